What follows belongs to an exercise in optimizing a design on an open flow for small area; a production flow would make more cautious choices. At most, simulation tests tie the RTL to the original design; equivalence was not proved. Order is by start time. A run may have started before the one above it ended, and the first run may already hold edits. Some runs may be left out. An edit can pass the tests and still lose a function that they never use. For runs 2 to 5, 8, 15 and 19, only the layout was checked, not whether the RTL still works. No activity file was given, so power comes from the tool's default toggle rates.

File: flow/run.sh
#!/bin/bash
# synth_recipe.tcl (not shown) runs the flow's synth.tcl, then flattens the netlist and writes it again
# the make line also repeats each setting of config.mk as NAME=value (left out here)
make -C /OpenROAD-flow-scripts/flow DESIGN_CONFIG=/design/flow/config.mk WORK_HOME=/design/flow/orfs CLKGATE_MAP_FILE= SYNTH_SCRIPT=/design/flow/synth_recipe.tcl finish
File: flow/config.mk
export PLATFORM = sky130hd
export DESIGN_NAME = rtype_mc_datapath
export DESIGN_NICKNAME = rtype_mc_datapath
export VERILOG_FILES = /design/flow/design.v
export SDC_FILE = /design/flow/constraint.sdc
export NUM_CORES = 4
export LEC_CHECK = 0
export CAP_MARGIN = 20
export CELL_PAD_IN_SITES_DETAIL_PLACEMENT = 1
export CELL_PAD_IN_SITES_GLOBAL_PLACEMENT = 2
export CORE_MARGIN = 2
export CORE_UTILIZATION = 30
export PLACE_DENSITY = 0.45
export SLEW_MARGIN = 20
export SYNTH_HIERARCHICAL = 1
export SYNTH_MINIMUM_KEEP_SIZE = 0
File: flow/constraint.sdc
create_clock -name core_clock -period 8.0 [get_ports {clk}]
set_input_delay 1.6000 -clock core_clock [delete_from_list [all_inputs] [get_ports {clk}]]
set_output_delay 1.6000 -clock core_clock [all_outputs]
set_load 0.01 [all_outputs]
File: flow/design.v
module rf_aoi222 (
    input  logic a1, b1, a2, b2, a3, b3,
    output logic y
);
    assign y = ~((a1 & b1) | (a2 & b2) | (a3 & b3));
endmodule
module rf_nand2 (
    input  logic a, b,
    output logic y
);
    assign y = ~(a & b);
endmodule
module rf_aoi22 (
    input  logic a1, b1, a2, b2,
    output logic y
);
    assign y = ~((a1 & b1) | (a2 & b2));
endmodule
module rf_bitmux_lo (
    input  logic [30:0] sel,
    input  logic [30:0] d,
    input  logic        xs,
    input  logic        xd,
    output logic        y
);
    logic [10:0] t;
    for (genvar i = 0; i < 10; i++) begin : g
        rf_aoi222 u(.a1(sel[3*i]), .b1(d[3*i]), .a2(sel[3*i+1]), .b2(d[3*i+1]),
                    .a3(sel[3*i+2]), .b3(d[3*i+2]), .y(t[i]));
    end
    rf_aoi22 u_last(.a1(sel[30]), .b1(d[30]), .a2(xs), .b2(xd), .y(t[10]));
    assign y = ~&t;
endmodule
module rf_bitmux_hi (
    input  logic [30:0] sel,
    input  logic [30:0] d,
    output logic        y
);
    logic [10:0] t;
    for (genvar i = 0; i < 10; i++) begin : g
        rf_aoi222 u(.a1(sel[3*i]), .b1(d[3*i]), .a2(sel[3*i+1]), .b2(d[3*i+1]),
                    .a3(sel[3*i+2]), .b3(d[3*i+2]), .y(t[i]));
    end
    rf_nand2 u_last(.a(sel[30]), .b(d[30]), .y(t[10]));
    assign y = ~&t;
endmodule
module rtype_mc_datapath #(
    parameter int DATA_W = 32,
    parameter int NREGS  = 32
) (
    input  logic              clk,
    input  logic              reset,
    input  logic              instr_valid,
    output logic              instr_ready,
    input  logic [31:0]       instr,
    output logic [DATA_W-1:0] out,
    output logic [5:0]        op,
    output logic              zero,
    output logic              done,
    output logic              illegal,
    output logic              ovf,
    input  logic [4:0]        dbg_addr,
    output logic [DATA_W-1:0] dbg_data
);
    localparam logic [1:0] S_IDLE = 2'd0, S_LOAD = 2'd1, S_STEP = 2'd2, S_DONE = 2'd3;
    logic [1:0]  state_q, state_d;
    logic [31:0] instr_q;
    logic [31:0] a_q;
    logic [3:0]  cnt_q;
    logic        cy_q, f_q, z_q;
    logic [4:0]  g_q;
    logic        init_q;
    logic [31:0] ring_q [31];
    logic [5:0] opc, funct;
    logic [4:0] rs, rt, rd, shamt;
    assign opc   = instr_q[31:26];
    assign rs    = instr_q[25:21];
    assign rt    = instr_q[20:16];
    assign rd    = instr_q[15:11];
    assign shamt = instr_q[10:6];
    assign funct = instr_q[5:0];
    logic legal, is_add, is_sub, is_slt, is_sltu, is_and, is_or, is_xor, is_nor;
    logic is_sll, is_srl, is_sra, is_shift, is_cmp, is_addsub, inv_b;
    always_comb begin
        {is_add, is_sub, is_slt, is_sltu, is_and, is_or, is_xor, is_nor, is_sll, is_srl, is_sra} = '0;
        case (funct)
            6'h20: is_add  = 1'b1;
            6'h22: is_sub  = 1'b1;
            6'h24: is_and  = 1'b1;
            6'h25: is_or   = 1'b1;
            6'h26: is_xor  = 1'b1;
            6'h27: is_nor  = 1'b1;
            6'h2A: is_slt  = 1'b1;
            6'h2B: is_sltu = 1'b1;
            6'h00: is_sll  = 1'b1;
            6'h02: is_srl  = 1'b1;
            6'h03: is_sra  = 1'b1;
            default: ;
        endcase
    end
    assign legal     = (opc == 6'd0) && (is_add | is_sub | is_slt | is_sltu | is_and | is_or |
                                         is_xor | is_nor | is_sll | is_srl | is_sra);
    assign is_shift  = is_sll | is_srl | is_sra;
    assign is_cmp    = legal & (is_slt | is_sltu);
    assign is_addsub = legal & (is_add | is_sub);
    assign inv_b     = is_sub | is_slt | is_sltu;
    logic [4:0]  raddr;
    logic signed [5:0] dif;
    logic [4:0]  slot;
    logic        ren, uninit;
    logic [30:0] sel;
    logic [31:0] word;
    always_comb begin
        if (state_q == S_IDLE) raddr = dbg_addr;
        else if (state_q == S_LOAD) raddr = rs;
        else raddr = rt;
    end
    assign dif    = $signed({1'b0, raddr}) - $signed({1'b0, g_q});
    assign slot   = dif[5] ? 5'(dif + 6'sd31) : dif[4:0];
    assign uninit = init_q & ~dif[5] & (raddr != 5'd0);
    assign ren    = (raddr != 5'd0) & ~uninit;
    always_comb begin
        for (int k = 0; k < 31; k++) sel[k] = ren && (slot == 5'(k));
    end
    for (genvar b = 0; b < 32; b++) begin : g_rd
        logic [30:0] d;
        for (genvar k = 0; k < 31; k++) begin : g_k
            assign d[k] = ring_q[k][b];
        end
        if (b < 5) begin : g_lo
            rf_bitmux_lo u_mux(.sel(sel), .d(d), .xs(uninit), .xd(raddr[b]), .y(word[b]));
        end else begin : g_hi
            rf_bitmux_hi u_mux(.sel(sel), .d(d), .y(word[b]));
        end
    end
    assign dbg_data = word;
    logic [4:0] kk;
    logic [6:0] i0, i1;
    logic       oor0, oor1, fill, b0, b1, a0, a1, c1, c2, s0, s1, ins0, ins1, bb0, bb1;
    assign kk   = is_shift ? shamt : 5'd0;
    assign i0   = is_sll ? ({2'b0, cnt_q, 1'b0} - {2'b0, kk}) : ({2'b0, cnt_q, 1'b0} + {2'b0, kk});
    assign i1   = is_sll ? ({2'b0, cnt_q, 1'b1} - {2'b0, kk}) : ({2'b0, cnt_q, 1'b1} + {2'b0, kk});
    assign oor0 = i0[6] | i0[5];
    assign oor1 = i1[6] | i1[5];
    assign fill = is_sra & word[31];
    assign b0   = oor0 ? fill : word[i0[4:0]];
    assign b1   = oor1 ? fill : word[i1[4:0]];
    assign a0   = a_q[0];
    assign a1   = a_q[1];
    assign bb0  = b0 ^ inv_b;
    assign bb1  = b1 ^ inv_b;
    assign s0   = a0 ^ bb0 ^ cy_q;
    assign c1   = (a0 & bb0) | (a0 & cy_q) | (bb0 & cy_q);
    assign s1   = a1 ^ bb1 ^ c1;
    assign c2   = (a1 & bb1) | (a1 & c1) | (bb1 & c1);
    always_comb begin
        ins0 = 1'b0;
        ins1 = 1'b0;
        if (legal) begin
            if (is_add | is_sub) begin ins0 = s0; ins1 = s1; end
            else if (is_and) begin ins0 = a0 & b0; ins1 = a1 & b1; end
            else if (is_or)  begin ins0 = a0 | b0; ins1 = a1 | b1; end
            else if (is_xor) begin ins0 = a0 ^ b0; ins1 = a1 ^ b1; end
            else if (is_nor) begin ins0 = ~(a0 | b0); ins1 = ~(a1 | b1); end
            else if (is_shift) begin ins0 = b0; ins1 = b1; end
        end
    end
    logic [4:0] g_ahead;    
    logic       start, last, we;
    assign g_ahead = (g_q <= 5'd14) ? g_q + 5'd17 : g_q - 5'd14;
    assign start   = (rd == 5'd0) || (rd == g_ahead);
    assign last    = (cnt_q == 4'd15);
    assign instr_ready = (state_q == S_IDLE) || (state_q == S_DONE);
    assign done        = (state_q == S_DONE);
    always_comb begin
        state_d = state_q;
        case (state_q)
            S_IDLE:  if (instr_valid) state_d = S_LOAD;
            S_LOAD:  if (start) state_d = S_STEP;
            S_STEP:  if (last) state_d = S_DONE;
            default: state_d = instr_valid ? S_LOAD : S_IDLE;
        endcase
    end
    always_ff @(posedge clk or posedge reset) begin
        if (reset) begin
            state_q <= S_IDLE;
            g_q     <= 5'd1;
            init_q  <= 1'b1;
        end else begin
            state_q <= state_d;
            g_q     <= (g_q == 5'd31) ? 5'd1 : g_q + 5'd1;
            if (g_q == 5'd31) init_q <= 1'b0;
        end
    end
    always_ff @(posedge clk) begin
        if (instr_ready) instr_q <= instr;
        if (state_q == S_LOAD) a_q <= word;
        else a_q <= {ins1, ins0, a_q[31:2]};
        cnt_q <= (state_q == S_STEP) ? cnt_q + 4'd1 : 4'd0;
        cy_q  <= (state_q == S_STEP) ? c2 : inv_b;
        z_q   <= (state_q == S_STEP) ? (z_q & ~ins0 & ~ins1) : 1'b1;
        f_q   <= is_slt ? (s1 ^ c1 ^ c2) : is_sltu ? ~c2 : (c1 ^ c2);
    end
    assign out     = {a_q[31:1], a_q[0] | (is_cmp & f_q)};
    assign zero    = z_q & ~(is_cmp & f_q);
    assign illegal = ~legal;
    assign ovf     = is_addsub & f_q;
    assign op      = opc;
    assign we      = done & legal & ~ovf & (rd != 5'd0);
    always_ff @(posedge clk) begin
        for (int k = 0; k < 30; k++) ring_q[k] <= ring_q[k + 1];
        if (we)          ring_q[30] <= out;
        else if (init_q) ring_q[30] <= {27'd0, g_q};
        else             ring_q[30] <= ring_q[0];
    end
endmodule
==> results.sh, run 1 <==
export IMPL_drive_above_1_share_pct=27.56
export IMPL_pwr_share_clk_pct=29.0
export IMPL_start_kind="input pin"
export IMPL_instances_no_fill=4183
export IMPL_synth_async_reset_ratio_pct=0.7470
export IMPL_rsz0062_at_grt="false"
export IMPL_yosysSeqAreaShare_pct=72.81
export IMPL_crit_fanout=14
export IMPL_synth_warnings=8
export IMPL_area_delta_synth_final_pct=39.48
export IMPL_track_usage_pct=23.58
export IMPL_coreArea_um2=98710
export IMPL_clkSlewWorstSetupHoldPaths_ps=60
export IMPL_htree_levels=3
export IMPL_p_leak_uw=0.01640
export IMPL_netlist_area_um2=29940
export IMPL_netlist_cell_type_count=72
export IMPL_synth_seq_cells=1071
export IMPL_cp_arrival_ps=8360
export IMPL_grt_max_degree=38
export IMPL_initial_core_util_pct=30.34
export IMPL_seqPwrFrac_pct=30.0
export IMPL_grt_antenna_before_repair=6
export IMPL_cp_slowest_stage_delay_ps=540
export IMPL_r2r_slack_ps=390
export IMPL_first_global_vias=23240
export IMPL_cts_hold_buffers=0
export IMPL_dpl_cell_area_um2=36170
export IMPL_layout_nets=2878
export IMPL_cts_buffer_depth=3
export IMPL_die_area_um2=102400
export IMPL_cts_tree="built"
export IMPL_path_class="in2reg"
export IMPL_whs_path_depth=0
export IMPL_status="no timing/DRC/antenna violations"
export IMPL_critPathMostFrequentCell="buf_4"
export IMPL_p_switching_uw=6711
export IMPL_setup_violations=0
export IMPL_vias=21850
export IMPL_multiInputGateArea_um2=8558
export IMPL_dp_cells=3869
export IMPL_tightest_slew_ps=933.5
export IMPL_io_buffers=114
export IMPL_hold_path_class="reg2reg"
export IMPL_syn_avg_cell_area_um2=13.78
export IMPL_powerDensity_nw_per_um2=446.4
export IMPL_comb_power_share_pct=41.0
export IMPL_ff2ff_path_depth=38
export IMPL_period_share_pct=96.97
export IMPL_routed_wl_um=122500
export IMPL_fill_cells=10080
export IMPL_cts_root_buffer="clkbuf_16"
export IMPL_gp_congestion=0.8042
export IMPL_hpwl_um=85730
export IMPL_path_depth=37
export IMPL_clock_latency_ps=700
export IMPL_critPathCaptureType="flip-flop"
export IMPL_internal_power_uw=11930
export IMPL_grt_first_pass_wirelength_um=172100
export IMPL_period_minus_slack_ps=7757
export IMPL_maxCapViolations=0
export IMPL_synth_edf_count=32
export IMPL_syn_inst=2173
export IMPL_critical_path_top_delay_family="simple AND/OR/NAND/NOR gates"
export IMPL_finalInstanceArea_um2=41770
export IMPL_die_height_um=319.9
export IMPL_detail_route_wl_per_cell_um=29.29
export IMPL_cts_sinks=1071
export IMPL_cp_num_buf_inv=13
export IMPL_first_iter_violations=2212
export IMPL_final_antenna_net_count=0
export IMPL_via_per_inst=5.224
export IMPL_row_count=115
export IMPL_ir_drop_mv=0.4119
export IMPL_grt_overflow=0
export IMPL_fin_skew_ps=35.84
export IMPL_seqCellArea_um2=21800
export IMPL_die_w_um=319.9
export IMPL_slew_viol_final=0
export IMPL_slew_headroom_pct=37.54
export IMPL_slowest_stage="or4b_4"
export IMPL_numCtsBuffers=114
export IMPL_synth_top_flop_cell="dfxtp_1"
export IMPL_drc=0
export IMPL_cp_required_ps=8600
export IMPL_pin_count=115
export IMPL_switching_share_pct=36.00
export IMPL_drtPass1Iterations=8
export IMPL_fmax_mhz=128.9
export IMPL_hold_viol=0
[modules after synthesis, one instance, submodules excluded]
module	flip-flops and latches	cell area (µm²)	times used
rtype_mc_datapath	1071	25820	1
rf_bitmux_hi	0	23.77	27
rf_bitmux_lo	0	23.77	5
rf_aoi22	0	12.51	5
rf_aoi222	0	10.01	320
rf_nand2	0	3.754	27
[area by class of cell]
type                    count  area share (%)
flip-flops and latches   1071           52.20
diodes                      4         0.02397
multi-input cells        1019           20.49
inverters                  42          0.3775
repair buffers            553           13.72
well taps                1287           3.855
clock inverters            26          0.9137
clock buffers             181           8.418
[synthesized netlist by cell type, drive strengths merged (9+ instances only)]
library cell  number  area share (%)
buf               14            0.33
xor2              11            0.32
and3              14            0.31
nand3b            29            0.73
nor3              14            0.23
mux2              32             1.2
a211oi            12            0.30
o2111ai           11            0.32
a31oi             12            0.25
o21ai             35            0.60
or3               36            0.77
clkbuf            27            0.34
xnor2             17            0.50
nor2              63            0.79
a222oi           320              11
ha                28             1.2
mux2i             19            0.64
edfxtp            32             3.2
fa                 9            0.60
nand4             67             1.4
nand3             55            0.92
dfxtp           1031              69
nand2            132             1.7
a21oi             17            0.28
inv               42            0.53
[placed cells by master (no fill, tap or decap), types with 8 or more instances in the layout]
cell,instances
dfxtp_1,1031
a222oi_1,320
buf_4,318
nand2_1,129
clkbuf_16,115
buf_12,84
clkdlybuf4s50_1,80
nand4_1,67
nand3_1,52
clkbuf_8,39
inv_1,38
nor2_4,33
or3_4,32
edfxtp_1,32
mux2_2,31
nor2_1,30
nand3b_1,29
clkbuf_1,27
buf_6,27
o21ai_0,25
ha_1,25
dlygate4sd2_1,22
mux2i_1,17
a21oi_1,16
nor3_1,12
xnor2_1,12
clkinv_2,12
and3_1,11
a31oi_1,11
o2111ai_1,10
o21ai_2,9
a211oi_1,8
xor2_1,8
fa_1,8
[power groups by stage]
stage	Combinational [µW]	Sequential, µW	Clock (µW)
after floorplan	1770	5670	0
after global placement	6310	5710	0
after detailed placement	6430	5720	0
after CTS	7340	5600	5540
after global routing	7980	5610	5780
final	7650	5600	5400
[timing repair]
action,4_1_cts,5_1_grt
pin swaps,126,57
gates resized for setup,141,60
gates cloned,1,0
setup buffers,92,18
setup endpoints to repair,37,37
[worst reg2reg max path, delay by kind of cell, from the launching register on]
family                   cells  cell delay (ps)
AND/OR/NAND/NOR              9             1870
XOR/XNOR                     1              190
multiplexers                 2              400
adder cells (fa/ha/maj)      5             1230
AO/OA/AOI/OAI                8             1910
flip-flops                   1              400
buffers and inverters       13             1530
[state kept, by name, summed over array words and instances, names as in the netlist]
register	flops
g_q	5
state_q	2
z_q	1
init_q	1
ring_q	992
cnt_q	4
f_q	1
cy_q	1
a_q	32
instr_q	32
[metrics by stage]
stage / setup TNS, ps / setup WS (ps) / hold WS (ps) / total power, µW / util (%)
floorplan: 0 / 4.466 / 329.8 / 7439 / -
global placement: -30560 / -1516 / 331.4 / 12030 / 36.50
detailed placement: -32240 / -1526 / 336.1 / 12150 / 36.64
CTS: -7.720 / -7.720 / 330.0 / 18490 / 41.94
global route: 0 / 41.21 / 335.9 / 19370 / 42.30
finish: 0 / 242.8 / 324.1 / 18640 / 42.31
[cells by family after synthesis]
| family | Yosys count | synth area share (%) |
|---|---|---|
| flops | 1071 | 72.81 |
| compound gates | 455 | 13.88 |
| simple gates | 448 | 7.680 |
| buf+inv | 83 | 1.199 |
| mux | 51 | 1.838 |
| fa+ha+maj | 37 | 1.772 |
| xor+xnor | 28 | 0.8189 |
[path summary, 6_finish.rpt]
| check | start | end |
|---|---|---|
| worst max-delay path | dbg_addr[0] | z_q |
| worst min-delay path | ring_q[28][2] | ring_q[27][2] |
| worst min register to register | ring_q[28][2] | ring_q[27][2] |
| min in group asynchronous | reset | state_q[0] |
| worst max register to register | state_q[1] | z_q |
| max in group asynchronous | reset | g_q[0] |
[metal layers]
layer  part of all wire (%)  wire length (µm)  track usage (%)
met1                     46             55970            31.53
met2                     47             57100            38.69
met3                    4.6              5619            4.116
met4                    3.1              3835            7.470
met5                      0                 0                0
==> run 2: changes to the inputs <==
--- a/flow/design.v
+++ b/flow/design.v
@@ -62,23 +62,30 @@
     input  logic [4:0]        dbg_addr,
     output logic [DATA_W-1:0] dbg_data
 );
-    localparam logic [1:0] S_IDLE = 2'd0, S_LOAD = 2'd1, S_STEP = 2'd2, S_DONE = 2'd3;
-    logic [1:0]  state_q, state_d;
-    logic [31:0] instr_q;
+    localparam logic [4:0] T_IDLE = 5'd17, T_LOAD = 5'd30, T_PRE = 5'd31, T_DONE = 5'd16;
+    logic [4:0]  t_q, t_d;
+    logic [4:0]  rs_q;
+    logic [21:0] ins_q;     
+    logic        rdnz_q;
     logic [31:0] a_q;
-    logic [3:0]  cnt_q;
-    logic        cy_q, f_q, z_q;
+    logic        cy_q, f_q, z_q, b0_q, b1_q;
     logic [4:0]  g_q;
     logic        init_q;
     logic [31:0] ring_q [31];
+    logic is_load, is_pre, is_step, is_done, wait_in;
+    logic [4:0] t_inc;
+    assign t_inc   = t_q + 5'd1;
+    assign is_pre  = (t_q == T_PRE);
+    assign is_load = (t_q == T_LOAD);
+    assign is_step = ~t_q[4];
+    assign is_done = (t_q == T_DONE);
+    assign wait_in = (t_q == T_IDLE) | is_done;
     logic [5:0] opc, funct;
-    logic [4:0] rs, rt, rd, shamt;
-    assign opc   = instr_q[31:26];
-    assign rs    = instr_q[25:21];
-    assign rt    = instr_q[20:16];
-    assign rd    = instr_q[15:11];
-    assign shamt = instr_q[10:6];
-    assign funct = instr_q[5:0];
+    logic [4:0] rt, shamt;
+    assign opc   = ins_q[21:16];
+    assign rt    = ins_q[15:11];
+    assign shamt = ins_q[10:6];
+    assign funct = ins_q[5:0];
     logic legal, is_add, is_sub, is_slt, is_sltu, is_and, is_or, is_xor, is_nor;
     logic is_sll, is_srl, is_sra, is_shift, is_cmp, is_addsub, inv_b;
     always_comb begin
@@ -110,11 +117,7 @@
     logic        ren, uninit;
     logic [30:0] sel;
     logic [31:0] word;
-    always_comb begin
-        if (state_q == S_IDLE) raddr = dbg_addr;
-        else if (state_q == S_LOAD) raddr = rs;
-        else raddr = rt;
-    end
+    assign raddr  = is_load ? rs_q : (is_step | is_pre) ? rt : dbg_addr;
     assign dif    = $signed({1'b0, raddr}) - $signed({1'b0, g_q});
     assign slot   = dif[5] ? 5'(dif + 6'sd31) : dif[4:0];
     assign uninit = init_q & ~dif[5] & (raddr != 5'd0);
@@ -134,25 +137,28 @@
         end
     end
     assign dbg_data = word;
-    logic [4:0] kk;
-    logic [6:0] i0, i1;
-    logic       oor0, oor1, fill, b0, b1, a0, a1, c1, c2, s0, s1, ins0, ins1, bb0, bb1;
-    assign kk   = is_shift ? shamt : 5'd0;
-    assign i0   = is_sll ? ({2'b0, cnt_q, 1'b0} - {2'b0, kk}) : ({2'b0, cnt_q, 1'b0} + {2'b0, kk});
-    assign i1   = is_sll ? ({2'b0, cnt_q, 1'b1} - {2'b0, kk}) : ({2'b0, cnt_q, 1'b1} + {2'b0, kk});
-    assign oor0 = i0[6] | i0[5];
-    assign oor1 = i1[6] | i1[5];
-    assign fill = is_sra & word[31];
-    assign b0   = oor0 ? fill : word[i0[4:0]];
-    assign b1   = oor1 ? fill : word[i1[4:0]];
-    assign a0   = a_q[0];
-    assign a1   = a_q[1];
-    assign bb0  = b0 ^ inv_b;
-    assign bb1  = b1 ^ inv_b;
-    assign s0   = a0 ^ bb0 ^ cy_q;
-    assign c1   = (a0 & bb0) | (a0 & cy_q) | (bb0 & cy_q);
-    assign s1   = a1 ^ bb1 ^ c1;
-    assign c2   = (a1 & bb1) | (a1 & c1) | (bb1 & c1);
+    logic [4:0]  kk;
+    logic [6:0]  j;
+    logic [31:0] word1;
+    logic        oor0, oor1, fill, bn0, bn1, b0, b1, a0, a1, c1, c2, s0, s1, ins0, ins1, bb0, bb1;
+    assign kk    = is_shift ? shamt : 5'd0;
+    assign j     = is_sll ? ({2'b0, t_inc[3:0], 1'b0} - {2'b0, kk}) : ({2'b0, t_inc[3:0], 1'b0} + {2'b0, kk});
+    assign fill  = is_sra & word[31];
+    assign word1 = {is_sll ? word[0] : fill, word[31:1]};
+    assign oor0  = j[6] | j[5];
+    assign oor1  = is_sll ? (j[6] & ~(j[5:0] == 6'h3F)) : j[5];
+    assign bn0   = oor0 ? fill : word[j[4:0]];
+    assign bn1   = oor1 ? fill : word1[j[4:0]];
+    assign b0    = b0_q;
+    assign b1    = b1_q;
+    assign a0    = a_q[0];
+    assign a1    = a_q[1];
+    assign bb0   = b0 ^ inv_b;
+    assign bb1   = b1 ^ inv_b;
+    assign s0    = a0 ^ bb0 ^ cy_q;
+    assign c1    = (a0 & bb0) | (a0 & cy_q) | (bb0 & cy_q);
+    assign s1    = a1 ^ bb1 ^ c1;
+    assign c2    = (a1 & bb1) | (a1 & c1) | (bb1 & c1);
     always_comb begin
         ins0 = 1'b0;
         ins1 = 1'b0;
@@ -166,39 +172,42 @@
         end
     end
     logic [4:0] g_ahead;    
-    logic       start, last, we;
-    assign g_ahead = (g_q <= 5'd14) ? g_q + 5'd17 : g_q - 5'd14;
-    assign start   = (rd == 5'd0) || (rd == g_ahead);
-    assign last    = (cnt_q == 4'd15);
-    assign instr_ready = (state_q == S_IDLE) || (state_q == S_DONE);
-    assign done        = (state_q == S_DONE);
-    always_comb begin
-        state_d = state_q;
-        case (state_q)
-            S_IDLE:  if (instr_valid) state_d = S_LOAD;
-            S_LOAD:  if (start) state_d = S_STEP;
-            S_STEP:  if (last) state_d = S_DONE;
-            default: state_d = instr_valid ? S_LOAD : S_IDLE;
-        endcase
+    logic [4:0] rd_in;
+    logic       accept, we;
+    assign rd_in       = instr[15:11];
+    assign g_ahead     = (g_q <= 5'd12) ? g_q + 5'd19 : g_q - 5'd12;
+    assign instr_ready = wait_in & ((rd_in == 5'd0) | (rd_in == g_ahead));
+    assign accept      = instr_valid & instr_ready;
+    assign done        = is_done;
+    always_comb begin
+        if (accept) t_d = T_LOAD;
+        else if (t_q == T_IDLE) t_d = T_IDLE;
+        else t_d = t_inc;
     end
     always_ff @(posedge clk or posedge reset) begin
         if (reset) begin
-            state_q <= S_IDLE;
-            g_q     <= 5'd1;
-            init_q  <= 1'b1;
+            t_q    <= T_IDLE;
+            g_q    <= 5'd1;
+            init_q <= 1'b1;
         end else begin
-            state_q <= state_d;
-            g_q     <= (g_q == 5'd31) ? 5'd1 : g_q + 5'd1;
+            t_q    <= t_d;
+            g_q    <= (g_q == 5'd31) ? 5'd1 : g_q + 5'd1;
             if (g_q == 5'd31) init_q <= 1'b0;
         end
     end
     always_ff @(posedge clk) begin
-        if (instr_ready) instr_q <= instr;
-        if (state_q == S_LOAD) a_q <= word;
+        rs_q <= instr[25:21];
+        if (wait_in) begin
+            ins_q  <= {instr[31:26], instr[20:16], instr[10:6], instr[5:0]};
+            rdnz_q <= (rd_in != 5'd0);
+        end
+        if (is_load) a_q <= {word[29:0], word[31:30]};
+        else if (is_pre) a_q <= {a_q[1:0], a_q[31:2]};
         else a_q <= {ins1, ins0, a_q[31:2]};
-        cnt_q <= (state_q == S_STEP) ? cnt_q + 4'd1 : 4'd0;
-        cy_q  <= (state_q == S_STEP) ? c2 : inv_b;
-        z_q   <= (state_q == S_STEP) ? (z_q & ~ins0 & ~ins1) : 1'b1;
+        b0_q  <= bn0;
+        b1_q  <= bn1;
+        cy_q  <= is_step ? c2 : inv_b;
+        z_q   <= is_step ? (z_q & ~ins0 & ~ins1) : 1'b1;
         f_q   <= is_slt ? (s1 ^ c1 ^ c2) : is_sltu ? ~c2 : (c1 ^ c2);
     end
     assign out     = {a_q[31:1], a_q[0] | (is_cmp & f_q)};
@@ -206,11 +215,13 @@
     assign illegal = ~legal;
     assign ovf     = is_addsub & f_q;
     assign op      = opc;
-    assign we      = done & legal & ~ovf & (rd != 5'd0);
+    assign we      = is_done & legal & ~ovf & rdnz_q;
+    logic        keep;
+    logic [31:0] wdata;
+    assign keep  = ~we & ~init_q;
+    assign wdata = ({32{we}} & out) | ({32{keep}} & ring_q[0]) | {27'd0, {5{init_q & ~we}} & g_q};
     always_ff @(posedge clk) begin
         for (int k = 0; k < 30; k++) ring_q[k] <= ring_q[k + 1];
-        if (we)          ring_q[30] <= out;
-        else if (init_q) ring_q[30] <= {27'd0, g_q};
-        else             ring_q[30] <= ring_q[0];
-    end
-endmodule
+        ring_q[30] <= wdata;
+    end
+endmodule
--- a/flow/config.mk
+++ b/flow/config.mk
@@ -10,6 +10,8 @@
 export CELL_PAD_IN_SITES_GLOBAL_PLACEMENT = 2
 export CORE_MARGIN = 2
 export CORE_UTILIZATION = 30
+export CTS_BUF_LIST = sky130_fd_sc_hd__clkbuf_4
+export GPL_TIMING_DRIVEN = 0
 export PLACE_DENSITY = 0.45
 export SLEW_MARGIN = 20
 export SYNTH_HIERARCHICAL = 1
==> run 2 against run 1 <==
First-iteration DRC count up 5.6%. Maximum frequency decreased by 0.43%. Register-to-register slack improved by 1300 ps. Largest power group is now sequential cells. Final area down 5.7%. Utilization shrank 1.7 points. Clock skew up 46 ps. Final cell count down 0.26%. Clock power down 9.1%. Largest cell class unchanged. Sequential share of layout area up 2.8 points.
==> results.sh, run 2 <==
export IMPL_drc=0
export IMPL_crit_fanout=11
export IMPL_routed_wl_um=119800
export IMPL_slowest_stage="dfstp_2"
export IMPL_multiInputGateArea_um2=8117
export IMPL_critPathCaptureType="output port"
export IMPL_synth_common_cells="dfxtp_1, a222oi_1, nand2_1"
export IMPL_cp_required_ps=6400
export IMPL_cp_arrival_ps=6190
export IMPL_via_per_inst=5.199
export IMPL_netlist_area_um2=29440
export IMPL_yosys_top_cells_area="dfxtp_1, a222oi_1, edfxtp_1, nand2_1, nand4_1"
export IMPL_cts_hold_buffers=0
export IMPL_syn_avg_cell_area_um2=14.05
export IMPL_seqCellArea_um2=21670
export IMPL_slew_viol_final=0
export IMPL_fmax_mhz=128.4
export IMPL_track_usage_pct=23.61
export IMPL_yosysTopAreaCell="dfxtp_1"
export IMPL_die_w_um=317.3
export IMPL_grt_max_degree=25
export IMPL_cts_buffer_depth=4
export IMPL_die_height_um=317.3
export IMPL_fin_skew_ps=82.18
export IMPL_clock_latency_ps=1170
export IMPL_p_leak_uw=0.01544
export IMPL_cp_slowest_stage_delay_ps=560
export IMPL_first_iter_violations=2336
export IMPL_critical_path_cell_chain="ha_2, and3_4, inv_1, ha_4, buf_4, mux2i_1, a21oi_2, ha_1, a21boi_2, o21ai_2, nand4_1, buf_6, xnor2_4, or3_4, buf_4, nor2_4, buf_12, buf_16, a222oi_1, nand3_1, or3_4, clkdlybuf4s15_1"
export IMPL_clkSlewWorstSetupHoldPaths_ps=70
export IMPL_cts_tree="built"
export IMPL_hold_viol=0
export IMPL_cts_root_buffer="clkbuf_4"
export IMPL_slew_headroom_pct=30.29
export IMPL_setup_violations=0
export IMPL_ir_drop_mv=0.2988
export IMPL_finalPower_uw=14840
export IMPL_synth_async_reset_ratio_pct=1.030
export IMPL_yosysTopAreaCellShare_pct=70.30
export IMPL_top_register="ring_q"
export IMPL_grt_first_pass_wirelength_um=165900
export IMPL_cp_num_buf_inv=7
export IMPL_drtPass1Iterations=7
export IMPL_synth_seq_cells=1068
export IMPL_detail_route_wl_per_cell_um=28.70
export IMPL_grt_overflow=0
export IMPL_fill_cells=10120
export IMPL_final_antenna_net_count=0
export IMPL_yosysSeqAreaShare_pct=73.60
export IMPL_final_common_cell="dfxtp_1"
export IMPL_start_kind="flip-flop"
export IMPL_period_share_pct=97.38
export IMPL_netlist_cell_type_count=68
export IMPL_status="no timing/DRC/antenna violations"
export IMPL_final_cell_mix="dfxtp_1, clkbuf_4, a222oi_1"
export IMPL_numCtsBuffers=301
export IMPL_vias=21690
export IMPL_initial_core_util_pct=30.36
export IMPL_synth_edf_count=23
export IMPL_grt_antenna_before_repair=7
export IMPL_coreArea_um2=96990
export IMPL_synth_warnings=8
export IMPL_hold_path_class="reg2reg"
export IMPL_cts_sinks=1068
export IMPL_final_core_util_pct=40.62
export IMPL_pin_count=115
export IMPL_first_global_vias=22970
export IMPL_tightest_slew_ps=1046
export IMPL_row_count=114
export IMPL_htree_levels=5
export IMPL_path_class="reg2out"
export IMPL_synth_most_common_cell="dfxtp_1"
export IMPL_io_buffers=114
export IMPL_drive_above_1_share_pct=29.01
export IMPL_powerDensity_nw_per_um2=376.7
export IMPL_synth_top_flop_cell="dfxtp_1"
export IMPL_critical_path_top_delay_family="simple AND/OR/NAND/NOR gates"
export IMPL_hpwl_um=80080
export IMPL_reg_top3="ring_q x992, a_q x32, ins_q x22"
export IMPL_largest_reg_flops=992
export IMPL_period_minus_slack_ps=7791
export IMPL_die_area_um2=100700
export IMPL_maxCapViolations=0
export IMPL_syn_inst=2096
export IMPL_area_delta_synth_final_pct=33.80
export IMPL_gp_congestion=0.7509
export IMPL_layout_nets=2782
==> run 2: power by group <==
| group | switching, µW | internal (µW) | total [µW] |
|---|---|---|---|
| combinational | 2710 | 1690 | 4400 |
| sequential | 97.4 | 5440 | 5530 |
| clock | 2230 | 2680 | 4910 |
| total | 5040 | 9810 | 14800 |
==> run 2: layout make-up <==
type                       count  area share, %
antenna                        7        0.04446
buffer                        32         0.4542
clock buffer                 446          8.499
clock inverter                39         0.7210
inverter                      34         0.3240
multi-input combinational    958          20.60
sequential                  1068          55.01
tap                         1276          4.053
timing repair buffer         312          10.29
==> run 2: per-module statistics from Yosys (local to each module, per instance) <==
module	flip-flops and latches	copies in the design	cells
rf_bitmux_lo	0	5	4
rf_aoi22	0	5	1
rf_bitmux_hi	0	27	4
rtype_mc_datapath	1068	1	1616
rf_nand2	0	27	1
rf_aoi222	0	320	1
==> run 2: final timing paths <==
path	startpoint	endpoint	slack (ps)	cells after the start
hold reg to reg	ring_q[21][0]	ring_q[20][0]	290	0
setup / recovery	t_q[0]	dbg_data[7]	210	22
hold / removal	ring_q[21][0]	ring_q[20][0]	290	0
setup reg to reg	t_q[0]	b1_q	1660	25
min in group asynchronous	reset	t_q[1]	820	2
max in group asynchronous	reset	g_q[0]	6790	2
==> run 2: metal layers <==
layer	part of all wire (%)	global-route usage, %	wire length [µm]	vias up
met2	47	37.58	55710	748
met1	45	31.41	54460	11110
met4	2.9	9.251	3443	0
li1	-	-	-	9628
met5	0	0	0	-
met3	5.1	4.832	6145	205
==> run 2: timing repair <==
item	in CTS	in global routing
cloned	0	1
pin swaps	113	92
resized for setup	110	39
setup endpoints to repair	34	32
setup buffers	97	29
==> run 2: logic make-up (layout without fill, tap and decap cells) <==
kind of cell / Yosys count / in the layout / share of synthesized area [%]
other: 0 / 7 / 0
muxes: 69 / 69 / 2.613
xor gates and xnor gates: 25 / 25 / 0.7437
DFF: 1068 / 1068 / 73.60
adders and majority gates: 35 / 35 / 1.640
buffers and inverters: 70 / 863 / 1.079
AOI/OAI and AO/OA: 415 / 415 / 13.07
and+or+nand+nor: 414 / 414 / 7.250
==> run 2: stage by stage <==
stage | TNS, ps | std cells | hold slack (ps) | setup slack (ps) | instance area (µm²)
6_report | 0 | 4172 | 294.5 | 209.3 | 39400
5_1_grt | -2132 | 4172 | 296.0 | -111.1 | 39400
4_1_cts | -74.87 | 4135 | 287.8 | -74.87 | 39100
3_5_place_dp | -43450 | 3557 | 336.1 | -1466 | 34080
3_3_place_gp | -284030 | 3486 | 332.1 | -5461 | 32180
2_1_floorplan | 0 | 2096 | 329.8 | 724.1 | 29440
==> run 3: changes to the inputs <==
--- a/flow/config.mk
+++ b/flow/config.mk
@@ -10,7 +10,6 @@
 export CELL_PAD_IN_SITES_GLOBAL_PLACEMENT = 2
 export CORE_MARGIN = 2
 export CORE_UTILIZATION = 30
-export CTS_BUF_LIST = sky130_fd_sc_hd__clkbuf_4
 export GPL_TIMING_DRIVEN = 0
 export PLACE_DENSITY = 0.45
 export SLEW_MARGIN = 20
==> run 3 against run 2 <==
Critical endpoint is now dbg_data[14]. Total power is 1.7% higher. Register-to-register slack worse by 70 ps. Final cell count is 7.8% lower. Global-route usage is 0.64 points lower. Worst hold slack better by 39 ps. Non-clock buffer count is 44 lower. Via count is 5.9% lower. Clock-buffer cell count is 275 lower. Clock power is 8.6% higher. Critical path type is now in2out. Maximum frequency is 1.0% lower. Highest routed layer unchanged.
==> results.sh, run 3 <==
export IMPL_yosysTopAreaCell="dfxtp_1"
export IMPL_netlist_cell_type_count=68
export IMPL_synth_seq_cells=1068
export IMPL_gp_congestion=0.7509
export IMPL_syn_avg_cell_area_um2=14.05
export IMPL_tightest_slew_ps=1101
export IMPL_clock_latency_ps=700
export IMPL_final_common_cell="dfxtp_1"
export IMPL_synth_edf_count=23
export IMPL_reg_top3="ring_q x992, a_q x32, ins_q x22"
export IMPL_cts_hold_buffers=0
export IMPL_hold_path_class="reg2reg"
export IMPL_pin_count=115
export IMPL_cp_required_ps=6400
export IMPL_final_cell_mix="dfxtp_1, a222oi_1, nand2_1"
export IMPL_syn_inst=2096
export IMPL_status="no timing/DRC/antenna violations"
export IMPL_numCtsBuffers=112
export IMPL_largest_reg_flops=992
export IMPL_initial_core_util_pct=30.36
export IMPL_yosysTopAreaCellShare_pct=70.30
export IMPL_drc=0
export IMPL_setup_violations=0
export IMPL_synth_most_common_cell="dfxtp_1"
export IMPL_vias=20420
export IMPL_synth_warnings=8
export IMPL_row_count=114
export IMPL_routed_wl_um=116500
export IMPL_finalInstanceArea_um2=39220
export IMPL_drtPass1Iterations=7
export IMPL_cts_sinks=1068
export IMPL_coreArea_um2=96990
export IMPL_critical_path_top_delay_family="compound AO/OA/AOI/OAI gates"
export IMPL_cp_num_buf_inv=4
export IMPL_final_antenna_net_count=0
export IMPL_die_area_um2=100700
export IMPL_cts_root_buffer="clkbuf_16"
export IMPL_fill_cells=9802
export IMPL_grt_antenna_before_repair=3
export IMPL_hpwl_um=80080
export IMPL_netlist_area_um2=29440
export IMPL_timing_rr_start="t_q[0]"
export IMPL_whs_ps=333.3
export IMPL_whs_path_depth=0
export IMPL_ff2ff_path_depth=26
export IMPL_period_minus_slack_ps=7873
export IMPL_first_global_vias=21290
export IMPL_drive_above_1_share_pct=19.31
export IMPL_clkSlewWorstSetupHoldPaths_ps=60
export IMPL_maxCapViolations=0
export IMPL_layout_nets=2549
export IMPL_synth_common_cells="dfxtp_1, a222oi_1, nand2_1"
export IMPL_track_usage_pct=22.97
export IMPL_period_share_pct=98.41
export IMPL_slew_viol_final=0
export IMPL_grt_first_pass_wirelength_um=161500
export IMPL_slew_headroom_pct=26.63
export IMPL_grt_overflow=0
export IMPL_cp_arrival_ps=6270
export IMPL_ir_drop_mv=0.3349
export IMPL_final_core_util_pct=40.43
export IMPL_reg2reg_to="b1_q"
export IMPL_first_iter_violations=2196
export IMPL_top_register="ring_q"
export IMPL_critical_path_cell_chain="clkdlybuf4s50_1, mux2i_1, a21oi_1, ha_1, a21boi_4, o21a_2, nor3_4, xnor2_2, or2_4, buf_4, nor2_4, buf_12, a222oi_1, nand4_1, or3_4, clkdlybuf4s50_1"
export IMPL_io_buffers=114
export IMPL_fin_skew_ps=31.40
export IMPL_p_leak_uw=0.01486
export IMPL_die_w_um=317.3
export IMPL_critPathMostFrequentCell="clkdlybuf4s50_1"
export IMPL_slowest_stage="clkdlybuf4s50_1"
export IMPL_crit_fanout=15
export IMPL_grt_max_degree=25
export IMPL_critPathCaptureType="output port"
export IMPL_area_delta_synth_final_pct=33.19
export IMPL_cp_slowest_stage_delay_ps=510
export IMPL_min_to="ring_q[9][6]"
export IMPL_synth_top_flop_cell="dfxtp_1"
export IMPL_hold_viol=0
export IMPL_cts_buffer_depth=3
export IMPL_r2r_slack_ps=1590
export IMPL_synth_async_reset_ratio_pct=1.030
export IMPL_via_per_inst=5.310
export IMPL_die_height_um=317.3
export IMPL_yosysSeqAreaShare_pct=73.60
export IMPL_start_kind="input pin"
export IMPL_yosys_top_cells_area="dfxtp_1, a222oi_1, edfxtp_1, nand2_1, nand4_1"
export IMPL_powerDensity_nw_per_um2=384.9
export IMPL_multiInputGateArea_um2=8061
export IMPL_dpl_cell_area_um2=34080
export IMPL_worstHoldStart="ring_q[10][6]"
export IMPL_path_class="in2out"
export IMPL_detail_route_wl_per_cell_um=30.29
export IMPL_htree_levels=3
export IMPL_seqCellArea_um2=21670
export IMPL_cts_tree="built"
export IMPL_fmax_mhz=127.0
export IMPL_rsz0062_at_grt="true"
-- run 3: cell counts after synthesis --
Identical to the previous run, type by type.
-- run 3: worst max-delay path by stage --
stage	start	cells past startpoint	endpoint	slack, ps
4_1_cts	t_q[0]	25	dbg_data[28]	50
5_1_grt	t_q[0]	24	dbg_data[13]	-30
2_1_floorplan	dbg_addr[1]	16	dbg_data[31]	720
3_3_place_gp	dbg_addr[1]	18	dbg_data[7]	-5460
6_report	dbg_addr[3]	16	dbg_data[14]	130
3_5_place_dp	dbg_addr[1]	20	dbg_data[28]	-1470
-- run 3: power breakdown --
part | total (µW) | switching, µW | internal, µW | leakage (µW)
combinational | 4230 | 2640 | 1590 | 0.00431
clock | 5330 | 2190 | 3140 | 0.00189
sequential | 5540 | 98.2 | 5440 | 0.00866
-- run 3: cell type report --
type / instances / area share, %
Inverter: 34 / 0.3254
Clock inverter: 37 / 1.021
Sequential cell: 1068 / 55.26
Timing Repair Buffer: 268 / 9.556
Tap cell: 1276 / 4.071
Clock buffer: 171 / 8.748
Antenna cell: 1 / 0.006381
Buffer: 32 / 0.4562
Multi-Input combinational cell: 958 / 20.56
-- run 3: repair_timing --
item	CTS	global route
gates resized for setup	61	19
pin swaps	33	37
setup buffers	69	14
setup endpoints to repair	34	32
gates cloned	0	0
-- run 3: modules after synthesis, one instance, submodules excluded --
module	times used	flops+latches	area (µm²)	cells inside
rf_bitmux_lo	5	0	23.77	4
rf_aoi222	320	0	10.01	1
rf_aoi22	5	0	12.51	1
rf_bitmux_hi	27	0	23.77	4
rtype_mc_datapath	1	1068	25320	1616
rf_nand2	27	0	3.754	1
-- run 3: cell families (layout without fill, tap and decap cells) --
group	Yosys count	count (layout)	share of synthesized area, %
muxes	69	69	2.613
AOI/OAI and AO/OA	415	415	13.07
adders and majority gates	35	35	1.640
buffers and inverters	70	542	1.079
and+or+nand+nor	414	414	7.250
xor gates and xnor gates	25	25	0.7437
DFF	1068	1068	73.60
other	0	1	0
-- run 3: worst reg2reg max path, delay by kind of cell (launching register included) --
kind	cells	cell delay [ps]
buffers and inverters	7	1000
and+or+nand+nor	9	1790
xor gates and xnor gates	1	190
muxes	1	440
DFF	1	580
AOI/OAI and AO/OA	6	1620
adders and majority gates	2	630
-- run 3: layer usage --
metal,vias to the layer above,track usage [%],part of all wire (%)
li1,9012,-,-
met4,0,8.461,3.7
met2,631,36.37,45
met1,10570,31.46,46
met5,-,0,0
met3,204,3.880,5.1
-- run 3: through the flow --
step	worst slack (ps)	power, µW	TNS (ps)	cells
2_1_floorplan	724.1	6744	0	2096
3_3_place_gp	-5461	8262	-284030	3486
3_5_place_dp	-1466	9146	-43450	3557
4_1_cts	51.80	15050	0	3830
5_1_grt	-25.89	15580	-49.26	3844
6_report	127.0	15090	0	3845
==> run 4: changes to the inputs <==
==> flow/flow/run.sh (new file) <==
#!/bin/bash
# Standard ORFS layout with two changes: ports are buffered with buf_1 (the smallest
# buffer) instead of ORFS's default pick, and CTS inserts no dummy loads.
set -euo pipefail
bash standard.sh synth > synth.log 2>&1
bash standard.sh finish \
  "BUFFER_PORTS_ARGS=-buffer_cell sky130_fd_sc_hd__buf_1" \
  "CTS_ARGS=-sink_clustering_enable -repair_clock_nets -dont_use_dummy_load" \
  > layout.log 2>&1
==> flow/standard.sh (new file) <==
#!/bin/bash
# synth_recipe.tcl (not shown) runs the flow's synth.tcl, then flattens the netlist and writes it again
# the make line also repeats each setting of config.mk as NAME=value (left out here)
make -C /OpenROAD-flow-scripts/flow DESIGN_CONFIG=/design/flow/config.mk WORK_HOME=/design/flow/orfs CLKGATE_MAP_FILE= SYNTH_SCRIPT=/design/flow/synth_recipe.tcl "${@:-finish}"
removed: flow/run.sh
==> run 4 against run 3 <==
First-iteration DRC count grew 0.36%. Sequential power hardly changed. Sequential share of layout area rose by 3.3 points. Clock power down 17%. Highest routed layer unchanged. Synthesized cell count is the same. Utilization fell by 2.3 points. Routed wire length fell by 1.9%. Still clean. Final cell count fell by 3.4%. Clock-buffer cell count fell by 57. Non-clock buffer count fell by 36.
==> results.sh, run 4 <==
export IMPL_status="no timing/DRC/antenna violations"
export IMPL_final_core_util_pct=38.17
export IMPL_finalPower_uw=13820
export IMPL_final_antenna_net_count=0
export IMPL_slew_viol_final=0
export IMPL_routed_wl_um=114200
export IMPL_grt_overflow=0
export IMPL_synth_xor_area_share_pct=0.7437
export IMPL_pre_cts_ws_ps=-885.2
export IMPL_synth_async_reset_ratio_pct=1.030
export IMPL_cp_arrival_ps=6170
export IMPL_cts_hold_buffers=0
export IMPL_netlist_area_um2=29440
export IMPL_path_class="reg2out"
export IMPL_seqCellArea_um2=21670
export IMPL_period_share_pct=97.11
export IMPL_io_buffers=114
export IMPL_vias=19970
export IMPL_drive_above_1_share_pct=15.30
export IMPL_hpwl_um=80480
export IMPL_synth_warnings=8
export IMPL_p_leak_uw=0.01380
export IMPL_yosysTopAreaCell="dfxtp_1"
export IMPL_die_w_um=317.3
export IMPL_powerDensity_nw_per_um2=373.2
export IMPL_synth_comb_area_leader="compound AO/OA/AOI/OAI gates"
export IMPL_cts_sinks=1068
export IMPL_top_register="ring_q"
export IMPL_cts_tree="built"
export IMPL_layout_nets=2515
export IMPL_muxShareOfSynthArea_pct=2.613
export IMPL_synthAdderAreaFrac_pct=1.640
export IMPL_tightest_slew_ps=1178
export IMPL_yosys_top_cells_area="dfxtp_1, a222oi_1, edfxtp_1, nand2_1, nand4_1"
export IMPL_cp_required_ps=6400
export IMPL_final_common_cell="dfxtp_1"
export IMPL_synth_compound_area_share_pct=13.07
export IMPL_area_delta_synth_final_pct=25.75
export IMPL_grt_max_degree=25
export IMPL_maxCapViolations=0
export IMPL_pin_count=115
export IMPL_slew_headroom_pct=21.44
export IMPL_die_height_um=317.3
export IMPL_hold_path_class="reg2reg"
export IMPL_synth_most_common_cell="dfxtp_1"
export IMPL_detail_route_wl_per_cell_um=30.75
export IMPL_instances_no_fill=3714
export IMPL_syn_inst=2096
export IMPL_cts_buffer_depth=3
export IMPL_synth_simple_area_share_pct=7.250
export IMPL_drc=0
export IMPL_yosysTopAreaCellShare_pct=70.30
export IMPL_track_usage_pct=22.55
export IMPL_die_area_um2=100700
export IMPL_via_per_inst=5.376
export IMPL_hold_viol=0
export IMPL_fmax_mhz=128.7
export IMPL_setup_violations=0
export IMPL_coreArea_um2=96990
export IMPL_first_global_vias=20990
export IMPL_syn_avg_cell_area_um2=14.05
export IMPL_row_count=114
export IMPL_critPathCaptureType="output port"
export IMPL_first_iter_violations=2204
export IMPL_numCtsBuffers=114
export IMPL_fill_cells=9948
export IMPL_ir_drop_mv=0.2006
export IMPL_reg_top3="ring_q x992, a_q x32, ins_q x22"
export IMPL_setup_tns_ps=0
export IMPL_clock_latency_ps=680
export IMPL_multiInputGateArea_um2=7946
export IMPL_synth_top_flop_cell="dfxtp_1"
export IMPL_htree_levels=3
export IMPL_n_antenna_cell=0
export IMPL_synth_seq_cells=1068
export IMPL_dp_cells=3563
export IMPL_synth_common_cells="dfxtp_1, a222oi_1, nand2_1"
export IMPL_cts_root_buffer="clkbuf_16"
export IMPL_grt_antenna_before_repair=5
export IMPL_grt_first_pass_wirelength_um=158700
export IMPL_crit_fanout=12
export IMPL_netlist_cell_type_count=68
export IMPL_clkSlewWorstSetupHoldPaths_ps=60
export IMPL_fin_ws_ps=231.2
export IMPL_initial_core_util_pct=30.36
export IMPL_gp_congestion=0.7563
export IMPL_final_cell_mix="dfxtp_1, a222oi_1, nand2_1"
export IMPL_synth_edf_count=23
export IMPL_yosysSeqAreaShare_pct=73.60
export IMPL_fin_skew_ps=70.49
export IMPL_period_minus_slack_ps=7769
export IMPL_drtPass1Iterations=8
export IMPL_start_kind="flip-flop"
export IMPL_largest_reg_flops=992
==> run 4: metrics by stage <==
| step | hold WS (ps) | area, µm² |
|---|---|---|
| 2_1_floorplan | 329.8 | 29440 |
| 3_3_place_gp | 332.1 | 31470 |
| 3_5_place_dp | 336.3 | 33490 |
| 4_1_cts | 297.2 | 36780 |
| 5_1_grt | 305.0 | 37030 |
| 6_report | 307.4 | 37030 |
==> run 4: per-layer routing <==
layer | global-route usage [%] | vias to the layer above | wire length (µm)
li1 | - | 8849 | -
met5 | 0 | - | 0
met1 | 30.70 | 10400 | 52190
met4 | 5.762 | 0 | 2680
met3 | 3.835 | 159 | 5644
met2 | 37.10 | 560 | 53700
==> run 4: critical path, cell delays in order (launching register included) <==
cell and delay [ps]:
dfstp_2 590, ha_1 190, and3_1 200, inv_1 50, ha_2 260, mux2i_1 150
a21oi_1 460, ha_1 400, o21ai_1 190, a21boi_2 150, o21ai_4 240, nand4_1 250
xnor2_2 260, or3_4 500, nor2_4 580, buf_12 270, a222oi_1 120, nand4_1 70
or3_1 370, buf_1 210
==> run 4: worst paths after layout <==
path / start / end / slack, ps / cells after the start
min in group asynchronous: reset / t_q[2] / 980 / 2
worst min register to register: ring_q[13][6] / ring_q[12][6] / 310 / 0
max in group asynchronous: reset / g_q[0] / 6650 / 2
worst min-delay path: ring_q[13][6] / ring_q[12][6] / 310 / 0
worst max register to register: t_q[0] / b1_q / 1340 / 25
worst max-delay path: t_q[0] / dbg_data[28] / 230 / 19
==> run 4: cell type report <==
| cell class | instances | share of cell area (%) |
|---|---|---|
| buffer | 32 | 0.4866 |
| multi-input combinational | 958 | 21.46 |
| tap | 1276 | 4.312 |
| timing repair buffer | 232 | 7.161 |
| inverter | 34 | 0.3447 |
| sequential | 1068 | 58.53 |
| clock buffer | 114 | 7.705 |
==> run 4: where the power goes <==
part	internal, µW	total (µW)	switching, µW	leakage, µW
Combinational	1340	3870	2530	0.00374
Sequential	5440	5530	94.4	0.00866
Clock	2470	4410	1940	0.00140
==> run 4: logic make-up (layout without fill, tap and decap cells) <==
family	Yosys count	in the layout
XOR/XNOR	25	25
AND/OR/NAND/NOR	414	414
multiplexers	69	69
flip-flops	1068	1068
AO/OA/AOI/OAI	415	415
buffers and inverters	70	412
adder cells (fa/ha/maj)	35	35
==> run 4: Yosys stat by module, one instance, submodules excluded <==
module	area, µm²	cells
rtype_mc_datapath	25320	1616
rf_bitmux_hi	23.77	4
rf_bitmux_lo	23.77	4
rf_aoi22	12.51	1
rf_aoi222	10.01	1
rf_nand2	3.754	1
==> run 4: timing repair <==
item | in CTS | in global routing
setup endpoints to repair | 34 | 32
endpoints found under the hold margin | 0 | 0
pin swaps | 12 | 8
gates resized for setup | 33 | 22
setup buffers | 28 | 13
==> run 5: changes to the inputs <==
==> flow/flow/run.sh (replaced) <==
#!/bin/bash
# Standard ORFS layout with these changes: ports are buffered with buf_1 (the smallest
# buffer) instead of ORFS's default pick; CTS uses clkbuf_8, larger sink clusters and
# no dummy loads.
set -euo pipefail
bash standard.sh synth > synth.log 2>&1
bash standard.sh finish \
  "BUFFER_PORTS_ARGS=-buffer_cell sky130_fd_sc_hd__buf_1" \
  "CTS_ARGS=-sink_clustering_enable -repair_clock_nets -dont_use_dummy_load -buf_list sky130_fd_sc_hd__clkbuf_8 -sink_clustering_size 30" \
  > layout.log 2>&1
--- a/flow/config.mk
+++ b/flow/config.mk
@@ -5,13 +5,13 @@
 export SDC_FILE = /design/flow/constraint.sdc
 export NUM_CORES = 4
 export LEC_CHECK = 0
-export CAP_MARGIN = 20
+export CAP_MARGIN = 5
 export CELL_PAD_IN_SITES_DETAIL_PLACEMENT = 1
 export CELL_PAD_IN_SITES_GLOBAL_PLACEMENT = 2
 export CORE_MARGIN = 2
 export CORE_UTILIZATION = 30
 export GPL_TIMING_DRIVEN = 0
 export PLACE_DENSITY = 0.45
-export SLEW_MARGIN = 20
+export SLEW_MARGIN = 5
 export SYNTH_HIERARCHICAL = 1
 export SYNTH_MINIMUM_KEEP_SIZE = 0
==> run 5 against run 4 <==
Still clean on timing, DRC and antenna. Combinational power shrank 3%. Routed wire length increased by 1.2%. Sequential cell count is the same. Clock skew increased by 7.6 ps. Register-to-register slack better by 100 ps. Final area decreased by 1.9%. Global-route usage is 0.17 points higher. Die area unchanged. Utilization decreased by 0.73 points. Synthesized cell count unchanged. Worst setup slack better by 64 ps. Final cell count is 1.8% higher. Largest cell class unchanged. Highest routed layer is now met5.
==> results.sh, run 5 <==
export IMPL_status="no timing/DRC/antenna violations"
export IMPL_yosysSeqAreaShare_pct=73.60
export IMPL_vias=20330
export IMPL_pin_count=115
export IMPL_crit_fanout=14
export IMPL_grt_overflow=0
export IMPL_start_kind="flip-flop"
export IMPL_first_global_vias=21550
export IMPL_cts_buffer_depth=3
export IMPL_period_minus_slack_ps=7705
export IMPL_maxCapViolations=0
export IMPL_clock_latency_ps=830
export IMPL_numCtsBuffers=178
export IMPL_track_usage_pct=22.72
export IMPL_finalInstanceArea_um2=36310
export IMPL_tightest_slew_ps=1215
export IMPL_grt_first_pass_wirelength_um=160000
export IMPL_cts_sinks=1068
export IMPL_hpwl_um=77840
export IMPL_cp_num_buf_inv=5
export IMPL_grt_max_degree=25
export IMPL_internal_power_uw=8591
export IMPL_comb_power_share_pct=28.4
export IMPL_synth_seq_cells=1068
export IMPL_layout_nets=2576
export IMPL_top_register="ring_q"
export IMPL_reg_top3="ring_q x992, a_q x32, ins_q x22"
export IMPL_final_common_cell="dfxtp_1"
export IMPL_yosysTopAreaCellShare_pct=70.30
export IMPL_period_share_pct=96.31
export IMPL_critical_path_cell_chain="ha_1, and3_1, inv_1, ha_2, mux2i_1, a21oi_2, inv_1, ha_1, fa_1, xor2_4, o21a_1, nand4_1, xnor2_2, or3_4, nor2_4, buf_12, buf_12, a222oi_1, nand4_1, or3_4, buf_1"
export IMPL_instances_no_fill=3779
export IMPL_path_class="reg2out"
export IMPL_fmax_mhz=129.8
export IMPL_die_area_um2=100700
export IMPL_initial_core_util_pct=30.36
export IMPL_syn_avg_cell_area_um2=14.05
export IMPL_seqPwrFrac_pct=42.0
export IMPL_synth_warnings=8
export IMPL_dp_cells=3548
export IMPL_synth_async_reset_ratio_pct=1.030
export IMPL_pwr_share_clk_pct=29.5
export IMPL_muxShareOfSynthArea_pct=2.613
export IMPL_cp_slowest_stage_delay_ps=580
export IMPL_p_switching_uw=4585
export IMPL_die_w_um=317.3
export IMPL_drive_above_1_share_pct=17.61
export IMPL_netlist_area_um2=29440
export IMPL_grt_antenna_before_repair=4
export IMPL_detail_route_wl_per_cell_um=30.59
export IMPL_critPathCaptureType="output port"
export IMPL_whs_ps=311.0
export IMPL_setup_violations=0
export IMPL_final_cell_mix="dfxtp_1, a222oi_1, clkbuf_8"
export IMPL_powerDensity_nw_per_um2=362.8
export IMPL_synth_most_common_cell="dfxtp_1"
export IMPL_dpl_cell_area_um2=33030
export IMPL_row_count=114
export IMPL_coreArea_um2=96990
export IMPL_fin_ws_ps=295.1
export IMPL_setup_tns_ps=0
export IMPL_syn_inst=2096
export IMPL_fin_skew_ps=78.07
export IMPL_first_iter_violations=2053
export IMPL_yosysTopAreaCell="dfxtp_1"
export IMPL_p_leak_uw=0.01357
export IMPL_clkSlewWorstSetupHoldPaths_ps=50
export IMPL_netlist_cell_type_count=68
export IMPL_largest_reg_flops=992
export IMPL_final_antenna_net_count=0
export IMPL_critical_path_top_delay_family="simple AND/OR/NAND/NOR gates"
export IMPL_routed_wl_um=115600
export IMPL_cp_arrival_ps=6100
export IMPL_cts_tree="built"
export IMPL_slowest_stage="dfstp_2"
export IMPL_ir_drop_mv=0.2072
export IMPL_seqCellArea_um2=21670
export IMPL_fill_cells=10130
export IMPL_hold_path_class="reg2reg"
export IMPL_synth_comb_area_leader="compound AO/OA/AOI/OAI gates"
export IMPL_yosys_top_cells_area="dfxtp_1, a222oi_1, edfxtp_1, nand2_1, nand4_1"
export IMPL_cts_root_buffer="clkbuf_8"
export IMPL_htree_levels=4
export IMPL_switching_share_pct=34.80
export IMPL_synth_edf_count=23
export IMPL_drtPass1Iterations=6
export IMPL_hold_viol=0
export IMPL_synth_compound_area_share_pct=13.07
export IMPL_drc=0
export IMPL_slew_headroom_pct=19.00
export IMPL_cp_required_ps=6400
export IMPL_cts_hold_buffers=0
export IMPL_synthAdderAreaFrac_pct=1.640
export IMPL_via_per_inst=5.380
export IMPL_synth_top_flop_cell="dfxtp_1"
export IMPL_area_delta_synth_final_pct=23.34
export IMPL_synth_common_cells="dfxtp_1, a222oi_1, nand2_1"
export IMPL_pre_cts_ws_ps=-818.7
export IMPL_synth_simple_area_share_pct=7.250
export IMPL_multiInputGateArea_um2=7998
export IMPL_io_buffers=114
export IMPL_gp_congestion=0.7563
export IMPL_slew_viol_final=0
export IMPL_synth_xor_area_share_pct=0.7437
export IMPL_die_height_um=317.3
[run 5: power by group through the flow]
stage | Sequential (µW) | Clock [µW] | Combinational (µW)
after global routing | 5550 | 4260 | 3890
after CTS | 5550 | 4030 | 3580
after floorplan | 5610 | 0 | 1130
after global placement | 5650 | 0 | 2530
after detailed placement | 5660 | 0 | 3290
final | 5540 | 3890 | 3750
[run 5: final timing paths]
path | end | depth (start not counted) | from | slack, ps
max in group asynchronous | t_q[4] | 2 | reset | 6780
min reg2reg | ring_q[24][0] | 0 | ring_q[25][0] | 310
min | ring_q[24][0] | 0 | ring_q[25][0] | 310
max reg2reg | b1_q | 25 | t_q[0] | 1440
min in group asynchronous | g_q[3] | 2 | reset | 850
max | dbg_data[9] | 21 | t_q[0] | 300
[run 5: cell families (layout without fill, tap and decap cells)]
kind of cell,count (synthesis),after routing
DFF,1068,1068
xor gates and xnor gates,25,25
AOI/OAI and AO/OA,415,415
buffers and inverters,70,473
adders and majority gates,35,35
other,0,4
and+or+nand+nor,414,414
muxes,69,69
[run 5: per-module statistics from Yosys (local to each module, per instance)]
module | flops+latches | cells inside
rf_aoi222 | 0 | 1
rf_aoi22 | 0 | 1
rf_nand2 | 0 | 1
rf_bitmux_hi | 0 | 4
rf_bitmux_lo | 0 | 4
rtype_mc_datapath | 1068 | 1616
[run 5: worst register-to-register path: cells and delay by family, from the launching register on]
kind / cells / cell delay, ps
buf+inv: 4 / 490
xor+xnor: 2 / 570
simple gates: 8 / 1970
mux: 2 / 590
flops: 1 / 580
compound gates: 5 / 1130
fa+ha+maj: 4 / 1130
[run 5: layer usage]
layer	GRT usage, %	wire (µm)	vias up
li1	-	-	8947
met1	30.86	53280	10540
met2	36.55	53420	658
met3	4.200	6068	181
met4	7.192	2805	2
met5	0	13	-
[run 5: timing repair]
item                       CTS  global route
setup buffers               40            13
setup endpoints to repair   34            32
gates resized for setup     48            17
pin swaps                   24            15
[run 5: area by class of cell]
cell class / instances / area share [%]
flip-flops and latches: 1068 / 59.67
multi-input cells: 958 / 22.02
clock buffers: 178 / 6.746
repair buffers: 229 / 6.295
well taps: 1276 / 4.396
plain buffers: 32 / 0.4858
inverters: 34 / 0.3514
diodes: 4 / 0.02756
[run 5: stage by stage]
| step | util [%] | power [µW] |
|---|---|---|
| after floorplan | - | 6744 |
| after global placement | 32.44 | 8186 |
| after global routing | 37.44 | 13690 |
| after detailed placement | 34.05 | 8947 |
| final | 37.44 | 13180 |
| after CTS | 37.22 | 13160 |
==> run 6: changes to the inputs <==
--- a/flow/design.v
+++ b/flow/design.v
@@ -43,6 +43,30 @@
     end
     rf_nand2 u_last(.a(sel[30]), .b(d[30]), .y(t[10]));
     assign y = ~&t;
+endmodule
+module rf_dec (
+    input  logic [4:0]  slot,
+    input  logic        en,
+    output logic [30:0] sel
+);
+    logic [3:0] lo;
+    logic [7:0] hi;
+    always_comb begin
+        for (int i = 0; i < 4; i++) lo[i] = (slot[1:0] == 2'(i));
+        for (int i = 0; i < 8; i++) hi[i] = en && (slot[4:2] == 3'(i));
+        for (int k = 0; k < 31; k++) sel[k] = lo[k % 4] & hi[k / 4];
+    end
+endmodule
+module rf_slot (
+    input  logic [4:0] r,
+    input  logic [4:0] g,
+    output logic [4:0] slot,
+    output logic       ge
+);
+    logic [5:0] dif;
+    assign dif  = {1'b0, r} - {1'b0, g};
+    assign ge   = ~dif[5];
+    assign slot = dif[5] ? dif[4:0] - 5'd1 : dif[4:0];
 endmodule
 module rtype_mc_datapath #(
     parameter int DATA_W = 32,
@@ -64,7 +88,8 @@
 );
     localparam logic [4:0] T_IDLE = 5'd17, T_LOAD = 5'd30, T_PRE = 5'd31, T_DONE = 5'd16;
     logic [4:0]  t_q, t_d;
-    logic [4:0]  rs_q;
+    logic [4:0]  ia_q;      
+    logic        busy_q;    
     logic [21:0] ins_q;     
     logic        rdnz_q;
     logic [31:0] a_q;
@@ -112,19 +137,16 @@
     assign is_addsub = legal & (is_add | is_sub);
     assign inv_b     = is_sub | is_slt | is_sltu;
     logic [4:0]  raddr;
-    logic signed [5:0] dif;
     logic [4:0]  slot;
     logic        ren, uninit;
     logic [30:0] sel;
     logic [31:0] word;
-    assign raddr  = is_load ? rs_q : (is_step | is_pre) ? rt : dbg_addr;
-    assign dif    = $signed({1'b0, raddr}) - $signed({1'b0, g_q});
-    assign slot   = dif[5] ? 5'(dif + 6'sd31) : dif[4:0];
-    assign uninit = init_q & ~dif[5] & (raddr != 5'd0);
+    assign raddr  = busy_q ? ia_q : dbg_addr;
+    logic ge;
+    rf_slot u_slot(.r(raddr), .g(g_q), .slot(slot), .ge(ge));
+    assign uninit = init_q & ge & (raddr != 5'd0);
     assign ren    = (raddr != 5'd0) & ~uninit;
-    always_comb begin
-        for (int k = 0; k < 31; k++) sel[k] = ren && (slot == 5'(k));
-    end
+    rf_dec u_dec(.slot(slot), .en(ren), .sel(sel));
     for (genvar b = 0; b < 32; b++) begin : g_rd
         logic [30:0] d;
         for (genvar k = 0; k < 31; k++) begin : g_k
@@ -187,16 +209,18 @@
     always_ff @(posedge clk or posedge reset) begin
         if (reset) begin
             t_q    <= T_IDLE;
+            busy_q <= 1'b0;
             g_q    <= 5'd1;
             init_q <= 1'b1;
         end else begin
             t_q    <= t_d;
+            busy_q <= (t_d != T_IDLE) && (t_d != T_DONE);
             g_q    <= (g_q == 5'd31) ? 5'd1 : g_q + 5'd1;
             if (g_q == 5'd31) init_q <= 1'b0;
         end
     end
     always_ff @(posedge clk) begin
-        rs_q <= instr[25:21];
+        ia_q <= wait_in ? instr[25:21] : rt;
         if (wait_in) begin
             ins_q  <= {instr[31:26], instr[20:16], instr[10:6], instr[5:0]};
             rdnz_q <= (rd_in != 5'd0);
==> flow/flow/run.sh (replaced) <==
#!/bin/bash
# Standard ORFS layout with these changes: ports are buffered with buf_1 (the smallest
# buffer) instead of ORFS's default pick; CTS uses clkbuf_8 with sink clusters of up to
# 16 flip-flops within 50 um, and no dummy loads.
set -euo pipefail
bash standard.sh synth > synth.log 2>&1
bash standard.sh finish \
  "BUFFER_PORTS_ARGS=-buffer_cell sky130_fd_sc_hd__buf_1" \
  "CTS_ARGS=-sink_clustering_enable -repair_clock_nets -dont_use_dummy_load -buf_list sky130_fd_sc_hd__clkbuf_8 -sink_clustering_size 16 -sink_clustering_max_diameter 50" \
  > layout.log 2>&1
--- a/flow/config.mk
+++ b/flow/config.mk
@@ -9,9 +9,9 @@
 export CELL_PAD_IN_SITES_DETAIL_PLACEMENT = 1
 export CELL_PAD_IN_SITES_GLOBAL_PLACEMENT = 2
 export CORE_MARGIN = 2
-export CORE_UTILIZATION = 30
+export CORE_UTILIZATION = 50
 export GPL_TIMING_DRIVEN = 0
-export PLACE_DENSITY = 0.45
+export PLACE_DENSITY = 0.6
 export SLEW_MARGIN = 5
 export SYNTH_HIERARCHICAL = 1
 export SYNTH_MINIMUM_KEEP_SIZE = 0
==> run 6 against run 5 <==
Sequential power is essentially flat. Sequential cell count rose by 1. Highest routed layer unchanged. Worst setup slack worse by 170 ps. Clock skew decreased by 12 ps. Combinational power is 26% lower. Non-clock buffer count decreased by 75. Utilization up 20 points. Register-to-register slack gained 120 ps. Clock-buffer cell count shrank 92.
==> results.sh, run 6 <==
export IMPL_status="no timing/DRC/antenna violations"
export IMPL_maxCapViolations=0
export IMPL_first_iter_violations=2465
export IMPL_final_cell_mix="dfxtp_1, a222oi_1, nand2_1"
export IMPL_synth_edf_count=23
export IMPL_setup_violations=0
export IMPL_first_global_vias=20330
export IMPL_detail_route_wl_per_cell_um=30.67
export IMPL_hold_path_class="reg2reg"
export IMPL_cts_sinks=1069
export IMPL_cts_buffer_depth=3
export IMPL_grt_first_pass_wirelength_um=135200
export IMPL_vias=19490
export IMPL_cp_arrival_ps=6270
export IMPL_final_common_cell="dfxtp_1"
export IMPL_critical_path_cell_chain="buf_1, mux2_2, inv_1, ha_1, fa_1, ha_1, nand2_1, a2bb2oi_2, xnor2_1, nand4b_1, nor2_4, buf_12, a222oi_1, nand4_1, or3_1, buf_1"
export IMPL_cp_slowest_stage_delay_ps=810
export IMPL_p_leak_uw=0.01243
export IMPL_track_usage_pct=30.72
export IMPL_period_minus_slack_ps=7874
export IMPL_cts_tree="built"
export IMPL_instances_no_fill=3080
export IMPL_ir_drop_mv=0.3544
export IMPL_finalPower_uw=10880
export IMPL_grt_antenna_before_repair=6
export IMPL_htree_levels=3
export IMPL_synth_seq_cells=1069
export IMPL_final_antenna_net_count=0
export IMPL_top_register="ring_q"
export IMPL_reg_top3="ring_q x992, a_q x32, ins_q x22"
export IMPL_initial_core_util_pct=50.84
export IMPL_routed_wl_um=94470
export IMPL_powerDensity_nw_per_um2=328.7
export IMPL_hold_viol=0
export IMPL_io_buffers=114
export IMPL_drive_above_1_share_pct=10.51
export IMPL_slew_headroom_pct=31.87
export IMPL_slowest_stage="nor2_4"
export IMPL_fmax_mhz=127.0
export IMPL_clkSlewWorstSetupHoldPaths_ps=90
export IMPL_die_height_um=246.7
export IMPL_critPathCaptureType="output port"
export IMPL_hpwl_um=61140
export IMPL_layout_nets=2388
export IMPL_area_delta_synth_final_pct=12.44
export IMPL_largest_reg_flops=992
export IMPL_period_share_pct=98.42
export IMPL_netlist_area_um2=29440
export IMPL_drc=0
export IMPL_synth_async_reset_ratio_pct=1.123
export IMPL_dp_cells=2981
export IMPL_yosys_top_cells_area="dfxtp_1, a222oi_1, edfxtp_1, mux2_2, nand4_1"
export IMPL_via_per_inst=6.329
export IMPL_path_class="in2out"
export IMPL_yosysSeqAreaShare_pct=73.69
export IMPL_synth_most_common_cell="dfxtp_1"
export IMPL_synth_warnings=9
export IMPL_crit_fanout=19
export IMPL_grt_overflow=0
export IMPL_coreArea_um2=57920
export IMPL_die_area_um2=60840
export IMPL_fin_skew_ps=66.13
export IMPL_clock_latency_ps=700
export IMPL_grt_max_degree=24
export IMPL_die_w_um=246.7
export IMPL_start_kind="input pin"
export IMPL_yosysTopAreaCell="dfxtp_1"
export IMPL_cts_root_buffer="clkbuf_8"
export IMPL_syn_inst=2071
export IMPL_numCtsBuffers=86
export IMPL_slew_viol_final=0
export IMPL_syn_avg_cell_area_um2=14.22
export IMPL_cp_required_ps=6400
export IMPL_synth_top_flop_cell="dfxtp_1"
export IMPL_netlist_cell_type_count=69
export IMPL_pin_count=115
export IMPL_synth_common_cells="dfxtp_1, a222oi_1, nand2_1"
export IMPL_yosysTopAreaCellShare_pct=70.30
export IMPL_drtPass1Iterations=8
export IMPL_cts_hold_buffers=0
export IMPL_row_count=88
export IMPL_gp_congestion=0.8236
export IMPL_tightest_slew_ps=1020
run 6: cell types whose count changed in the layout (fill, tap and decap cells not counted), moves of 8 or more:
| cell | previous run | this run |
|---|---|---|
| buf_12 | 60 | 37 |
| or3_4 | 25 | 0 |
| mux2i_1 | 33 | 41 |
| buf_16 | 12 | 3 |
| clkbuf_8 | 178 | 86 |
| or3_1 | 13 | 33 |
| buf_4 | 49 | 10 |
run 6: routing by layer:
metal / vias to the layer above / wire [µm] / GRT usage (%)
li1: 8514 / - / -
met1: 10050 / 39660 / 40.57
met2: 742 / 44950 / 51.36
met3: 185 / 6678 / 4.689
met4: 2 / 3171 / 10.99
met5: - / 9 / 0
run 6: through the flow:
stage / util, % / setup WS [ps] / TNS, ps / instance area (µm²) / hold slack (ps)
4_1_cts: 56.79 / 118.2 / 0 / 32890 / 290.1
2_1_floorplan: - / 945.1 / 0 / 29440 / 329.8
3_5_place_dp: 54.74 / 149.4 / 0 / 31700 / 335.8
5_1_grt: 57.16 / -80.31 / -385.6 / 33100 / 292.7
3_3_place_gp: 53.23 / -2678 / -116930 / 30830 / 332.3
6_report: 57.16 / 126.1 / 0 / 33110 / 288.7
run 6: critical path: cells and delay by family:
| kind | cells | cell delay (ps) |
|---|---|---|
| compound gates | 2 | 260 |
| xor+xnor | 1 | 560 |
| fa+ha+maj | 3 | 1070 |
| buf+inv | 4 | 620 |
| mux | 1 | 190 |
| simple gates | 5 | 1950 |
run 6: logic make-up after synthesis:
kind of cell,after synthesis,synth area share (%)
flops,1069,73.69
simple gates,404,7.241
compound gates,391,12.59
xor+xnor,24,0.7394
mux,84,3.115
fa+ha+maj,34,1.598
buf+inv,65,1.028
run 6: repair_timing:
action | CTS | global route
setup buffers | 0 | 11
endpoints found under the setup margin | 0 | 15
resized for setup | 0 | 7
run 6: Yosys stat by module (local to each module, per instance):
module	area [µm²]	flops+latches	copies in the design	cells inside
rf_nand2	3.754	0	27	1
rf_slot	302.8	0	1	38
rtype_mc_datapath	24780	1069	1	1507
rf_bitmux_hi	23.77	0	27	4
rf_aoi22	12.51	0	5	1
rf_dec	230.2	0	1	46
rf_aoi222	10.01	0	320	1
rf_bitmux_lo	23.77	0	5	4
run 6: area by class of cell:
type	instances	area [µm²]
Multi-Input combinational cell	937	7690
Buffer	30	178.9
Antenna cell	3	7.507
Sequential cell	1069	21700
Fill cell	5649	24810
Tap cell	765	957.2
Clock buffer	86	1184
Inverter	34	127.6
Timing Repair Buffer	156	1266
run 6: worst paths after layout:
check | from | to | slack, ps | cells past startpoint
max | dbg_addr[0] | dbg_data[30] | 130 | 16
min | ring_q[9][12] | ring_q[8][12] | 290 | 0
max reg2reg | busy_q | b1_q | 1560 | 21
min reg2reg | ring_q[9][12] | ring_q[8][12] | 290 | 0
max in group asynchronous | reset | t_q[4] | 6700 | 2
min in group asynchronous | reset | t_q[3] | 920 | 2
run 6: where the power goes:
group | internal, µW | switching [µW]
logic | 725 | 2070
registers | 5430 | 89.3
clock network | 962 | 1610
==> run 7: changes to the inputs <==
--- a/flow/config.mk
+++ b/flow/config.mk
@@ -12,6 +12,7 @@
 export CORE_UTILIZATION = 50
 export GPL_TIMING_DRIVEN = 0
 export PLACE_DENSITY = 0.6
+export SETUP_SLACK_MARGIN = 0.15
 export SLEW_MARGIN = 5
 export SYNTH_HIERARCHICAL = 1
 export SYNTH_MINIMUM_KEEP_SIZE = 0
==> run 7 against run 6 <==
Still clean on timing, DRC and antenna. Die area did not move. Critical path depth rose by 1. Worst setup slack improved by 38 ps. Combinational power rose by 5%. Synthesized cell count did not move. Final area rose by 0.88%. Sequential share of layout area fell by 0.57 points. Non-clock buffer count rose by 21. Global-route usage did not move. Maximum frequency rose by 0.48%. Critical path type unchanged. Largest power group unchanged. Highest routed layer unchanged.
==> results.sh, run 7 <==
export IMPL_row_count=88
export IMPL_cts_buffer_depth=3
export IMPL_die_area_um2=60840
export IMPL_cts_sinks=1069
export IMPL_final_cell_mix="dfxtp_1, a222oi_1, nand2_1"
export IMPL_whs_ps=288.7
export IMPL_die_height_um=246.7
export IMPL_syn_inst=2071
export IMPL_grt_first_pass_wirelength_um=135200
export IMPL_slew_headroom_pct=32.05
export IMPL_detail_route_wl_per_cell_um=30.88
export IMPL_tightest_slew_ps=1017
export IMPL_drive_above_1_share_pct=11.40
export IMPL_layout_nets=2409
export IMPL_synth_top_flop_cell="dfxtp_1"
export IMPL_yosysTopAreaCellShare_pct=70.30
export IMPL_first_global_vias=20330
export IMPL_top_register="ring_q"
export IMPL_track_usage_pct=30.72
export IMPL_synth_seq_cells=1069
export IMPL_powerDensity_nw_per_um2=330.1
export IMPL_synth_common_cells="dfxtp_1, a222oi_1, nand2_1"
export IMPL_final_common_cell="dfxtp_1"
export IMPL_setup_tns_ps=0
export IMPL_slew_viol_final=0
export IMPL_clock_latency_ps=700
export IMPL_final_core_util_pct=57.67
export IMPL_cts_tree="built"
export IMPL_cp_slowest_stage_delay_ps=890
export IMPL_vias=19760
export IMPL_pre_cts_ws_ps=149.4
export IMPL_period_minus_slack_ps=7836
export IMPL_synth_warnings=9
export IMPL_status="no timing/DRC/antenna violations"
export IMPL_setup_violations=0
export IMPL_drtPass1Iterations=6
export IMPL_crit_fanout=17
export IMPL_netlist_cell_type_count=69
export IMPL_final_antenna_net_count=0
export IMPL_p_leak_uw=0.01258
export IMPL_initial_core_util_pct=50.84
export IMPL_first_iter_violations=2325
export IMPL_fill_cells=5637
export IMPL_synth_edf_count=23
export IMPL_grt_max_degree=24
export IMPL_critical_path_cell_chain="buf_1, mux2_2, inv_1, ha_1, fa_1, ha_1, nand2_1, a2bb2oi_2, nor3_2, xnor2_2, nand4_1, nor2_4, buf_12, a222oi_1, nand4_1, or3_1, buf_1"
export IMPL_coreArea_um2=57920
export IMPL_hold_path_class="reg2reg"
export IMPL_grt_overflow=0
export IMPL_fmax_mhz=127.6
export IMPL_yosys_top_cells_area="dfxtp_1, a222oi_1, edfxtp_1, mux2_2, nand4_1"
export IMPL_yosysTopAreaCell="dfxtp_1"
export IMPL_period_share_pct=97.95
export IMPL_cts_root_buffer="clkbuf_8"
export IMPL_critPathCaptureType="output port"
export IMPL_synth_most_common_cell="dfxtp_1"
export IMPL_grt_antenna_before_repair=7
export IMPL_area_delta_synth_final_pct=13.44
export IMPL_clkSlewWorstSetupHoldPaths_ps=90
export IMPL_numCtsBuffers=86
export IMPL_drc=0
export IMPL_via_per_inst=6.374
export IMPL_routed_wl_um=95720
export IMPL_netlist_area_um2=29440
export IMPL_ir_drop_mv=0.3113
export IMPL_rsz0062_at_grt="false"
export IMPL_pin_count=115
export IMPL_hpwl_um=61140
export IMPL_start_kind="input pin"
export IMPL_fin_ws_ps=163.9
export IMPL_cp_arrival_ps=6240
export IMPL_hold_viol=0
export IMPL_io_buffers=114
export IMPL_htree_levels=3
export IMPL_cts_hold_buffers=0
export IMPL_synth_async_reset_ratio_pct=1.123
export IMPL_slowest_stage="nor2_4"
export IMPL_reg_top3="ring_q x992, a_q x32, ins_q x22"
export IMPL_syn_avg_cell_area_um2=14.22
export IMPL_cp_required_ps=6400
export IMPL_largest_reg_flops=992
export IMPL_fin_skew_ps=65.68
export IMPL_path_class="in2out"
export IMPL_gp_congestion=0.8236
export IMPL_die_w_um=246.7
export IMPL_maxCapViolations=0
export IMPL_yosysSeqAreaShare_pct=73.69
==> run 7: kinds of logic after synthesis <==
family / count (synthesis) / synth area share, %
flip-flops: 1069 / 73.69
AND/OR/NAND/NOR: 404 / 7.241
AO/OA/AOI/OAI: 391 / 12.59
multiplexers: 84 / 3.115
buffers and inverters: 65 / 1.028
adder cells (fa/ha/maj): 34 / 1.598
XOR/XNOR: 24 / 0.7394
==> run 7: Yosys stat by module, one instance, submodules excluded <==
module             cell area, µm²  cells inside  copies in the design  flip-flops and latches
rf_aoi22                    12.51             1                     5                       0
rtype_mc_datapath           24780          1507                     1                    1069
rf_bitmux_lo                23.77             4                     5                       0
rf_nand2                    3.754             1                    27                       0
rf_aoi222                   10.01             1                   320                       0
rf_dec                      230.2            46                     1                       0
rf_slot                     302.8            38                     1                       0
rf_bitmux_hi                23.77             4                    27                       0
==> run 7: worst max-delay path: cells and delay by family <==
family	cells	cell delay (ps)
buf+inv	4	650
fa+ha+maj	3	950
mux	1	300
compound gates	2	390
simple gates	6	1970
xor+xnor	1	360
==> run 7: layer usage <==
metal	vias up	global-route usage [%]	part of all wire, %
met5	-	0	0.037
met2	800	51.36	48
met3	211	4.689	7.0
li1	8569	-	-
met1	10170	40.57	42
met4	6	10.99	3.6
==> run 7: worst paths after layout <==
path	start	to	slack, ps	cells past startpoint
max	dbg_addr[0]	dbg_data[1]	160	17
min	ring_q[9][12]	ring_q[8][12]	290	0
max reg2reg	busy_q	b1_q	1610	22
min reg2reg	ring_q[9][12]	ring_q[8][12]	290	0
max in group asynchronous	reset	t_q[4]	6700	2
min in group asynchronous	reset	t_q[3]	930	2
==> run 7: layout make-up <==
cell class                      instances  area (µm²)  share of cell area [%]
Tap cell                              765       957.2                   2.866
Antenna cell                            2       5.005                 0.01498
Multi-Input combinational cell        937        7697                   23.05
Inverter                               34       127.6                  0.3821
Clock buffer                           86        1184                   3.544
Buffer                                 31       178.9                  0.5357
Timing Repair Buffer                  176        1554                   4.653
Sequential cell                      1069       21700                   64.96
==> run 7: report_power, final <==
| part | total, µW | internal [µW] | leakage, µW | switching [µW] |
|---|---|---|---|---|
| Combinational | 2930 | 822 | 0.00329 | 2110 |
| Sequential | 5520 | 5430 | 0.00867 | 89.5 |
| Clock | 2570 | 962 | 0.000618 | 1610 |
==> run 7: timing repair <==
| action | CTS | global route |
|---|---|---|
| endpoints found under the setup margin | 4 | 30 |
| pin swaps | 0 | 19 |
| gates resized for setup | 2 | 6 |
| setup buffers | 0 | 31 |
==> run 7: stage by stage <==
step | cell area, µm² | total power, µW | cells
2_1_floorplan | 29440 | 6692 | 2071
6_report | 33400 | 11020 | 3100
3_5_place_dp | 31700 | 8273 | 2981
5_1_grt | 33400 | 11350 | 3100
4_1_cts | 32890 | 10780 | 3067
3_3_place_gp | 30830 | 7758 | 2950
==> run 8: changes to the inputs <==
--- a/flow/design.v
+++ b/flow/design.v
@@ -146,7 +146,9 @@
     rf_slot u_slot(.r(raddr), .g(g_q), .slot(slot), .ge(ge));
     assign uninit = init_q & ge & (raddr != 5'd0);
     assign ren    = (raddr != 5'd0) & ~uninit;
+    logic [30:0] sel_hi;
     rf_dec u_dec(.slot(slot), .en(ren), .sel(sel));
+    rf_dec u_dec_hi(.slot(slot), .en(ren), .sel(sel_hi));
     for (genvar b = 0; b < 32; b++) begin : g_rd
         logic [30:0] d;
         for (genvar k = 0; k < 31; k++) begin : g_k
@@ -155,7 +157,7 @@
         if (b < 5) begin : g_lo
             rf_bitmux_lo u_mux(.sel(sel), .d(d), .xs(uninit), .xd(raddr[b]), .y(word[b]));
         end else begin : g_hi
-            rf_bitmux_hi u_mux(.sel(sel), .d(d), .y(word[b]));
+            rf_bitmux_hi u_mux(.sel(b < 16 ? sel : sel_hi), .d(d), .y(word[b]));
         end
     end
     assign dbg_data = word;
--- a/flow/config.mk
+++ b/flow/config.mk
@@ -12,7 +12,6 @@
 export CORE_UTILIZATION = 50
 export GPL_TIMING_DRIVEN = 0
 export PLACE_DENSITY = 0.6
-export SETUP_SLACK_MARGIN = 0.15
 export SLEW_MARGIN = 5
 export SYNTH_HIERARCHICAL = 1
 export SYNTH_MINIMUM_KEEP_SIZE = 0
==> run 8 against run 7 <==
Die area increased by 0.77%. Area after synthesis increased by 0.78%. First-iteration DRC count increased by 8.9%. Final cell count increased by 1.5%. Final area increased by 0.61%. Via count about the same. Worst hold slack got worse by 6.6 ps. Largest cell class unchanged. Highest routed layer is now met4.
==> results.sh, run 8 <==
export IMPL_status="no timing/DRC/antenna violations"
export IMPL_slew_headroom_pct=27.37
export IMPL_final_core_util_pct=57.15
export IMPL_yosysTopAreaCellShare_pct=69.76
export IMPL_cts_buffer_depth=3
export IMPL_gp_congestion=0.8155
export IMPL_coreArea_um2=58800
export IMPL_critPathCaptureType="output port"
export IMPL_die_area_um2=61310
export IMPL_netlist_cell_type_count=69
export IMPL_first_iter_violations=2532
export IMPL_synth_warnings=9
export IMPL_synth_async_reset_ratio_pct=1.123
export IMPL_syn_avg_cell_area_um2=14.02
export IMPL_period_minus_slack_ps=7856
export IMPL_yosysTopAreaCell="dfxtp_1"
export IMPL_slowest_stage="nor2_4"
export IMPL_setup_violations=0
export IMPL_synth_top_flop_cell="dfxtp_1"
export IMPL_routed_wl_um=92770
export IMPL_powerDensity_nw_per_um2=330.4
export IMPL_cp_arrival_ps=6260
export IMPL_largest_reg_flops=992
export IMPL_cts_root_buffer="clkbuf_8"
export IMPL_io_buffers=114
export IMPL_clock_latency_ps=700
export IMPL_crit_fanout=16
export IMPL_track_usage_pct=30.17
export IMPL_drtPass1Iterations=8
export IMPL_area_delta_synth_final_pct=13.25
export IMPL_tightest_slew_ps=1089
export IMPL_die_w_um=247.6
export IMPL_hold_viol=0
export IMPL_layout_nets=2450
export IMPL_n_antenna_cell=0
export IMPL_initial_core_util_pct=50.47
export IMPL_clkSlewWorstSetupHoldPaths_ps=90
export IMPL_row_count=89
export IMPL_dpl_cell_area_um2=32300
export IMPL_syn_inst=2117
export IMPL_final_antenna_net_count=0
export IMPL_hold_path_class="reg2reg"
export IMPL_netlist_area_um2=29670
export IMPL_slew_viol_final=0
export IMPL_cts_tree="built"
export IMPL_cp_required_ps=6400
export IMPL_synth_most_common_cell="dfxtp_1"
export IMPL_grt_overflow=0
export IMPL_vias=19740
export IMPL_fin_skew_ps=65.24
export IMPL_whs_ps=282.2
export IMPL_final_common_cell="dfxtp_1"
export IMPL_rsz0062_at_grt="false"
export IMPL_pin_count=115
export IMPL_cts_hold_buffers=0
export IMPL_via_per_inst=6.272
export IMPL_cp_slowest_stage_delay_ps=870
export IMPL_hpwl_um=63180
export IMPL_final_cell_mix="dfxtp_1, a222oi_1, nand2_1"
export IMPL_drc=0
export IMPL_numCtsBuffers=88
export IMPL_reg_top3="ring_q x992, a_q x32, ins_q x22"
export IMPL_period_share_pct=98.20
export IMPL_p_leak_uw=0.01266
export IMPL_path_class="in2out"
export IMPL_grt_max_degree=24
export IMPL_htree_levels=3
export IMPL_finalInstanceArea_um2=33600
export IMPL_die_height_um=247.6
export IMPL_start_kind="input pin"
export IMPL_synth_edf_count=23
export IMPL_first_global_vias=20720
export IMPL_top_register="ring_q"
export IMPL_synth_common_cells="dfxtp_1, a222oi_1, nand2_1"
export IMPL_drive_above_1_share_pct=12.38
export IMPL_synth_seq_cells=1069
export IMPL_critPathMostFrequentCell="buf_1"
export IMPL_cts_sinks=1069
export IMPL_yosys_top_cells_area="dfxtp_1, a222oi_1, edfxtp_1, mux2_2, nand4_1"
export IMPL_fmax_mhz=127.3
export IMPL_maxCapViolations=0
export IMPL_critical_path_cell_chain="buf_1, mux2_2, inv_1, ha_1, fa_1, xnor2_1, nor3_1, nand2_1, xnor2_2, nand4b_1, nor2_4, a222oi_1, nand3_1, or3_1, buf_1"
export IMPL_detail_route_wl_per_cell_um=29.48
export IMPL_grt_first_pass_wirelength_um=135300
export IMPL_grt_antenna_before_repair=0
export IMPL_yosysSeqAreaShare_pct=73.12
export IMPL_ir_drop_mv=0.2330
run 8: layout make-up:
class                   count  area [µm²]
repair buffers            172        1516
fillers                  5636       25190
plain buffers              31       175.2
multi-input cells         980        7911
well taps                 773       967.2
flip-flops and latches   1069       21700
clock buffers              88        1211
inverters                  34       127.6
run 8: worst paths after layout:
check                                       to  depth (start not counted)            from  slack, ps
min in group asynchronous               t_q[2]                          2           reset        910
worst min register to register  ring_q[25][31]                          0  ring_q[26][31]        280
worst min-delay path            ring_q[25][31]                          0  ring_q[26][31]        280
worst max register to register            b1_q                         20          busy_q       1510
max in group asynchronous               init_q                          2           reset       6700
worst max-delay path              dbg_data[18]                         15     dbg_addr[0]        140
run 8: where the power goes:
part           leakage [µW]  internal [µW]  switching, µW
clock              0.000633            983           1610
sequential          0.00867           5430           85.3
combinational       0.00336            851           2140
run 8: timing repair:
item,in CTS,in global routing
endpoints found under the setup margin,28,12
gates resized for setup,4,1
setup buffers,0,5
gates cloned,0,0
pin swaps,0,2
run 8: cells by family (layout without fill, tap and decap cells):
logic type | Yosys count | after routing | synth area share, %
mux | 84 | 84 | 3.091
fa+ha+maj | 34 | 34 | 1.585
buf+inv | 68 | 325 | 1.058
simple gates | 447 | 447 | 7.923
xor+xnor | 24 | 24 | 0.7337
flops | 1069 | 1069 | 73.12
compound gates | 391 | 391 | 12.49
run 8: metrics by stage:
stage | setup slack, ps | total power, µW | cells | setup TNS [ps]
global route | 6.378 | 11460 | 3147 | 0
finish | 144.1 | 11100 | 3147 | 0
floorplan | 1335 | 6845 | 2117 | 0
global placement | -1233 | 7892 | 3004 | -34540
detailed placement | -349.1 | 8539 | 3057 | -3846
CTS | 36.48 | 11080 | 3145 | 0
run 8: worst max-delay path: cells and delay by family:
kind                       cells  cell delay, ps
buffers and inverters          3             350
muxes                          1             210
adders and majority gates      2             700
AOI/OAI and AO/OA              1             230
and+or+nand+nor                6            2300
xor gates and xnor gates       2             840
run 8: routing by layer:
metal  up-vias  track usage (%)  wire (µm)
li1       8695                -          -
met4         0            11.61       3427
met2       704            50.88      45050
met5         -           0.3975          0
met3       195            4.542       5518
met1     10150            39.15      38770
run 8: Yosys stat by module, one instance, submodules excluded:
module             flops+latches  cells inside
rf_slot                        0            38
rf_aoi222                      0             1
rf_aoi22                       0             1
rf_bitmux_lo                   0             4
rf_nand2                       0             1
rf_bitmux_hi                   0             4
rtype_mc_datapath           1069          1507
rf_dec                         0            46
==> run 9: changes to the inputs <==
--- a/flow/design.v
+++ b/flow/design.v
@@ -44,6 +44,12 @@
     rf_nand2 u_last(.a(sel[30]), .b(d[30]), .y(t[10]));
     assign y = ~&t;
 endmodule
+module rf_and2 (
+    input  logic a, b,
+    output logic y
+);
+    assign y = a & b;
+endmodule
 module rf_dec (
     input  logic [4:0]  slot,
     input  logic        en,
@@ -54,7 +60,9 @@
     always_comb begin
         for (int i = 0; i < 4; i++) lo[i] = (slot[1:0] == 2'(i));
         for (int i = 0; i < 8; i++) hi[i] = en && (slot[4:2] == 3'(i));
-        for (int k = 0; k < 31; k++) sel[k] = lo[k % 4] & hi[k / 4];
+    end
+    for (genvar k = 0; k < 31; k++) begin : g_sel
+        rf_and2 u(.a(lo[k % 4]), .b(hi[k / 4]), .y(sel[k]));
     end
 endmodule
 module rf_slot (
@@ -146,9 +154,7 @@
     rf_slot u_slot(.r(raddr), .g(g_q), .slot(slot), .ge(ge));
     assign uninit = init_q & ge & (raddr != 5'd0);
     assign ren    = (raddr != 5'd0) & ~uninit;
-    logic [30:0] sel_hi;
     rf_dec u_dec(.slot(slot), .en(ren), .sel(sel));
-    rf_dec u_dec_hi(.slot(slot), .en(ren), .sel(sel_hi));
     for (genvar b = 0; b < 32; b++) begin : g_rd
         logic [30:0] d;
         for (genvar k = 0; k < 31; k++) begin : g_k
@@ -157,7 +163,7 @@
         if (b < 5) begin : g_lo
             rf_bitmux_lo u_mux(.sel(sel), .d(d), .xs(uninit), .xd(raddr[b]), .y(word[b]));
         end else begin : g_hi
-            rf_bitmux_hi u_mux(.sel(b < 16 ? sel : sel_hi), .d(d), .y(word[b]));
+            rf_bitmux_hi u_mux(.sel(sel), .d(d), .y(word[b]));
         end
     end
     assign dbg_data = word;
==> flow/flow/run.sh (replaced) <==
#!/bin/bash
# Standard ORFS layout with these changes: ports are buffered with buf_1 (the smallest
# buffer) instead of ORFS's default pick; before repair_design, drivers of nets with 16
# or more loads get drive strength 4 (flow/presize.tcl); CTS uses clkbuf_8 with sink
# clusters of up to 16 flip-flops within 50 um, and no dummy loads.
set -euo pipefail
here=$(pwd)
bash standard.sh synth > synth.log 2>&1
bash standard.sh finish \
  "BUFFER_PORTS_ARGS=-buffer_cell sky130_fd_sc_hd__buf_1" \
  "PRE_RESIZE_TCL=$here/flow/presize.tcl" \
  "CTS_ARGS=-sink_clustering_enable -repair_clock_nets -dont_use_dummy_load -buf_list sky130_fd_sc_hd__clkbuf_8 -sink_clustering_size 16 -sink_clustering_max_diameter 50" \
  > layout.log 2>&1
==> flow/flow/presize.tcl (new file) <==
# Before repair_design: give each combinational driver of a net with 16 or more loads the
# _4 drive strength of its own cell, so the net needs no slew buffers.
set n_up 0
foreach inst [get_cells *] {
  set master [get_property $inst ref_name]
  if {![regexp {^(sky130_fd_sc_hd__[a-z0-9]+)_([0-9]+)$} $master -> base size]} { continue }
  if {[string match "*df*" $base] || [string match "*buf*" $base] || [string match "*inv*" $base]} { continue }
  if {$size >= 4} { continue }
  set fo 0
  foreach pin [get_pins -of_objects $inst -filter "direction==output"] {
    set net [get_nets -quiet -of_objects $pin]
    if {$net eq ""} { continue }
    set n [llength [get_pins -quiet -of_objects $net -filter "direction==input"]]
    if {$n > $fo} { set fo $n }
  }
  if {$fo < 16} { continue }
  set target [get_lib_cells -quiet */${base}_4]
  if {$target eq ""} { continue }
  replace_cell $inst [get_name $target]
  incr n_up
}
puts "presize: $n_up drivers set to drive strength 4"
==> run 9 against run 8 <==
Via count hardly changed. Clock power hardly changed. Area after synthesis hardly changed. Die area hardly changed. Register-to-register slack better by 390 ps. Global-route usage is 1.1 points higher. Final cell count is 1.9% lower. Maximum frequency is 2.1% higher. Clock-buffer cell count is 2 higher. Routed wire length is 4.0% higher. Clock skew is 34 ps higher.
==> results.sh, run 9 <==
export IMPL_status="no timing/DRC/antenna violations"
export IMPL_slowest_stage="or3_1"
export IMPL_powerDensity_nw_per_um2=326.0
export IMPL_fin_skew_ps=99.42
export IMPL_rsz0062_at_grt="false"
export IMPL_synth_edf_count=23
export IMPL_critPathCaptureType="output port"
export IMPL_grt_overflow=0
export IMPL_track_usage_pct=31.22
export IMPL_numCtsBuffers=90
export IMPL_drtPass1Iterations=9
export IMPL_area_delta_synth_final_pct=9.152
export IMPL_finalPower_uw=10550
export IMPL_tightest_slew_ps=1010
export IMPL_hold_path_class="reg2reg"
export IMPL_cp_num_buf_inv=3
export IMPL_grt_antenna_before_repair=3
export IMPL_synth_seq_cells=1069
export IMPL_drc=0
export IMPL_yosys_top_cells_area="dfxtp_1, a222oi_1, edfxtp_1, nand2_1, mux2_2"
export IMPL_first_iter_violations=2371
export IMPL_synth_async_reset_ratio_pct=1.123
export IMPL_setup_violations=0
export IMPL_netlist_cell_type_count=78
export IMPL_drive_above_1_share_pct=9.775
export IMPL_cts_buffer_depth=3
export IMPL_slew_viol_final=0
export IMPL_synth_top_flop_cell="dfxtp_1"
export IMPL_syn_avg_cell_area_um2=14.07
export IMPL_ir_drop_mv=0.4176
export IMPL_cp_slowest_stage_delay_ps=650
export IMPL_cts_resized_gates=0
export IMPL_yosysTopAreaCellShare_pct=69.81
export IMPL_cp_arrival_ps=6090
export IMPL_period_share_pct=96.18
export IMPL_critical_path_top_delay_family="simple AND/OR/NAND/NOR gates"
export IMPL_final_antenna_net_count=0
export IMPL_via_per_inst=6.401
export IMPL_netlist_area_um2=29650
export IMPL_fmax_mhz=130.0
export IMPL_vias=19750
export IMPL_largest_reg_flops=992
export IMPL_cts_hold_buffers=0
export IMPL_yosysTopAreaCell="dfxtp_1"
export IMPL_p_leak_uw=0.01218
export IMPL_period_minus_slack_ps=7694
export IMPL_htree_levels=3
export IMPL_die_w_um=247.5
export IMPL_cp_required_ps=6400
export IMPL_cts_root_buffer="clkbuf_8"
export IMPL_maxCapViolations=0
export IMPL_cts_tree="built"
export IMPL_synth_most_common_cell="dfxtp_1"
export IMPL_coreArea_um2=58800
export IMPL_path_class="in2out"
export IMPL_hpwl_um=53140
export IMPL_dp_cells=2995
export IMPL_instances_no_fill=3086
export IMPL_hold_viol=0
export IMPL_pin_count=115
export IMPL_cts_sinks=1069
export IMPL_grt_first_pass_wirelength_um=138100
export IMPL_cts_setup_buffers=0
export IMPL_detail_route_wl_per_cell_um=31.25
export IMPL_yosysSeqAreaShare_pct=73.16
export IMPL_row_count=89
export IMPL_clock_latency_ps=720
export IMPL_grt_max_degree=33
export IMPL_crit_fanout=32
export IMPL_die_area_um2=61270
export IMPL_final_cell_mix="dfxtp_1, a222oi_1, nand2_1"
export IMPL_slew_headroom_pct=32.61
export IMPL_die_height_um=247.5
export IMPL_r2r_slack_ps=1900
export IMPL_synth_common_cells="dfxtp_1, a222oi_1, nand2_1"
export IMPL_routed_wl_um=96440
export IMPL_gp_congestion=0.8220
export IMPL_synth_warnings=9
export IMPL_critical_path_cell_chain="buf_1, mux2_2, inv_1, ha_1, fa_1, ha_1, nand2_1, a2bb2oi_2, nor3_2, xnor2_1, and4b_2, and2_4, a222oi_1, nand4_1, or3_1, buf_1"
export IMPL_top_register="ring_q"
export IMPL_setup_tns_ps=0
export IMPL_first_global_vias=20710
export IMPL_final_common_cell="dfxtp_1"
export IMPL_syn_inst=2108
export IMPL_layout_nets=2388
export IMPL_initial_core_util_pct=50.43
export IMPL_io_buffers=114
export IMPL_start_kind="input pin"
export IMPL_reg_top3="ring_q x992, a_q x32, ins_q x22"
export IMPL_clkSlewWorstSetupHoldPaths_ps=90
-- run 9: cell count changes after synthesis, sizes merged, moves of 5 or more --
cell	before	now
nand4bb	7	0
buf	15	25
a21oi	16	31
nand2	119	155
nor2	89	29
nand2b	13	8
nand4b	6	0
nor3	14	9
mux2i	43	21
and2	5	37
clkbuf	19	8
nand3	41	47
-- run 9: metrics by stage --
| stage | hold slack [ps] | util (%) | worst slack [ps] | area (µm²) |
|---|---|---|---|---|
| floorplan | 329.8 | - | 1341 | 29650 |
| global placement | 332.2 | 52.81 | -1147 | 31050 |
| detailed placement | 335.8 | 52.94 | 396.7 | 31130 |
| CTS | 264.1 | 55.05 | 370.5 | 32360 |
| global route | 279.0 | 55.05 | 204.3 | 32370 |
| finish | 266.4 | 55.05 | 305.9 | 32370 |
-- run 9: where the power goes --
part | internal [µW] | total, µW | switching (µW)
sequential | 5430 | 5520 | 91.1
clock | 1000 | 2620 | 1610
combinational | 490 | 2410 | 1920
-- run 9: cell type report --
cell class	count	area (µm²)
fill	5836	26430
sequential	1069	21700
multi-input combinational	974	7696
clock buffer	90	1239
tap	773	967.2
timing repair buffer	114	427.9
buffer	33	219.0
inverter	32	120.1
antenna	1	2.502
-- run 9: Yosys stat by module (local to each module, per instance), a selection --
module	cells	copies in the design	flops+latches	cell area [µm²]
rf_and2	1	31	0	6.256
rf_bitmux_lo	4	5	0	23.77
rf_nand2	1	27	0	3.754
rf_bitmux_hi	4	27	0	23.77
rtype_mc_datapath	1547	1	1069	24910
rf_dec	12	1	0	118.9
-- run 9: per-layer routing --
metal  up-vias  wire length [µm]  GRT usage [%]
met1     10100             39070          40.12
li1       8562                 -              -
met5         -                 0              0
met4         0              3513          11.10
met2       860             46040          52.92
met3       226              7813          5.590
-- run 9: path summary, 6_finish.rpt --
check | startpoint | to | depth (start not counted)
max in group asynchronous | reset | t_q[4] | 2
min in group asynchronous | reset | t_q[2] | 2
setup / recovery | dbg_addr[0] | dbg_data[31] | 16
hold / removal | ring_q[9][31] | ring_q[8][31] | 0
setup reg to reg | busy_q | b1_q | 18
hold reg to reg | ring_q[9][31] | ring_q[8][31] | 0
-- run 9: worst register-to-register path: stages (launching register included) --
cell and delay [ps]:
dfrtp_1 520, mux2_2 450, inv_1 80, ha_1 190, fa_1 460, ha_1 260, nand2_1 80, a2bb2oi_2 190
nor3_2 60, xnor2_1 480, and4bb_2 340, and2_4 380, a222oi_1 520, nand4_1 140, or3_1 430, mux2i_1 630
mux2i_1 200, a2111oi_2 470, nor4_2 70
-- run 9: kinds of logic after synthesis --
logic type	Yosys count	synth area share, %
DFF	1069	73.16
and+or+nand+nor	447	8.186
AOI/OAI and AO/OA	408	12.87
buffers and inverters	65	1.143
muxes	62	2.304
adders and majority gates	34	1.587
xor gates and xnor gates	23	0.7426
==> run 10: changes to the inputs <==
==> flow/flow/run.sh (replaced) <==
#!/bin/bash
# Standard ORFS layout with these changes: ports are buffered with buf_1 (the smallest
# buffer) instead of ORFS's default pick; CTS uses clkbuf_8 with sink clusters of up to
# 16 flip-flops within 50 um, and no dummy loads.
set -euo pipefail
bash standard.sh synth > synth.log 2>&1
bash standard.sh finish \
  "BUFFER_PORTS_ARGS=-buffer_cell sky130_fd_sc_hd__buf_1" \
  "CTS_ARGS=-sink_clustering_enable -repair_clock_nets -dont_use_dummy_load -buf_list sky130_fd_sc_hd__clkbuf_8 -sink_clustering_size 16 -sink_clustering_max_diameter 50" \
  > layout.log 2>&1
removed: flow/flow/presize.tcl
==> run 10 against run 9 <==
Clock-buffer cell count unchanged. Sequential cell count unchanged. First-iteration DRC count increased by 5.1%. Non-clock buffer count increased by 18. Global-route usage increased by 0.23 points. Sequential power about the same. Via count about the same. Sequential share of layout area decreased by 0.73 points. Clock skew decreased by 7.1 ps. Maximum frequency decreased by 0.18%. Worst hold slack improved by 12 ps. Largest power group unchanged.
==> results.sh, run 10 <==
export IMPL_powerDensity_nw_per_um2=326.5
export IMPL_cts_setup_buffers=0
export IMPL_via_per_inst=6.357
export IMPL_htree_levels=3
export IMPL_pin_count=115
export IMPL_area_delta_synth_final_pct=10.35
export IMPL_cts_tree="built"
export IMPL_netlist_area_um2=29650
export IMPL_crit_fanout=20
export IMPL_fmax_mhz=129.7
export IMPL_fill_cells=5705
export IMPL_tightest_slew_ps=1031
export IMPL_comb_power_share_pct=23.7
export IMPL_pwr_share_clk_pct=24.6
export IMPL_grt_first_pass_wirelength_um=139100
export IMPL_vias=19740
export IMPL_layout_nets=2406
export IMPL_slowest_stage="or3_1"
export IMPL_setup_tns_ps=0
export IMPL_synth_async_reset_ratio_pct=1.123
export IMPL_final_cell_mix="dfxtp_1, a222oi_1, nand2_1"
export IMPL_grt_overflow=0
export IMPL_internal_power_uw=7034
export IMPL_cts_sinks=1069
export IMPL_dpl_cell_area_um2=31470
export IMPL_critical_path_startpoint="dbg_addr[0]"
export IMPL_critical_path_cell_chain="buf_1, mux2_2, inv_1, ha_1, fa_1, ha_1, nand2_1, a2bb2oi_2, nor3_2, xnor2_2, and4b_2, and2_2, buf_12, a222oi_1, nand4_1, or3_1, buf_1"
export IMPL_top_register="ring_q"
export IMPL_largest_reg_flops=992
export IMPL_maxCapViolations=0
export IMPL_yosysTopAreaCell="dfxtp_1"
export IMPL_finalInstanceArea_um2=32720
export IMPL_period_minus_slack_ps=7708
export IMPL_gp_congestion=0.8220
export IMPL_cp_slowest_stage_delay_ps=640
export IMPL_cts_root_buffer="clkbuf_8"
export IMPL_first_global_vias=20910
export IMPL_yosysTopAreaCellShare_pct=69.81
export IMPL_synth_seq_cells=1069
export IMPL_dp_cells=3013
export IMPL_r2r_slack_ps=2000
export IMPL_initial_core_util_pct=50.43
export IMPL_synth_warnings=9
export IMPL_io_buffers=114
export IMPL_path_depth=17
export IMPL_clock_latency_ps=710
export IMPL_instances_no_fill=3105
export IMPL_hold_viol=0
export IMPL_fin_ws_ps=292.4
export IMPL_synth_edf_count=23
export IMPL_cp_num_buf_inv=4
export IMPL_synth_top_flop_cell="dfxtp_1"
export IMPL_grt_antenna_before_repair=2
export IMPL_final_common_cell="dfxtp_1"
export IMPL_grt_max_degree=33
export IMPL_yosys_top_cells_area="dfxtp_1, a222oi_1, edfxtp_1, nand2_1, mux2_2"
export IMPL_critical_path_top_delay_family="simple AND/OR/NAND/NOR gates"
export IMPL_fin_skew_ps=92.35
export IMPL_status="no timing/DRC/antenna violations"
export IMPL_die_w_um=247.5
export IMPL_rsz0062_at_grt="false"
export IMPL_path_class="in2out"
export IMPL_synth_most_common_cell="dfxtp_1"
export IMPL_drc=0
export IMPL_hold_path_class="reg2reg"
export IMPL_ff2ff_path_depth=19
export IMPL_p_switching_uw=3649
export IMPL_coreArea_um2=58800
export IMPL_netlist_cell_type_count=78
export IMPL_detail_route_wl_per_cell_um=31.17
export IMPL_track_usage_pct=31.46
export IMPL_switching_share_pct=34.16
export IMPL_yosysSeqAreaShare_pct=73.16
export IMPL_slew_headroom_pct=31.19
export IMPL_cts_buffer_depth=3
export IMPL_cts_hold_buffers=0
export IMPL_hpwl_um=58700
export IMPL_syn_inst=2108
export IMPL_seqPwrFrac_pct=51.7
export IMPL_pre_cts_ws_ps=186.0
export IMPL_endpoint="dbg_data[31]"
export IMPL_numCtsBuffers=90
export IMPL_reg2reg_to="b1_q"
export IMPL_drive_above_1_share_pct=10.52
export IMPL_die_area_um2=61270
export IMPL_start_kind="input pin"
export IMPL_ir_drop_mv=0.3505
export IMPL_setup_violations=0
export IMPL_critPathCaptureType="output port"
export IMPL_drtPass1Iterations=7
export IMPL_routed_wl_um=96790
export IMPL_timing_rr_start="busy_q"
export IMPL_slew_viol_final=0
export IMPL_cp_required_ps=6400
export IMPL_first_iter_violations=2493
export IMPL_clkSlewWorstSetupHoldPaths_ps=90
export IMPL_period_share_pct=96.35
export IMPL_final_antenna_net_count=0
export IMPL_syn_avg_cell_area_um2=14.07
export IMPL_p_leak_uw=0.01233
export IMPL_synth_common_cells="dfxtp_1, a222oi_1, nand2_1"
export IMPL_die_height_um=247.5
export IMPL_reg_top3="ring_q x992, a_q x32, ins_q x22"
export IMPL_row_count=89
export IMPL_cp_arrival_ps=6110
run 10: cell counts after synthesis:
No cell type changed its count.
run 10: logic make-up after synthesis:
logic type | synth area share, %
DFF | 73.16
and+or+nand+nor | 8.186
AOI/OAI and AO/OA | 12.87
buffers and inverters | 1.143
muxes | 2.304
adders and majority gates | 1.587
xor gates and xnor gates | 0.7426
run 10: repair_timing:
item | 4_1_cts | 5_1_grt
endpoints found under the hold margin | 0 | 0
resized for setup | 0 | 1
endpoints found under the setup margin | 0 | 2
run 10: worst min-delay path by stage:
stage                               from              to  slack [ps]  depth (start not counted)
after global routing       ring_q[9][31]   ring_q[8][31]         270                          0
after global placement    ring_q[27][21]  ring_q[26][21]         330                          0
after floorplan            ring_q[12][0]   ring_q[11][0]         330                          0
after CTS                  ring_q[9][31]   ring_q[8][31]         260                          0
final                      ring_q[9][31]   ring_q[8][31]         280                          0
after detailed placement   ring_q[1][15]   ring_q[0][15]         340                          0
run 10: final cells by class:
cell class | instances | area (µm²) | area share (%)
Buffer | 33 | 219.0 | 0.6691
Inverter | 32 | 120.1 | 0.3671
Sequential cell | 1069 | 21700 | 66.30
Tap cell | 773 | 967.2 | 2.956
Clock buffer | 90 | 1239 | 3.785
Timing Repair Buffer | 132 | 795.8 | 2.432
Antenna cell | 2 | 5.005 | 0.01529
Multi-Input combinational cell | 974 | 7681 | 23.47
run 10: modules after synthesis (local to each module, per instance), a selection:
| module | area, µm² | times used |
|---|---|---|
| rf_and2 | 6.256 | 31 |
| rtype_mc_datapath | 24910 | 1 |
| rf_nand2 | 3.754 | 27 |
| rf_aoi22 | 12.51 | 5 |
| rf_bitmux_lo | 23.77 | 5 |
| rf_bitmux_hi | 23.77 | 27 |
| rf_dec | 118.9 | 1 |
| rf_aoi222 | 10.01 | 320 |
run 10: layer usage:
layer / vias to the layer above / wire length [µm] / track usage [%] / part of all wire, %
met5: - / 0 / 0 / 0
met4: 0 / 3453 / 11.80 / 3.6
met3: 220 / 6838 / 5.396 / 7.1
met2: 806 / 47000 / 53.54 / 49
met1: 10130 / 39500 / 40.14 / 41
li1: 8584 / - / - / -
run 10: power by group through the flow:
stage | Sequential [µW] | Clock [µW] | Combinational, µW
2_1_floorplan | 5610 | 0 | 1130
3_3_place_gp | 5640 | 0 | 2250
3_5_place_dp | 5650 | 0 | 2470
4_1_cts | 5520 | 2670 | 2480
5_1_grt | 5540 | 2880 | 2600
6_report | 5520 | 2620 | 2540
run 10: metrics by stage:
| stage | total power [µW] | hold WS [ps] | util (%) |
|---|---|---|---|
| 2_1_floorplan | 6741 | 329.8 | - |
| 6_report | 10680 | 278.5 | 55.65 |
| 3_5_place_dp | 8119 | 336.1 | 53.53 |
| 4_1_cts | 10670 | 263.3 | 55.63 |
| 5_1_grt | 11010 | 274.2 | 55.65 |
| 3_3_place_gp | 7893 | 332.2 | 52.81 |
==> run 11: changes to the inputs <==
==> flow/flow/run.sh (replaced) <==
#!/bin/bash
# Standard ORFS layout with these changes: ports are buffered with buf_1 (the smallest
# buffer) instead of ORFS's default pick; synthesis buffers are removed at floorplan;
# before repair_design, drivers of nets with 10
# or more loads get drive strength 4 (flow/presize.tcl); CTS uses clkbuf_8 with sink
# clusters of up to 16 flip-flops within 50 um, and no dummy loads.
set -euo pipefail
here=$(pwd)
bash standard.sh synth > synth.log 2>&1
bash standard.sh finish \
  "BUFFER_PORTS_ARGS=-buffer_cell sky130_fd_sc_hd__buf_1" \
  "PRE_RESIZE_TCL=$here/flow/presize.tcl" \
  "REMOVE_ABC_BUFFERS=1" \
  "CTS_ARGS=-sink_clustering_enable -repair_clock_nets -dont_use_dummy_load -buf_list sky130_fd_sc_hd__clkbuf_8 -sink_clustering_size 16 -sink_clustering_max_diameter 50" \
  > layout.log 2>&1
==> flow/flow/presize.tcl (new file) <==
# Before repair_design: give each combinational driver of a net with 10 or more loads the
# _4 drive strength of its own cell, so the net needs no slew buffers.
set n_up 0
foreach inst [get_cells *] {
  set master [get_property $inst ref_name]
  if {![regexp {^(sky130_fd_sc_hd__[a-z0-9]+)_([0-9]+)$} $master -> base size]} { continue }
  if {[string match "*df*" $base] || [string match "*buf*" $base] || [string match "*inv*" $base]} { continue }
  if {$size >= 4} { continue }
  set fo 0
  foreach pin [get_pins -of_objects $inst -filter "direction==output"] {
    set net [get_nets -quiet -of_objects $pin]
    if {$net eq ""} { continue }
    set n [llength [get_pins -quiet -of_objects $net -filter "direction==input"]]
    if {$n > $fo} { set fo $n }
  }
  if {$fo < 10} { continue }
  set target [get_lib_cells -quiet */${base}_4]
  if {$target eq ""} { continue }
  replace_cell $inst [get_name $target]
  incr n_up
}
puts "presize: $n_up drivers set to drive strength 4"
==> run 11 against run 10 <==
Still clean on timing, DRC and antenna. Total power shrank 1.8%. Worst setup slack improved by 140 ps. Combinational power decreased by 7%. Maximum frequency increased by 1.8%. Routed wire length decreased by 0.67%. Global-route usage fell by 0.49 points. Via count fell by 1.1%. Highest routed layer unchanged.
==> results.sh, run 11 <==
export IMPL_status="no timing/DRC/antenna violations"
export IMPL_multiInputGateArea_um2=7750
export IMPL_dpl_cell_area_um2=31010
export IMPL_coreArea_um2=58800
export IMPL_endpoint="dbg_data[28]"
export IMPL_slew_viol_final=0
export IMPL_yosys_top_cells_area="dfxtp_1, a222oi_1, edfxtp_1, nand2_1, mux2_2"
export IMPL_track_usage_pct=30.97
export IMPL_dp_cells=2965
export IMPL_syn_inst=2108
export IMPL_netlist_cell_type_count=78
export IMPL_grt_first_pass_wirelength_um=135600
export IMPL_vias=19530
export IMPL_critical_path_startpoint="dbg_addr[0]"
export IMPL_die_height_um=247.5
export IMPL_cts_root_buffer="clkbuf_8"
export IMPL_synth_top_flop_cell="dfxtp_1"
export IMPL_crit_fanout=32
export IMPL_grt_max_degree=36
export IMPL_period_share_pct=94.61
export IMPL_clock_latency_ps=710
export IMPL_drtPass1Iterations=7
export IMPL_via_per_inst=6.395
export IMPL_hpwl_um=51340
export IMPL_area_delta_synth_final_pct=8.654
export IMPL_p_leak_uw=0.01208
export IMPL_layout_nets=2356
export IMPL_htree_levels=3
export IMPL_maxCapViolations=0
export IMPL_cts_buffer_depth=3
export IMPL_initial_core_util_pct=50.43
export IMPL_period_minus_slack_ps=7569
export IMPL_hold_viol=0
export IMPL_timing_rr_start="busy_q"
export IMPL_routed_wl_um=96140
export IMPL_grt_overflow=0
export IMPL_grt_busiest_layer="met2"
export IMPL_slowest_stage="or3_1"
export IMPL_cp_slowest_stage_delay_ps=630
export IMPL_met2_usage_pct=48.60
export IMPL_setup_tns_ps=0
export IMPL_ir_drop_mv=0.6303
export IMPL_path_depth=16
export IMPL_reg2reg_to="b1_q"
export IMPL_gp_congestion=0.7969
export IMPL_first_iter_violations=2891
export IMPL_whs_path_depth=0
export IMPL_cts_resized_gates=0
export IMPL_synth_async_reset_ratio_pct=1.123
export IMPL_seqCellArea_um2=21700
export IMPL_r2r_slack_ps=2260
export IMPL_cp_num_buf_inv=3
export IMPL_finalInstanceArea_um2=32220
export IMPL_drive_above_1_share_pct=9.211
export IMPL_reg_top3="ring_q x992, a_q x32, ins_q x22"
export IMPL_row_count=89
export IMPL_largest_reg_flops=992
export IMPL_die_w_um=247.5
export IMPL_final_cell_mix="dfxtp_1, a222oi_1, nand2_1"
export IMPL_syn_avg_cell_area_um2=14.07
export IMPL_use_met3_pct=5.244
export IMPL_fin_skew_ps=82.94
export IMPL_synth_seq_cells=1069
export IMPL_die_area_um2=61270
export IMPL_pin_count=115
export IMPL_use_met1_pct=42.97
export IMPL_cts_setup_buffers=0
export IMPL_yosysTopAreaCellShare_pct=69.81
export IMPL_cts_tree="built"
export IMPL_fill_cells=5768
export IMPL_yosysTopAreaCell="dfxtp_1"
export IMPL_first_global_vias=20050
export IMPL_yosysSeqAreaShare_pct=73.16
export IMPL_tightest_slew_ps=1221
export IMPL_cp_arrival_ps=5970
export IMPL_grt_antenna_before_repair=1
export IMPL_drc=0
export IMPL_io_buffers=114
export IMPL_powerDensity_nw_per_um2=325.6
export IMPL_final_antenna_net_count=0
export IMPL_critical_path_top_delay_family="simple AND/OR/NAND/NOR gates"
export IMPL_cp_required_ps=6400
export IMPL_cts_sinks=1069
export IMPL_hold_path_class="reg2reg"
export IMPL_ff2ff_path_depth=22
export IMPL_instances_no_fill=3054
export IMPL_synth_warnings=9
export IMPL_fmax_mhz=132.1
export IMPL_critPathCaptureType="output port"
export IMPL_synth_edf_count=23
export IMPL_cts_hold_buffers=0
export IMPL_numCtsBuffers=88
export IMPL_critical_path_cell_chain="buf_1, mux2_2, inv_1, ha_1, fa_1, ha_1, nand2_1, a2bb2oi_2, nor3_2, xnor2_1, and4b_2, and2_4, a222oi_1, nand4_1, or3_1, buf_1"
export IMPL_slew_headroom_pct=18.59
export IMPL_detail_route_wl_per_cell_um=31.48
export IMPL_rsz0062_at_grt="false"
export IMPL_clkSlewWorstSetupHoldPaths_ps=100
export IMPL_start_kind="input pin"
export IMPL_path_class="in2out"
export IMPL_synth_common_cells="dfxtp_1, a222oi_1, nand2_1"
export IMPL_netlist_area_um2=29650
export IMPL_final_common_cell="dfxtp_1"
export IMPL_setup_violations=0
export IMPL_synth_most_common_cell="dfxtp_1"
export IMPL_top_register="ring_q"
==> run 11: modules after synthesis (local to each module, per instance), a selection <==
module | cells inside | flops+latches
rf_aoi222 | 1 | 0
rf_nand2 | 1 | 0
rf_bitmux_hi | 4 | 0
rtype_mc_datapath | 1547 | 1069
rf_bitmux_lo | 4 | 0
rf_and2 | 1 | 0
rf_aoi22 | 1 | 0
==> run 11: through the flow <==
step	worst slack, ps	hold WS, ps	utilization (%)	power (µW)
after global routing	169.1	298.4	54.80	10820
after floorplan	1341	329.8	-	6687
final	431.3	302.0	54.80	10490
after CTS	417.1	296.4	54.79	10490
after global placement	-1018	332.0	52.43	7845
after detailed placement	423.1	336.1	52.73	7969
==> run 11: metal layers <==
metal	share of wire, %	up-vias
met4	3.9	0
met3	8.6	215
met5	0	-
met1	43	9955
met2	45	871
li1	-	8488
==> run 11: cell type report <==
class / count / area share [%]
timing repair buffer: 117 / 1.468
clock buffer: 88 / 3.759
multi-input combinational: 974 / 24.05
tap: 773 / 3.002
inverter: 32 / 0.3728
sequential: 1069 / 67.34
antenna: 1 / 0.007767
==> run 11: power by group <==
part           internal [µW]  switching, µW  total (µW)
clock network            984           1610        2590
registers               5430            102        5530
logic                    458           1910        2360
==> run 11: how the worst min path moves through the flow <==
stage	start	endpoint	slack (ps)
detailed placement	ring_q[16][10]	ring_q[15][10]	340
global placement	ring_q[12][16]	ring_q[11][16]	330
CTS	ring_q[9][16]	ring_q[8][16]	300
floorplan	ring_q[12][0]	ring_q[11][0]	330
global route	ring_q[9][16]	ring_q[8][16]	300
finish	ring_q[9][16]	ring_q[8][16]	300
==> run 11: kinds of logic after synthesis <==
kind of cell / Yosys count / share of synthesized area (%)
AO/OA/AOI/OAI: 408 / 12.87
AND/OR/NAND/NOR: 447 / 8.186
buffers and inverters: 65 / 1.143
adder cells (fa/ha/maj): 34 / 1.587
multiplexers: 62 / 2.304
XOR/XNOR: 23 / 0.7426
flip-flops: 1069 / 73.16
==> run 12: changes to the inputs <==
--- a/flow/design.v
+++ b/flow/design.v
@@ -43,6 +43,25 @@
     end
     rf_nand2 u_last(.a(sel[30]), .b(d[30]), .y(t[10]));
     assign y = ~&t;
+endmodule
+module rf_ao22 (
+    input  logic a1, b1, a2, b2,
+    output logic y
+);
+    assign y = (a1 & b1) | (a2 & b2);
+endmodule
+module rf_ao222 (
+    input  logic a1, b1, a2, b2, a3, b3,
+    output logic y
+);
+    assign y = (a1 & b1) | (a2 & b2) | (a3 & b3);
+endmodule
+module rf_mux16 (
+    input  logic [15:0] d,
+    input  logic [3:0]  s,
+    output logic        y
+);
+    assign y = d[s];
 endmodule
 module rf_and2 (
     input  logic a, b,
@@ -100,7 +119,7 @@
     logic        busy_q;    
     logic [21:0] ins_q;     
     logic        rdnz_q;
-    logic [31:0] a_q;
+    logic [31:0] a_q, a_d;
     logic        cy_q, f_q, z_q, b0_q, b1_q;
     logic [4:0]  g_q;
     logic        init_q;
@@ -168,17 +187,25 @@
     end
     assign dbg_data = word;
     logic [4:0]  kk;
-    logic [6:0]  j;
-    logic [31:0] word1;
-    logic        oor0, oor1, fill, bn0, bn1, b0, b1, a0, a1, c1, c2, s0, s1, ins0, ins1, bb0, bb1;
-    assign kk    = is_shift ? shamt : 5'd0;
-    assign j     = is_sll ? ({2'b0, t_inc[3:0], 1'b0} - {2'b0, kk}) : ({2'b0, t_inc[3:0], 1'b0} + {2'b0, kk});
-    assign fill  = is_sra & word[31];
-    assign word1 = {is_sll ? word[0] : fill, word[31:1]};
-    assign oor0  = j[6] | j[5];
-    assign oor1  = is_sll ? (j[6] & ~(j[5:0] == 6'h3F)) : j[5];
-    assign bn0   = oor0 ? fill : word[j[4:0]];
-    assign bn1   = oor1 ? fill : word1[j[4:0]];
+    logic [6:0]  j0, j1;
+    logic [15:0] w_even, w_odd;
+    logic        oor0, oor1, fill, m_even, m_odd, bn0, bn1, b0, b1, a0, a1, c1, c2, s0, s1, ins0, ins1, bb0, bb1;
+    assign kk     = is_shift ? shamt : 5'd0;
+    assign j0     = is_sll ? ({2'b0, t_inc[3:0], 1'b0} - {2'b0, kk}) : ({2'b0, t_inc[3:0], 1'b0} + {2'b0, kk});
+    assign j1     = is_sll ? ({2'b0, t_inc[3:0], 1'b1} - {2'b0, kk}) : ({2'b0, t_inc[3:0], 1'b1} + {2'b0, kk});
+    always_comb begin
+        for (int i = 0; i < 16; i++) begin
+            w_even[i] = word[2 * i];
+            w_odd[i]  = word[2 * i + 1];
+        end
+    end
+    rf_mux16 u_even(.d(w_even), .s(j1[4:1]), .y(m_even));
+    rf_mux16 u_odd(.d(w_odd), .s(j0[4:1]), .y(m_odd));
+    assign fill   = is_sra & word[31];
+    assign oor0   = j0[6] | j0[5];
+    assign oor1   = j1[6] | j1[5];
+    assign bn0    = oor0 ? fill : (j0[0] ? m_odd : m_even);
+    assign bn1    = oor1 ? fill : (j0[0] ? m_even : m_odd);
     assign b0    = b0_q;
     assign b1    = b1_q;
     assign a0    = a_q[0];
@@ -227,15 +254,23 @@
             if (g_q == 5'd31) init_q <= 1'b0;
         end
     end
+    logic not_load, shift_in;
+    logic [31:0] a_rot;
+    assign not_load = ~is_load;
+    assign shift_in = ~is_load & ~is_pre;
+    assign a_rot    = {word[29:0], word[31:30]};
+    for (genvar b = 0; b < 30; b++) begin : g_a
+        rf_ao22 u(.a1(is_load), .b1(a_rot[b]), .a2(not_load), .b2(a_q[b + 2]), .y(a_d[b]));
+    end
+    rf_ao222 u_a30(.a1(is_load), .b1(a_rot[30]), .a2(is_pre), .b2(a_q[0]), .a3(shift_in), .b3(ins0), .y(a_d[30]));
+    rf_ao222 u_a31(.a1(is_load), .b1(a_rot[31]), .a2(is_pre), .b2(a_q[1]), .a3(shift_in), .b3(ins1), .y(a_d[31]));
     always_ff @(posedge clk) begin
         ia_q <= wait_in ? instr[25:21] : rt;
         if (wait_in) begin
             ins_q  <= {instr[31:26], instr[20:16], instr[10:6], instr[5:0]};
             rdnz_q <= (rd_in != 5'd0);
         end
-        if (is_load) a_q <= {word[29:0], word[31:30]};
-        else if (is_pre) a_q <= {a_q[1:0], a_q[31:2]};
-        else a_q <= {ins1, ins0, a_q[31:2]};
+        a_q <= a_d;
         b0_q  <= bn0;
         b1_q  <= bn1;
         cy_q  <= is_step ? c2 : inv_b;
@@ -248,10 +283,17 @@
     assign ovf     = is_addsub & f_q;
     assign op      = opc;
     assign we      = is_done & legal & ~ovf & rdnz_q;
-    logic        keep;
+    logic        keep, iw;
     logic [31:0] wdata;
     assign keep  = ~we & ~init_q;
-    assign wdata = ({32{we}} & out) | ({32{keep}} & ring_q[0]) | {27'd0, {5{init_q & ~we}} & g_q};
+    assign iw    = init_q & ~we;
+    for (genvar b = 0; b < 32; b++) begin : g_w
+        if (b < 5) begin : g_lo
+            rf_ao222 u(.a1(we), .b1(out[b]), .a2(keep), .b2(ring_q[0][b]), .a3(iw), .b3(g_q[b]), .y(wdata[b]));
+        end else begin : g_hi
+            rf_ao22 u(.a1(we), .b1(out[b]), .a2(keep), .b2(ring_q[0][b]), .y(wdata[b]));
+        end
+    end
     always_ff @(posedge clk) begin
         for (int k = 0; k < 30; k++) ring_q[k] <= ring_q[k + 1];
         ring_q[30] <= wdata;
==> run 12 against run 11 <==
Clock-buffer cell count increased by 1. Clock power about the same. Sequential share of layout area increased by 0.82 points. Clock skew increased by 16 ps. Still clean. Die area decreased by 1.8%. Worst hold slack got worse by 8.9 ps. Utilization increased by 0.48 points. Highest routed layer unchanged. Sequential power decreased by 1%. Final area decreased by 1.2%. Routed wire length decreased by 5.4%.
==> results.sh, run 12 <==
export IMPL_top_register="ring_q"
export IMPL_slew_headroom_pct=12.10
export IMPL_die_height_um=245.3
export IMPL_detail_route_wl_per_cell_um=31.10
export IMPL_critPathCaptureType="output port"
export IMPL_cp_slowest_stage_delay_ps=540
export IMPL_clkSlewWorstSetupHoldPaths_ps=90
export IMPL_track_usage_pct=29.88
export IMPL_syn_inst=1964
export IMPL_row_count=88
export IMPL_fin_ws_ps=498.2
export IMPL_largest_reg_flops=992
export IMPL_yosys_top_cells_area="dfxtp_1, a222oi_1, edfxtp_1, a22o_1, nand4_1"
export IMPL_numCtsBuffers=89
export IMPL_synth_warnings=10
export IMPL_synth_most_common_cell="dfxtp_1"
export IMPL_grt_overflow=0
export IMPL_synth_top_flop_cell="dfxtp_1"
export IMPL_grt_max_degree=35
export IMPL_gp_congestion=0.8199
export IMPL_syn_avg_cell_area_um2=14.83
export IMPL_final_antenna_net_count=0
export IMPL_drtPass1Iterations=9
export IMPL_netlist_cell_type_count=71
export IMPL_synth_common_cells="dfxtp_1, a222oi_1, nand4_1"
export IMPL_synth_edf_count=23
export IMPL_cts_sinks=1069
export IMPL_cp_required_ps=6400
export IMPL_fin_skew_ps=98.57
export IMPL_cts_tree="built"
export IMPL_die_w_um=245.3
export IMPL_path_class="in2out"
export IMPL_r2r_slack_ps=1860
export IMPL_layout_nets=2236
export IMPL_clock_latency_ps=710
export IMPL_ir_drop_mv=0.3587
export IMPL_grt_first_pass_wirelength_um=130500
export IMPL_drc=0
export IMPL_final_common_cell="dfxtp_1"
export IMPL_crit_fanout=32
export IMPL_whs_ps=293.1
export IMPL_initial_core_util_pct=50.57
export IMPL_ff2ff_path_depth=19
export IMPL_maxCapViolations=0
export IMPL_die_area_um2=60190
export IMPL_pin_count=115
export IMPL_hpwl_um=48280
export IMPL_slowest_stage="or3_1"
export IMPL_start_kind="input pin"
export IMPL_powerDensity_nw_per_um2=333.4
export IMPL_period_minus_slack_ps=7502
export IMPL_final_cell_mix="dfxtp_1, a222oi_1, buf_1"
export IMPL_timing_rr_start="busy_q"
export IMPL_io_buffers=114
export IMPL_p_leak_uw=0.01204
export IMPL_via_per_inst=6.382
export IMPL_coreArea_um2=57590
export IMPL_pre_cts_ws_ps=568.9
export IMPL_yosysTopAreaCellShare_pct=71.08
export IMPL_cp_arrival_ps=5900
export IMPL_area_delta_synth_final_pct=9.302
export IMPL_cts_hold_buffers=0
export IMPL_drive_above_1_share_pct=7.974
export IMPL_rsz0062_at_grt="false"
export IMPL_first_global_vias=19710
export IMPL_status="no timing/DRC/antenna violations"
export IMPL_endpoint="dbg_data[9]"
export IMPL_period_share_pct=93.77
export IMPL_vias=18660
export IMPL_synth_seq_cells=1069
export IMPL_final_core_util_pct=55.28
export IMPL_synth_async_reset_ratio_pct=1.123
export IMPL_reg2reg_to="b0_q"
export IMPL_cts_setup_buffers=0
export IMPL_hold_viol=0
export IMPL_cts_resized_gates=0
export IMPL_hold_path_class="reg2reg"
export IMPL_first_iter_violations=2499
export IMPL_htree_levels=3
export IMPL_cts_buffer_depth=3
export IMPL_fmax_mhz=133.3
export IMPL_tightest_slew_ps=1318
export IMPL_critical_path_startpoint="dbg_addr[0]"
export IMPL_reg_top3="ring_q x992, a_q x32, ins_q x22"
export IMPL_setup_violations=0
export IMPL_cts_root_buffer="clkbuf_8"
export IMPL_slew_viol_final=0
export IMPL_routed_wl_um=90910
export IMPL_grt_antenna_before_repair=1
export IMPL_yosysTopAreaCell="dfxtp_1"
export IMPL_critical_path_cell_chain="buf_1, mux2_2, inv_1, ha_1, fa_1, ha_1, nand2_1, a2bb2oi_2, nor3_2, xnor2_1, and4b_2, and2_4, a222oi_1, nand4_1, or3_1, buf_1"
export IMPL_yosysSeqAreaShare_pct=74.50
export IMPL_setup_tns_ps=0
export IMPL_netlist_area_um2=29120
-- run 12: changes by cell type in the layout (fill, tap and decap cells not counted), moves of 7 or more --
cell	change
mux4_1	+8
nand2_1	-102
inv_1	+12
nor2_1	-9
a22o_1	+57
a21oi_1	-9
nand3b_1	-28
a222oi_1	+7
mux2i_1	-8
mux2_2	-30
-- run 12: through the flow --
step	total power (µW)	area, µm²	std cells
4_1_cts	10600	31820	2921
3_3_place_gp	7922	30430	2829
5_1_grt	10920	31830	2923
2_1_floorplan	6662	29040	1950
3_5_place_dp	8061	30600	2832
6_report	10610	31830	2923
-- run 12: modules after synthesis, one instance, submodules excluded, a selection --
module,cell area [µm²],flip-flops and latches,copies in the design
rf_bitmux_hi,23.77,0,27
rtype_mc_datapath,23510,1069,1
rf_aoi22,12.51,0,5
rf_aoi222,10.01,0,320
rf_nand2,3.754,0,27
rf_ao22,8.758,0,57
-- run 12: routing by layer --
layer | wire (µm) | global-route usage (%) | vias to the layer above
li1 | - | - | 8165
met1 | 37420 | 37.80 | 9582
met2 | 43750 | 50.66 | 698
met3 | 6368 | 5.359 | 210
met4 | 3369 | 12.14 | 0
met5 | 0 | 0 | -
-- run 12: cell families (layout without fill, tap and decap cells) --
family	count (synthesis)	count (layout)	synth area share (%)
DFF	1069	1069	74.50
AOI/OAI and AO/OA	454	454	14.74
and+or+nand+nor	289	289	5.736
buffers and inverters	58	251	0.8378
adders and majority gates	37	37	1.796
muxes	32	32	1.590
xor gates and xnor gates	25	25	0.8034
other	0	1	0
-- run 12: power by group --
part / switching (µW) / internal [µW]
sequential: 54.8 / 5410
clock: 1610 / 993
combinational: 2110 / 444
-- run 12: how the worst min path moves through the flow --
| stage | cells past startpoint | startpoint | end |
|---|---|---|---|
| 5_1_grt | 0 | ring_q[1][29] | ring_q[0][29] |
| 3_3_place_gp | 0 | ring_q[18][4] | ring_q[17][4] |
| 2_1_floorplan | 0 | ring_q[12][0] | ring_q[11][0] |
| 3_5_place_dp | 0 | ring_q[21][29] | ring_q[20][29] |
| 4_1_cts | 0 | ring_q[1][29] | ring_q[0][29] |
| 6_report | 0 | ring_q[1][29] | ring_q[0][29] |
-- run 12: area by class of cell --
type / instances / area, µm²
Fill cell: 5557 / 25750
Sequential cell: 1069 / 21700
Multi-Input combinational cell: 837 / 7301
Clock buffer: 89 / 1225
Tap cell: 765 / 957.2
Timing Repair Buffer: 118 / 484.2
Inverter: 44 / 165.2
Antenna cell: 1 / 2.502
-- run 12: critical path, delay by kind of cell --
kind | cells | cell delay [ps]
and+or+nand+nor | 6 | 1520
muxes | 1 | 290
AOI/OAI and AO/OA | 2 | 710
xor gates and xnor gates | 1 | 500
buffers and inverters | 3 | 320
adders and majority gates | 3 | 920
==> run 13: changes to the inputs <==
--- a/flow/design.v
+++ b/flow/design.v
@@ -187,23 +187,25 @@
     end
     assign dbg_data = word;
     logic [4:0]  kk;
-    logic [6:0]  j0, j1;
+    logic [6:0]  j0;
+    logic [5:0]  pe, po;
     logic [15:0] w_even, w_odd;
     logic        oor0, oor1, fill, m_even, m_odd, bn0, bn1, b0, b1, a0, a1, c1, c2, s0, s1, ins0, ins1, bb0, bb1;
     assign kk     = is_shift ? shamt : 5'd0;
-    assign j0     = is_sll ? ({2'b0, t_inc[3:0], 1'b0} - {2'b0, kk}) : ({2'b0, t_inc[3:0], 1'b0} + {2'b0, kk});
-    assign j1     = is_sll ? ({2'b0, t_inc[3:0], 1'b1} - {2'b0, kk}) : ({2'b0, t_inc[3:0], 1'b1} + {2'b0, kk});
+    assign j0     = {2'b0, t_inc[3:0], 1'b0} + ({7{is_sll}} ^ {2'b0, kk}) + {6'd0, is_sll};
+    assign po     = j0[6:1];
+    assign pe     = po + {5'd0, j0[0]};
     always_comb begin
         for (int i = 0; i < 16; i++) begin
             w_even[i] = word[2 * i];
             w_odd[i]  = word[2 * i + 1];
         end
     end
-    rf_mux16 u_even(.d(w_even), .s(j1[4:1]), .y(m_even));
-    rf_mux16 u_odd(.d(w_odd), .s(j0[4:1]), .y(m_odd));
+    rf_mux16 u_even(.d(w_even), .s(pe[3:0]), .y(m_even));
+    rf_mux16 u_odd(.d(w_odd), .s(po[3:0]), .y(m_odd));
     assign fill   = is_sra & word[31];
-    assign oor0   = j0[6] | j0[5];
-    assign oor1   = j1[6] | j1[5];
+    assign oor0   = po[5] | po[4];
+    assign oor1   = pe[5] | pe[4];
     assign bn0    = oor0 ? fill : (j0[0] ? m_odd : m_even);
     assign bn1    = oor1 ? fill : (j0[0] ? m_even : m_odd);
     assign b0    = b0_q;
==> run 13 against run 12 <==
Utilization down 0.097 points. Non-clock buffer count down 2. Worst setup slack better by 100 ps. Clock-buffer cell count up 1. Total power down 0.96%. Maximum frequency up 1.4%. Final cell count down 0.31%. Clock power about the same.
==> results.sh, run 13 <==
export IMPL_powerDensity_nw_per_um2=331.5
export IMPL_row_count=88
export IMPL_cp_slowest_stage_delay_ps=550
export IMPL_reg2reg_to="b0_q"
export IMPL_initial_core_util_pct=50.46
export IMPL_period_share_pct=92.48
export IMPL_period_minus_slack_ps=7399
export IMPL_htree_levels=3
export IMPL_netlist_area_um2=29000
export IMPL_layout_nets=2221
export IMPL_grt_overflow=0
export IMPL_synth_seq_cells=1069
export IMPL_worstHoldStart="ring_q[7][3]"
export IMPL_ir_drop_mv=0.3174
export IMPL_timing_rr_start="busy_q"
export IMPL_detail_route_wl_per_cell_um=30.29
export IMPL_numCtsBuffers=90
export IMPL_setup_violations=0
export IMPL_fin_skew_ps=63.51
export IMPL_gp_congestion=0.7884
export IMPL_fin_ws_ps=601.2
export IMPL_critPathCaptureType="output port"
export IMPL_cts_hold_buffers=0
export IMPL_track_usage_pct=29.25
export IMPL_drive_above_1_share_pct=8.007
export IMPL_syn_avg_cell_area_um2=14.84
export IMPL_pre_cts_ws_ps=595.0
export IMPL_start_kind="input pin"
export IMPL_routed_wl_um=88260
export IMPL_min_to="ring_q[6][3]"
export IMPL_dr_wl_met3_um=6038
export IMPL_ff2ff_path_depth=19
export IMPL_p_leak_uw=0.01190
export IMPL_pwr_share_clk_pct=24.9
export IMPL_slew_viol_final=0
export IMPL_via_per_inst=6.384
export IMPL_tightest_slew_ps=975.2
export IMPL_synth_common_cells="dfxtp_1, a222oi_1, nand4_1"
export IMPL_syn_inst=1954
export IMPL_io_buffers=114
export IMPL_cts_resized_gates=0
export IMPL_final_cell_mix="dfxtp_1, a222oi_1, buf_1"
export IMPL_synth_top_flop_cell="dfxtp_1"
export IMPL_whs_path_depth=0
export IMPL_r2r_slack_ps=1810
export IMPL_first_global_vias=19690
export IMPL_maxCapViolations=0
export IMPL_grt_antenna_before_repair=1
export IMPL_final_core_util_pct=55.18
export IMPL_slew_headroom_pct=34.76
export IMPL_synth_edf_count=23
export IMPL_final_common_cell="dfxtp_1"
export IMPL_hpwl_um=47820
export IMPL_first_iter_violations=2424
export IMPL_crit_fanout=32
export IMPL_slowest_stage="a222oi_1"
export IMPL_die_height_um=244.9
export IMPL_synth_warnings=10
export IMPL_status="no timing/DRC/antenna violations"
export IMPL_coreArea_um2=57480
export IMPL_cp_arrival_ps=5800
export IMPL_setup_tns_ps=0
export IMPL_clkSlewWorstSetupHoldPaths_ps=90
export IMPL_fmax_mhz=135.2
export IMPL_synth_most_common_cell="dfxtp_1"
export IMPL_die_area_um2=59950
export IMPL_cts_buffer_depth=3
export IMPL_switching_share_pct=35.04
export IMPL_drtPass1Iterations=6
export IMPL_drc=0
export IMPL_critical_path_cell_chain="buf_1, mux2_2, inv_1, ha_1, fa_1, ha_1, nand2_1, a2bb2oi_2, nor3_2, xnor2_1, and4b_2, and2_4, a222oi_1, nand4_1, or3_1, buf_1"
export IMPL_final_antenna_net_count=0
export IMPL_grt_max_degree=35
export IMPL_dr_wl_met2_um=42230
export IMPL_synth_async_reset_ratio_pct=1.123
export IMPL_area_delta_synth_final_pct=9.344
export IMPL_largest_reg_flops=992
export IMPL_netlist_cell_type_count=75
export IMPL_hold_viol=0
export IMPL_comb_power_share_pct=23.2
export IMPL_die_w_um=244.9
export IMPL_highest_layer="met4"
export IMPL_hold_path_class="reg2reg"
export IMPL_path_class="in2out"
export IMPL_cp_required_ps=6400
export IMPL_cts_setup_buffers=0
export IMPL_rsz0062_at_grt="false"
export IMPL_pin_count=115
export IMPL_grt_first_pass_wirelength_um=128700
export IMPL_clock_latency_ps=720
export IMPL_reg_top3="ring_q x992, a_q x32, ins_q x22"
export IMPL_yosys_top_cells_area="dfxtp_1, a222oi_1, edfxtp_1, a22o_1, nand4_1"
export IMPL_whs_ps=294.4
export IMPL_yosysSeqAreaShare_pct=74.80
export IMPL_cts_sinks=1069
export IMPL_seqPwrFrac_pct=52.0
export IMPL_wl_met1_um=37270
export IMPL_cts_root_buffer="clkbuf_8"
export IMPL_cts_tree="built"
export IMPL_top_register="ring_q"
export IMPL_internal_power_uw=6829
export IMPL_vias=18600
export IMPL_yosysTopAreaCellShare_pct=71.37
export IMPL_p_switching_uw=3683
export IMPL_yosysTopAreaCell="dfxtp_1"
-- run 13: cell type report --
class,instances,area (µm²)
well taps,765,957.2
repair buffers,116,475.5
fillers,5609,25760
clock buffers,90,1239
diodes,1,2.502
inverters,38,142.6
flip-flops and latches,1069,21700
multi-input cells,835,7202
-- run 13: Yosys stat by module, one instance, submodules excluded, a selection --
module	cell area (µm²)	flip-flops and latches	cells inside
rtype_mc_datapath	23390	1069	1309
rf_nand2	3.754	0	1
rf_aoi22	12.51	0	1
rf_and2	6.256	0	1
rf_bitmux_lo	23.77	0	4
rf_slot	304.0	0	37
rf_ao22	8.758	0	1
rf_bitmux_hi	23.77	0	4
rf_dec	118.9	0	12
-- run 13: power by group through the flow --
| stage | sequential (µW) | clock (µW) | combinational [µW] |
|---|---|---|---|
| after floorplan | 5570 | 0 | 1050 |
| after global placement | 5580 | 0 | 2240 |
| after detailed placement | 5590 | 0 | 2370 |
| after CTS | 5460 | 2670 | 2370 |
| after global routing | 5470 | 2890 | 2460 |
| final | 5460 | 2610 | 2440 |
-- run 13: metrics by stage --
stage | total power [µW] | cells | instance area, µm²
3_3_place_gp | 7823 | 2821 | 30320
6_report | 10510 | 2914 | 31710
5_1_grt | 10830 | 2914 | 31710
4_1_cts | 10510 | 2913 | 31710
2_1_floorplan | 6616 | 1942 | 28930
3_5_place_dp | 7954 | 2823 | 30470
-- run 13: logic make-up after synthesis --
kind of cell / share of synthesized area [%]
flip-flops: 74.80
AO/OA/AOI/OAI: 14.60
AND/OR/NAND/NOR: 6.074
buffers and inverters: 0.7463
multiplexers: 1.648
adder cells (fa/ha/maj): 1.467
XOR/XNOR: 0.6644
-- run 13: critical path: cells and delay by family --
family / cells / cell delay (ps)
fa+ha+maj: 3 / 900
buf+inv: 3 / 310
simple gates: 6 / 1460
xor+xnor: 1 / 470
compound gates: 2 / 740
mux: 1 / 290
-- run 13: worst max path at each step --
stage / startpoint / endpoint / slack [ps] / cells past startpoint
6_report: dbg_addr[0] / dbg_data[22] / 600 / 16
5_1_grt: dbg_addr[0] / dbg_data[24] / 270 / 16
4_1_cts: dbg_addr[0] / dbg_data[31] / 590 / 16
3_5_place_dp: dbg_addr[0] / dbg_data[31] / 590 / 16
3_3_place_gp: dbg_addr[0] / dbg_data[28] / -880 / 16
2_1_floorplan: dbg_addr[0] / dbg_data[31] / 1380 / 14
-- run 13: per-layer routing --
metal / global-route usage [%] / vias up
li1: - / 8137
met1: 38.35 / 9634
met2: 48.87 / 664
met3: 4.866 / 168
met4: 10.67 / 0
met5: 0 / -
==> run 14: changes to the inputs <==
==> flow/flow/run.sh (replaced) <==
#!/bin/bash
# Standard ORFS layout with these changes: ports are buffered with buf_1 (the smallest
# buffer) instead of ORFS's default pick; synthesis buffers are removed at floorplan;
# before repair_design, drivers of nets with 10
# or more loads get drive strength 4 (flow/presize.tcl); CTS uses clkbuf_8 with sink
# clusters of up to 20 flip-flops within 50 um, and no dummy loads.
set -euo pipefail
here=$(pwd)
bash standard.sh synth > synth.log 2>&1
bash standard.sh finish \
  "BUFFER_PORTS_ARGS=-buffer_cell sky130_fd_sc_hd__buf_1" \
  "PRE_RESIZE_TCL=$here/flow/presize.tcl" \
  "REMOVE_ABC_BUFFERS=1" \
  "CTS_ARGS=-sink_clustering_enable -repair_clock_nets -dont_use_dummy_load -buf_list sky130_fd_sc_hd__clkbuf_8 -sink_clustering_size 20 -sink_clustering_max_diameter 50" \
  > layout.log 2>&1
==> run 14 against run 13 <==
Clock-buffer cell count decreased by 8. Non-clock buffer count unchanged. Critical path depth unchanged. Sequential share of layout area increased by 0.24 points. First-iteration DRC count decreased by 0.17%. Sequential cell count unchanged. Area after synthesis unchanged. Die area unchanged. Largest power group unchanged. Highest routed layer is now met5.
==> results.sh, run 14 <==
export IMPL_largest_reg_flops=992
export IMPL_hold_path_class="reg2reg"
export IMPL_initial_core_util_pct=50.46
export IMPL_gp_congestion=0.7884
export IMPL_reg_top3="ring_q x992, a_q x32, ins_q x22"
export IMPL_die_area_um2=59950
export IMPL_track_usage_pct=29.27
export IMPL_synth_common_cells="dfxtp_1, a222oi_1, nand4_1"
export IMPL_fin_ws_ps=536.4
export IMPL_finalPower_uw=10410
export IMPL_multiInputGateArea_um2=7202
export IMPL_powerDensity_nw_per_um2=329.4
export IMPL_synth_most_common_cell="dfxtp_1"
export IMPL_ir_drop_mv=0.3019
export IMPL_cts_setup_buffers=0
export IMPL_netlist_cell_type_count=75
export IMPL_cp_arrival_ps=5860
export IMPL_grt_first_pass_wirelength_um=128700
export IMPL_final_antenna_net_count=0
export IMPL_cts_buffer_depth=3
export IMPL_syn_inst=1954
export IMPL_final_cell_mix="dfxtp_1, a222oi_1, buf_1"
export IMPL_clkSlewWorstSetupHoldPaths_ps=110
export IMPL_io_buffers=114
export IMPL_rsz0062_at_grt="false"
export IMPL_fmax_mhz=134.0
export IMPL_row_count=88
export IMPL_synth_warnings=10
export IMPL_cp_required_ps=6400
export IMPL_start_kind="input pin"
export IMPL_period_minus_slack_ps=7464
export IMPL_cts_root_buffer="clkbuf_8"
export IMPL_routed_wl_um=88360
export IMPL_yosysTopAreaCell="dfxtp_1"
export IMPL_die_height_um=244.9
export IMPL_vias=18510
export IMPL_htree_levels=3
export IMPL_numCtsBuffers=82
export IMPL_slew_headroom_pct=36.36
export IMPL_status="no timing/DRC/antenna violations"
export IMPL_via_per_inst=6.369
export IMPL_synth_async_reset_ratio_pct=1.123
export IMPL_yosysTopAreaCellShare_pct=71.37
export IMPL_syn_avg_cell_area_um2=14.84
export IMPL_critPathCaptureType="output port"
export IMPL_slowest_stage="or3_1"
export IMPL_seqCellArea_um2=21700
export IMPL_yosys_top_cells_area="dfxtp_1, a222oi_1, edfxtp_1, a22o_1, nand4_1"
export IMPL_grt_max_degree=35
export IMPL_setup_violations=0
export IMPL_die_w_um=244.9
export IMPL_drive_above_1_share_pct=7.664
export IMPL_crit_fanout=32
export IMPL_pin_count=115
export IMPL_detail_route_wl_per_cell_um=30.41
export IMPL_slew_viol_final=0
export IMPL_yosysSeqAreaShare_pct=74.80
export IMPL_cp_slowest_stage_delay_ps=550
export IMPL_cts_resized_gates=0
export IMPL_pre_cts_ws_ps=595.0
export IMPL_netlist_area_um2=29000
export IMPL_maxCapViolations=0
export IMPL_coreArea_um2=57480
export IMPL_first_global_vias=19630
export IMPL_p_leak_uw=0.01184
export IMPL_clock_latency_ps=710
export IMPL_cts_hold_buffers=0
export IMPL_fill_cells=5607
export IMPL_fin_skew_ps=75.42
export IMPL_cts_sinks=1069
export IMPL_finalInstanceArea_um2=31600
export IMPL_grt_antenna_before_repair=2
export IMPL_drtPass1Iterations=6
export IMPL_tightest_slew_ps=951.4
export IMPL_layout_nets=2213
export IMPL_top_register="ring_q"
export IMPL_path_class="in2out"
export IMPL_synth_edf_count=23
export IMPL_drc=0
export IMPL_critical_path_cell_chain="buf_1, mux2_2, inv_1, ha_1, fa_1, ha_1, nand2_1, a2bb2oi_2, nor3_2, xnor2_1, and4b_2, and2_4, a222oi_1, nand4_1, or3_1, buf_1"
export IMPL_cts_tree="built"
export IMPL_grt_overflow=0
export IMPL_dpl_cell_area_um2=30470
export IMPL_synth_seq_cells=1069
export IMPL_synth_top_flop_cell="dfxtp_1"
export IMPL_setup_tns_ps=0
export IMPL_final_common_cell="dfxtp_1"
export IMPL_hpwl_um=47820
export IMPL_whs_ps=295.1
export IMPL_period_share_pct=93.30
export IMPL_hold_viol=0
export IMPL_first_iter_violations=2420
export IMPL_area_delta_synth_final_pct=8.964
[run 14: cell counts after synthesis]
No cell type changed its count.
[run 14: final timing paths]
path	startpoint	end	slack, ps	cells past startpoint
max in group asynchronous	reset	g_q[0]	6700	2
worst max register to register	busy_q	b0_q	1930	19
worst max-delay path	dbg_addr[0]	dbg_data[31]	540	16
worst min register to register	ring_q[21][5]	ring_q[20][5]	300	0
worst min-delay path	ring_q[21][5]	ring_q[20][5]	300	0
min in group asynchronous	reset	t_q[1]	920	2
[run 14: worst max-delay path, delay by kind of cell]
kind / cells / cell delay (ps)
adders and majority gates: 3 / 900
buffers and inverters: 3 / 330
AOI/OAI and AO/OA: 2 / 700
xor gates and xnor gates: 1 / 470
muxes: 1 / 290
and+or+nand+nor: 6 / 1530
[run 14: stage by stage]
stage	cells	util [%]
after global placement	2821	52.75
after detailed placement	2823	53.02
after floorplan	1942	-
after global routing	2906	54.99
final	2906	54.99
after CTS	2905	54.98
[run 14: cells by family (layout without fill, tap and decap cells)]
kind of cell / count (synthesis) / after routing / synth area share, %
XOR/XNOR: 22 / 22 / 0.6644
other: 0 / 1 / 0
adder cells (fa/ha/maj): 31 / 31 / 1.467
flip-flops: 1069 / 1069 / 74.80
multiplexers: 33 / 33 / 1.648
AND/OR/NAND/NOR: 303 / 303 / 6.074
AO/OA/AOI/OAI: 446 / 446 / 14.60
buffers and inverters: 50 / 236 / 0.7463
[run 14: report_power, final]
part           leakage (µW)  switching, µW  internal [µW]  total, µW
Combinational       0.00259           2010            419       2430
Sequential          0.00867           55.5           5410       5460
Clock              0.000590           1600            920       2520
Total                0.0118           3660           6750      10400
[run 14: modules after synthesis (local to each module, per instance), excerpt]
module | area (µm²) | flip-flops and latches
rtype_mc_datapath | 23390 | 1069
rf_slot | 304.0 | 0
rf_mux16 | 135.1 | 0
rf_dec | 118.9 | 0
rf_bitmux_hi | 23.77 | 0
rf_bitmux_lo | 23.77 | 0
rf_ao222 | 13.76 | 0
rf_aoi22 | 12.51 | 0
rf_aoi222 | 10.01 | 0
rf_ao22 | 8.758 | 0
rf_and2 | 6.256 | 0
[run 14: layout make-up]
cell class | count | share of cell area, %
Timing Repair Buffer | 116 | 1.504
Inverter | 38 | 0.4513
Tap cell | 765 | 3.029
Antenna cell | 1 | 0.007918
Sequential cell | 1069 | 68.65
Multi-Input combinational cell | 835 | 22.79
Clock buffer | 82 | 3.571
[run 14: metal layers]
layer  vias to the layer above  GRT usage [%]  wire, µm
li1                       8120              -         -
met1                      9569          38.66     37260
met2                       636          48.62     42220
met3                       181          4.592      6021
met4                         2          11.03      2840
met5                         -              0        13
==> run 15: changes to the inputs <==
--- a/flow/design.v
+++ b/flow/design.v
@@ -90,10 +90,8 @@
     output logic [4:0] slot,
     output logic       ge
 );
-    logic [5:0] dif;
-    assign dif  = {1'b0, r} - {1'b0, g};
-    assign ge   = ~dif[5];
-    assign slot = dif[5] ? dif[4:0] - 5'd1 : dif[4:0];
+    assign ge   = (r >= g);
+    assign slot = r + ~g + {4'd0, ge};
 endmodule
 module rtype_mc_datapath #(
     parameter int DATA_W = 32,
==> flow/flow/run.sh (replaced) <==
#!/bin/bash
# Standard ORFS layout with these changes: ports are buffered with buf_1 (the smallest
# buffer) instead of ORFS's default pick; synthesis buffers are removed at floorplan;
# before repair_design, drivers of nets with 10
# or more loads get drive strength 4 (flow/presize.tcl); CTS uses clkbuf_8 with sink
# clusters of up to 16 flip-flops within 50 um, and no dummy loads.
set -euo pipefail
here=$(pwd)
bash standard.sh synth > synth.log 2>&1
bash standard.sh finish \
  "BUFFER_PORTS_ARGS=-buffer_cell sky130_fd_sc_hd__buf_1" \
  "PRE_RESIZE_TCL=$here/flow/presize.tcl" \
  "REMOVE_ABC_BUFFERS=1" \
  "CTS_ARGS=-sink_clustering_enable -repair_clock_nets -dont_use_dummy_load -buf_list sky130_fd_sc_hd__clkbuf_8 -sink_clustering_size 16 -sink_clustering_max_diameter 50" \
  > layout.log 2>&1
==> run 15 against run 14 <==
Now fails the layout checks on setup timing. Die area grew 0.11%. First-iteration DRC count is 32% higher. Non-clock buffer count up 17. Final area is 2.6% higher. Register-to-register slack got worse by 750 ps. Sequential cell count is the same. Synthesized cell count barely moved. Worst setup slack lost 550 ps. Sequential share of layout area decreased by 1.8 points. Routed wire length grew 22%. Worst hold slack better by 12 ps. Critical path type unchanged. Critical endpoint is now dbg_data[26]. Highest routed layer is now met4.
==> results.sh, run 15 <==
export IMPL_initial_core_util_pct=50.42
export IMPL_status="failed layout checks"
export IMPL_clkSlewWorstSetupHoldPaths_ps=80
export IMPL_grt_antenna_before_repair=2
export IMPL_slew_headroom_pct=28.76
export IMPL_synth_async_reset_ratio_pct=1.123
export IMPL_final_core_util_pct=56.33
export IMPL_detail_route_wl_per_cell_um=36.11
export IMPL_track_usage_pct=31.55
export IMPL_drtPass1Iterations=9
export IMPL_die_w_um=245.0
export IMPL_hold_viol=0
export IMPL_synth_common_cells="dfxtp_1, a222oi_1, nand4_1"
export IMPL_slew_viol_final=0
export IMPL_first_iter_violations=3198
export IMPL_numCtsBuffers=90
export IMPL_netlist_area_um2=29040
export IMPL_yosysSeqAreaShare_pct=74.72
export IMPL_io_buffers=114
export IMPL_netlist_cell_type_count=74
export IMPL_fin_ws_ps=-14.72
export IMPL_area_delta_synth_final_pct=11.72
export IMPL_synth_warnings=10
export IMPL_grt_first_pass_wirelength_um=136600
export IMPL_powerDensity_nw_per_um2=331.2
export IMPL_final_common_cell="dfxtp_1"
export IMPL_crit_fanout=16
export IMPL_period_share_pct=100.2
export IMPL_vias=19970
export IMPL_final_antenna_net_count=0
export IMPL_critical_path_cell_chain="buf_1, mux2_2, ha_2, o211a_1, o31ai_1, and3_1, fa_1, fa_1, nand2b_1, a21oi_2, xor2_2, buf_4, and4b_2, and2_4, a222oi_1, nand4_1, or3_4, buf_1"
export IMPL_so_violations="setup timing"
export IMPL_grt_max_degree=35
export IMPL_die_area_um2=60020
export IMPL_top_register="ring_q"
export IMPL_start_kind="input pin"
export IMPL_synth_edf_count=23
export IMPL_instances_no_fill=2973
export IMPL_first_global_vias=20110
export IMPL_setup_violations=1
export IMPL_yosysTopAreaCellShare_pct=71.29
export IMPL_yosys_top_cells_area="dfxtp_1, a222oi_1, edfxtp_1, a22o_1, nand4_1"
export IMPL_via_per_inst=6.717
export IMPL_rsz0062_at_grt="true"
export IMPL_synth_top_flop_cell="dfxtp_1"
export IMPL_ir_drop_mv=0.1892
export IMPL_maxCapViolations=0
export IMPL_grt_overflow=0
export IMPL_routed_wl_um=107400
export IMPL_path_class="in2out"
export IMPL_htree_levels=3
export IMPL_slowest_stage="a222oi_1"
export IMPL_hpwl_um=48720
export IMPL_p_leak_uw=0.01219
export IMPL_syn_inst=1955
export IMPL_largest_reg_flops=992
export IMPL_gp_congestion=0.7672
export IMPL_cp_slowest_stage_delay_ps=500
export IMPL_layout_nets=2278
export IMPL_coreArea_um2=57590
export IMPL_fmax_mhz=124.8
export IMPL_row_count=88
export IMPL_tightest_slew_ps=1065
export IMPL_fill_cells=5535
export IMPL_drc=0
export IMPL_period_minus_slack_ps=8015
export IMPL_cts_tree="built"
export IMPL_critPathCaptureType="output port"
export IMPL_yosysTopAreaCell="dfxtp_1"
export IMPL_reg_top3="ring_q x992, a_q x32, ins_q x22"
export IMPL_die_height_um=245.0
export IMPL_hold_path_class="reg2reg"
export IMPL_drive_above_1_share_pct=11.11
export IMPL_synth_most_common_cell="dfxtp_1"
export IMPL_cp_required_ps=6400
export IMPL_clock_latency_ps=730
export IMPL_dp_cells=2822
export IMPL_final_cell_mix="dfxtp_1, a222oi_1, buf_1"
export IMPL_fin_skew_ps=86.36
export IMPL_cp_num_buf_inv=3
export IMPL_cts_root_buffer="clkbuf_8"
export IMPL_critical_path_top_delay_family="simple AND/OR/NAND/NOR gates"
export IMPL_cts_buffer_depth=3
export IMPL_cts_hold_buffers=0
export IMPL_syn_avg_cell_area_um2=14.85
export IMPL_cts_sinks=1069
export IMPL_cp_arrival_ps=6410
export IMPL_synth_seq_cells=1069
export IMPL_pin_count=115
-- run 15: kinds of logic after synthesis --
family / share of synthesized area, %
flops: 74.72
compound gates: 14.69
simple gates: 6.080
buf+inv: 0.8360
fa+ha+maj: 1.491
mux: 1.525
xor+xnor: 0.6550
-- run 15: power breakdown --
group | switching, µW | total, µW | internal (µW)
Combinational | 2110 | 2640 | 537
Clock | 1650 | 2650 | 1000
Sequential | 52.6 | 5450 | 5400
-- run 15: through the flow --
stage / TNS (ps) / worst slack, ps / cell area (µm²) / power (µW) / hold slack [ps]
global placement: -54840 / -1693 / 30320 / 7330 / 332.5
floorplan: 0 / 660.0 / 28940 / 6390 / 329.8
finish: -14.72 / -14.72 / 32440 / 10740 / 307.4
global route: -1552 / -180.1 / 32430 / 10930 / 280.5
CTS: 0 / 0.01865 / 31880 / 10170 / 302.6
detailed placement: -4043 / -237.5 / 30470 / 7430 / 335.8
-- run 15: per-module statistics from Yosys, one instance, submodules excluded, a selection --
module             times used  flops+latches  area [µm²]
rf_slot                     1              0       257.7
rf_aoi22                    5              0       12.51
rf_nand2                   27              0       3.754
rf_bitmux_hi               27              0       23.77
rf_mux16                    2              0       135.1
rf_dec                      1              0       118.9
rtype_mc_datapath           1           1069       23470
rf_aoi222                 320              0       10.01
-- run 15: layout make-up --
| class | count | area [µm²] | share of cell area [%] |
|---|---|---|---|
| repair buffers | 133 | 695.7 | 2.145 |
| multi-input cells | 874 | 7696 | 23.73 |
| inverters | 39 | 146.4 | 0.4513 |
| well taps | 765 | 957.2 | 2.951 |
| diodes | 3 | 7.507 | 0.02314 |
| flip-flops and latches | 1069 | 21700 | 66.89 |
| clock buffers | 90 | 1239 | 3.819 |
-- run 15: path summary, 6_finish.rpt --
check                             start      endpoint  slack, ps  depth (start not counted)
setup reg to reg                 busy_q          b1_q       1180                         24
min in group asynchronous         reset        g_q[3]        940                          2
hold reg to reg            ring_q[7][1]  ring_q[6][1]        310                          0
hold / removal             ring_q[7][1]  ring_q[6][1]        310                          0
setup / recovery            dbg_addr[4]  dbg_data[26]        -10                         18
max in group asynchronous         reset        t_q[4]       6660                          2
-- run 15: timing repair --
item	CTS	global route
pin swaps	5	29
setup buffers	4	13
endpoints found under the setup margin	32	32
gates cloned	10	31
resized for setup	19	50
-- run 15: routing by layer --
layer | up-vias | wire length [µm] | GRT usage [%]
met5 | - | 0 | 0
met4 | 0 | 4542 | 11.53
met3 | 266 | 10240 | 5.696
met2 | 1068 | 49290 | 52.79
met1 | 10330 | 43280 | 40.99
li1 | 8306 | - | -
==> run 16: changes to the inputs <==
--- a/flow/design.v
+++ b/flow/design.v
@@ -90,8 +90,10 @@
     output logic [4:0] slot,
     output logic       ge
 );
-    assign ge   = (r >= g);
-    assign slot = r + ~g + {4'd0, ge};
+    logic [5:0] dif;
+    assign dif  = {1'b0, r} - {1'b0, g};
+    assign ge   = ~dif[5];
+    assign slot = dif[5] ? dif[4:0] - 5'd1 : dif[4:0];
 endmodule
 module rtype_mc_datapath #(
     parameter int DATA_W = 32,
--- a/flow/config.mk
+++ b/flow/config.mk
@@ -9,9 +9,9 @@
 export CELL_PAD_IN_SITES_DETAIL_PLACEMENT = 1
 export CELL_PAD_IN_SITES_GLOBAL_PLACEMENT = 2
 export CORE_MARGIN = 2
-export CORE_UTILIZATION = 50
+export CORE_UTILIZATION = 65
 export GPL_TIMING_DRIVEN = 0
-export PLACE_DENSITY = 0.6
+export PLACE_DENSITY = 0.75
 export SLEW_MARGIN = 5
 export SYNTH_HIERARCHICAL = 1
 export SYNTH_MINIMUM_KEEP_SIZE = 0
==> run 16 against run 15 <==
The run now finishes clean. Largest cell class unchanged. Synthesized cell count is essentially flat. Highest routed layer unchanged. Register-to-register slack gained 490 ps. Clock power shrank 6%. Critical path depth shrank 2.
==> results.sh, run 16 <==
export IMPL_die_w_um=215.2
export IMPL_instances_no_fill=2731
export IMPL_slew_viol_final=0
export IMPL_htree_levels=3
export IMPL_largest_reg_flops=992
export IMPL_cts_resized_gates=0
export IMPL_critPathCaptureType="output port"
export IMPL_top_register="ring_q"
export IMPL_path_class="in2out"
export IMPL_reg_top3="ring_q x992, a_q x32, ins_q x22"
export IMPL_p_leak_uw=0.01182
export IMPL_cts_buffer_depth=3
export IMPL_cts_root_buffer="clkbuf_8"
export IMPL_layout_nets=2210
export IMPL_final_antenna_net_count=0
export IMPL_period_share_pct=96.32
export IMPL_cts_hold_buffers=0
export IMPL_synth_warnings=10
export IMPL_synth_top_flop_cell="dfxtp_1"
export IMPL_detail_route_wl_per_cell_um=35.49
export IMPL_finalPower_uw=10400
export IMPL_synth_async_reset_ratio_pct=1.123
export IMPL_cp_required_ps=6400
export IMPL_r2r_slack_ps=1670
export IMPL_final_common_cell="dfxtp_1"
export IMPL_pin_count=115
export IMPL_cts_setup_buffers=0
export IMPL_row_count=77
export IMPL_dp_cells=2650
export IMPL_start_kind="input pin"
export IMPL_vias=20050
export IMPL_coreArea_um2=44120
export IMPL_yosysSeqAreaShare_pct=74.80
export IMPL_track_usage_pct=41.53
export IMPL_first_global_vias=21670
export IMPL_maxCapViolations=0
export IMPL_grt_max_degree=35
export IMPL_hold_viol=0
export IMPL_gp_congestion=0.7966
export IMPL_die_area_um2=46330
export IMPL_fin_skew_ps=65.81
export IMPL_synth_common_cells="dfxtp_1, a222oi_1, nand4_1"
export IMPL_whs_ps=329.8
export IMPL_first_iter_violations=3613
export IMPL_yosysTopAreaCell="dfxtp_1"
export IMPL_grt_antenna_before_repair=1
export IMPL_synth_edf_count=23
export IMPL_grt_first_pass_wirelength_um=141600
export IMPL_fill_cells=3978
export IMPL_netlist_area_um2=29000
export IMPL_io_buffers=114
export IMPL_rsz0062_at_grt="false"
export IMPL_fmax_mhz=129.8
export IMPL_synth_most_common_cell="dfxtp_1"
export IMPL_clkSlewWorstSetupHoldPaths_ps=100
export IMPL_drive_above_1_share_pct=7.534
export IMPL_synth_seq_cells=1069
export IMPL_initial_core_util_pct=65.73
export IMPL_clock_latency_ps=710
export IMPL_yosys_top_cells_area="dfxtp_1, a222oi_1, edfxtp_1, a22o_1, nand4_1"
export IMPL_grt_overflow=0
export IMPL_area_delta_synth_final_pct=8.084
export IMPL_cts_sinks=1069
export IMPL_syn_avg_cell_area_um2=14.84
export IMPL_netlist_cell_type_count=75
export IMPL_status="no timing/DRC/antenna violations"
export IMPL_hpwl_um=53930
export IMPL_drtPass1Iterations=9
export IMPL_routed_wl_um=96940
export IMPL_setup_violations=0
export IMPL_numCtsBuffers=79
export IMPL_die_height_um=215.2
export IMPL_powerDensity_nw_per_um2=331.7
export IMPL_crit_fanout=32
export IMPL_tightest_slew_ps=991.7
export IMPL_hold_path_class="reg2reg"
export IMPL_cp_arrival_ps=6110
export IMPL_cts_tree="built"
export IMPL_ir_drop_mv=0.3430
export IMPL_via_per_inst=7.341
export IMPL_yosysTopAreaCellShare_pct=71.37
export IMPL_slew_headroom_pct=33.67
export IMPL_period_minus_slack_ps=7705
export IMPL_final_cell_mix="dfxtp_1, a222oi_1, buf_1"
export IMPL_syn_inst=1954
export IMPL_drc=0
## run 16: changes by cell type after synthesis, sizes merged, moves of 3 or more
cell	delta
nand3	+3
nand2	-6
a21o	+3
and3	-3
buf	-3
or3	-4
a31o	-3
nor2	+4
o21a	+5
o211ai	-3
## run 16: cell type report
class / count / area, µm² / area share (%)
Multi-Input combinational cell: 835 / 7202 / 22.97
Clock buffer: 79 / 1087 / 3.468
Sequential cell: 1069 / 21700 / 69.21
Tap cell: 592 / 740.7 / 2.363
Antenna cell: 2 / 5.005 / 0.01596
Timing Repair Buffer: 116 / 475.5 / 1.517
Inverter: 38 / 142.6 / 0.4550
## run 16: worst paths after layout
kind,start,end,cells after the start
max in group asynchronous,reset,init_q,2
min in group asynchronous,reset,t_q[3],2
setup reg to reg,busy_q,b1_q,19
hold / removal,ring_q[30][1],ring_q[29][1],0
hold reg to reg,ring_q[30][1],ring_q[29][1],0
setup / recovery,dbg_addr[0],dbg_data[11],16
## run 16: worst max-delay path, stage by stage
cell and delay (ps):
buf_1 80, mux2_2 290, inv_1 80, ha_1 180
fa_1 460, ha_1 250, nand2_1 80, a2bb2oi_2 200
nor3_2 60, xnor2_1 580, and4bb_2 350, and2_4 340
a222oi_1 580, nand3_1 240, or3_1 490, buf_1 190
## run 16: per-module statistics from Yosys, one instance, submodules excluded, a selection
| module | cells inside | cell area, µm² |
|---|---|---|
| rf_bitmux_hi | 4 | 23.77 |
| rf_slot | 37 | 304.0 |
| rtype_mc_datapath | 1309 | 23390 |
| rf_aoi222 | 1 | 10.01 |
| rf_bitmux_lo | 4 | 23.77 |
| rf_dec | 12 | 118.9 |
| rf_aoi22 | 1 | 12.51 |
| rf_ao22 | 1 | 8.758 |
| rf_and2 | 1 | 6.256 |
| rf_nand2 | 1 | 3.754 |
## run 16: kinds of logic after synthesis
| group | after synthesis | share of synthesized area [%] |
|---|---|---|
| multiplexers | 33 | 1.648 |
| AND/OR/NAND/NOR | 303 | 6.074 |
| flip-flops | 1069 | 74.80 |
| AO/OA/AOI/OAI | 446 | 14.60 |
| adder cells (fa/ha/maj) | 31 | 1.467 |
| XOR/XNOR | 22 | 0.6644 |
| buffers and inverters | 50 | 0.7463 |
## run 16: power by group
| part | total, µW | switching (µW) | internal [µW] |
|---|---|---|---|
| Combinational | 2450 | 2030 | 420 |
| Clock | 2490 | 1600 | 889 |
| Sequential | 5460 | 58.5 | 5410 |
## run 16: stage by stage
| step | worst slack, ps | setup TNS (ps) | cell area, µm² | util [%] |
|---|---|---|---|---|
| after floorplan | 1375 | 0 | 28930 | - |
| after global placement | -754.7 | -20520 | 30100 | 68.21 |
| after detailed placement | 568.4 | 0 | 30260 | 68.57 |
| after CTS | 421.0 | 0 | 31340 | 71.03 |
| after global routing | 215.4 | 0 | 31350 | 71.04 |
| final | 294.5 | 0 | 31350 | 71.05 |
## run 16: layer usage
metal  vias to the layer above  part of all wire (%)  GRT usage (%)
met5                         -                     0              0
li1                       8132                     -              -
met1                     10220                    37          50.59
met4                         0                   6.0          24.90
met2                      1325                    48          68.65
met3                       374                   9.6          8.280
==> run 17: changes to the inputs <==
--- a/flow/config.mk
+++ b/flow/config.mk
@@ -9,9 +9,9 @@
 export CELL_PAD_IN_SITES_DETAIL_PLACEMENT = 1
 export CELL_PAD_IN_SITES_GLOBAL_PLACEMENT = 2
 export CORE_MARGIN = 2
-export CORE_UTILIZATION = 65
+export CORE_UTILIZATION = 75
 export GPL_TIMING_DRIVEN = 0
-export PLACE_DENSITY = 0.75
+export PLACE_DENSITY = 0.85
 export SLEW_MARGIN = 5
 export SYNTH_HIERARCHICAL = 1
 export SYNTH_MINIMUM_KEEP_SIZE = 0
==> run 17 against run 16 <==
The flow now stops in global placement without I/O (3_1_place_gp_skip_io). Area after synthesis did not move. Synthesized cell count did not move.
==> results.sh, run 17 <==
export IMPL_error="[ERROR GPL-0301] Utilization 107.155 % exceeds 100%."
export IMPL_netlist_cell_type_count=75
export IMPL_initial_core_util_pct=75.58
export IMPL_synth_async_reset_ratio_pct=1.123
export IMPL_yosysSeqAreaShare_pct=74.80
export IMPL_synth_seq_cells=1069
export IMPL_synth_top_flop_cell="dfxtp_1"
export IMPL_row_count=72
export IMPL_netlist_area_um2=29000
export IMPL_syn_inst=1954
export IMPL_die_height_um=200.7
export IMPL_yosysTopAreaCell="dfxtp_1"
export IMPL_synth_common_cells="dfxtp_1, a222oi_1, nand4_1"
export IMPL_stop_stage="global placement without I/O (3_1_place_gp_skip_io)"
export IMPL_die_w_um=200.7
export IMPL_synth_warnings=10
export IMPL_synth_most_common_cell="dfxtp_1"
export IMPL_status="aborted with a tool error"
export IMPL_syn_avg_cell_area_um2=14.84
export IMPL_yosysTopAreaCellShare_pct=71.37
export IMPL_synth_edf_count=23
export IMPL_yosys_top_cells_area="dfxtp_1, a222oi_1, edfxtp_1, a22o_1, nand4_1"
run 17: per-module statistics from Yosys, one instance, submodules excluded:
module / area [µm²] / cells inside
rf_mux16: 135.1 / 7
rf_nand2: 3.754 / 1
rf_dec: 118.9 / 12
rf_bitmux_lo: 23.77 / 4
rf_slot: 304.0 / 37
rf_bitmux_hi: 23.77 / 4
rf_aoi222: 10.01 / 1
rf_ao22: 8.758 / 1
rtype_mc_datapath: 23390 / 1309
rf_and2: 6.256 / 1
rf_aoi22: 12.51 / 1
rf_ao222: 13.76 / 2
run 17: cells by family after synthesis:
| kind of cell | Yosys count | share of synthesized area [%] |
|---|---|---|
| AO/OA/AOI/OAI | 446 | 14.60 |
| flip-flops | 1069 | 74.80 |
| buffers and inverters | 50 | 0.7463 |
| XOR/XNOR | 22 | 0.6644 |
| adder cells (fa/ha/maj) | 31 | 1.467 |
| multiplexers | 33 | 1.648 |
| AND/OR/NAND/NOR | 303 | 6.074 |
==> run 18: changes to the inputs <==
==> flow/config.mk (replaced) <==
export PLATFORM = sky130hd
export DESIGN_NAME = rtype_mc_datapath
export DESIGN_NICKNAME = rtype_mc_datapath
export VERILOG_FILES = /design/flow/design.v
export SDC_FILE = /design/flow/constraint.sdc
export NUM_CORES = 4
export LEC_CHECK = 0
export CAP_MARGIN = 5
export CELL_PAD_IN_SITES_DETAIL_PLACEMENT = 0
export CELL_PAD_IN_SITES_GLOBAL_PLACEMENT = 0
export CORE_MARGIN = 2
export CORE_UTILIZATION = 72
export GPL_TIMING_DRIVEN = 0
export PLACE_DENSITY = 0.82
export SLEW_MARGIN = 5
export SYNTH_HIERARCHICAL = 1
export SYNTH_MINIMUM_KEEP_SIZE = 0
==> run 18 against run 17 <==
The run now finishes clean. Area after synthesis did not move. Synthesized cell count did not move.
==> results.sh, run 18 <==
export IMPL_status="no timing/DRC/antenna violations"
export IMPL_final_antenna_net_count=0
export IMPL_endpoint="dbg_data[30]"
export IMPL_area_delta_synth_final_pct=7.899
export IMPL_top_register="ring_q"
export IMPL_cts_sinks=1069
export IMPL_powerDensity_nw_per_um2=326.1
export IMPL_netlist_area_um2=29000
export IMPL_die_height_um=204.7
export IMPL_final_common_cell="dfxtp_1"
export IMPL_syn_inst=1954
export IMPL_cts_resized_gates=0
export IMPL_setup_tns_ps=0
export IMPL_r2r_slack_ps=2010
export IMPL_fmax_mhz=134.4
export IMPL_hold_path_class="reg2reg"
export IMPL_grt_overflow=0
export IMPL_yosysSeqAreaShare_pct=74.80
export IMPL_cts_buffer_depth=3
export IMPL_vias=19110
export IMPL_n_antenna_cell=0
export IMPL_p_leak_uw=0.01184
export IMPL_wl_met1_um=29230
export IMPL_ff2ff_path_depth=19
export IMPL_synth_async_reset_ratio_pct=1.123
export IMPL_final_cell_mix="dfxtp_1, a222oi_1, buf_1"
export IMPL_first_global_vias=19390
export IMPL_yosysTopAreaCell="dfxtp_1"
export IMPL_clkSlewWorstSetupHoldPaths_ps=90
export IMPL_grt_max_degree=35
export IMPL_finalPower_uw=10210
export IMPL_io_buffers=114
export IMPL_slew_viol_final=0
export IMPL_cp_arrival_ps=5840
export IMPL_synth_common_cells="dfxtp_1, a222oi_1, nand4_1"
export IMPL_setup_violations=0
export IMPL_reg2reg_to="b1_q"
export IMPL_synth_warnings=10
export IMPL_pre_cts_ws_ps=693.1
export IMPL_hold_viol=0
export IMPL_track_usage_pct=38.07
export IMPL_highest_layer="met4"
export IMPL_yosysTopAreaCellShare_pct=71.37
export IMPL_cts_tree="built"
export IMPL_routed_wl_um=79960
export IMPL_first_iter_violations=3384
export IMPL_drc=0
export IMPL_drtPass1Iterations=14
export IMPL_rsz0062_at_grt="false"
export IMPL_layout_nets=2211
export IMPL_slew_headroom_pct=5.158
export IMPL_path_class="in2out"
export IMPL_die_w_um=204.7
export IMPL_htree_levels=3
export IMPL_coreArea_um2=39730
export IMPL_yosys_top_cells_area="dfxtp_1, a222oi_1, edfxtp_1, a22o_1, nand4_1"
export IMPL_synth_edf_count=23
export IMPL_largest_reg_flops=992
export IMPL_critical_path_startpoint="dbg_addr[0]"
export IMPL_final_core_util_pct=78.77
export IMPL_cts_hold_buffers=0
export IMPL_start_kind="input pin"
export IMPL_ir_drop_mv=0.4157
export IMPL_crit_fanout=32
export IMPL_grt_first_pass_wirelength_um=117500
export IMPL_dr_wl_met2_um=37290
export IMPL_synth_most_common_cell="dfxtp_1"
export IMPL_initial_core_util_pct=73.00
export IMPL_hpwl_um=43240
export IMPL_grt_antenna_before_repair=0
export IMPL_die_area_um2=41900
export IMPL_via_per_inst=7.176
export IMPL_reg_top3="ring_q x992, a_q x32, ins_q x22"
export IMPL_maxCapViolations=0
export IMPL_period_share_pct=92.98
export IMPL_numCtsBuffers=79
export IMPL_clock_latency_ps=660
export IMPL_netlist_cell_type_count=75
export IMPL_fin_skew_ps=57.13
export IMPL_pin_count=115
export IMPL_cp_required_ps=6400
export IMPL_critPathCaptureType="output port"
export IMPL_cts_setup_buffers=0
export IMPL_detail_route_wl_per_cell_um=30.03
export IMPL_period_minus_slack_ps=7439
export IMPL_syn_avg_cell_area_um2=14.84
export IMPL_fin_ws_ps=561.4
export IMPL_synth_top_flop_cell="dfxtp_1"
export IMPL_timing_rr_start="busy_q"
export IMPL_drive_above_1_share_pct=7.577
export IMPL_tightest_slew_ps=1418
export IMPL_gp_congestion=0.8793
export IMPL_cts_root_buffer="clkbuf_8"
export IMPL_row_count=73
export IMPL_synth_seq_cells=1069
export IMPL_dr_wl_met3_um=9038
run 18: kinds of logic after synthesis:
| logic type | after synthesis | synth area share [%] |
|---|---|---|
| adder cells (fa/ha/maj) | 31 | 1.467 |
| multiplexers | 33 | 1.648 |
| XOR/XNOR | 22 | 0.6644 |
| buffers and inverters | 50 | 0.7463 |
| AND/OR/NAND/NOR | 303 | 6.074 |
| flip-flops | 1069 | 74.80 |
| AO/OA/AOI/OAI | 446 | 14.60 |
run 18: layout make-up:
class	instances	area, µm²
clock buffers	79	1087
repair buffers	117	510.5
fillers	2358	8437
multi-input cells	835	7202
inverters	38	142.6
well taps	525	656.9
flip-flops and latches	1069	21700
run 18: modules after synthesis, one instance, submodules excluded:
module,flops+latches,times used,cells inside
rf_mux16,0,2,7
rf_ao22,0,57,1
rf_bitmux_hi,0,27,4
rf_ao222,0,7,2
rtype_mc_datapath,1069,1,1309
rf_aoi22,0,5,1
rf_aoi222,0,320,1
rf_bitmux_lo,0,5,4
rf_nand2,0,27,1
rf_dec,0,1,12
rf_and2,0,31,1
rf_slot,0,1,37
run 18: power breakdown:
group / total [µW] / switching [µW] / internal [µW]
sequential: 5460 / 53.8 / 5410
clock: 2430 / 1540 / 888
combinational: 2320 / 1900 / 420
total: 10200 / 3490 / 6710
run 18: critical path, stage by stage:
cell and delay (ps):
buf_1 70, mux2_2 300, inv_1 70, ha_1 190, fa_1 470, ha_1 260, nand2_1 80, a2bb2oi_2 200
nor3_2 60, xnor2_1 460, and4bb_2 340, and2_4 360, a222oi_1 470, nand4_1 150, or3_1 560, buf_1 190
run 18: how the worst min path moves through the flow:
| stage | start | end | slack, ps | cells after the start |
|---|---|---|---|---|
| after floorplan | ring_q[12][0] | ring_q[11][0] | 330 | 0 |
| after global placement | ring_q[27][10] | ring_q[26][10] | 330 | 0 |
| after detailed placement | ring_q[25][8] | ring_q[24][8] | 330 | 0 |
| after CTS | ring_q[26][4] | ring_q[25][4] | 300 | 0 |
| after global routing | ring_q[26][4] | ring_q[25][4] | 300 | 0 |
| final | ring_q[26][4] | ring_q[25][4] | 300 | 0 |
run 18: through the flow:
step                      hold WS (ps)  area [µm²]  cells
after floorplan                  329.8       28930   1942
after global placement           331.4       30020   2581
after detailed placement         334.8       30210   2584
after CTS                        300.3       31300   2663
after global routing             297.8       31300   2663
final                            295.5       31300   2663
run 18: routing by layer:
layer  track usage, %  vias up
met3            8.479      300
met5                0        -
met1            48.53     9459
li1                 -     8135
met4            20.34        0
met2            60.94     1215
==> run 19: changes to the inputs <==
--- a/flow/design.v
+++ b/flow/design.v
@@ -113,21 +113,20 @@
     input  logic [4:0]        dbg_addr,
     output logic [DATA_W-1:0] dbg_data
 );
-    localparam logic [4:0] T_IDLE = 5'd17, T_LOAD = 5'd30, T_PRE = 5'd31, T_DONE = 5'd16;
+    localparam logic [4:0] T_IDLE = 5'd17, T_LOAD = 5'd31, T_DONE = 5'd16;
     logic [4:0]  t_q, t_d;
     logic [4:0]  ia_q;      
     logic        busy_q;    
     logic [21:0] ins_q;     
     logic        rdnz_q;
     logic [31:0] a_q, a_d;
-    logic        cy_q, f_q, z_q, b0_q, b1_q;
+    logic        cy_q, f_q, z_q;
     logic [4:0]  g_q;
     logic        init_q;
     logic [31:0] ring_q [31];
-    logic is_load, is_pre, is_step, is_done, wait_in;
+    logic is_load, is_step, is_done, wait_in;
     logic [4:0] t_inc;
     assign t_inc   = t_q + 5'd1;
-    assign is_pre  = (t_q == T_PRE);
     assign is_load = (t_q == T_LOAD);
     assign is_step = ~t_q[4];
     assign is_done = (t_q == T_DONE);
@@ -190,9 +189,9 @@
     logic [6:0]  j0;
     logic [5:0]  pe, po;
     logic [15:0] w_even, w_odd;
-    logic        oor0, oor1, fill, m_even, m_odd, bn0, bn1, b0, b1, a0, a1, c1, c2, s0, s1, ins0, ins1, bb0, bb1;
+    logic        oor0, oor1, fill, m_even, m_odd, b0, b1, a0, a1, c1, c2, s0, s1, ins0, ins1, bb0, bb1;
     assign kk     = is_shift ? shamt : 5'd0;
-    assign j0     = {2'b0, t_inc[3:0], 1'b0} + ({7{is_sll}} ^ {2'b0, kk}) + {6'd0, is_sll};
+    assign j0     = {2'b0, t_q[3:0], 1'b0} + ({7{is_sll}} ^ {2'b0, kk}) + {6'd0, is_sll};
     assign po     = j0[6:1];
     assign pe     = po + {5'd0, j0[0]};
     always_comb begin
@@ -206,10 +205,8 @@
     assign fill   = is_sra & word[31];
     assign oor0   = po[5] | po[4];
     assign oor1   = pe[5] | pe[4];
-    assign bn0    = oor0 ? fill : (j0[0] ? m_odd : m_even);
-    assign bn1    = oor1 ? fill : (j0[0] ? m_even : m_odd);
-    assign b0    = b0_q;
-    assign b1    = b1_q;
+    assign b0     = oor0 ? fill : (j0[0] ? m_odd : m_even);
+    assign b1     = oor1 ? fill : (j0[0] ? m_even : m_odd);
     assign a0    = a_q[0];
     assign a1    = a_q[1];
     assign bb0   = b0 ^ inv_b;
@@ -234,7 +231,7 @@
     logic [4:0] rd_in;
     logic       accept, we;
     assign rd_in       = instr[15:11];
-    assign g_ahead     = (g_q <= 5'd12) ? g_q + 5'd19 : g_q - 5'd12;
+    assign g_ahead     = (g_q <= 5'd13) ? g_q + 5'd18 : g_q - 5'd13;
     assign instr_ready = wait_in & ((rd_in == 5'd0) | (rd_in == g_ahead));
     assign accept      = instr_valid & instr_ready;
     assign done        = is_done;
@@ -256,25 +253,20 @@
             if (g_q == 5'd31) init_q <= 1'b0;
         end
     end
-    logic not_load, shift_in;
-    logic [31:0] a_rot;
+    logic        not_load;
+    logic [31:0] a_sh;
     assign not_load = ~is_load;
-    assign shift_in = ~is_load & ~is_pre;
-    assign a_rot    = {word[29:0], word[31:30]};
-    for (genvar b = 0; b < 30; b++) begin : g_a
-        rf_ao22 u(.a1(is_load), .b1(a_rot[b]), .a2(not_load), .b2(a_q[b + 2]), .y(a_d[b]));
-    end
-    rf_ao222 u_a30(.a1(is_load), .b1(a_rot[30]), .a2(is_pre), .b2(a_q[0]), .a3(shift_in), .b3(ins0), .y(a_d[30]));
-    rf_ao222 u_a31(.a1(is_load), .b1(a_rot[31]), .a2(is_pre), .b2(a_q[1]), .a3(shift_in), .b3(ins1), .y(a_d[31]));
+    assign a_sh     = {ins1, ins0, a_q[31:2]};
+    for (genvar b = 0; b < 32; b++) begin : g_a
+        rf_ao22 u(.a1(is_load), .b1(word[b]), .a2(not_load), .b2(a_sh[b]), .y(a_d[b]));
+    end
     always_ff @(posedge clk) begin
         ia_q <= wait_in ? instr[25:21] : rt;
         if (wait_in) begin
             ins_q  <= {instr[31:26], instr[20:16], instr[10:6], instr[5:0]};
             rdnz_q <= (rd_in != 5'd0);
         end
-        a_q <= a_d;
-        b0_q  <= bn0;
-        b1_q  <= bn1;
+        a_q   <= a_d;
         cy_q  <= is_step ? c2 : inv_b;
         z_q   <= is_step ? (z_q & ~ins0 & ~ins1) : 1'b1;
         f_q   <= is_slt ? (s1 ^ c1 ^ c2) : is_sltu ? ~c2 : (c1 ^ c2);
==> flow/config.mk (replaced) <==
export PLATFORM = sky130hd
export DESIGN_NAME = rtype_mc_datapath
export DESIGN_NICKNAME = rtype_mc_datapath
export VERILOG_FILES = /design/flow/design.v
export SDC_FILE = /design/flow/constraint.sdc
export NUM_CORES = 4
export LEC_CHECK = 0
export CAP_MARGIN = 5
export CELL_PAD_IN_SITES_DETAIL_PLACEMENT = 1
export CELL_PAD_IN_SITES_GLOBAL_PLACEMENT = 2
export CORE_MARGIN = 2
export CORE_UTILIZATION = 65
export GPL_TIMING_DRIVEN = 0
export PLACE_DENSITY = 0.75
export SLEW_MARGIN = 5
export SYNTH_HIERARCHICAL = 1
export SYNTH_MINIMUM_KEEP_SIZE = 0
==> run 19 against run 18 <==
The run now fails in global routing (5_1_grt). Area after synthesis grew 0.12%. Synthesized cell count is 0.46% higher.
==> results.sh, run 19 <==
export IMPL_syn_inst=1963
export IMPL_gp_congestion=0.8188
export IMPL_synth_seq_cells=1067
export IMPL_netlist_cell_type_count=68
export IMPL_hpwl_um=54350
export IMPL_grt_overflow=388
export IMPL_yosysTopAreaCell="dfxtp_1"
export IMPL_die_w_um=215.4
export IMPL_grt_max_degree=34
export IMPL_pin_count=115
export IMPL_synth_warnings=10
export IMPL_synth_top_flop_cell="dfxtp_1"
export IMPL_netlist_area_um2=29040
export IMPL_synth_most_common_cell="dfxtp_1"
export IMPL_track_usage_pct=87.28
export IMPL_cts_root_buffer="clkbuf_8"
export IMPL_io_buffers=114
export IMPL_cts_buffer_depth=3
export IMPL_grt_antenna_before_repair=31
export IMPL_dpl_cell_area_um2=30360
export IMPL_yosysTopAreaCellShare_pct=71.15
export IMPL_numCtsBuffers=79
export IMPL_row_count=77
export IMPL_initial_core_util_pct=65.81
export IMPL_syn_avg_cell_area_um2=14.79
export IMPL_worstEpCategory="register data pin"
export IMPL_synth_common_cells="dfxtp_1, a222oi_1, nand4_1"
export IMPL_grt_worst_endpoint="z_q$_SDFF_PP1_/D"
export IMPL_cts_sinks=1067
export IMPL_status="aborted with a tool error"
export IMPL_die_height_um=215.4
export IMPL_yosys_top_cells_area="dfxtp_1, a222oi_1, edfxtp_1, a22o_1, nand4_1"
export IMPL_htree_levels=3
export IMPL_stop_stage="global routing (5_1_grt)"
export IMPL_synth_async_reset_ratio_pct=1.125
export IMPL_error="[ERROR GRT-0232] Routing congestion too high. Check the congestion heatmap in the GUI."
export IMPL_yosysSeqAreaShare_pct=74.58
export IMPL_synth_edf_count=23
==> run 19: cell types whose count changed after synthesis, sizes merged, moves of 3 or more <==
cell    change
nand2       +9
nor3        +7
inv         -6
a22o        +4
nor2b       -4
a311oi      +3
a31oi       +3
mux2i       -3
nor2        -3
xnor2       +3
==> run 19: modules after synthesis (local to each module, per instance), excerpt <==
module	flops+latches	cells	times used	cell area, µm²
rtype_mc_datapath	1067	1320	1	23440
rf_bitmux_hi	0	4	27	23.77
rf_and2	0	1	31	6.256
rf_dec	0	12	1	118.9
rf_nand2	0	1	27	3.754
rf_bitmux_lo	0	4	5	23.77
rf_aoi222	0	1	320	10.01
rf_aoi22	0	1	5	12.51
rf_slot	0	37	1	304.0
rf_mux16	0	7	2	135.1
rf_ao222	0	2	5	13.76
==> run 19: how the worst min path moves through the flow <==
stage,slack [ps],endpoint,start,cells after the start
after CTS,320,ring_q[10][5],ring_q[11][5],0
after detailed placement,340,ring_q[18][8],ring_q[19][8],0
after global placement,330,ring_q[16][21],ring_q[17][21],0
after floorplan,330,ring_q[11][0],ring_q[12][0],0
==> run 19: power groups by stage <==
stage          Sequential, µW  Clock, µW  Combinational [µW]
2_1_floorplan            5560          0                 998
3_5_place_dp             5580          0                2240
4_1_cts                  5460       2490                2770
3_3_place_gp             5570          0                2100
==> run 19: logic make-up after synthesis <==
logic type	Yosys count	share of synthesized area [%]
DFF	1067	74.58
buffers and inverters	44	0.6636
xor gates and xnor gates	25	0.8187
and+or+nand+nor	311	6.097
adders and majority gates	32	1.508
AOI/OAI and AO/OA	454	14.81
muxes	30	1.530
==> run 19: what timing repair did <==
action                     4_1_cts
setup endpoints to repair        4
gates resized for setup         43
setup buffers                    4
cloned                          25
hold buffers                     0
pin swaps                       24
==> run 19: through the flow <==
step	setup slack, ps	std cells
CTS	16.46	2770
detailed placement	-1170	2662
floorplan	186.5	1951
global placement	-7390	2657
==> run 19: per-layer routing <==
| layer | GRT overflow | global-route usage (%) |
|---|---|---|
| met1 | 11 | 87.48 |
| met4 | 133 | 87.01 |
| met5 | 1 | 55.94 |
| met3 | 22 | 77.24 |
| met2 | 221 | 98.03 |

==> what the ideal ports hide <==
How much do the figures lean on ideal ports? The routed layouts below were timed once more, with nothing changed but the port constraints. Step 1: set_driving_cell puts a clkbuf_16 on clk and a buf_2 on each other input, an assumption about the parent block. Step 2 times the ports against the registers' clock, not the clock port: input delays grow and output delays shrink by t, the midpoint of the rising clock arrivals with the driver on. a / b / c = ideal / step 1 / step 2; a / b = the first two.
run | t, ns | setup WS [ns] | hold WS [ns]
run 1 | 0.748 | 0.243 / 0.256 / -0.457 | 0.324 / 0.324 / 0.324
run 2 | 1.195 | 0.209 / 0.145 / 0.538 | 0.295 / 0.295 / 0.295
run 3 | 0.750 | 0.127 / 0.092 / 0.092 | 0.333 / 0.333 / 0.333
run 4 | 0.704 | 0.231 / 0.170 / 0.537 | 0.307 / 0.307 / 0.307
run 5 | 0.864 | 0.295 / 0.226 / 0.743 | 0.311 / 0.311 / 0.311
run 6 | 0.734 | 0.126 / 0.080 / 0.080 | 0.289 / 0.289 / 0.289
run 7 | 0.736 | 0.164 / 0.127 / 0.127 | 0.289 / 0.289 / 0.289
run 8 | 0.728 | 0.144 / 0.113 / 0.113 | 0.282 / 0.282 / 0.282
run 9 | 0.730 | 0.306 / 0.287 / 0.287 | 0.266 / 0.266 / 0.266
run 10 | 0.731 | 0.292 / 0.269 / 0.269 | 0.278 / 0.278 / 0.278
run 11 | 0.727 | 0.431 / 0.412 / 0.412 | 0.302 / 0.302 / 0.302
run 12 | 0.720 | 0.498 / 0.477 / 0.477 | 0.293 / 0.293 / 0.293
run 13 | 0.742 | 0.601 / 0.570 / 0.570 | 0.294 / 0.294 / 0.294
run 14 | 0.738 | 0.536 / 0.506 / 0.506 | 0.295 / 0.295 / 0.295
run 15 | 0.740 | -0.015 / -0.044 / -0.044 | 0.307 / 0.307 / 0.307
run 16 | 0.744 | 0.295 / 0.273 / 0.273 | 0.330 / 0.330 / 0.330
run 18 | 0.677 | 0.561 / 0.541 / 0.541 | 0.296 / 0.296 / 0.296
Met with ideal ports but missed after step 2: setup timing in run 1. The setup slack of run 1, which loses most, moves by +0.013 ns with the drivers and by -0.700 ns with both steps.
